This design comes from an exercise in tuning for small area and few clock cycles per item on the open sky130 flow, not from production work. Where RTL was checked, it was by simulation tests only, not by an equivalence proof against the original. Runs are listed by start time; runs that overlapped did not see each other's results, and the first one shown may already differ from the original design. The series may have gaps, and a smaller design here may also do less where the tests do not look. No functional check of the RTL was part of runs 3, 9 and 10. Power and IR drop assume default switching activity.

==> design/flow/design.v <==
`timescale 1ns / 1ps
package bhs_pkg;
    localparam int DEF_BUCKET_COUNT     = 10;
    localparam int DEF_SLOTS_PER_BUCKET = 8;
    localparam int KEY_W = 31;
    localparam int CMD_W = 2;
    localparam int STS_W = 2;
    localparam logic [CMD_W-1:0] CMD_FIND   = 2'd0;
    localparam logic [CMD_W-1:0] CMD_INSERT = 2'd1;
    localparam logic [CMD_W-1:0] CMD_DELETE = 2'd2;
    localparam logic [STS_W-1:0] ST_OK   = 2'd0;
    localparam logic [STS_W-1:0] ST_MISS = 2'd1;
    localparam logic [STS_W-1:0] ST_FULL = 2'd2;
    typedef struct packed {
        logic [STS_W-1:0] status;
        logic             row_we;
    } t_upd_ctl;
    typedef enum logic {
        CLR_SWEEP,
        CLR_DONE
    } t_clr_state;
endpackage
`timescale 1ns / 1ps
import bhs_pkg::*;
module bhs_bucket_calc #(
    parameter int BUCKET_COUNT = DEF_BUCKET_COUNT
) (
    input  logic             i_clk,
    input  logic             i_s1_load,
    input  logic             i_s2_load,
    input  logic [CMD_W-1:0] i_cmd,
    input  logic [KEY_W-1:0] i_key,
    output logic [CMD_W-1:0] o_cmd,
    output logic [KEY_W-1:0] o_key,
    output logic [(BUCKET_COUNT > 1 ? $clog2(BUCKET_COUNT) : 1)-1:0] o_bucket
);
    localparam int BKT_W  = (BUCKET_COUNT > 1) ? $clog2(BUCKET_COUNT) : 1;
    localparam int RCP_SH = $clog2(BUCKET_COUNT);
    localparam int RCP_W  = KEY_W + 2;
    localparam int PROD_W = KEY_W + RCP_W;
    localparam logic [63:0] RECIP_FULL =
        ((64'd1 << (KEY_W + RCP_SH)) / 64'(BUCKET_COUNT)) + 64'd1;
    localparam logic [RCP_W-1:0] RECIP = RECIP_FULL[RCP_W-1:0];
    logic [CMD_W-1:0]  r1_cmd;
    logic [KEY_W-1:0]  r1_key;
    logic [CMD_W-1:0]  r2_cmd;
    logic [KEY_W-1:0]  r2_key;
    logic [KEY_W-1:0]  r2_quot;
    logic [PROD_W-1:0] w_prod;
    logic [KEY_W-1:0]  n_quot;
    logic [KEY_W-1:0]  w_qd;
    logic [KEY_W-1:0]  w_rem;
    always_ff @(posedge i_clk) begin
        if (i_s1_load) begin
            r1_cmd <= i_cmd;
            r1_key <= i_key;
        end
    end
    assign w_prod = PROD_W'(r1_key) * PROD_W'(RECIP);
    assign n_quot = KEY_W'(w_prod >> (KEY_W + RCP_SH));
    always_ff @(posedge i_clk) begin
        if (i_s2_load) begin
            r2_cmd  <= r1_cmd;
            r2_key  <= r1_key;
            r2_quot <= n_quot;
        end
    end
    assign w_qd  = r2_quot * KEY_W'(BUCKET_COUNT);
    assign w_rem = r2_key - w_qd;
    assign o_cmd    = r2_cmd;
    assign o_key    = r2_key;
    assign o_bucket = w_rem[BKT_W-1:0];
endmodule
`timescale 1ns / 1ps
import bhs_pkg::*;
module bhs_row_store #(
    parameter int BUCKET_COUNT     = DEF_BUCKET_COUNT,
    parameter int SLOTS_PER_BUCKET = DEF_SLOTS_PER_BUCKET
) (
    input  logic                                 i_clk,
    input  logic                                 i_rst_n,
    input  logic                                 i_rd_en,
    input  logic [(BUCKET_COUNT > 1 ? $clog2(BUCKET_COUNT) : 1)-1:0] i_rd_addr,
    input  logic                                 i_wr_en,
    input  logic [(BUCKET_COUNT > 1 ? $clog2(BUCKET_COUNT) : 1)-1:0] i_wr_addr,
    input  logic [SLOTS_PER_BUCKET*KEY_W-1:0]    i_wr_keys,
    input  logic [SLOTS_PER_BUCKET-1:0]          i_wr_valid,
    output logic [SLOTS_PER_BUCKET*KEY_W-1:0]    o_rd_keys,
    output logic [SLOTS_PER_BUCKET-1:0]          o_rd_valid,
    output logic                                 o_ready
);
    localparam int BKT_W = (BUCKET_COUNT > 1) ? $clog2(BUCKET_COUNT) : 1;
    localparam int ROW_W = SLOTS_PER_BUCKET * KEY_W;
    logic [ROW_W-1:0]            mem_keys  [BUCKET_COUNT];
    logic [SLOTS_PER_BUCKET-1:0] mem_valid [BUCKET_COUNT];
    logic [ROW_W-1:0]            r_rd_keys;
    logic [SLOTS_PER_BUCKET-1:0] r_rd_valid;
    logic                        r_fwd_hit;
    logic [ROW_W-1:0]            r_fwd_keys;
    logic [SLOTS_PER_BUCKET-1:0] r_fwd_valid;
    bhs_pkg::t_clr_state                  r_clr_state;
    bhs_pkg::t_clr_state                  n_clr_state;
    logic [BKT_W-1:0]            r_clr_addr, n_clr_addr;
    logic                        w_v_we;
    logic [BKT_W-1:0]            w_v_addr;
    logic [SLOTS_PER_BUCKET-1:0] w_v_data;
    always_ff @(posedge i_clk) begin
        if (i_wr_en) begin
            mem_keys[i_wr_addr] <= i_wr_keys;
        end
        if (i_rd_en) begin
            r_rd_keys <= mem_keys[i_rd_addr];
        end
    end
    always_comb begin
        if (r_clr_state == CLR_SWEEP) begin
            w_v_we   = 1'b1;
            w_v_addr = r_clr_addr;
            w_v_data = '0;
        end else begin
            w_v_we   = i_wr_en;
            w_v_addr = i_wr_addr;
            w_v_data = i_wr_valid;
        end
    end
    always_ff @(posedge i_clk) begin
        if (w_v_we) begin
            mem_valid[w_v_addr] <= w_v_data;
        end
        if (i_rd_en) begin
            r_rd_valid <= mem_valid[i_rd_addr];
        end
    end
    always_ff @(posedge i_clk) begin
        if (!i_rst_n) begin
            r_fwd_hit <= 1'b0;
        end else if (i_rd_en) begin
            r_fwd_hit <= i_wr_en && (i_wr_addr == i_rd_addr);
        end
    end
    always_ff @(posedge i_clk) begin
        if (i_rd_en) begin
            r_fwd_keys  <= i_wr_keys;
            r_fwd_valid <= i_wr_valid;
        end
    end
    assign o_rd_keys  = r_fwd_hit ? r_fwd_keys  : r_rd_keys;
    assign o_rd_valid = r_fwd_hit ? r_fwd_valid : r_rd_valid;
    always_ff @(posedge i_clk) begin
        if (!i_rst_n) begin
            r_clr_state <= CLR_SWEEP;
            r_clr_addr  <= '0;
        end else begin
            r_clr_state <= n_clr_state;
            r_clr_addr  <= n_clr_addr;
        end
    end
    always_comb begin
        n_clr_state = r_clr_state;
        n_clr_addr  = r_clr_addr;
        o_ready     = 1'b0;
        case (r_clr_state)
            CLR_SWEEP: begin
                n_clr_addr = r_clr_addr + 1'b1;
                if (r_clr_addr == BKT_W'(BUCKET_COUNT - 1)) begin
                    n_clr_state = CLR_DONE;
                end
            end
            CLR_DONE: begin
                o_ready = 1'b1;
            end
            default: begin
                n_clr_state = CLR_SWEEP;
                n_clr_addr  = '0;
            end
        endcase
    end
endmodule
`timescale 1ns / 1ps
import bhs_pkg::*;
module bhs_update #(
    parameter int SLOTS_PER_BUCKET = DEF_SLOTS_PER_BUCKET
) (
    input  logic [CMD_W-1:0]                  i_cmd,
    input  logic [KEY_W-1:0]                  i_key,
    input  logic [SLOTS_PER_BUCKET*KEY_W-1:0] i_row_keys,
    input  logic [SLOTS_PER_BUCKET-1:0]       i_row_valid,
    output bhs_pkg::t_upd_ctl                     o_ctl,
    output logic [SLOTS_PER_BUCKET*KEY_W-1:0] o_new_keys,
    output logic [SLOTS_PER_BUCKET-1:0]       o_new_valid
);
    logic [SLOTS_PER_BUCKET-1:0]       w_hit;
    logic [SLOTS_PER_BUCKET-1:0]       w_free;
    logic [SLOTS_PER_BUCKET-1:0]       w_first;
    logic [SLOTS_PER_BUCKET*KEY_W-1:0] w_ins_keys;
    logic                              w_hit_any;
    logic                              w_full;
    always_comb begin
        for (int s = 0; s < SLOTS_PER_BUCKET; s++) begin
            w_hit[s] = i_row_valid[s] && (i_row_keys[s*KEY_W +: KEY_W] == i_key);
        end
    end
    assign w_free    = ~i_row_valid;
    assign w_first   = w_free & (~w_free + SLOTS_PER_BUCKET'(1));
    assign w_hit_any = |w_hit;
    assign w_full    = ~|w_free;
    always_comb begin
        for (int s = 0; s < SLOTS_PER_BUCKET; s++) begin
            w_ins_keys[s*KEY_W +: KEY_W] = w_first[s] ? i_key : i_row_keys[s*KEY_W +: KEY_W];
        end
    end
    always_comb begin
        o_ctl.status = ST_MISS;
        o_ctl.row_we = 1'b0;
        o_new_keys   = i_row_keys;
        o_new_valid  = i_row_valid;
        case (i_cmd)
            CMD_FIND: begin
                o_ctl.status = w_hit_any ? ST_OK : ST_MISS;
            end
            CMD_INSERT: begin
                if (w_hit_any) begin
                    o_ctl.status = ST_MISS;
                end else if (w_full) begin
                    o_ctl.status = ST_FULL;
                end else begin
                    o_ctl.status = ST_OK;
                    o_ctl.row_we = 1'b1;
                    o_new_keys   = w_ins_keys;
                    o_new_valid  = i_row_valid | w_first;
                end
            end
            CMD_DELETE: begin
                if (w_hit_any) begin
                    o_ctl.status = ST_OK;
                    o_ctl.row_we = 1'b1;
                    o_new_valid  = i_row_valid & ~w_hit;
                end
            end
            default: begin
                o_ctl.status = ST_MISS;
            end
        endcase
    end
endmodule
`timescale 1ns / 1ps
import bhs_pkg::*;
module bucketed_hash_set #(
    parameter int BUCKET_COUNT     = DEF_BUCKET_COUNT,
    parameter int SLOTS_PER_BUCKET = DEF_SLOTS_PER_BUCKET
) (
    input  logic      i_clk,
    input  logic      i_rst_n,
    input  logic             i_req_valid,
    output logic             o_req_ready,
    input  logic [CMD_W-1:0] i_req_command,
    input  logic [KEY_W-1:0] i_req_key,
    output logic             o_rsp_valid,
    input  logic             i_rsp_ready,
    output logic [STS_W-1:0] o_rsp_status
);
    localparam int BKT_W = (BUCKET_COUNT > 1) ? $clog2(BUCKET_COUNT) : 1;
    localparam int ROW_W = SLOTS_PER_BUCKET * KEY_W;
    logic r_v1, r_v2, r_v3, r_out_v;
    logic n_v1, n_v2, n_v3, n_out_v;
    logic [STS_W-1:0] r_out_status;
    logic [CMD_W-1:0] r3_cmd;
    logic [KEY_W-1:0] r3_key;
    logic [BKT_W-1:0] r3_bucket;
    logic w_free_out, w_mv1, w_mv2, w_mv3, w_take1, w_take2, w_take3, w_acc;
    logic w_store_ready;
    logic w_wr_en;
    logic [CMD_W-1:0]            w2_cmd;
    logic [KEY_W-1:0]            w2_key;
    logic [BKT_W-1:0]            w2_bucket;
    logic [ROW_W-1:0]            w_rd_keys;
    logic [SLOTS_PER_BUCKET-1:0] w_rd_valid;
    logic [ROW_W-1:0]            w_new_keys;
    logic [SLOTS_PER_BUCKET-1:0] w_new_valid;
    bhs_pkg::t_upd_ctl                  w_upd;
    assign w_free_out = !r_out_v || i_rsp_ready;
    assign w_mv3      = r_v3 && w_free_out;
    assign w_take3    = !r_v3 || w_mv3;
    assign w_mv2      = r_v2 && w_take3;
    assign w_take2    = !r_v2 || w_mv2;
    assign w_mv1      = r_v1 && w_take2;
    assign w_take1    = !r_v1 || w_mv1;
    assign o_req_ready = w_take1 && w_store_ready;
    assign w_acc       = i_req_valid && o_req_ready;
    assign n_v1    = w_acc || (r_v1 && !w_mv1);
    assign n_v2    = w_mv1 || (r_v2 && !w_mv2);
    assign n_v3    = w_mv2 || (r_v3 && !w_mv3);
    assign n_out_v = w_mv3 || (r_out_v && !i_rsp_ready);
    always_ff @(posedge i_clk) begin
        if (!i_rst_n) begin
            r_v1    <= 1'b0;
            r_v2    <= 1'b0;
            r_v3    <= 1'b0;
            r_out_v <= 1'b0;
        end else begin
            r_v1    <= n_v1;
            r_v2    <= n_v2;
            r_v3    <= n_v3;
            r_out_v <= n_out_v;
        end
    end
    bhs_bucket_calc #(
        .BUCKET_COUNT (BUCKET_COUNT)
    ) u_calc (
        .i_clk     (i_clk),
        .i_s1_load (w_acc),
        .i_s2_load (w_mv1),
        .i_cmd     (i_req_command),
        .i_key     (i_req_key),
        .o_cmd     (w2_cmd),
        .o_key     (w2_key),
        .o_bucket  (w2_bucket)
    );
    always_ff @(posedge i_clk) begin
        if (w_mv2) begin
            r3_cmd    <= w2_cmd;
            r3_key    <= w2_key;
            r3_bucket <= w2_bucket;
        end
    end
    assign w_wr_en = w_mv3 && w_upd.row_we;
    bhs_row_store #(
        .BUCKET_COUNT     (BUCKET_COUNT),
        .SLOTS_PER_BUCKET (SLOTS_PER_BUCKET)
    ) u_store (
        .i_clk      (i_clk),
        .i_rst_n    (i_rst_n),
        .i_rd_en    (w_mv2),
        .i_rd_addr  (w2_bucket),
        .i_wr_en    (w_wr_en),
        .i_wr_addr  (r3_bucket),
        .i_wr_keys  (w_new_keys),
        .i_wr_valid (w_new_valid),
        .o_rd_keys  (w_rd_keys),
        .o_rd_valid (w_rd_valid),
        .o_ready    (w_store_ready)
    );
    bhs_update #(
        .SLOTS_PER_BUCKET (SLOTS_PER_BUCKET)
    ) u_update (
        .i_cmd       (r3_cmd),
        .i_key       (r3_key),
        .i_row_keys  (w_rd_keys),
        .i_row_valid (w_rd_valid),
        .o_ctl       (w_upd),
        .o_new_keys  (w_new_keys),
        .o_new_valid (w_new_valid)
    );
    always_ff @(posedge i_clk) begin
        if (w_mv3) begin
            r_out_status <= w_upd.status;
        end
    end
    assign o_rsp_valid  = r_out_v;
    assign o_rsp_status = r_out_status;
endmodule
==> design/flow/run.sh <==
#!/bin/bash
# synth_recipe.tcl (not shown) runs the flow's synth.tcl, then flattens the netlist and writes it again
# the make line also repeats each setting of config.mk as NAME=value (left out here)
make -C /OpenROAD-flow-scripts/flow DESIGN_CONFIG=/design/flow/config.mk WORK_HOME=/design/flow/orfs CLKGATE_MAP_FILE= SYNTH_SCRIPT=/design/flow/synth_recipe.tcl finish
==> design/flow/config.mk <==
export PLATFORM = sky130hd
export DESIGN_NAME = bucketed_hash_set
export DESIGN_NICKNAME = bucketed_hash_set
export VERILOG_FILES = /design/flow/design.v
export SDC_FILE = /design/flow/constraint.sdc
export NUM_CORES = 4
export LEC_CHECK = 0
export CAP_MARGIN = 20
export CORE_MARGIN = 2
export CORE_UTILIZATION = 40
export SLEW_MARGIN = 20
==> design/flow/constraint.sdc <==
create_clock -name core_clock -period 10.0 [get_ports {i_clk}]
set_input_delay 2.0000 -clock core_clock [delete_from_list [all_inputs] [get_ports {i_clk}]]
set_output_delay 2.0000 -clock core_clock [all_outputs]
set_load 0.01 [all_outputs]
==> results of run 1 <==
## logic make-up after synthesis
family                     Yosys count  share of synthesized area [%]
and+or+nand+nor                    504                           2.24
muxes                             1245                           14.2
adders and majority gates          369                           4.47
xor gates and xnor gates           278                           1.84
AOI/OAI and AO/OA                  635                           3.01
DFF                               3189                           72.2
buffers and inverters              645                           1.98
## worst max path at each step
stage               slack [ns]                     end  depth (start not counted)
global route              2.05       u_calc.r2_quot[2]                         24
finish                    2.56       u_calc.r2_quot[2]                         24
detailed placement        2.52       u_calc.r2_quot[2]                         24
floorplan                -3.71  u_store.mem_keys[5][0]                          5
CTS                       2.49       u_calc.r2_quot[2]                         24
global placement          2.45       u_calc.r2_quot[2]                         24
## worst reg2reg max path, delay by kind of cell (launching register included)
| kind | cells | cell delay [ns] |
|---|---|---|
| compound gates | 5 | 1.21 |
| xor+xnor | 1 | 0.12 |
| fa+ha+maj | 9 | 4.18 |
| buf+inv | 6 | 0.47 |
| flops | 1 | 0.59 |
| simple gates | 3 | 0.60 |
## stage by stage
step           instances  worst slack [ns]  utilization, %  hold slack (ns)  setup TNS (ns)
2_1_floorplan       6865             -3.71               -            0.400        -7831.20
3_3_place_gp       11073              2.45            42.1            0.403               0
3_5_place_dp       11076              2.52            42.1            0.405               0
4_1_cts            11627              2.49            45.2            0.414               0
5_1_grt            11628              2.05            45.2            0.419               0
6_report           11631              2.56            45.2            0.415               0
## area by class of cell
cell class	count	area [um^2]
antenna	4	10.0
clock buffer	394	8430
clock inverter	157	1670
fill	27689	181000
inverter	286	1070
multi-input combinational	3031	34500
sequential	3189	95700
tap	4366	5460
timing repair buffer	204	2370
## per-layer routing
layer  GRT usage, %  vias to the layer above
li1               -                    27615
met1           26.6                    34595
met2           32.9                     1929
met3           2.65                      441
met4           6.12                        0
met5              0                        -
## state kept, by name (all words and copies together) (netlist names)
register,cells
u_store.mem_valid,80
r_out_v,1
u_calc.r2_quot,3
u_calc.r2_cmd,2
r_v3,1
r_v1,1
u_store.r_rd_valid,8
u_store.r_fwd_valid,8
u_store.r_fwd_hit,1
r3_cmd,2
u_calc.r1_key,31
u_store.r_fwd_keys,248
u_calc.r2_key,31
r_out_status,2
r3_bucket,3
u_store.r_clr_addr,4
u_store.r_rd_keys,248
u_store.r_clr_state,1
r3_key,31
u_calc.r1_cmd,2
u_store.mem_keys,2480
r_v2,1
## synth_stat cells (15+ instances only)
cell / instances
clkbuf_1: 225
nor2b_1: 264
nand2_1: 22
clkinv_1: 16
a21oi_1: 309
mux2i_1: 727
ha_1: 195
o21ai_0: 15
nor2_1: 51
buf_2: 19
nor3_1: 30
buf_1: 80
xnor2_1: 269
buf_4: 23
fa_1: 174
nor4_1: 55
inv_1: 269
mux4_2: 512
a211oi_1: 256
edfxtp_1: 3179
nand4_1: 22
==> results.toml, run 1 <==
[outcome]
status = "finished clean"

[grt]
grt_max_degree = 134
grt_usage_pct = 19.6
grt_pass1_vias = 66740
grt-ovfl-total = 0
grt_pass1_wl_um = 478000
antenna_found_initial = 8

[critical_path]
cp_slowest_cell = "fa_1"
ff2ff_setup_slack_ns = 2.56
r2r_end = "u_calc.r2_quot[2]"
path_delay_family = "adder cells"
setup.worst_path.end_class = "flop"
worstRegToRegCells = 24
critPathLaunch = "u_calc.r1_key[4]"
crit_type = "flop to flop"
crit_buf_inv = 6
crit_path_max_incr_delay_ns = 0.61
path_cells = "ha_1, inv_1, fa_1, fa_1, inv_1, fa_1, inv_1, fa_1, inv_1, fa_1, fa_1, inv_1, fa_1, inv_1, ha_1, nand3_1, nor3_1, o211ai_1, nor3_1, o21ai_0, a21boi_0, a311o_1, a21oi_1, xnor2_1"
crit_required_ns = 10.62
r2r-start = "u_calc.r1_key[4]"
critPathMostFrequentCell = "fa_1"
worstPathArrival_ns = 8.06
startpoint_type = "flop"
critPathMaxFanout = 7

[route]
detail-route-antenna-nets = 0
drc = 0
avgRoutedWirePerCell_um = 28.4
dr_wl_met3_um = 18400
met1_length_um = 138000
dr_wl_met2_um = 163000
first_pass_iters = 5
dr_total_vias = 64580
wirelength_um = 330000
via_per_inst = 5.55
drt_iter0_drc = 5882
dr.max_layer_used = "met4"

[hold_path]
hold_class = "flop to flop"
hold_path_end = "r3_key[21]"
min_from = "u_calc.r2_key[21]"
hold-path-cell-count = 0

[clock_network]
cts_sinks = 3189
clk_pin_slew_ns = 0.06
cts_setup_buffers = 0
htreeDepth = 5
postCtsResizedCells = 0
worstSkewPairLatency_ns = 0.90
clockBufferDepth = 4
cts_inserted_buffers = 319
cts_tree = "built"
ctsHoldBuffers = 0
clock-root-buffer = "clkbuf_16"

[synthesis]
synth_warnings = 4
synth_top_area_share_pct = 72.1
syn_inst = 6865
ys_ff_latch = 3189
ys_seq_area_share_pct = 72.2
syn_area_per_cell_um2 = 19.3
ys_types = 57
synth_nets = 7271
synth_ff_type = "edfxtp_1"
yosys.area.top_type = "edfxtp_1"
synth_edf_count = 3179
async_reset_ff_share_pct = 0
synth.area.top_cells = "edfxtp_1 72%, mux4_2 8.7%, mux2i_1 5.5%"
netlist_area_um2 = 132000

[placed_design]
gp_congestion = 0.827
place_area_um2 = 139000
io_buffers = 40
place_hpwl_um = 185000

[cells_and_area]
final_cell_mix = "3,179 x edfxtp_1, 727 x mux2i_1, 512 x mux4_2"
fin_nets = 7437
drive_gt1_share_pct = 16.1
syn2layout_area_growth_pct = 12.6
fin_area_um2 = 149000
layout_commonest_cell = "edfxtp_1"

[floorplanning]
die_h_um = 579
start_util_pct = 40.1
coreArea_um2 = 330000
die_area_um2 = 336000
die_w_um = 579
num_rows = 211
ios = 41

[timing]
setup_viol = 0
slew_headroom_pct = 15.5
fin_crit_sh_pct = 74.4
skew_ns = 0.0631
hold_violations = 0
rsz0062_at_grt = "no"
fmax_mhz = 134
fin_crit_ns = 7.44
worst_slew_pin_slew_ns = 1.26
drv_slew = 0

[run]
max_cap_viol_count = 0
Testbench counts, summed over its fixed seeds: cycles 24,112, items 24,000.
Power of run 1 is not shown: the default activity estimate is doubtful for this run.
==> run 2: changes to the inputs <==
==> design/flow/design.v (replaced) <==
`timescale 1ns / 1ps
package bhs_pkg;
    localparam int DEF_BUCKET_COUNT     = 10;
    localparam int DEF_SLOTS_PER_BUCKET = 8;
    localparam int KEY_W = 31;
    localparam int CMD_W = 2;
    localparam int STS_W = 2;
    localparam logic [CMD_W-1:0] CMD_FIND   = 2'd0;
    localparam logic [CMD_W-1:0] CMD_INSERT = 2'd1;
    localparam logic [CMD_W-1:0] CMD_DELETE = 2'd2;
    localparam logic [STS_W-1:0] ST_OK   = 2'd0;
    localparam logic [STS_W-1:0] ST_MISS = 2'd1;
    localparam logic [STS_W-1:0] ST_FULL = 2'd2;
    typedef struct packed {
        logic [STS_W-1:0] status;
        logic             row_we;
    } t_upd_ctl;
    typedef enum logic {
        CLR_SWEEP,
        CLR_DONE
    } t_clr_state;
endpackage
`timescale 1ns / 1ps
import bhs_pkg::*;
module bhs_bucket_calc #(
    parameter int BUCKET_COUNT = DEF_BUCKET_COUNT
) (
    input  logic [KEY_W-1:0]        i_key,
    output logic [BUCKET_COUNT-1:0] o_bucket_sel,
    output logic [KEY_W-4:0]        o_code
);
    logic [29:0] w_x;
    logic [6:0]  w_sum;
    logic [4:0]  w_fold;
    logic [2:0]  w_c;
    logic [2:0]  w_tag;
    assign w_x = i_key[30:1];
    assign w_sum = 7'(w_x[3:0])   + 7'(w_x[7:4])   + 7'(w_x[11:8])  + 7'(w_x[15:12]) +
                   7'(w_x[19:16]) + 7'(w_x[23:20]) + 7'(w_x[27:24]) + 7'(w_x[29:28]);
    assign w_fold = 5'(w_sum[6:4]) + 5'(w_sum[3:0]);
    always_comb begin
        case (w_fold)
            5'd0, 5'd5, 5'd10, 5'd15, 5'd20: w_c = 3'd0;
            5'd1, 5'd6, 5'd11, 5'd16, 5'd21: w_c = 3'd1;
            5'd2, 5'd7, 5'd12, 5'd17:        w_c = 3'd2;
            5'd3, 5'd8, 5'd13, 5'd18:        w_c = 3'd3;
            default:                         w_c = 3'd4;
        endcase
    end
    always_comb begin
        case (w_c)
            3'd0:    w_tag = 3'd4;
            3'd1:    w_tag = 3'd3;
            3'd2:    w_tag = 3'd2;
            3'd3:    w_tag = 3'd1;
            default: w_tag = 3'd0;
        endcase
    end
    assign o_code = {i_key[30:6], i_key[5:3] ^ w_tag};
    always_comb begin
        logic [BUCKET_COUNT-1:0] v_sel;
        v_sel = '0;
        for (int b = 0; b < BUCKET_COUNT; b++) begin
            v_sel[b] = (b == 2 * int'(w_c) + int'(i_key[0]));
        end
        o_bucket_sel = v_sel;
    end
endmodule
`timescale 1ns / 1ps
import bhs_pkg::*;
module bhs_row_store #(
    parameter int BUCKET_COUNT     = DEF_BUCKET_COUNT,
    parameter int SLOTS_PER_BUCKET = DEF_SLOTS_PER_BUCKET
) (
    input  logic                                  i_clk,
    input  logic                                  i_rst_n,
    input  logic                                  i_we,
    input  logic [BUCKET_COUNT-1:0]               i_bucket_sel,
    input  logic [SLOTS_PER_BUCKET-1:0]           i_slot_we,
    input  logic [KEY_W-4:0]                      i_wr_code,
    output logic [SLOTS_PER_BUCKET*(KEY_W-3)-1:0] o_rd_codes
);
    localparam int CODE_W = KEY_W - 3;
    logic [CODE_W-1:0] r_slot [BUCKET_COUNT][SLOTS_PER_BUCKET];
    logic [CODE_W-1:0] w_wr_code;
    assign w_wr_code = i_wr_code & {CODE_W{i_rst_n}};
    always_ff @(posedge i_clk) begin
        for (int b = 0; b < BUCKET_COUNT; b++) begin
            for (int s = 0; s < SLOTS_PER_BUCKET; s++) begin
                if (!i_rst_n || (i_we && i_bucket_sel[b] && i_slot_we[s])) begin
                    r_slot[b][s] <= w_wr_code;
                end
            end
        end
    end
    always_comb begin
        logic [SLOTS_PER_BUCKET*CODE_W-1:0] v_rd;
        v_rd = '0;
        for (int b = 0; b < BUCKET_COUNT; b++) begin
            for (int s = 0; s < SLOTS_PER_BUCKET; s++) begin
                v_rd[s*CODE_W +: CODE_W] = v_rd[s*CODE_W +: CODE_W] |
                    (r_slot[b][s] & {CODE_W{i_bucket_sel[b]}});
            end
        end
        o_rd_codes = v_rd;
    end
endmodule
`timescale 1ns / 1ps
import bhs_pkg::*;
module bhs_update #(
    parameter int SLOTS_PER_BUCKET = DEF_SLOTS_PER_BUCKET
) (
    input  logic [CMD_W-1:0]                      i_cmd,
    input  logic [KEY_W-4:0]                      i_code,
    input  logic [SLOTS_PER_BUCKET*(KEY_W-3)-1:0] i_row_codes,
    output logic [STS_W-1:0]                      o_status,
    output logic [SLOTS_PER_BUCKET-1:0]           o_set,
    output logic [SLOTS_PER_BUCKET-1:0]           o_clr
);
    localparam int CODE_W = KEY_W - 3;
    logic [SLOTS_PER_BUCKET-1:0] w_hit;
    logic [SLOTS_PER_BUCKET-1:0] w_free;
    logic [SLOTS_PER_BUCKET-1:0] w_first;
    logic                        w_hit_any;
    logic                        w_full;
    always_comb begin
        for (int s = 0; s < SLOTS_PER_BUCKET; s++) begin
            w_hit[s]  = (i_row_codes[s*CODE_W +: CODE_W] == i_code);
            w_free[s] = ~|i_row_codes[s*CODE_W +: CODE_W];
        end
    end
    assign w_first   = w_free & (~w_free + SLOTS_PER_BUCKET'(1));
    assign w_hit_any = |w_hit;
    assign w_full    = ~|w_free;
    always_comb begin
        o_status = ST_MISS;
        o_set    = '0;
        o_clr    = '0;
        case (i_cmd)
            CMD_FIND: begin
                o_status = w_hit_any ? ST_OK : ST_MISS;
            end
            CMD_INSERT: begin
                if (w_hit_any) begin
                    o_status = ST_MISS;
                end else if (w_full) begin
                    o_status = ST_FULL;
                end else begin
                    o_status = ST_OK;
                    o_set    = w_first;
                end
            end
            CMD_DELETE: begin
                if (w_hit_any) begin
                    o_status = ST_OK;
                    o_clr    = w_hit;
                end
            end
            default: begin
                o_status = ST_MISS;
            end
        endcase
    end
endmodule
`timescale 1ns / 1ps
import bhs_pkg::*;
module bucketed_hash_set #(
    parameter int BUCKET_COUNT     = DEF_BUCKET_COUNT,
    parameter int SLOTS_PER_BUCKET = DEF_SLOTS_PER_BUCKET
) (
    input  logic      i_clk,
    input  logic      i_rst_n,
    input  logic             i_req_valid,
    output logic             o_req_ready,
    input  logic [CMD_W-1:0] i_req_command,
    input  logic [KEY_W-1:0] i_req_key,
    output logic             o_rsp_valid,
    input  logic             i_rsp_ready,
    output logic [STS_W-1:0] o_rsp_status
);
    localparam int CODE_W = KEY_W - 3;
    logic                                  r_v;
    logic [CMD_W-1:0]                      r_cmd;
    logic [BUCKET_COUNT-1:0]               r_sel;
    logic [CODE_W-1:0]                     r_code;
    logic                                  w_acc;
    logic                                  w_done;
    logic [BUCKET_COUNT-1:0]               w_sel;
    logic [CODE_W-1:0]                     w_code;
    logic [SLOTS_PER_BUCKET*CODE_W-1:0]    w_row;
    logic [STS_W-1:0]                      w_status;
    logic [SLOTS_PER_BUCKET-1:0]           w_set;
    logic [SLOTS_PER_BUCKET-1:0]           w_clr;
    logic [SLOTS_PER_BUCKET-1:0]           w_slot_we;
    logic [CODE_W-1:0]                     w_wr_code;
    assign o_req_ready = !r_v || i_rsp_ready;
    assign w_acc       = i_req_valid && o_req_ready;
    assign w_done      = r_v && i_rsp_ready;
    bhs_bucket_calc #(
        .BUCKET_COUNT (BUCKET_COUNT)
    ) u_calc (
        .i_key        (i_req_key),
        .o_bucket_sel (w_sel),
        .o_code       (w_code)
    );
    always_ff @(posedge i_clk) begin
        if (!i_rst_n) begin
            r_v <= 1'b0;
        end else if (o_req_ready) begin
            r_v <= i_req_valid;
        end
    end
    always_ff @(posedge i_clk) begin
        if (w_acc) begin
            r_cmd  <= i_req_command;
            r_sel  <= w_sel;
            r_code <= w_code;
        end
    end
    assign w_slot_we = w_set | w_clr;
    assign w_wr_code = (r_cmd == CMD_INSERT) ? r_code : '0;
    bhs_row_store #(
        .BUCKET_COUNT     (BUCKET_COUNT),
        .SLOTS_PER_BUCKET (SLOTS_PER_BUCKET)
    ) u_store (
        .i_clk        (i_clk),
        .i_rst_n      (i_rst_n),
        .i_we         (w_done),
        .i_bucket_sel (r_sel),
        .i_slot_we    (w_slot_we),
        .i_wr_code    (w_wr_code),
        .o_rd_codes   (w_row)
    );
    bhs_update #(
        .SLOTS_PER_BUCKET (SLOTS_PER_BUCKET)
    ) u_update (
        .i_cmd       (r_cmd),
        .i_code      (r_code),
        .i_row_codes (w_row),
        .o_status    (w_status),
        .o_set       (w_set),
        .o_clr       (w_clr)
    );
    assign o_rsp_valid  = r_v;
    assign o_rsp_status = w_status;
endmodule
==> run 2 against run 1 <==
Still clean. Sequential share of layout area rose by 5.0 points. Worst setup slack lost 0.66 ns. Register-to-register slack better by 1.6 ns. Global-route usage is 4.2 points higher. Wire length down 18%. Via count decreased by 20%. Die area is 34% lower. Sequential cell count down 908. Synthesized cell count fell by 27%. Hold slack better by 0.13 ns. Clock skew fell by 0.020 ns. Fmax down 8.2%. Critical endpoint is now o_rsp_status[0]. Largest cell class unchanged. Highest routed layer is now met5.
==> results.toml, run 2 <==
[cells_and_area]
regMostFlops = "u_store.r_slot"
fin_nets = 5235
final_cell_mix = "2,280 x edfxtp_1, 769 x a22oi_1, 223 x clkbuf_16"
stdcell_count = 8199
syn2layout_area_growth_pct = 13.7
seq_area_um2 = 68500
fillers = 18282
reg_top3 = "u_store.r_slot x2240, r_code x28, r_sel x10"
drive_gt1_share_pct = 11.7
multi_input_area_um2 = 17800
layout_commonest_cell = "edfxtp_1"
largest_reg_flops = 2240

[synthesis]
synth_ff_type = "edfxtp_1"
synth_warnings = 5
yosys.area.top_type = "edfxtp_1"
synth_top_area_share_pct = 78.6
synth.area.top_cells = "edfxtp_1 79%, a22oi_1 6.6%, a22o_1 1.9%"
synth_nets = 5064
ys_types = 65
ys_seq_area_share_pct = 78.6
ys_ff_latch = 2281
synth_edf_count = 2280
async_reset_ff_share_pct = 0
syn_area_per_cell_um2 = 17.5
synthTopCellsByCount = "2,280 x edfxtp_1, 769 x a22oi_1, 188 x a22o_1"
yosysMostFrequentCell = "edfxtp_1"
syn_inst = 4990
netlist_area_um2 = 87100

[grt]
grt_pass1_vias = 50297
grt_pass1_wl_um = 379000
grt-ovfl-total = 0
grt_usage_pct = 23.9
antenna_found_initial = 20
grt_max_degree = 118

[floorplanning]
die_w_um = 471
num_rows = 171
ios = 41
start_util_pct = 40.2
die_h_um = 471
coreArea_um2 = 217000
die_area_um2 = 222000

[clock_network]
cts_tree = "built"
clock-root-buffer = "clkbuf_16"
ctsHoldBuffers = 0
cts_sinks = 2281
cts_inserted_buffers = 220
htreeDepth = 4
clk_pin_slew_ns = 0.06
postCtsResizedCells = 0
clockBufferDepth = 3
cts_setup_buffers = 0
worstSkewPairLatency_ns = 0.86

[power_and_ir_drop]
p_leak_nw = 33.9
power-per-cell-area_nw_per_um2 = 273
total_power_w = 0.0270
ir_drop_v = 0.000458

[critical_path]
startpoint_type = "flop"
path_cells = "buf_4, buf_4, a22o_1, a221oi_1, and3_1, xnor2_1, nand4_1, nor4_1, nand4_1, and3_1, a31oi_1, clkdlybuf4s50_1"
setup.worst_path.end_class = "output pin"
crit_path_max_incr_delay_ns = 1.07
r2r-start = "r_sel[4]"
worstPathArrival_ns = 6.11
crit_required_ns = 8.00
crit_type = "flop to output pin"
cp_slowest_cell = "edfxtp_1"
critPathMaxFanout = 19
critPathLaunch = "r_sel[4]"

[timing]
rsz0062_at_grt = "no"
holdWs_ns = 0.550
worst_slew_pin_slew_ns = 1.23
fin_setup_tns_ns = 0
setup_viol = 0
fin_crit_sh_pct = 81.1
skew_ns = 0.0426
slew_headroom_pct = 17.5
drv_slew = 0
hold_violations = 0
fin_crit_ns = 8.11
fin_ws_ns = 1.89
fmax_mhz = 123

[placed_design]
place_hpwl_um = 144000
gp_congestion = 0.871
place_inst = 7786
io_buffers = 40
preCtsSetupSlack_ns = 1.51

[route]
dr_total_vias = 51710
detail-route-antenna-nets = 0
via_per_inst = 6.31
first_pass_iters = 9
drt_iter0_drc = 7350
avgRoutedWirePerCell_um = 33.1
wirelength_um = 271000
drc = 0

[hold_path]
min_from = "r_v"
hold_class = "flop to flop"

[outcome]
status = "finished clean"

[run]
max_cap_viol_count = 0
-- run 2: path summary, 6_finish.rpt --
path,slack [ns],cells past startpoint,to
worst max-delay path,1.89,12,o_rsp_status[0]
worst min-delay path,0.55,2,r_v
worst max register to register,4.13,14,u_store.r_slot[11][12]
worst min register to register,0.55,2,r_v
-- run 2: cell families (layout without fill, tap and decap cells) --
| kind of cell | count (synthesis) | after routing | synth area share, % |
|---|---|---|---|
| other | 0 | 7 | 0 |
| buffers and inverters | 353 | 701 | 2.08 |
| AO/OA/AOI/OAI | 1399 | 1399 | 12.2 |
| flip-flops | 2281 | 2281 | 78.6 |
| XOR/XNOR | 91 | 91 | 0.915 |
| adder cells (fa/ha/maj) | 37 | 37 | 0.704 |
| AND/OR/NAND/NOR | 826 | 826 | 5.44 |
| multiplexers | 3 | 3 | 0.0488 |
-- run 2: power by group --
part,internal (W),switching [W],total [W]
registers,0.0112,0.000248,0.0114
clock network,0.00432,0.00353,0.00785
logic,0.00231,0.00545,0.00777
total,0.0178,0.00923,0.0270
-- run 2: layout make-up --
type	instances	area share, %
inverters	65	0.248
flip-flops and latches	2281	69.1
clock inverters	105	0.829
clock buffers	294	5.90
multi-input cells	2356	18.0
repair buffers	237	2.30
diodes	7	0.0177
well taps	2854	3.60
-- run 2: metal layers --
| metal | track usage [%] | routed length [um] |
|---|---|---|
| met1 | 32.4 | 106000 |
| met2 | 37.6 | 126000 |
| met3 | 4.99 | 28400 |
| met4 | 9.44 | 11100 |
| met5 | 0 | 58 |
-- run 2: metrics by stage --
| stage | area [um^2] | util [%] |
|---|---|---|
| after floorplan | 87100 | - |
| after global placement | 92200 | 42.5 |
| after detailed placement | 92200 | 42.5 |
| after CTS | 98900 | 45.6 |
| after global routing | 99000 | 45.7 |
| final | 99100 | 45.7 |
-- run 2: worst max-delay path, delay by kind of cell, from the launching register on --
| family | cells | cell delay, ns |
|---|---|---|
| flops | 1 | 1.07 |
| compound gates | 3 | 0.92 |
| buf+inv | 3 | 1.57 |
| xor+xnor | 1 | 0.15 |
| simple gates | 5 | 1.50 |
Testbench counts for the RTL of run 2, summed over its fixed seeds: cycles 24,008, items 24,000.
==> run 3: changes to the inputs <==
--- a/design/flow/design.v
+++ b/design/flow/design.v
@@ -68,6 +68,21 @@
 endmodule
 `timescale 1ns / 1ps
 import bhs_pkg::*;
+module bhs_slot #(
+    parameter int W = KEY_W - 3
+) (
+    input  logic         i_clk,
+    input  logic         i_keep,
+    input  logic         i_ins,
+    input  logic [W-1:0] i_code,
+    output logic [W-1:0] o_code
+);
+    logic [W-1:0] r_code;
+    always_ff @(posedge i_clk) begin
+        r_code <= (r_code & {W{i_keep}}) | (i_code & {W{i_ins}});
+    end
+    assign o_code = r_code;
+endmodule
 module bhs_row_store #(
     parameter int BUCKET_COUNT     = DEF_BUCKET_COUNT,
     parameter int SLOTS_PER_BUCKET = DEF_SLOTS_PER_BUCKET
@@ -76,21 +91,34 @@
     input  logic                                  i_rst_n,
     input  logic                                  i_we,
     input  logic [BUCKET_COUNT-1:0]               i_bucket_sel,
-    input  logic [SLOTS_PER_BUCKET-1:0]           i_slot_we,
+    input  logic [SLOTS_PER_BUCKET-1:0]           i_slot_set,
+    input  logic [SLOTS_PER_BUCKET-1:0]           i_slot_clr,
     input  logic [KEY_W-4:0]                      i_wr_code,
     output logic [SLOTS_PER_BUCKET*(KEY_W-3)-1:0] o_rd_codes
 );
     localparam int CODE_W = KEY_W - 3;
     logic [CODE_W-1:0] r_slot [BUCKET_COUNT][SLOTS_PER_BUCKET];
-    logic [CODE_W-1:0] w_wr_code;
-    assign w_wr_code = i_wr_code & {CODE_W{i_rst_n}};
-    always_ff @(posedge i_clk) begin
+    logic [SLOTS_PER_BUCKET-1:0] w_keep [BUCKET_COUNT];
+    logic [SLOTS_PER_BUCKET-1:0] w_ins  [BUCKET_COUNT];
+    always_comb begin
         for (int b = 0; b < BUCKET_COUNT; b++) begin
             for (int s = 0; s < SLOTS_PER_BUCKET; s++) begin
-                if (!i_rst_n || (i_we && i_bucket_sel[b] && i_slot_we[s])) begin
-                    r_slot[b][s] <= w_wr_code;
-                end
-            end
+                w_keep[b][s] = i_rst_n && !(i_we && i_bucket_sel[b] && i_slot_clr[s]);
+                w_ins[b][s]  = i_rst_n && i_we && i_bucket_sel[b] && i_slot_set[s];
+            end
+        end
+    end
+    for (genvar b = 0; b < BUCKET_COUNT; b++) begin : g_bkt
+        for (genvar s = 0; s < SLOTS_PER_BUCKET; s++) begin : g_slot
+            bhs_slot #(
+                .W (CODE_W)
+            ) u_slot (
+                .i_clk  (i_clk),
+                .i_keep (w_keep[b][s]),
+                .i_ins  (w_ins[b][s]),
+                .i_code (i_wr_code),
+                .o_code (r_slot[b][s])
+            );
         end
     end
     always_comb begin
@@ -191,8 +219,6 @@
     logic [STS_W-1:0]                      w_status;
     logic [SLOTS_PER_BUCKET-1:0]           w_set;
     logic [SLOTS_PER_BUCKET-1:0]           w_clr;
-    logic [SLOTS_PER_BUCKET-1:0]           w_slot_we;
-    logic [CODE_W-1:0]                     w_wr_code;
     assign o_req_ready = !r_v || i_rsp_ready;
     assign w_acc       = i_req_valid && o_req_ready;
     assign w_done      = r_v && i_rsp_ready;
@@ -217,8 +243,6 @@
             r_code <= w_code;
         end
     end
-    assign w_slot_we = w_set | w_clr;
-    assign w_wr_code = (r_cmd == CMD_INSERT) ? r_code : '0;
     bhs_row_store #(
         .BUCKET_COUNT     (BUCKET_COUNT),
         .SLOTS_PER_BUCKET (SLOTS_PER_BUCKET)
@@ -227,8 +251,9 @@
         .i_rst_n      (i_rst_n),
         .i_we         (w_done),
         .i_bucket_sel (r_sel),
-        .i_slot_we    (w_slot_we),
-        .i_wr_code    (w_wr_code),
+        .i_slot_set   (w_set),
+        .i_slot_clr   (w_clr),
+        .i_wr_code    (r_code),
         .o_rd_codes   (w_row)
     );
     bhs_update #(
--- a/design/flow/config.mk
+++ b/design/flow/config.mk
@@ -8,4 +8,6 @@
 export CAP_MARGIN = 20
 export CORE_MARGIN = 2
 export CORE_UTILIZATION = 40
+export CTS_BUF_LIST = sky130_fd_sc_hd__clkbuf_4 sky130_fd_sc_hd__clkbuf_8
 export SLEW_MARGIN = 20
+export SYNTH_HIERARCHICAL = 1
==> run 3 against run 2 <==
First-iteration DRC count up 7.8%. Combinational power down 23%. Largest cell class unchanged. Still clean on timing, DRC and antenna. Design area decreased by 1.1%. Core utilization fell by 2.2 points. Die area increased by 4.0%. Non-clock buffer count grew 11. Hold slack lost 0.073 ns.
==> results.toml, run 3 <==
[synthesis]
async_reset_ff_share_pct = 0
synthTopCellsByCount = "2,241 x dfxtp_1, 1,904 x a22o_1, 674 x a22oi_1"
ys_ff_latch = 2281
syn_area_per_cell_um2 = 12.2
yosysMostFrequentCell = "dfxtp_1"
synth.area.top_cells = "dfxtp_1 50%, a22o_1 18%, buf_6 6.6%"
synth_edf_count = 40
synth_top_area_share_pct = 49.5
synth_nets = 7493
ys_types = 57
synth_ff_type = "dfxtp_1"
netlist_area_um2 = 90600
synth_warnings = 16
yosys.area.top_type = "dfxtp_1"
ys_seq_area_share_pct = 50.8
syn_inst = 7418

[critical_path]
ff2ff_setup_slack_ns = 3.95
crit_path_max_incr_delay_ns = 0.88
critPathMostFrequentCell = "nand4_1"
startpoint_type = "flop"
r2r_end = "u_store.g_bkt[0].g_slot[3].u_slot.r_code[4]"
crit_type = "flop to output pin"
worstRegToRegCells = 13
worstPathArrival_ns = 6.20
setup.worst_path.end_class = "output pin"
crit_required_ns = 8.00
r2r-start = "r_sel[5]"
critPathMaxFanout = 38
cp_slowest_cell = "edfxtp_1"
path_cells = "buf_4, buf_4, a22o_1, a221oi_2, nand4_1, xnor2_1, nand4_1, nor4_1, nand4_1, nand4_2, nor4b_4, o21ba_2, clkdlybuf4s50_1"

[timing]
worst_slew_pin_slew_ns = 1.20
fin_setup_tns_ns = 0
skew_ns = 0.0757
rsz0062_at_grt = "no"
setup_viol = 0
hold_violations = 0
fmax_mhz = 122
slew_headroom_pct = 19.9
fin_crit_sh_pct = 82.0
fin_crit_ns = 8.20
drv_slew = 0

[hold_path]
min_from = "u_store.g_bkt[8].g_slot[0].u_slot.r_code[25]"
hold-path-cell-count = 1
hold_class = "flop to flop"
hold_path_end = "u_store.g_bkt[8].g_slot[0].u_slot.r_code[25]"

[floorplanning]
die_area_um2 = 230000
die_w_um = 480
start_util_pct = 40.3
num_rows = 174
ios = 41
die_h_um = 480
coreArea_um2 = 225000

[cells_and_area]
fillers = 20941
drive_gt1_share_pct = 23.1
post-route-util_pct = 43.5
regMostFlops = "u_store.g_bkt.g_slot.u_slot.r_code"
largest_reg_flops = 2240
final_cell_mix = "2,241 x dfxtp_1, 1,904 x a22o_1, 674 x a22oi_1"
syn2layout_area_growth_pct = 8.08
reg_top3 = "u_store.g_bkt.g_slot.u_slot.r_code x2240, r_code x28, r_sel x10"
fin_nets = 7309
layout_commonest_cell = "dfxtp_1"

[grt]
antenna_found_initial = 7
grt_max_degree = 125
grt-ovfl-total = 0
grt_pass1_wl_um = 462000
grt_usage_pct = 26.0
grt_pass1_vias = 69352

[route]
detail-route-antenna-nets = 0
dr_total_vias = 69518
drt_iter0_drc = 7922
first_pass_iters = 8
drc = 0
wirelength_um = 313000
via_per_inst = 6.62
avgRoutedWirePerCell_um = 29.9

[clock_network]
cts_inserted_buffers = 385
postCtsResizedCells = 0
clock-root-buffer = "clkbuf_8"
ctsHoldBuffers = 0
htreeDepth = 5
cts_tree = "built"
cts_setup_buffers = 0
worstSkewPairLatency_ns = 1.10
cts_sinks = 2281
clk_pin_slew_ns = 0.06
clockBufferDepth = 4

[run]
max_cap_viol_count = 0

[placed_design]
place_hpwl_um = 160000
io_buffers = 40
gp_congestion = 0.831

[power_and_ir_drop]
ir_drop_v = 0.000560
power-per-cell-area_nw_per_um2 = 246
p_leak_nw = 37.1
total_power_w = 0.0241

[outcome]
status = "finished clean"
==> run 3: changes by cell type in the layout (fill, tap and decap cells not counted), sizes merged, moves of 78 or more <==
cell / before / now
clkbuf: 295 / 603
nand3: 132 / 12
nand4: 112 / 276
a21boi: 1 / 82
a22o: 188 / 2464
xor2: 4 / 98
or3: 78 / 0
o21ai: 159 / 3
edfxtp: 2280 / 40
dfxtp: 1 / 2241
nand2: 134 / 15
a22oi: 769 / 674
==> run 3: kinds of logic (layout without fill, tap and decap cells) <==
logic type	Yosys count	count (layout)	synth area share, %
AND/OR/NAND/NOR	536	536	3.65
adder cells (fa/ha/maj)	38	38	0.707
multiplexers	5	5	0.0621
buffers and inverters	866	945	8.24
other	0	6	0
XOR/XNOR	232	232	2.26
flip-flops	2281	2281	50.8
AO/OA/AOI/OAI	3460	3460	34.2
==> run 3: power breakdown <==
part	internal (W)	total, W	switching, W
clock network	0.00487	0.00866	0.00380
logic	0.00144	0.00599	0.00455
registers	0.00931	0.00946	0.000157
==> run 3: cell type report <==
cell class / instances / area (um^2) / area share (%)
tap: 2992 / 3740 / 3.82
clock inverter: 47 / 378 / 0.386
clock buffer: 603 / 7520 / 7.68
multi-input combinational: 4271 / 37600 / 38.4
timing repair buffer: 248 / 2450 / 2.51
antenna: 6 / 15.0 / 0.0153
sequential: 2281 / 46100 / 47.0
inverter: 47 / 176 / 0.180
==> run 3: how the worst max path moves through the flow <==
stage | endpoint | slack [ns] | depth (start not counted) | from
floorplan | r_code[1] | 2.70 | 21 | i_req_key[2]
global placement | r_code[0] | 1.89 | 22 | i_req_key[2]
detailed placement | r_code[0] | 1.80 | 21 | i_req_key[6]
CTS | o_rsp_status[1] | 1.85 | 12 | r_sel[5]
global route | o_rsp_status[1] | 1.71 | 12 | r_sel[5]
finish | o_rsp_status[0] | 1.80 | 13 | r_sel[5]
==> run 3: per-layer routing <==
metal  vias to the layer above  part of all wire (%)  GRT usage [%]
met5                         -                     0              0
met4                         0                   3.6           10.5
met3                       718                   8.8           5.38
met2                      3568                    45           40.6
met1                     35841                    43           35.0
li1                      29391                     -              -
==> run 3: worst max-delay path, delay by kind of cell, from the launching register on <==
| kind | cells | cell delay [ns] |
|---|---|---|
| AND/OR/NAND/NOR | 6 | 1.57 |
| XOR/XNOR | 1 | 0.16 |
| flip-flops | 1 | 0.88 |
| buffers and inverters | 3 | 1.92 |
| AO/OA/AOI/OAI | 3 | 0.56 |
==> run 3: stage by stage <==
step	hold slack (ns)	setup WS, ns	std cells	instance area, um^2
floorplan	0.449	2.70	7418	90600
global route	0.494	1.71	10493	97900
finish	0.477	1.80	10495	97900
global placement	0.462	1.89	9838	90000
detailed placement	0.465	1.80	9839	90000
CTS	0.482	1.85	10489	97900
==> run 4: changes to the inputs <==
==> design/flow/design.v (replaced) <==
`timescale 1ns / 1ps
package bhs_pkg;
    localparam int DEF_BUCKET_COUNT     = 10;
    localparam int DEF_SLOTS_PER_BUCKET = 8;
    localparam int KEY_W = 31;
    localparam int CMD_W = 2;
    localparam int STS_W = 2;
    localparam logic [CMD_W-1:0] CMD_FIND   = 2'd0;
    localparam logic [CMD_W-1:0] CMD_INSERT = 2'd1;
    localparam logic [CMD_W-1:0] CMD_DELETE = 2'd2;
    localparam logic [STS_W-1:0] ST_OK   = 2'd0;
    localparam logic [STS_W-1:0] ST_MISS = 2'd1;
    localparam logic [STS_W-1:0] ST_FULL = 2'd2;
    typedef struct packed {
        logic [STS_W-1:0] status;
        logic             row_we;
    } t_upd_ctl;
    typedef enum logic {
        CLR_SWEEP,
        CLR_DONE
    } t_clr_state;
endpackage
`timescale 1ns / 1ps
import bhs_pkg::*;
module bhs_bucket_calc #(
    parameter int BUCKET_COUNT = DEF_BUCKET_COUNT
) (
    input  logic [KEY_W-1:0]        i_key,
    output logic [BUCKET_COUNT-1:0] o_bucket_sel,
    output logic [KEY_W-4:0]        o_code
);
    logic [29:0] w_x;
    logic [6:0]  w_sum;
    logic [4:0]  w_fold;
    logic [2:0]  w_c;
    assign w_x = i_key[30:1];
    assign w_sum = 7'(w_x[3:0])   + 7'(w_x[7:4])   + 7'(w_x[11:8])  + 7'(w_x[15:12]) +
                   7'(w_x[19:16]) + 7'(w_x[23:20]) + 7'(w_x[27:24]) + 7'(w_x[29:28]);
    assign w_fold = 5'(w_sum[6:4]) + 5'(w_sum[3:0]);
    always_comb begin
        case (w_fold)
            5'd0, 5'd5, 5'd10, 5'd15, 5'd20: w_c = 3'd0;
            5'd1, 5'd6, 5'd11, 5'd16, 5'd21: w_c = 3'd1;
            5'd2, 5'd7, 5'd12, 5'd17:        w_c = 3'd2;
            5'd3, 5'd8, 5'd13, 5'd18:        w_c = 3'd3;
            default:                         w_c = 3'd4;
        endcase
    end
    assign o_code = i_key[30:3];
    always_comb begin
        logic [BUCKET_COUNT-1:0] v_sel;
        v_sel = '0;
        for (int b = 0; b < BUCKET_COUNT; b++) begin
            v_sel[b] = (b == 2 * int'(w_c) + int'(i_key[0]));
        end
        o_bucket_sel = v_sel;
    end
endmodule
`timescale 1ns / 1ps
import bhs_pkg::*;
module bhs_row_store #(
    parameter int BUCKET_COUNT     = DEF_BUCKET_COUNT,
    parameter int SLOTS_PER_BUCKET = DEF_SLOTS_PER_BUCKET
) (
    input  logic                                  i_clk,
    input  logic                                  i_rst_n,
    input  logic [BUCKET_COUNT-1:0]               i_bucket_sel,
    input  logic                                  i_clr_en,
    input  logic [SLOTS_PER_BUCKET-1:0]           i_clr,
    input  logic [BUCKET_COUNT-1:0]               i_fill,
    input  logic [KEY_W-4:0]                      i_fill_code,
    output logic [SLOTS_PER_BUCKET*(KEY_W-3)-1:0] o_rd_codes,
    output logic [SLOTS_PER_BUCKET-1:0]           o_rd_valid,
    output logic [BUCKET_COUNT-1:0]               o_port_free
);
    localparam int CODE_W = KEY_W - 3;
    localparam int LAST   = SLOTS_PER_BUCKET - 1;
    logic [CODE_W-1:0]           r_code  [BUCKET_COUNT][SLOTS_PER_BUCKET];
    logic [SLOTS_PER_BUCKET-1:0] r_valid [BUCKET_COUNT];
    always_ff @(posedge i_clk) begin
        for (int b = 0; b < BUCKET_COUNT; b++) begin
            r_code[b][0] <= i_fill[b] ? i_fill_code : r_code[b][LAST];
            for (int s = 1; s < SLOTS_PER_BUCKET; s++) begin
                r_code[b][s] <= r_code[b][s-1];
            end
        end
    end
    always_ff @(posedge i_clk) begin
        for (int b = 0; b < BUCKET_COUNT; b++) begin
            r_valid[b][0] <= i_rst_n && (i_fill[b] ||
                             (r_valid[b][LAST] && !(i_clr_en && i_bucket_sel[b] && i_clr[LAST])));
            for (int s = 1; s < SLOTS_PER_BUCKET; s++) begin
                r_valid[b][s] <= i_rst_n && r_valid[b][s-1] &&
                                 !(i_clr_en && i_bucket_sel[b] && i_clr[s-1]);
            end
        end
    end
    always_comb begin
        logic [BUCKET_COUNT-1:0] v_free;
        for (int b = 0; b < BUCKET_COUNT; b++) begin
            v_free[b] = !r_valid[b][LAST];
        end
        o_port_free = v_free;
    end
    always_comb begin
        logic [SLOTS_PER_BUCKET*CODE_W-1:0] v_rd;
        logic [SLOTS_PER_BUCKET-1:0]        v_vd;
        v_rd = '0;
        v_vd = '0;
        for (int b = 0; b < BUCKET_COUNT; b++) begin
            for (int s = 0; s < SLOTS_PER_BUCKET; s++) begin
                v_rd[s*CODE_W +: CODE_W] = v_rd[s*CODE_W +: CODE_W] |
                    (r_code[b][s] & {CODE_W{i_bucket_sel[b]}});
            end
            v_vd = v_vd | (r_valid[b] & {SLOTS_PER_BUCKET{i_bucket_sel[b]}});
        end
        o_rd_codes = v_rd;
        o_rd_valid = v_vd;
    end
endmodule
`timescale 1ns / 1ps
import bhs_pkg::*;
module bhs_update #(
    parameter int SLOTS_PER_BUCKET = DEF_SLOTS_PER_BUCKET
) (
    input  logic [CMD_W-1:0]                      i_cmd,
    input  logic [KEY_W-4:0]                      i_code,
    input  logic [SLOTS_PER_BUCKET*(KEY_W-3)-1:0] i_row_codes,
    input  logic [SLOTS_PER_BUCKET-1:0]           i_row_valid,
    input  logic                                  i_pend_row,
    input  logic                                  i_pend_hit,
    output logic [STS_W-1:0]                      o_status,
    output logic                                  o_add,
    output logic                                  o_del_pend,
    output logic [SLOTS_PER_BUCKET-1:0]           o_clr
);
    localparam int CODE_W = KEY_W - 3;
    logic [SLOTS_PER_BUCKET-1:0] w_hit;
    logic                        w_hit_row;
    logic                        w_hit_any;
    logic [SLOTS_PER_BUCKET-1:0] w_free;
    logic                        w_one_free;
    logic                        w_full;
    always_comb begin
        for (int s = 0; s < SLOTS_PER_BUCKET; s++) begin
            w_hit[s] = i_row_valid[s] && (i_row_codes[s*CODE_W +: CODE_W] == i_code);
        end
    end
    assign w_hit_row = |w_hit;
    assign w_hit_any = w_hit_row || i_pend_hit;
    assign w_free     = ~i_row_valid;
    assign w_one_free = (|w_free) && ((w_free & (w_free - SLOTS_PER_BUCKET'(1))) == '0);
    assign w_full = (&i_row_valid) || (i_pend_row && w_one_free);
    always_comb begin
        o_status   = ST_MISS;
        o_add      = 1'b0;
        o_del_pend = 1'b0;
        o_clr      = '0;
        case (i_cmd)
            CMD_FIND: begin
                o_status = w_hit_any ? ST_OK : ST_MISS;
            end
            CMD_INSERT: begin
                if (w_hit_any) begin
                    o_status = ST_MISS;
                end else if (w_full) begin
                    o_status = ST_FULL;
                end else begin
                    o_status = ST_OK;
                    o_add    = 1'b1;
                end
            end
            CMD_DELETE: begin
                if (w_hit_any) begin
                    o_status   = ST_OK;
                    o_clr      = w_hit;
                    o_del_pend = i_pend_hit;
                end
            end
            default: begin
                o_status = ST_MISS;
            end
        endcase
    end
endmodule
`timescale 1ns / 1ps
import bhs_pkg::*;
module bucketed_hash_set #(
    parameter int BUCKET_COUNT     = DEF_BUCKET_COUNT,
    parameter int SLOTS_PER_BUCKET = DEF_SLOTS_PER_BUCKET
) (
    input  logic      i_clk,
    input  logic      i_rst_n,
    input  logic             i_req_valid,
    output logic             o_req_ready,
    input  logic [CMD_W-1:0] i_req_command,
    input  logic [KEY_W-1:0] i_req_key,
    output logic             o_rsp_valid,
    input  logic             i_rsp_ready,
    output logic [STS_W-1:0] o_rsp_status
);
    localparam int CODE_W = KEY_W - 3;
    logic                                  r_v;
    logic [CMD_W-1:0]                      r_cmd;
    logic [BUCKET_COUNT-1:0]               r_sel;
    logic [CODE_W-1:0]                     r_code;
    logic                                  r_pend_v;
    logic [BUCKET_COUNT-1:0]               r_pend_sel;
    logic [CODE_W-1:0]                     r_pend_code;
    logic                                  r_out_v;
    logic [STS_W-1:0]                      r_out_status;
    logic [BUCKET_COUNT-1:0]               w_sel;
    logic [CODE_W-1:0]                     w_code;
    logic [SLOTS_PER_BUCKET*CODE_W-1:0]    w_row;
    logic [SLOTS_PER_BUCKET-1:0]           w_row_valid;
    logic [BUCKET_COUNT-1:0]               w_port_free;
    logic                                  w_pend_row;
    logic                                  w_pend_hit;
    logic [STS_W-1:0]                      w_status;
    logic                                  w_add;
    logic                                  w_del_pend;
    logic [SLOTS_PER_BUCKET-1:0]           w_clr;
    logic                                  w_drain;
    logic                                  w_direct;
    logic                                  w_stall;
    logic                                  w_go;
    logic                                  w_done;
    logic                                  w_load_pend;
    logic [BUCKET_COUNT-1:0]               w_fill;
    logic [CODE_W-1:0]                     w_fill_code;
    assign o_req_ready = !r_v || w_done;
    bhs_bucket_calc #(
        .BUCKET_COUNT (BUCKET_COUNT)
    ) u_calc (
        .i_key        (i_req_key),
        .o_bucket_sel (w_sel),
        .o_code       (w_code)
    );
    always_ff @(posedge i_clk) begin
        if (!i_rst_n) begin
            r_v <= 1'b0;
        end else if (o_req_ready) begin
            r_v <= i_req_valid;
        end
    end
    always_ff @(posedge i_clk) begin
        if (i_req_valid && o_req_ready) begin
            r_cmd  <= i_req_command;
            r_sel  <= w_sel;
            r_code <= w_code;
        end
    end
    bhs_row_store #(
        .BUCKET_COUNT     (BUCKET_COUNT),
        .SLOTS_PER_BUCKET (SLOTS_PER_BUCKET)
    ) u_store (
        .i_clk        (i_clk),
        .i_rst_n      (i_rst_n),
        .i_bucket_sel (r_sel),
        .i_clr_en     (w_done),
        .i_clr        (w_clr),
        .i_fill       (w_fill),
        .i_fill_code  (w_fill_code),
        .o_rd_codes   (w_row),
        .o_rd_valid   (w_row_valid),
        .o_port_free  (w_port_free)
    );
    assign w_pend_row = r_pend_v && |(r_pend_sel & r_sel);
    assign w_pend_hit = w_pend_row && (r_pend_code == r_code);
    bhs_update #(
        .SLOTS_PER_BUCKET (SLOTS_PER_BUCKET)
    ) u_update (
        .i_cmd       (r_cmd),
        .i_code      (r_code),
        .i_row_codes (w_row),
        .i_row_valid (w_row_valid),
        .i_pend_row  (w_pend_row),
        .i_pend_hit  (w_pend_hit),
        .o_status    (w_status),
        .o_add       (w_add),
        .o_del_pend  (w_del_pend),
        .o_clr       (w_clr)
    );
    assign w_go = r_v && (!r_out_v || i_rsp_ready);
    assign w_drain = r_pend_v && |(r_pend_sel & w_port_free) && !(w_go && w_del_pend);
    assign w_direct    = !w_drain && !w_pend_row && !w_row_valid[SLOTS_PER_BUCKET-1];
    assign w_stall     = w_add && !w_direct && r_pend_v && !w_drain;
    assign w_done      = w_go && !w_stall;
    assign w_load_pend = w_done && w_add && !w_direct;
    assign w_fill      = w_drain ? r_pend_sel : ((w_done && w_add && w_direct) ? r_sel : '0);
    assign w_fill_code = w_drain ? r_pend_code : r_code;
    always_ff @(posedge i_clk) begin
        if (!i_rst_n) begin
            r_pend_v <= 1'b0;
        end else if (w_load_pend) begin
            r_pend_v <= 1'b1;
        end else if (w_drain || (w_done && w_del_pend)) begin
            r_pend_v <= 1'b0;
        end
    end
    always_ff @(posedge i_clk) begin
        if (w_load_pend) begin
            r_pend_sel  <= r_sel;
            r_pend_code <= r_code;
        end
    end
    always_ff @(posedge i_clk) begin
        if (!i_rst_n) begin
            r_out_v <= 1'b0;
        end else begin
            r_out_v <= w_done || (r_out_v && !i_rsp_ready);
        end
    end
    always_ff @(posedge i_clk) begin
        if (w_done) begin
            r_out_status <= w_status;
        end
    end
    assign o_rsp_valid  = r_out_v;
    assign o_rsp_status = r_out_status;
endmodule
--- a/design/flow/config.mk
+++ b/design/flow/config.mk
@@ -8,6 +8,4 @@
 export CAP_MARGIN = 20
 export CORE_MARGIN = 2
 export CORE_UTILIZATION = 40
-export CTS_BUF_LIST = sky130_fd_sc_hd__clkbuf_4 sky130_fd_sc_hd__clkbuf_8
 export SLEW_MARGIN = 20
-export SYNTH_HIERARCHICAL = 1
==> run 4 against run 3 <==
Synthesized area decreased by 19%. Critical path type unchanged. Hold slack worse by 0.16 ns. First-iteration DRC count down 34%. Non-clock buffer count shrank 105. Die area shrank 19%. Clock power decreased by 2%. Sequential cell count increased by 122. Core utilization rose by 2.2 points.
==> results.toml, run 4 <==
[synthesis]
ys_seq_area_share_pct = 67.0
synth_simple_gate_area_share_pct = 6.16
syn_area_per_cell_um2 = 13.2
synth_comb_area_leader = "compound AO/OA/AOI/OAI gates"
synth_warnings = 6
synth.area.top_cells = "dfxtp_1 64%, a22oi_1 7.2%, edfxtp_1 3.3%"
synth_compound_area_share_pct = 15.9
async_reset_ff_share_pct = 0
netlist_area_um2 = 73000
syn_inst = 5533
ys_types = 76
yosys.area.top_type = "dfxtp_1"
synth_xor_area_share_pct = 1.36
synth_nets = 5607
yosysMostFrequentCell = "dfxtp_1"
synth_edf_count = 80
ys_ff_latch = 2403
synth_top_area_share_pct = 63.7
synthAdderAreaFrac_pct = 0.840
synth_mux_area_share_pct = 5.23
synth_ff_type = "dfxtp_1"
synthTopCellsByCount = "2,323 x dfxtp_1, 703 x a22oi_1, 238 x a22o_1"

[power_and_ir_drop]
netSwitchingFraction_pct = 35.7
pwr-share-seq_pct = 42.8
power_frac_comb_pct = 26.8
ir_drop_v = 0.000296
p_leak_nw = 31.2
switching_power_w = 0.0100
intPower_w = 0.0181
clkPwrFrac_pct = 30.3
total_power_w = 0.0281
power-per-cell-area_nw_per_um2 = 340

[cells_and_area]
reg_top3 = "u_store.r_code x2240, u_store.r_valid x80"
regMostFlops = "u_store.r_code"
syn2layout_area_growth_pct = 13.4
fin_area_um2 = 82700
drive_gt1_share_pct = 14.3
layout_commonest_cell = "dfxtp_1"
largest_reg_flops = 2240
multi_input_area_um2 = 21700
fin_nets = 5607
fillers = 15979
final_cell_mix = "2,323 x dfxtp_1, 703 x a22oi_1, 238 x a22o_1"
seq_area_um2 = 48900

[critical_path]
setup.worst_path.end_class = "output pin"
cp_slowest_cell = "edfxtp_1"
crit_type = "flop to output pin"
path_cells = "buf_12, a22oi_1, and3_1, nand3_1, nand4b_1, or4_1, or4_1, o2111a_1, nand2_1, nor4_2, buf_4, o21ai_0, clkdlybuf4s50_1"
critPathMostFrequentCell = "or4_1"
path_delay_family = "simple AND/OR/NAND/NOR gates"
worstPathArrival_ns = 5.96
startpoint_type = "flop"
crit_required_ns = 8.00
crit_path_max_incr_delay_ns = 1.19
critPathMaxFanout = 74
crit_buf_inv = 3

[timing]
holdWs_ns = 0.317
fin_crit_sh_pct = 79.6
hold_violations = 0
fmax_mhz = 126
fin_crit_ns = 7.96
rsz0062_at_grt = "no"
slew_headroom_pct = 16.6
fin_setup_tns_ns = 0
drv_slew = 0
setup_viol = 0
worst_slew_pin_slew_ns = 1.25
skew_ns = 0.0601

[grt]
grt_pass1_vias = 46586
grt_max_degree = 97
antenna_found_initial = 7
grt-ovfl-total = 0
grt_pass1_wl_um = 339000
grt_usage_pct = 25.0

[clock_network]
clock-root-buffer = "clkbuf_16"
cts_tree = "built"
clockBufferDepth = 3
cts_inserted_buffers = 221
htreeDepth = 4
ctsHoldBuffers = 0
postCtsResizedCells = 0
cts_setup_buffers = 0
clk_pin_slew_ns = 0.06
cts_sinks = 2403
worstSkewPairLatency_ns = 0.89

[route]
first_pass_iters = 8
drc = 0
via_per_inst = 5.85
wirelength_um = 238000
drt_iter0_drc = 5214
dr_total_vias = 47322
detail-route-antenna-nets = 0
avgRoutedWirePerCell_um = 29.4

[floorplanning]
num_rows = 156
die_area_um2 = 186000
die_w_um = 431
start_util_pct = 40.3
ios = 41
coreArea_um2 = 181000
die_h_um = 431

[placed_design]
io_buffers = 40
gp_congestion = 0.990
place_hpwl_um = 162000
place_area_um2 = 75300

[hold_path]
hold_class = "flop to flop"

[outcome]
status = "finished clean"

[run]
max_cap_viol_count = 0
[run 4: worst paths after layout]
kind	start	end	slack (ns)	depth (start not counted)
worst min register to register	u_store.r_code[28][7]	u_store.r_code[29][7]	0.32	0
worst min-delay path	u_store.r_code[28][7]	u_store.r_code[29][7]	0.32	0
worst max-delay path	r_sel[2]	o_req_ready	2.04	13
worst max register to register	r_sel[5]	u_store.r_code[56][7]	3.19	13
[run 4: routing by layer]
| metal | GRT usage [%] | routed length [um] |
|---|---|---|
| met1 | 33.9 | 102000 |
| met4 | 11.2 | 11600 |
| met3 | 5.09 | 19200 |
| met5 | 0 | 26 |
| met2 | 38.4 | 105000 |
[run 4: logic make-up (layout without fill, tap and decap cells)]
| group | after synthesis | in the layout |
|---|---|---|
| AO/OA/AOI/OAI | 1471 | 1471 |
| XOR/XNOR | 113 | 113 |
| adder cells (fa/ha/maj) | 37 | 37 |
| buffers and inverters | 421 | 607 |
| flip-flops | 2403 | 2403 |
| multiplexers | 308 | 308 |
| other | 0 | 5 |
| AND/OR/NAND/NOR | 780 | 780 |
[run 4: cell type report]
| cell class | count | area share [%] |
|---|---|---|
| flip-flops and latches | 2403 | 59.1 |
| multi-input cells | 2709 | 26.3 |
| clock buffers | 317 | 7.78 |
| well taps | 2370 | 3.58 |
| repair buffers | 143 | 1.78 |
| clock inverters | 92 | 1.21 |
| inverters | 55 | 0.250 |
| diodes | 5 | 0.0151 |
[run 4: power by group through the flow]
stage | combinational, W | sequential (W) | clock [W]
finish | 0.00754 | 0.0120 | 0.00852
floorplan | 0.00466 | 0.0117 | 0
CTS | 0.00736 | 0.0120 | 0.00859
detailed placement | 0.00732 | 0.0122 | 0
global route | 0.00783 | 0.0121 | 0.00900
global placement | 0.00730 | 0.0122 | 0
[run 4: stage by stage]
step	setup slack, ns	util, %	instances
2_1_floorplan	2.50	-	5533
3_3_place_gp	1.74	41.6	7679
4_1_cts	2.11	45.7	8088
6_report	2.04	45.7	8094
5_1_grt	2.04	45.7	8090
3_5_place_dp	1.67	41.6	7679
Testbench counts for the RTL of run 4, summed over its fixed seeds: cycles 24,552, items 24,000.
==> run 5: changes to the inputs <==
--- a/design/flow/config.mk
+++ b/design/flow/config.mk
@@ -8,4 +8,6 @@
 export CAP_MARGIN = 20
 export CORE_MARGIN = 2
 export CORE_UTILIZATION = 40
+export CTS_CLUSTER_DIAMETER = 60
+export CTS_CLUSTER_SIZE = 26
 export SLEW_MARGIN = 20
==> run 5 against run 4 <==
Highest routed layer unchanged. Clock skew is 0.019 ns lower. Count of clock-buffer cells in the layout fell by 163. Largest power group unchanged. Synthesized area unchanged. Synthesized cell count stayed put.
==> results.toml, run 5 <==
[synthesis]
async_reset_ff_share_pct = 0
synth_warnings = 6
synthTopCellsByCount = "2,323 x dfxtp_1, 703 x a22oi_1, 238 x a22o_1"
ys_types = 76
syn_inst = 5533
ys_seq_area_share_pct = 67.0
yosys.area.top_type = "dfxtp_1"
synth_ff_type = "dfxtp_1"
syn_area_per_cell_um2 = 13.2
synth_edf_count = 80
yosysMostFrequentCell = "dfxtp_1"
synth_nets = 5607
synth.area.top_cells = "dfxtp_1 64%, a22oi_1 7.2%, edfxtp_1 3.3%"
ys_ff_latch = 2403
synth_top_area_share_pct = 63.7
netlist_area_um2 = 73000

[timing]
skew_ns = 0.0407
holdWs_ns = 0.336
fin_setup_tns_ns = 0
hold_violations = 0
worst_slew_pin_slew_ns = 1.18
setup_viol = 0
fmax_mhz = 126
rsz0062_at_grt = "no"
fin_crit_sh_pct = 79.1
slew_headroom_pct = 21.5
fin_crit_ns = 7.91
fin_ws_ns = 2.09
drv_slew = 0

[power_and_ir_drop]
p_leak_nw = 29.8
intPower_w = 0.0160
pwr-share-seq_pct = 46.7
switching_power_w = 0.00972
ir_drop_v = 0.000267
power_frac_comb_pct = 29.2
clkPwrFrac_pct = 24.1
netSwitchingFraction_pct = 37.8
power-per-cell-area_nw_per_um2 = 323

[floorplanning]
die_w_um = 431
die_h_um = 431
die_area_um2 = 186000
num_rows = 156
start_util_pct = 40.3
ios = 41
coreArea_um2 = 181000

[critical_path]
critPathMaxFanout = 51
crit_buf_inv = 4
path_delay_family = "simple AND/OR/NAND/NOR gates"
ff2ff_setup_slack_ns = 3.26
r2r_end = "u_store.r_code[56][10]"
r2r-start = "r_sel[5]"
cp_slowest_cell = "edfxtp_1"
path_cells = "buf_12, buf_4, a22oi_1, and3_1, nand3_1, nand4b_1, nor4_1, nand4_1, o2111ai_1, nor4_2, buf_4, o21ai_0, clkdlybuf4s50_1"
crit_required_ns = 8.00
worstPathArrival_ns = 5.91
crit_type = "flop to output pin"
critPathMostFrequentCell = "buf_4"
worstRegToRegCells = 14
crit_path_max_incr_delay_ns = 1.13
startpoint_type = "flop"
setup.worst_path.end_class = "output pin"

[clock_network]
clock-root-buffer = "clkbuf_16"
clk_pin_slew_ns = 0.09
ctsHoldBuffers = 0
cts_tree = "built"
cts_inserted_buffers = 133
cts_setup_buffers = 0
clockBufferDepth = 3
postCtsResizedCells = 0
cts_sinks = 2403
worstSkewPairLatency_ns = 0.83
htreeDepth = 4

[route]
dr_total_vias = 46618
drc = 0
first_pass_iters = 6
drt_iter0_drc = 5018
via_per_inst = 5.89
avgRoutedWirePerCell_um = 29.7
wirelength_um = 235000
detail-route-antenna-nets = 0

[cells_and_area]
stdcell_count = 7912
largest_reg_flops = 2240
fillers = 16254
regMostFlops = "u_store.r_code"
fin_nets = 5519
reg_top3 = "u_store.r_code x2240, u_store.r_valid x80"
drive_gt1_share_pct = 12.3
syn2layout_area_growth_pct = 9.33
post-route-util_pct = 44.1
layout_commonest_cell = "dfxtp_1"
final_cell_mix = "2,323 x dfxtp_1, 703 x a22oi_1, 238 x a22o_1"

[placed_design]
preCtsSetupSlack_ns = 1.67
io_buffers = 40
gp_congestion = 0.990
place_hpwl_um = 162000
place_inst = 7679

[grt]
grt-ovfl-total = 0
grt_pass1_wl_um = 334000
antenna_found_initial = 5
grt_usage_pct = 24.7
grt_pass1_vias = 45689
grt_max_degree = 97

[run]
max_cap_viol_count = 0

[outcome]
status = "finished clean"

[hold_path]
hold_class = "flop to flop"
hold-path-cell-count = 0
min_from = "u_store.r_code[51][6]"
hold_path_end = "u_store.r_code[52][6]"
## run 5: cell types whose count changed in the layout (fill, tap and decap cells not counted), sizes merged
cell | before | now
clkinvlp | 10 | 6
clkbuf | 318 | 155
bufinv | 12 | 2
inv | 68 | 95
diode | 5 | 1
clkinv | 57 | 29
## run 5: power groups by stage
stage	logic [W]	registers, W	clock network, W
after floorplan	0.00466	0.0117	0
after global placement	0.00730	0.0122	0
after detailed placement	0.00732	0.0122	0
after CTS	0.00735	0.0120	0.00625
after global routing	0.00782	0.0121	0.00662
final	0.00752	0.0120	0.00619
## run 5: layout make-up
cell class / instances / area, um^2 / area share [%]
Sequential cell: 2403 / 48900 / 61.3
Timing Repair Buffer: 143 / 1470 / 1.84
Inverter: 55 / 206 / 0.259
Clock inverter: 77 / 913 / 1.14
Clock buffer: 154 / 3580 / 4.49
Tap cell: 2370 / 2970 / 3.72
Antenna cell: 1 / 2.50 / 0.00314
Multi-Input combinational cell: 2709 / 21700 / 27.2
## run 5: worst max-delay path by stage
stage	startpoint	to	cells after the start
5_1_grt	r_sel[5]	o_req_ready	14
6_report	r_sel[5]	o_req_ready	13
3_5_place_dp	i_req_key[5]	r_sel[7]	21
3_3_place_gp	i_req_key[1]	r_sel[7]	21
2_1_floorplan	i_req_key[1]	r_sel[7]	20
4_1_cts	r_sel[2]	o_req_ready	13
## run 5: kinds of logic after synthesis
group	synth area share, %
DFF	67.0
AOI/OAI and AO/OA	15.9
and+or+nand+nor	6.16
buffers and inverters	3.43
muxes	5.23
xor gates and xnor gates	1.36
adders and majority gates	0.840
## run 5: per-stage QoR
stage | total power (W) | cell area [um^2]
after floorplan | 0.0164 | 73000
after global placement | 0.0195 | 75300
after detailed placement | 0.0195 | 75300
after CTS | 0.0256 | 79800
after global routing | 0.0266 | 79800
final | 0.0257 | 79800
## run 5: layer usage
| metal | global-route usage [%] | wire [um] |
|---|---|---|
| met2 | 37.7 | 103000 |
| met3 | 4.93 | 18000 |
| met1 | 33.8 | 102000 |
| met4 | 11.0 | 11500 |
| met5 | 0 | 23 |
==> run 6: changes to the inputs <==
--- a/design/flow/config.mk
+++ b/design/flow/config.mk
@@ -7,7 +7,8 @@
 export LEC_CHECK = 0
 export CAP_MARGIN = 20
 export CORE_MARGIN = 2
-export CORE_UTILIZATION = 40
-export CTS_CLUSTER_DIAMETER = 60
-export CTS_CLUSTER_SIZE = 26
+export CORE_UTILIZATION = 55
+export CTS_CLUSTER_DIAMETER = 50
+export CTS_CLUSTER_SIZE = 30
+export PLACE_DENSITY = 0.7
 export SLEW_MARGIN = 20
==> run 6 against run 5 <==
Combinational power is 3% lower. Clock skew is 0.019 ns higher. Register-to-register slack worse by 0.07 ns. Via count is 1.5% higher. Largest power group unchanged. Worst setup slack worse by 0.21 ns. Critical path depth is 1 lower. Synthesized cell count stayed put. Global-route usage is 7.7 points higher.
==> results.toml, run 6 <==
[outcome]
status = "finished clean"

[synthesis]
yosysMostFrequentCell = "dfxtp_1"
synth_warnings = 6
synth.area.top_cells = "dfxtp_1 64%, a22oi_1 7.2%, edfxtp_1 3.3%"
async_reset_ff_share_pct = 0
yosys.area.top_type = "dfxtp_1"
synth_ff_type = "dfxtp_1"
synth_top_area_share_pct = 63.7
ys_seq_area_share_pct = 67.0
ys_types = 76
syn_inst = 5533
syn_area_per_cell_um2 = 13.2
synth_edf_count = 80
netlist_area_um2 = 73000
ys_ff_latch = 2403
synth_nets = 5607
synthTopCellsByCount = "2,323 x dfxtp_1, 703 x a22oi_1, 238 x a22o_1"

[placed_design]
io_buffers = 40
preCtsSetupSlack_ns = 1.66
gp_congestion = 1.06
place_hpwl_um = 153000

[critical_path]
crit_type = "flop to output pin"
crit_required_ns = 8.00
critPathMaxFanout = 34
setup.worst_path.end_class = "output pin"
startpoint_type = "flop"
worstPathArrival_ns = 6.12

[route]
detail-route-antenna-nets = 0
first_pass_iters = 8
drc = 0
via_per_inst = 6.45
avgRoutedWirePerCell_um = 30.7
drt_iter0_drc = 5790
wirelength_um = 225000
dr_total_vias = 47336

[cells_and_area]
fillers = 10135
fin_nets = 5524
largest_reg_flops = 2240
reg_top3 = "u_store.r_code x2240, u_store.r_valid x80"
regMostFlops = "u_store.r_code"
final_cell_mix = "2,323 x dfxtp_1, 703 x a22oi_1, 238 x a22o_1"
layout_commonest_cell = "dfxtp_1"
syn2layout_area_growth_pct = 9.78
drive_gt1_share_pct = 12.9

[floorplanning]
die_area_um2 = 136000
ios = 41
die_h_um = 368
die_w_um = 368
coreArea_um2 = 132000
num_rows = 133
start_util_pct = 55.4

[timing]
worst_slew_pin_slew_ns = 1.22
fin_setup_tns_ns = 0
fin_crit_ns = 8.12
hold_violations = 0
skew_ns = 0.0596
fmax_mhz = 123
rsz0062_at_grt = "no"
fin_ws_ns = 1.88
setup_viol = 0
drv_slew = 0
fin_crit_sh_pct = 81.2
slew_headroom_pct = 18.0

[power_and_ir_drop]
switching_power_w = 0.00990
power_frac_comb_pct = 27.7
power-per-cell-area_nw_per_um2 = 330
p_leak_nw = 30.3
clkPwrFrac_pct = 26.9
ir_drop_v = 0.000473
pwr-share-seq_pct = 45.4
netSwitchingFraction_pct = 37.5
intPower_w = 0.0165

[grt]
grt_pass1_wl_um = 321000
grt_usage_pct = 32.4
grt-ovfl-total = 0
grt_pass1_vias = 45819
grt_max_degree = 122
antenna_found_initial = 7

[hold_path]
hold_class = "flop to flop"

[clock_network]
cts_sinks = 2403
clk_pin_slew_ns = 0.10
htreeDepth = 4
postCtsResizedCells = 0
clock-root-buffer = "clkbuf_16"
clockBufferDepth = 3
ctsHoldBuffers = 0
cts_inserted_buffers = 152
worstSkewPairLatency_ns = 0.83
cts_tree = "built"
cts_setup_buffers = 0

[run]
max_cap_viol_count = 0
run 6: logic make-up (layout without fill, tap and decap cells):
family,count (synthesis),count (layout),synth area share (%)
compound gates,1471,1471,15.9
flops,2403,2403,67.0
simple gates,780,780,6.16
mux,308,308,5.23
buf+inv,421,467,3.43
xor+xnor,113,113,1.36
fa+ha+maj,37,37,0.840
other cells,0,1,0
run 6: path summary, 6_finish.rpt:
kind	startpoint	to	slack [ns]	cells after the start
max	r_sel[6]	o_req_ready	1.88	12
min	u_store.r_code[70][27]	u_store.r_code[71][27]	0.32	0
max reg2reg	r_sel[6]	u_store.r_code[16][0]	3.19	13
min reg2reg	u_store.r_code[70][27]	u_store.r_code[71][27]	0.32	0
run 6: per-stage QoR:
step | power [W] | instance area, um^2 | utilization, % | std cells | hold WS [ns]
2_1_floorplan | 0.0164 | 73000 | - | 5533 | 0.331
3_3_place_gp | 0.0191 | 74300 | 56.4 | 7047 | 0.332
3_5_place_dp | 0.0192 | 74400 | 56.5 | 7049 | 0.336
4_1_cts | 0.0262 | 80100 | 60.8 | 7332 | 0.324
5_1_grt | 0.0272 | 80100 | 60.8 | 7334 | 0.319
6_report | 0.0264 | 80100 | 60.9 | 7335 | 0.325
run 6: layout make-up:
type                       count  area (um^2)  area share (%)
sequential                  2403        48900            61.1
multi-input combinational   2709        21700            27.1
clock buffer                 172         4100            5.12
tap                         1755         2200            2.74
clock inverter               111         1600            2.00
timing repair buffer         129         1360            1.70
inverter                      55          206           0.258
antenna                        1         2.50         0.00312
run 6: per-layer routing:
metal	vias to the layer above	GRT usage, %	wire (um)
li1	20649	-	-
met4	8	15.4	12200
met5	-	0	50
met2	2548	48.4	97800
met1	23605	43.8	92200
met3	526	8.42	22700
run 6: power by group through the flow:
stage	logic [W]	clock network, W	registers [W]
after floorplan	0.00466	0	0.0117
after CTS	0.00707	0.00715	0.0119
after global routing	0.00759	0.00751	0.0121
final	0.00733	0.00710	0.0120
after detailed placement	0.00702	0	0.0121
after global placement	0.00695	0	0.0121
run 6: worst max-delay path: stages (launching register included):
cell             delay [ns]
edfxtp_1               0.94
buf_4                  0.59
buf_4                  0.46
a221oi_2               0.12
nand4_1                0.14
xor2_1                 0.80
nor3_1                 0.12
nor4b_1                0.22
nand4_1                0.14
o2111ai_1              0.24
nor4_2                 0.68
o21ai_0                0.25
clkdlybuf4s50_1        0.54
==> run 7: changes to the inputs <==
--- a/design/flow/config.mk
+++ b/design/flow/config.mk
@@ -7,8 +7,7 @@
 export LEC_CHECK = 0
 export CAP_MARGIN = 20
 export CORE_MARGIN = 2
-export CORE_UTILIZATION = 55
-export CTS_CLUSTER_DIAMETER = 50
-export CTS_CLUSTER_SIZE = 30
-export PLACE_DENSITY = 0.7
+export CORE_UTILIZATION = 40
+export CTS_CLUSTER_DIAMETER = 65
+export CTS_CLUSTER_SIZE = 32
 export SLEW_MARGIN = 20
==> run 7 against run 6 <==
Synthesized area unchanged. Highest routed layer unchanged. Largest cell class unchanged. Sequential power barely moved. Sequential cell count is the same. Via count decreased by 1.4%.
==> results.toml, run 7 <==
[outcome]
status = "finished clean"

[synthesis]
synth_comb_area_leader = "compound AO/OA/AOI/OAI gates"
yosysMostFrequentCell = "dfxtp_1"
netlist_area_um2 = 73000
syn_area_per_cell_um2 = 13.2
synth.area.top_cells = "dfxtp_1 64%, a22oi_1 7.2%, edfxtp_1 3.3%"
synthAdderAreaFrac_pct = 0.840
synth_simple_gate_area_share_pct = 6.16
yosys.area.top_type = "dfxtp_1"
async_reset_ff_share_pct = 0
synth_top_area_share_pct = 63.7
synth_xor_area_share_pct = 1.36
ys_ff_latch = 2403
synth_nets = 5607
syn_inst = 5533
synth_edf_count = 80
synthTopCellsByCount = "2,323 x dfxtp_1, 703 x a22oi_1, 238 x a22o_1"
ys_types = 76
ys_seq_area_share_pct = 67.0
synth_ff_type = "dfxtp_1"
synth_compound_area_share_pct = 15.9
synth_mux_area_share_pct = 5.23
synth_warnings = 6

[floorplanning]
ios = 41
die_area_um2 = 186000
die_w_um = 431
num_rows = 156
start_util_pct = 40.3
coreArea_um2 = 181000
die_h_um = 431

[power_and_ir_drop]
switching_power_w = 0.00984
clkPwrFrac_pct = 24.0
power-per-cell-area_nw_per_um2 = 322
pwr-share-seq_pct = 46.7
intPower_w = 0.0159
p_leak_nw = 29.8
netSwitchingFraction_pct = 38.2
power_frac_comb_pct = 29.2
ir_drop_v = 0.000256

[clock_network]
clock-root-buffer = "clkbuf_16"
cts_inserted_buffers = 117
cts_setup_buffers = 0
cts_tree = "built"
htreeDepth = 3
cts_sinks = 2403
worstSkewPairLatency_ns = 0.82
clockBufferDepth = 3
ctsHoldBuffers = 0
postCtsResizedCells = 0
clk_pin_slew_ns = 0.11

[cells_and_area]
syn2layout_area_growth_pct = 9.39
fillers = 16238
fin_nets = 5503
seq_area_um2 = 48900
drive_gt1_share_pct = 12.1
stdcell_count = 7897
final_cell_mix = "2,323 x dfxtp_1, 703 x a22oi_1, 238 x a22o_1"
layout_commonest_cell = "dfxtp_1"
regMostFlops = "u_store.r_code"
largest_reg_flops = 2240
reg_top3 = "u_store.r_code x2240, u_store.r_valid x80"
multi_input_area_um2 = 21700

[placed_design]
gp_congestion = 0.990
place_inst = 7679
io_buffers = 40
place_hpwl_um = 162000

[timing]
worst_slew_pin_slew_ns = 1.22
slew_headroom_pct = 18.7
setup_viol = 0
fin_crit_ns = 7.94
hold_violations = 0
fin_setup_tns_ns = 0
fin_crit_sh_pct = 79.4
skew_ns = 0.0621
fmax_mhz = 126
rsz0062_at_grt = "no"
drv_slew = 0

[route]
via_per_inst = 5.91
first_pass_iters = 8
drt_iter0_drc = 5101
drc = 0
wirelength_um = 235000
detail-route-antenna-nets = 0
dr_total_vias = 46668
avgRoutedWirePerCell_um = 29.8

[run]
max_cap_viol_count = 0

[grt]
grt_max_degree = 97
grt_usage_pct = 24.5
grt-ovfl-total = 0
grt_pass1_wl_um = 333000
grt_pass1_vias = 45416
antenna_found_initial = 8

[critical_path]
crit_buf_inv = 3
path_delay_family = "simple AND/OR/NAND/NOR gates"
setup.worst_path.end_class = "output pin"
startpoint_type = "flop"
path_cells = "buf_12, a22oi_1, and3_1, nand3_1, nand4b_1, or4_1, or4_1, o2111a_1, nand2_1, nor4_2, buf_4, o21ai_0, clkdlybuf4s50_1"
critPathMostFrequentCell = "or4_1"
crit_type = "flop to output pin"
critPathMaxFanout = 74
cp_slowest_cell = "edfxtp_1"
worstPathArrival_ns = 5.94
crit_required_ns = 8.00
crit_path_max_incr_delay_ns = 1.17

[hold_path]
hold_class = "flop to flop"
[run 7: cell counts after synthesis]
No cell type changed its count.
[run 7: cell type report]
cell class                 count  area share (%)
clock buffer                 127            3.87
tap                         2370            3.72
inverter                      55           0.259
clock inverter                88            1.81
multi-input combinational   2709            27.2
antenna                        2         0.00627
timing repair buffer         143            1.84
sequential                  2403            61.3
[run 7: worst register-to-register path: cells and delay by family, from the launching register on]
| family | cells | cell delay, ns |
|---|---|---|
| buf+inv | 4 | 1.79 |
| compound gates | 4 | 1.73 |
| simple gates | 5 | 1.47 |
| flops | 1 | 1.13 |
| mux | 1 | 0.44 |
[run 7: final timing paths]
kind / slack, ns / from / to / cells past startpoint
min: 0.32 / u_store.r_code[27][0] / u_store.r_code[28][0] / 0
min reg2reg: 0.32 / u_store.r_code[27][0] / u_store.r_code[28][0] / 0
max reg2reg: 3.29 / r_sel[5] / u_store.r_code[56][8] / 14
max: 2.06 / r_sel[2] / o_req_ready / 13
[run 7: metrics by stage]
stage / power [W] / worst slack [ns] / hold slack (ns) / utilization, % / area (um^2)
after global routing: 0.0265 / 2.08 / 0.332 / 44.1 / 79800
after detailed placement: 0.0195 / 1.67 / 0.336 / 41.6 / 75300
after global placement: 0.0195 / 1.74 / 0.333 / 41.6 / 75300
after CTS: 0.0256 / 2.16 / 0.328 / 44.1 / 79800
after floorplan: 0.0164 / 2.50 / 0.331 / - / 73000
final: 0.0257 / 2.06 / 0.323 / 44.1 / 79800
[run 7: cells by family after synthesis]
family,Yosys count
fa+ha+maj,37
xor+xnor,113
buf+inv,421
flops,2403
compound gates,1471
mux,308
simple gates,780
[run 7: metal layers]
layer	up-vias	GRT usage (%)	wire [um]
li1	20543	-	-
met1	23759	34.1	103000
met2	1985	38.0	104000
met3	377	4.12	17600
met4	4	9.92	10300
met5	-	0	27
[run 7: power groups by stage]
| stage | clock [W] | combinational [W] | sequential, W |
|---|---|---|---|
| after floorplan | 0 | 0.00466 | 0.0117 |
| after global placement | 0 | 0.00730 | 0.0122 |
| after detailed placement | 0 | 0.00732 | 0.0122 |
| after CTS | 0.00622 | 0.00736 | 0.0120 |
| after global routing | 0.00659 | 0.00782 | 0.0121 |
| final | 0.00618 | 0.00752 | 0.0120 |
==> run 8: changes to the inputs <==
--- a/design/flow/config.mk
+++ b/design/flow/config.mk
@@ -8,6 +8,7 @@
 export CAP_MARGIN = 20
 export CORE_MARGIN = 2
 export CORE_UTILIZATION = 40
-export CTS_CLUSTER_DIAMETER = 65
-export CTS_CLUSTER_SIZE = 32
+export CTS_CLUSTER_DIAMETER = 60
+export CTS_CLUSTER_SIZE = 26
 export SLEW_MARGIN = 20
+export SYNTH_HIERARCHICAL = 1
==> run 8 against run 7 <==
Synthesized cell count shrank 4.9%. Highest routed layer unchanged. Critical path depth grew 1. Largest cell class unchanged. Combinational power grew 2%. Wire length shrank 13%. Critical path type unchanged. Fmax shrank 5.4%. Clock skew shrank 0.022 ns.
==> results.toml, run 8 <==
[outcome]
status = "finished clean"

[critical_path]
critPathMostFrequentCell = "nand4_1"
r2r-start = "r_sel[1]"
path_delay_family = "simple AND/OR/NAND/NOR gates"
r2r_end = "u_store.r_code[72][12]"
worstPathArrival_ns = 6.39
worstRegToRegCells = 16
crit_type = "flop to output pin"
ff2ff_setup_slack_ns = 2.78
crit_required_ns = 8.00
cp_slowest_cell = "edfxtp_1"
crit_buf_inv = 3
critPathLaunch = "r_sel[0]"
crit_path_max_incr_delay_ns = 1.11
crit_end = "o_req_ready"
critPathMaxFanout = 37
startpoint_type = "flop"
setup.worst_path.end_class = "output pin"
worst-path-stages = 14
path_cells = "buf_4, buf_4, a22oi_1, nand4_1, xnor2_1, nand4_1, nor4_1, nand4_1, nand3_1, nor4_2, and2_1, and3_1, a32oi_1, clkdlybuf4s50_1"

[synthesis]
synth_warnings = 12
synth_nets = 5337
ys_types = 61
syn_inst = 5261
synthTopCellsByCount = "2,323 x dfxtp_1, 704 x a22oi_1, 308 x mux2_2"
ys_ff_latch = 2403
syn_area_per_cell_um2 = 13.7
synth.area.top_cells = "dfxtp_1 65%, a22oi_1 7.3%, mux2_2 4.8%"
async_reset_ff_share_pct = 0
synth_ff_type = "dfxtp_1"
yosys.area.top_type = "dfxtp_1"
netlist_area_um2 = 72000
synth_edf_count = 80
ys_seq_area_share_pct = 68.0
yosysMostFrequentCell = "dfxtp_1"
synth_top_area_share_pct = 64.6

[floorplanning]
die_h_um = 428
start_util_pct = 40.3
coreArea_um2 = 179000
ios = 41
die_w_um = 428
die_area_um2 = 183000
num_rows = 155

[clock_network]
worstSkewPairLatency_ns = 0.80
ctsHoldBuffers = 0
postCtsResizedCells = 0
clockBufferDepth = 3
cts_sinks = 2403
clk_pin_slew_ns = 0.10
htreeDepth = 3
clock-root-buffer = "clkbuf_16"
cts_setup_buffers = 0
cts_inserted_buffers = 121
cts_tree = "built"

[timing]
setup_viol = 0
fin_crit_ns = 8.39
fin_ws_ns = 1.61
rsz0062_at_grt = "no"
fmax_mhz = 119
slew_headroom_pct = 21.8
worst_slew_pin_slew_ns = 1.17
hold_violations = 0
drv_slew = 0
fin_crit_sh_pct = 83.9
skew_ns = 0.0397
fin_setup_tns_ns = 0

[route]
drc = 0
via_per_inst = 5.61
avgRoutedWirePerCell_um = 27.0
detail-route-antenna-nets = 0
wirelength_um = 204000
dr_total_vias = 42536
drt_iter0_drc = 3664
first_pass_iters = 7

[grt]
grt_usage_pct = 21.5
antenna_found_initial = 3
grt-ovfl-total = 0
grt_max_degree = 109
grt_pass1_vias = 42310
grt_pass1_wl_um = 295000

[cells_and_area]
seq_area_um2 = 48900
fin_nets = 5210
post-route-util_pct = 43.9
layout_commonest_cell = "dfxtp_1"
reg_top3 = "u_store.r_code x2240, u_store.r_valid x80"
multi_input_area_um2 = 20800
regMostFlops = "u_store.r_code"
final_cell_mix = "2,323 x dfxtp_1, 704 x a22oi_1, 308 x mux2_2"
fin_area_um2 = 78400
syn2layout_area_growth_pct = 8.91
drive_gt1_share_pct = 15.4
largest_reg_flops = 2240
fillers = 16050

[hold_path]
min_from = "u_store.r_code[35][2]"
hold_class = "flop to flop"

[placed_design]
preCtsSetupSlack_ns = 2.00
place_hpwl_um = 138000
gp_congestion = 0.954
io_buffers = 40
place_area_um2 = 74200

[power_and_ir_drop]
power-per-cell-area_nw_per_um2 = 334
p_leak_nw = 28.9
ir_drop_v = 0.000469
total_power_w = 0.0261

[run]
max_cap_viol_count = 0
[run 8: per-stage QoR]
stage / instances / hold WS, ns
floorplan: 5261 / 0.331
global placement: 7366 / 0.333
detailed placement: 7366 / 0.336
CTS: 7575 / 0.340
global route: 7575 / 0.342
finish: 7576 / 0.329
[run 8: cell families after synthesis]
kind of cell / Yosys count / synth area share [%]
flip-flops: 2403 / 68.0
XOR/XNOR: 258 / 3.16
multiplexers: 317 / 4.95
AO/OA/AOI/OAI: 1325 / 15.9
buffers and inverters: 452 / 3.36
adder cells (fa/ha/maj): 40 / 0.923
AND/OR/NAND/NOR: 466 / 3.72
[run 8: how the worst min path moves through the flow]
stage | endpoint | slack (ns) | cells past startpoint
3_3_place_gp | u_store.r_code[22][19] | 0.33 | 0
6_report | u_store.r_code[36][2] | 0.33 | 0
5_1_grt | u_store.r_code[49][9] | 0.34 | 0
4_1_cts | u_store.r_code[17][12] | 0.34 | 0
2_1_floorplan | u_store.r_code[10][1] | 0.33 | 0
3_5_place_dp | u_store.r_code[53][12] | 0.34 | 0
[run 8: per-layer routing]
layer	GRT usage (%)	share of wire (%)	vias up	routed length [um]
li1	-	-	19265	-
met1	30.8	46	21611	94500
met2	33.1	44	1346	90200
met3	3.99	6.4	312	13000
met4	6.49	3.2	2	6590
met5	0	0.0073	-	15
[run 8: power breakdown]
part / switching, W / total [W] / internal [W]
Sequential: 0.00112 / 0.0125 / 0.0114
Combinational: 0.00526 / 0.00768 / 0.00242
Clock: 0.00325 / 0.00592 / 0.00267
Total: 0.00963 / 0.0261 / 0.0165
[run 8: final cells by class]
cell class | instances | area share [%]
clock buffer | 149 | 4.29
antenna | 1 | 0.00319
multi-input combinational | 2406 | 26.5
tap | 2355 | 3.76
timing repair buffer | 135 | 1.67
clock inverter | 60 | 1.01
sequential | 2403 | 62.4
inverter | 67 | 0.321
==> run 9: changes to the inputs <==
--- a/design/flow/design.v
+++ b/design/flow/design.v
@@ -127,7 +127,7 @@
     input  logic [KEY_W-4:0]                      i_code,
     input  logic [SLOTS_PER_BUCKET*(KEY_W-3)-1:0] i_row_codes,
     input  logic [SLOTS_PER_BUCKET-1:0]           i_row_valid,
-    input  logic                                  i_pend_row,
+    input  logic [1:0]                            i_pend_n,
     input  logic                                  i_pend_hit,
     output logic [STS_W-1:0]                      o_status,
     output logic                                  o_add,
@@ -138,8 +138,7 @@
     logic [SLOTS_PER_BUCKET-1:0] w_hit;
     logic                        w_hit_row;
     logic                        w_hit_any;
-    logic [SLOTS_PER_BUCKET-1:0] w_free;
-    logic                        w_one_free;
+    logic [3:0]                  w_nfree;
     logic                        w_full;
     always_comb begin
         for (int s = 0; s < SLOTS_PER_BUCKET; s++) begin
@@ -148,9 +147,15 @@
     end
     assign w_hit_row = |w_hit;
     assign w_hit_any = w_hit_row || i_pend_hit;
-    assign w_free     = ~i_row_valid;
-    assign w_one_free = (|w_free) && ((w_free & (w_free - SLOTS_PER_BUCKET'(1))) == '0);
-    assign w_full = (&i_row_valid) || (i_pend_row && w_one_free);
+    always_comb begin
+        logic [3:0] v_n;
+        v_n = '0;
+        for (int s = 0; s < SLOTS_PER_BUCKET; s++) begin
+            v_n = v_n + 4'(!i_row_valid[s]);
+        end
+        w_nfree = v_n;
+    end
+    assign w_full = (w_nfree <= 4'(i_pend_n));
     always_comb begin
         o_status   = ST_MISS;
         o_add      = 1'b0;
@@ -204,9 +209,9 @@
     logic [CMD_W-1:0]                      r_cmd;
     logic [BUCKET_COUNT-1:0]               r_sel;
     logic [CODE_W-1:0]                     r_code;
-    logic                                  r_pend_v;
-    logic [BUCKET_COUNT-1:0]               r_pend_sel;
-    logic [CODE_W-1:0]                     r_pend_code;
+    logic [1:0]                            r_pend_v;
+    logic [BUCKET_COUNT-1:0]               r_pend_sel  [2];
+    logic [CODE_W-1:0]                     r_pend_code [2];
     logic                                  r_out_v;
     logic [STS_W-1:0]                      r_out_status;
     logic [BUCKET_COUNT-1:0]               w_sel;
@@ -214,8 +219,15 @@
     logic [SLOTS_PER_BUCKET*CODE_W-1:0]    w_row;
     logic [SLOTS_PER_BUCKET-1:0]           w_row_valid;
     logic [BUCKET_COUNT-1:0]               w_port_free;
-    logic                                  w_pend_row;
+    logic [1:0]                            w_pend_row;
+    logic [1:0]                            w_pend_hit_e;
+    logic [1:0]                            w_pend_n;
     logic                                  w_pend_hit;
+    logic [1:0]                            w_del_e;
+    logic [1:0]                            w_can_drain;
+    logic [1:0]                            w_drain_e;
+    logic [1:0]                            w_free_e;
+    logic [1:0]                            w_load_e;
     logic [STS_W-1:0]                      w_status;
     logic                                  w_add;
     logic                                  w_del_pend;
@@ -265,8 +277,14 @@
         .o_rd_valid   (w_row_valid),
         .o_port_free  (w_port_free)
     );
-    assign w_pend_row = r_pend_v && |(r_pend_sel & r_sel);
-    assign w_pend_hit = w_pend_row && (r_pend_code == r_code);
+    always_comb begin
+        for (int e = 0; e < 2; e++) begin
+            w_pend_row[e]   = r_pend_v[e] && |(r_pend_sel[e] & r_sel);
+            w_pend_hit_e[e] = w_pend_row[e] && (r_pend_code[e] == r_code);
+        end
+    end
+    assign w_pend_n   = 2'(w_pend_row[0]) + 2'(w_pend_row[1]);
+    assign w_pend_hit = |w_pend_hit_e;
     bhs_update #(
         .SLOTS_PER_BUCKET (SLOTS_PER_BUCKET)
     ) u_update (
@@ -274,7 +292,7 @@
         .i_code      (r_code),
         .i_row_codes (w_row),
         .i_row_valid (w_row_valid),
-        .i_pend_row  (w_pend_row),
+        .i_pend_n    (w_pend_n),
         .i_pend_hit  (w_pend_hit),
         .o_status    (w_status),
         .o_add       (w_add),
@@ -282,26 +300,42 @@
         .o_clr       (w_clr)
     );
     assign w_go = r_v && (!r_out_v || i_rsp_ready);
-    assign w_drain = r_pend_v && |(r_pend_sel & w_port_free) && !(w_go && w_del_pend);
-    assign w_direct    = !w_drain && !w_pend_row && !w_row_valid[SLOTS_PER_BUCKET-1];
-    assign w_stall     = w_add && !w_direct && r_pend_v && !w_drain;
+    always_comb begin
+        for (int e = 0; e < 2; e++) begin
+            w_del_e[e]     = w_go && w_del_pend && w_pend_hit_e[e];
+            w_can_drain[e] = r_pend_v[e] && |(r_pend_sel[e] & w_port_free) && !w_del_e[e];
+        end
+    end
+    assign w_drain_e = {w_can_drain[1] && !w_can_drain[0], w_can_drain[0]};
+    assign w_drain   = |w_drain_e;
+    assign w_free_e  = ~r_pend_v | w_drain_e;
+    assign w_direct    = !w_drain && (w_pend_n == 2'd0) && !w_row_valid[SLOTS_PER_BUCKET-1];
+    assign w_stall     = w_add && !w_direct && !(|w_free_e);
     assign w_done      = w_go && !w_stall;
     assign w_load_pend = w_done && w_add && !w_direct;
-    assign w_fill      = w_drain ? r_pend_sel : ((w_done && w_add && w_direct) ? r_sel : '0);
-    assign w_fill_code = w_drain ? r_pend_code : r_code;
+    assign w_load_e    = {w_load_pend && !w_free_e[0], w_load_pend && w_free_e[0]};
+    assign w_fill      = w_drain_e[0] ? r_pend_sel[0] :
+                         w_drain_e[1] ? r_pend_sel[1] :
+                         ((w_done && w_add && w_direct) ? r_sel : '0);
+    assign w_fill_code = w_drain_e[0] ? r_pend_code[0] :
+                         w_drain_e[1] ? r_pend_code[1] : r_code;
     always_ff @(posedge i_clk) begin
-        if (!i_rst_n) begin
-            r_pend_v <= 1'b0;
-        end else if (w_load_pend) begin
-            r_pend_v <= 1'b1;
-        end else if (w_drain || (w_done && w_del_pend)) begin
-            r_pend_v <= 1'b0;
+        for (int e = 0; e < 2; e++) begin
+            if (!i_rst_n) begin
+                r_pend_v[e] <= 1'b0;
+            end else if (w_load_e[e]) begin
+                r_pend_v[e] <= 1'b1;
+            end else if (w_drain_e[e] || (w_done && w_del_e[e])) begin
+                r_pend_v[e] <= 1'b0;
+            end
         end
     end
     always_ff @(posedge i_clk) begin
-        if (w_load_pend) begin
-            r_pend_sel  <= r_sel;
-            r_pend_code <= r_code;
+        for (int e = 0; e < 2; e++) begin
+            if (w_load_e[e]) begin
+                r_pend_sel[e]  <= r_sel;
+                r_pend_code[e] <= r_code;
+            end
         end
     end
     always_ff @(posedge i_clk) begin
==> run 9 against run 8 <==
Worst setup slack got worse by 0.37 ns. Still clean. Wire length increased by 1.4%. Hold slack got worse by 0.0085 ns. Critical path type unchanged. Largest power group unchanged.
==> results.toml, run 9 <==
[critical_path]
cp_slowest_cell = "fa_1"
critPathMaxFanout = 48
worstPathArrival_ns = 6.76
crit_path_max_incr_delay_ns = 0.55
crit_type = "flop to output pin"
setup.worst_path.end_class = "output pin"
crit_required_ns = 8.00
startpoint_type = "flop"
path_cells = "buf_4, a22o_1, a221oi_1, nand4_1, fa_1, inv_1, fa_1, inv_1, fa_1, inv_1, ha_1, fa_1, ha_1, and2b_2, o21ai_0, a21boi_1, nand3_1, a21oi_1, a21o_1, nand2_1, clkdlybuf4s50_1"
critPathMostFrequentCell = "fa_1"

[placed_design]
place_hpwl_um = 139000
io_buffers = 40
gp_congestion = 0.952

[timing]
slew_headroom_pct = 20.9
holdWs_ns = 0.320
skew_ns = 0.0422
drv_slew = 0
rsz0062_at_grt = "no"
hold_violations = 0
setup_viol = 0
fmax_mhz = 114
fin_setup_tns_ns = 0
fin_crit_ns = 8.76
worst_slew_pin_slew_ns = 1.18
fin_crit_sh_pct = 87.6

[grt]
antenna_found_initial = 5
grt_usage_pct = 21.6
grt_pass1_vias = 43385
grt-ovfl-total = 0
grt_pass1_wl_um = 298000
grt_max_degree = 122

[synthesis]
yosysMostFrequentCell = "dfxtp_1"
syn_area_per_cell_um2 = 13.6
synth_edf_count = 118
synth_warnings = 14
synth_nets = 5511
netlist_area_um2 = 73900
ys_seq_area_share_pct = 67.8
ys_ff_latch = 2442
ys_types = 58
yosys.area.top_type = "dfxtp_1"
async_reset_ff_share_pct = 0
syn_inst = 5424
synth_top_area_share_pct = 63.0
synth_ff_type = "dfxtp_1"
synth.area.top_cells = "dfxtp_1 63%, a22oi_1 7.2%, edfxtp_1 4.8%"
synthTopCellsByCount = "2,324 x dfxtp_1, 710 x a22oi_1, 282 x mux2_2"

[route]
drc = 0
dr_total_vias = 43748
drt_iter0_drc = 4164
detail-route-antenna-nets = 0
first_pass_iters = 6
via_per_inst = 5.56
avgRoutedWirePerCell_um = 26.4
wirelength_um = 207000

[hold_path]
hold_class = "flop to flop"

[clock_network]
cts_inserted_buffers = 137
clockBufferDepth = 3
htreeDepth = 4
clock-root-buffer = "clkbuf_16"
worstSkewPairLatency_ns = 0.82
cts_setup_buffers = 0
postCtsResizedCells = 0
cts_sinks = 2442
cts_tree = "built"
ctsHoldBuffers = 0
clk_pin_slew_ns = 0.09

[cells_and_area]
fin_nets = 5380
syn2layout_area_growth_pct = 9.56
layout_commonest_cell = "dfxtp_1"
reg_top3 = "u_store.r_code x2240, u_store.r_valid x80, r_pend_code x56"
regMostFlops = "u_store.r_code"
drive_gt1_share_pct = 14.7
largest_reg_flops = 2240
final_cell_mix = "2,324 x dfxtp_1, 710 x a22oi_1, 282 x mux2_2"

[power_and_ir_drop]
clkPwrFrac_pct = 23.2
p_leak_nw = 30.2
power-per-cell-area_nw_per_um2 = 345
netSwitchingFraction_pct = 37.1
power_frac_comb_pct = 30.1
pwr-share-seq_pct = 46.7
switching_power_w = 0.0104
ir_drop_v = 0.000422
intPower_w = 0.0176

[floorplanning]
ios = 41
num_rows = 157
start_util_pct = 40.3
die_w_um = 434
die_area_um2 = 188000
die_h_um = 434
coreArea_um2 = 183000

[outcome]
status = "finished clean"

[run]
max_cap_viol_count = 0
[run 9: worst paths after layout]
| kind | start | endpoint | slack [ns] | cells after the start |
|---|---|---|---|---|
| worst max-delay path | r_sel[8] | o_req_ready | 1.24 | 21 |
| worst min-delay path | u_store.r_code[56][11] | u_store.r_code[57][11] | 0.32 | 0 |
| worst max register to register | r_sel[8] | u_store.r_code[24][9] | 2.60 | 18 |
| worst min register to register | u_store.r_code[56][11] | u_store.r_code[57][11] | 0.32 | 0 |
[run 9: through the flow]
step | instances | power [W] | instance area [um^2] | setup slack, ns | utilization, %
5_1_grt | 7859 | 0.0290 | 80900 | 0.812 | 44.1
2_1_floorplan | 5424 | 0.0183 | 73900 | 2.76 | -
3_3_place_gp | 7617 | 0.0215 | 76000 | 1.97 | 41.5
6_report | 7863 | 0.0279 | 80900 | 1.24 | 44.1
4_1_cts | 7858 | 0.0280 | 80900 | 1.19 | 44.1
3_5_place_dp | 7618 | 0.0216 | 76100 | 1.93 | 41.5
[run 9: cell families (layout without fill, tap and decap cells)]
family	after synthesis	count (layout)	synth area share [%]
muxes	318	318	4.79
buffers and inverters	457	427	3.23
AOI/OAI and AO/OA	1352	1352	15.7
and+or+nand+nor	522	522	3.96
xor gates and xnor gates	283	283	3.38
DFF	2442	2442	67.8
other	0	5	0
adders and majority gates	50	50	1.11
[run 9: layout make-up]
cell class,count,area (um^2)
fillers,16421,102000
clock inverters,75,1070
multi-input cells,2525,21600
clock buffers,165,3760
diodes,5,12.5
repair buffers,114,1090
flip-flops and latches,2442,50100
well taps,2464,3080
inverters,73,274
[run 9: per-layer routing]
metal	global-route usage (%)	up-vias	wire length [um]
met5	0	-	27
li1	-	19899	-
met1	30.2	22184	94600
met4	7.76	4	7490
met3	3.20	327	11200
met2	33.9	1334	93800
[run 9: critical path: cells and delay by family (launching register included)]
kind / cells / cell delay, ns
compound gates: 6 / 1.46
buf+inv: 5 / 0.97
flops: 1 / 0.39
simple gates: 4 / 0.59
fa+ha+maj: 6 / 2.52
[run 9: power by group through the flow]
stage | Sequential (W) | Clock (W) | Combinational (W)
finish | 0.0131 | 0.00647 | 0.00840
global route | 0.0133 | 0.00692 | 0.00887
detailed placement | 0.0132 | 0 | 0.00832
CTS | 0.0130 | 0.00657 | 0.00836
floorplan | 0.0128 | 0 | 0.00550
global placement | 0.0132 | 0 | 0.00830
==> run 10: changes to the inputs <==
--- a/design/flow/config.mk
+++ b/design/flow/config.mk
@@ -8,7 +8,7 @@
 export CAP_MARGIN = 20
 export CORE_MARGIN = 2
 export CORE_UTILIZATION = 40
-export CTS_CLUSTER_DIAMETER = 60
-export CTS_CLUSTER_SIZE = 26
+export CTS_CLUSTER_DIAMETER = 70
+export CTS_CLUSTER_SIZE = 32
 export SLEW_MARGIN = 20
 export SYNTH_HIERARCHICAL = 1
==> run 10 against run 9 <==
Still clean. Non-clock buffer count did not move. Combinational power hardly changed. Sequential cell count did not move. Global-route usage down 0.12 points. Hold slack worse by 0.0059 ns.
==> results.toml, run 10 <==
[route]
dr_total_vias = 43236
detail-route-antenna-nets = 0
first_pass_iters = 5
drc = 0
drt_iter0_drc = 4079
wirelength_um = 207000
via_per_inst = 5.52
avgRoutedWirePerCell_um = 26.4

[run]
max_cap_viol_count = 0

[critical_path]
r2r-start = "r_sel[8]"
worstPathArrival_ns = 6.73
ff2ff_setup_slack_ns = 2.68
crit_type = "flop to output pin"
critPathMaxFanout = 48
startpoint_type = "flop"
setup.worst_path.end_class = "output pin"
crit_required_ns = 8.00
critPathLaunch = "r_sel[8]"
crit_end = "o_req_ready"
worstRegToRegCells = 21
r2r_end = "u_store.r_code[64][9]"

[placed_design]
preCtsSetupSlack_ns = 1.93
io_buffers = 40
place_inst = 7618
gp_congestion = 0.952
place_hpwl_um = 139000

[cells_and_area]
drive_gt1_share_pct = 14.4
fin_nets = 5357
post-route-util_pct = 43.8
syn2layout_area_growth_pct = 8.62
reg_top3 = "u_store.r_code x2240, u_store.r_valid x80, r_pend_code x56"
layout_commonest_cell = "dfxtp_1"
regMostFlops = "u_store.r_code"
final_cell_mix = "2,324 x dfxtp_1, 710 x a22oi_1, 282 x mux2_2"
largest_reg_flops = 2240
stdcell_count = 7833

[timing]
slew_headroom_pct = 15.5
hold_violations = 0
skew_ns = 0.0503
worst_slew_pin_slew_ns = 1.26
fin_crit_sh_pct = 87.3
fin_ws_ns = 1.27
drv_slew = 0
fin_setup_tns_ns = 0
setup_viol = 0
holdWs_ns = 0.314
fin_crit_ns = 8.73
rsz0062_at_grt = "no"
fmax_mhz = 115

[clock_network]
worstSkewPairLatency_ns = 0.80
postCtsResizedCells = 0
clock-root-buffer = "clkbuf_16"
cts_tree = "built"
htreeDepth = 3
clockBufferDepth = 3
cts_inserted_buffers = 114
ctsHoldBuffers = 0
cts_setup_buffers = 0
cts_sinks = 2442
clk_pin_slew_ns = 0.12

[power_and_ir_drop]
p_leak_nw = 29.9
netSwitchingFraction_pct = 37.8
power-per-cell-area_nw_per_um2 = 341
ir_drop_v = 0.000425
power_frac_comb_pct = 30.7
clkPwrFrac_pct = 21.6
intPower_w = 0.0170
pwr-share-seq_pct = 47.7
switching_power_w = 0.0104

[floorplanning]
ios = 41
die_h_um = 434
coreArea_um2 = 183000
die_w_um = 434
die_area_um2 = 188000
start_util_pct = 40.3
num_rows = 157

[synthesis]
syn_inst = 5424
synth_top_area_share_pct = 63.0
synth_nets = 5511
yosysMostFrequentCell = "dfxtp_1"
ys_ff_latch = 2442
async_reset_ff_share_pct = 0
synth_edf_count = 118
netlist_area_um2 = 73900
synth_ff_type = "dfxtp_1"
synth_warnings = 14
yosys.area.top_type = "dfxtp_1"
synth.area.top_cells = "dfxtp_1 63%, a22oi_1 7.2%, edfxtp_1 4.8%"
ys_types = 58
syn_area_per_cell_um2 = 13.6
synthTopCellsByCount = "2,324 x dfxtp_1, 710 x a22oi_1, 282 x mux2_2"
ys_seq_area_share_pct = 67.8

[hold_path]
hold_class = "flop to flop"
min_from = "u_store.r_code[76][2]"

[grt]
antenna_found_initial = 6
grt-ovfl-total = 0
grt_pass1_wl_um = 297000
grt_max_degree = 122
grt_usage_pct = 21.5
grt_pass1_vias = 43068

[outcome]
status = "finished clean"
[run 10: cell types whose count changed in the layout (fill, tap and decap cells not counted), sizes merged]
cell,before,now
bufinv,6,4
inv,101,123
clkinvlp,6,7
clkinv,35,28
diode,5,3
clkbuf,165,123
[run 10: area by class of cell]
type	count	area (um^2)
fill	16492	103000
sequential	2442	50100
multi-input combinational	2525	21600
tap	2464	3080
clock buffer	123	2960
clock inverter	89	1180
timing repair buffer	114	1090
inverter	73	274
antenna	3	7.51
[run 10: cell families (layout without fill, tap and decap cells)]
kind of cell / after synthesis / after routing / synth area share (%)
compound gates: 1352 / 1352 / 15.7
xor+xnor: 283 / 283 / 3.38
fa+ha+maj: 50 / 50 / 1.11
buf+inv: 457 / 399 / 3.23
flops: 2442 / 2442 / 67.8
mux: 318 / 318 / 4.79
other cells: 0 / 3 / 0
simple gates: 522 / 522 / 3.96
[run 10: power groups by stage]
stage / sequential, W / clock, W / combinational (W)
after floorplan: 0.0128 / 0 / 0.00550
after global placement: 0.0132 / 0 / 0.00830
after detailed placement: 0.0132 / 0 / 0.00832
after CTS: 0.0130 / 0.00599 / 0.00836
after global routing: 0.0133 / 0.00633 / 0.00888
final: 0.0131 / 0.00592 / 0.00840
[run 10: per-stage QoR]
stage | total power, W | cell area [um^2]
3_5_place_dp | 0.0216 | 76100
5_1_grt | 0.0285 | 80200
6_report | 0.0274 | 80200
3_3_place_gp | 0.0215 | 76000
4_1_cts | 0.0274 | 80200
2_1_floorplan | 0.0183 | 73900
[run 10: critical path: stages, from the launching register on]
cell	delay [ns]
edfxtp_1	0.39
buf_4	0.34
a22o_1	0.29
a221oi_1	0.21
nand4_1	0.23
fa_1	0.55
inv_1	0.05
fa_1	0.50
inv_1	0.05
fa_1	0.48
inv_1	0.04
ha_1	0.21
fa_1	0.48
ha_1	0.31
and2b_2	0.13
o21ai_0	0.08
a21boi_1	0.25
nand3_1	0.15
a21oi_1	0.28
a21o_1	0.33
nand2_1	0.09
clkdlybuf4s50_1	0.49
[run 10: worst min path at each step]
stage                                   endpoint  slack (ns)  cells after the start
after floorplan            u_store.r_code[10][1]        0.33                      0
after global placement    u_store.r_code[52][23]        0.33                      0
after detailed placement  u_store.r_code[54][21]        0.34                      0
after CTS                  u_store.r_code[77][2]        0.32                      0
after global routing      u_store.r_code[50][25]        0.32                      0
final                      u_store.r_code[77][2]        0.31                      0
[run 10: metal layers]
| metal | up-vias | GRT usage [%] | part of all wire [%] |
|---|---|---|---|
| li1 | 19822 | - | - |
| met3 | 307 | 3.53 | 5.7 |
| met5 | - | 0 | 0.0063 |
| met4 | 2 | 7.08 | 3.5 |
| met1 | 21930 | 29.8 | 46 |
| met2 | 1175 | 34.0 | 45 |
==> run 11: changes to the inputs <==
==> design/flow/design.v: back to that of run 4 <==
==> run 11 against run 10 <==
Highest routed layer unchanged. Hold slack improved by 0.016 ns. Die area decreased by 2.5%. Sequential cell count decreased by 39. Fmax increased by 4.0%. Clock skew decreased by 0.0049 ns. First-iteration DRC count decreased by 4.5%. Critical path type unchanged.
==> results.toml, run 11 <==
[outcome]
status = "finished clean"

[critical_path]
path_cells = "buf_12, a221oi_2, nand4_1, xnor2_1, nand4_1, nor4_1, nand4_1, nand3_1, nor4_2, and2_1, and3_1, a32oi_1, clkdlybuf4s50_1"
crit_required_ns = 8.00
worstPathArrival_ns = 6.40
crit_type = "flop to output pin"
setup.worst_path.end_class = "output pin"
startpoint_type = "flop"
crit_buf_inv = 2
cp_slowest_cell = "edfxtp_1"
critPathMostFrequentCell = "nand4_1"
path_delay_family = "simple AND/OR/NAND/NOR gates"
crit_path_max_incr_delay_ns = 0.85
critPathMaxFanout = 56

[synthesis]
ys_seq_area_share_pct = 68.0
yosysMostFrequentCell = "dfxtp_1"
ys_ff_latch = 2403
synthAdderAreaFrac_pct = 0.923
synth_nets = 5337
ys_types = 61
synth_ff_type = "dfxtp_1"
async_reset_ff_share_pct = 0
synth_warnings = 12
synth.area.top_cells = "dfxtp_1 65%, a22oi_1 7.3%, mux2_2 4.8%"
netlist_area_um2 = 72000
synth_top_area_share_pct = 64.6
synth_edf_count = 80
syn_area_per_cell_um2 = 13.7
syn_inst = 5261
synth_compound_area_share_pct = 15.9
synth_xor_area_share_pct = 3.16
synth_mux_area_share_pct = 4.95
synth_comb_area_leader = "compound AO/OA/AOI/OAI gates"
yosys.area.top_type = "dfxtp_1"
synthTopCellsByCount = "2,323 x dfxtp_1, 704 x a22oi_1, 308 x mux2_2"
synth_simple_gate_area_share_pct = 3.72

[grt]
grt_max_degree = 109
grt_pass1_vias = 41976
grt-ovfl-total = 0
grt_pass1_wl_um = 295000
grt_usage_pct = 21.5
antenna_found_initial = 4

[route]
wirelength_um = 204000
drt_iter0_drc = 3894
dr_total_vias = 42443
first_pass_iters = 6
drc = 0
via_per_inst = 5.61
detail-route-antenna-nets = 0
avgRoutedWirePerCell_um = 26.9

[timing]
slew_headroom_pct = 25.9
fin_ws_ns = 1.60
rsz0062_at_grt = "no"
setup_viol = 0
drv_slew = 0
hold_violations = 0
fin_crit_sh_pct = 84.0
fin_crit_ns = 8.40
skew_ns = 0.0454
worst_slew_pin_slew_ns = 1.11
fin_setup_tns_ns = 0
fmax_mhz = 119

[placed_design]
place_area_um2 = 74200
place_hpwl_um = 138000
gp_congestion = 0.954
place_inst = 7366
preCtsSetupSlack_ns = 2.00
io_buffers = 40

[clock_network]
cts_tree = "built"
clk_pin_slew_ns = 0.11
worstSkewPairLatency_ns = 0.79
clock-root-buffer = "clkbuf_16"
clockBufferDepth = 3
cts_inserted_buffers = 108
cts_setup_buffers = 0
cts_sinks = 2403
postCtsResizedCells = 0
htreeDepth = 3
ctsHoldBuffers = 0

[cells_and_area]
drive_gt1_share_pct = 15.4
fin_nets = 5197
syn2layout_area_growth_pct = 8.48
final_cell_mix = "2,323 x dfxtp_1, 704 x a22oi_1, 308 x mux2_2"
fin_area_um2 = 78100
stdcell_count = 7562
fillers = 16080
regMostFlops = "u_store.r_code"
reg_top3 = "u_store.r_code x2240, u_store.r_valid x80"
layout_commonest_cell = "dfxtp_1"
largest_reg_flops = 2240
post-route-util_pct = 43.7

[power_and_ir_drop]
ir_drop_v = 0.000482
power-per-cell-area_nw_per_um2 = 332
p_leak_nw = 28.8

[floorplanning]
coreArea_um2 = 179000
num_rows = 155
die_area_um2 = 183000
ios = 41
die_w_um = 428
start_util_pct = 40.3
die_h_um = 428

[hold_path]
hold_class = "flop to flop"

[run]
max_cap_viol_count = 0
## run 11: cell types whose count changed after synthesis, sizes merged, moves of 7 or more
| cell | before | now |
|---|---|---|
| and2 | 21 | 12 |
| o31ai | 5 | 12 |
| nor4 | 50 | 37 |
| edfxtp | 118 | 80 |
| o21ai | 36 | 7 |
| ha | 24 | 17 |
| nand2 | 120 | 89 |
| o211ai | 0 | 12 |
| xor2 | 145 | 90 |
| mux2 | 282 | 310 |
| mux2i | 36 | 7 |
| a221o | 10 | 0 |
| xnor2 | 138 | 168 |
| nand3 | 13 | 5 |
## run 11: final timing paths
kind / startpoint / to / slack, ns / depth (start not counted)
setup / recovery: r_sel[0] / o_req_ready / 1.60 / 13
hold / removal: u_store.r_code[74][0] / u_store.r_code[75][0] / 0.33 / 0
setup reg to reg: r_sel[1] / u_store.r_code[48][12] / 2.82 / 16
hold reg to reg: u_store.r_code[74][0] / u_store.r_code[75][0] / 0.33 / 0
## run 11: where the power goes
group	switching [W]	leakage (nW)	total, W	internal (W)
Clock	0.00330	1.86	0.00564	0.00234
Sequential	0.00112	19.7	0.0125	0.0114
Combinational	0.00527	7.21	0.00770	0.00242
Total	0.00970	28.8	0.0259	0.0162
## run 11: layout make-up
| class | count | area, um^2 | share of cell area, % |
|---|---|---|---|
| flip-flops and latches | 2403 | 48900 | 62.6 |
| multi-input cells | 2406 | 20800 | 26.6 |
| well taps | 2355 | 2950 | 3.77 |
| clock buffers | 121 | 2890 | 3.70 |
| repair buffers | 135 | 1310 | 1.68 |
| clock inverters | 74 | 960 | 1.23 |
| inverters | 67 | 251 | 0.322 |
| diodes | 1 | 2.50 | 0.00321 |
## run 11: routing by layer
layer / up-vias / routed length [um] / track usage [%]
li1: 19256 / - / -
met1: 21554 / 95500 / 31.3
met3: 273 / 12000 / 3.28
met2: 1356 / 90500 / 33.0
met5: - / 31 / 0
met4: 4 / 5620 / 5.91
## run 11: cells by family after synthesis
kind of cell | after synthesis
DFF | 2403
and+or+nand+nor | 466
xor gates and xnor gates | 258
muxes | 317
buffers and inverters | 452
AOI/OAI and AO/OA | 1325
adders and majority gates | 40
## run 11: metrics by stage
step	hold slack, ns	power (W)
final	0.330	0.0259
after global routing	0.336	0.0269
after global placement	0.333	0.0202
after CTS	0.335	0.0258
after floorplan	0.331	0.0172
after detailed placement	0.336	0.0203
## run 11: worst reg2reg max path: stages (launching register included)
cell	delay [ns]
edfxtp_1	0.94
buf_4	0.56
buf_4	0.59
a221oi_2	0.16
nand4_1	0.18
xor2_1	0.44
nor4_1	0.25
nand4_2	0.17
nand4_1	0.23
nor4_2	0.54
and2_1	0.28
nand2_1	0.15
nor3_1	0.29
a31oi_4	0.35
o31ai_4	0.68
buf_4	0.77
mux2_2	0.50
Testbench counts for the RTL of run 11, summed over its fixed seeds: cycles 24,552, items 24,000.
==> run 12: changes to the inputs <==
--- a/design/flow/config.mk
+++ b/design/flow/config.mk
@@ -10,5 +10,6 @@
 export CORE_UTILIZATION = 40
 export CTS_CLUSTER_DIAMETER = 70
 export CTS_CLUSTER_SIZE = 32
+export PLACE_DENSITY = 0.75
 export SLEW_MARGIN = 20
 export SYNTH_HIERARCHICAL = 1
==> run 12 against run 11 <==
Global-route usage down 1.4 points. Die area unchanged. Sequential cell count unchanged. Critical endpoint unchanged. Synthesized area unchanged. Register-to-register slack got worse by 0.02 ns. Combinational power is 1% lower. Synthesized cell count unchanged. Clock power decreased by 8.5%. Wire length shrank 5.4%. Critical path depth unchanged. Sequential share of layout area grew 0.58 points. Critical path type unchanged. Final cell count decreased by 0.74%.
==> results.toml, run 12 <==
[outcome]
status = "finished clean"

[cells_and_area]
fillers = 15881
fin_nets = 5160
reg_top3 = "u_store.r_code x2240, u_store.r_valid x80"
largest_reg_flops = 2240
layout_commonest_cell = "dfxtp_1"
drive_gt1_share_pct = 14.4
regMostFlops = "u_store.r_code"
stdcell_count = 7506
final_cell_mix = "2,323 x dfxtp_1, 704 x a22oi_1, 308 x mux2_2"
syn2layout_area_growth_pct = 7.49
post-route-util_pct = 43.3

[route]
dr_total_vias = 43265
avgRoutedWirePerCell_um = 25.7
drc = 0
detail-route-antenna-nets = 0
first_pass_iters = 6
via_per_inst = 5.76
drt_iter0_drc = 4708
wirelength_um = 193000

[synthesis]
ys_seq_area_share_pct = 68.0
synth_top_area_share_pct = 64.6
synth.area.top_cells = "dfxtp_1 65%, a22oi_1 7.3%, mux2_2 4.8%"
synth_ff_type = "dfxtp_1"
yosysMostFrequentCell = "dfxtp_1"
synth_edf_count = 80
ys_types = 61
synthTopCellsByCount = "2,323 x dfxtp_1, 704 x a22oi_1, 308 x mux2_2"
netlist_area_um2 = 72000
syn_area_per_cell_um2 = 13.7
synth_warnings = 12
yosys.area.top_type = "dfxtp_1"
ys_ff_latch = 2403
async_reset_ff_share_pct = 0
synth_nets = 5337
syn_inst = 5261

[critical_path]
critPathMostFrequentCell = "nand4_1"
crit_end = "o_req_ready"
startpoint_type = "flop"
crit_path_max_incr_delay_ns = 1.14
crit_type = "flop to output pin"
r2r_end = "u_store.r_code[48][20]"
path_cells = "buf_12, a22o_1, a221oi_2, nand4_1, xor2_1, nor4_1, nand4_1, nand4_1, nor4_2, and2_1, and3_1, a32oi_1, clkdlybuf4s50_1"
crit_required_ns = 8.00
worstRegToRegCells = 16
setup.worst_path.end_class = "output pin"
ff2ff_setup_slack_ns = 2.80
critPathLaunch = "r_sel[8]"
cp_slowest_cell = "nor4_1"
r2r-start = "r_sel[8]"
worstPathArrival_ns = 6.15
critPathMaxFanout = 67

[power_and_ir_drop]
power-per-cell-area_nw_per_um2 = 327
p_leak_nw = 28.4
ir_drop_v = 0.000424

[timing]
fin_ws_ns = 1.85
fin_setup_tns_ns = 0
setup_viol = 0
skew_ns = 0.0574
hold_violations = 0
fin_crit_sh_pct = 81.5
holdWs_ns = 0.320
rsz0062_at_grt = "no"
slew_headroom_pct = 14.1
worst_slew_pin_slew_ns = 1.28
fin_crit_ns = 8.15
fmax_mhz = 123
drv_slew = 0

[run]
max_cap_viol_count = 0

[floorplanning]
die_h_um = 428
ios = 41
num_rows = 155
coreArea_um2 = 179000
die_area_um2 = 183000
die_w_um = 428
start_util_pct = 40.3

[clock_network]
cts_sinks = 2403
cts_setup_buffers = 0
clk_pin_slew_ns = 0.11
postCtsResizedCells = 0
ctsHoldBuffers = 0
clockBufferDepth = 3
cts_inserted_buffers = 98
cts_tree = "built"
clock-root-buffer = "clkbuf_16"
worstSkewPairLatency_ns = 0.78
htreeDepth = 3

[grt]
antenna_found_initial = 3
grt_pass1_wl_um = 280000
grt_max_degree = 117
grt-ovfl-total = 0
grt_pass1_vias = 42659
grt_usage_pct = 20.1

[hold_path]
hold_class = "flop to flop"

[placed_design]
io_buffers = 40
place_inst = 7339
gp_congestion = 0.967
place_hpwl_um = 128000
preCtsSetupSlack_ns = 2.00
## run 12: cell counts after synthesis
No cell type changed its count.
## run 12: layout make-up
class | instances | area, um^2 | share of cell area (%)
Timing Repair Buffer | 108 | 1130 | 1.46
Clock buffer | 112 | 2620 | 3.39
Antenna cell | 3 | 7.51 | 0.00971
Tap cell | 2355 | 2950 | 3.81
Inverter | 67 | 251 | 0.325
Clock inverter | 52 | 682 | 0.882
Sequential cell | 2403 | 48900 | 63.2
Multi-Input combinational cell | 2406 | 20800 | 26.9
## run 12: metal layers
metal  vias to the layer above  global-route usage (%)  share of wire (%)
met4                         4                    8.09                4.7
li1                      19109                       -                  -
met3                       435                    4.20                8.3
met1                     21805                    26.8                 42
met5                         -                       0              0.016
met2                      1912                    31.9                 45
## run 12: metrics by stage
stage                     total power (W)  cell area, um^2
after floorplan                    0.0172            72000
after global placement             0.0198            74000
after detailed placement           0.0200            74000
after CTS                          0.0250            77300
after global routing               0.0261            77300
final                              0.0253            77400
## run 12: worst max-delay path, delay by kind of cell, from the launching register on
family	cells	cell delay, ns
and+or+nand+nor	7	2.62
xor gates and xnor gates	1	0.35
AOI/OAI and AO/OA	3	0.68
buffers and inverters	2	0.91
DFF	1	0.74
## run 12: how the worst min path moves through the flow
| stage | endpoint | slack, ns | depth (start not counted) | start |
|---|---|---|---|---|
| final | u_store.r_code[57][12] | 0.32 | 0 | u_store.r_code[56][12] |
| after global routing | u_store.r_code[66][12] | 0.33 | 0 | u_store.r_code[65][12] |
| after CTS | u_store.r_code[57][12] | 0.33 | 0 | u_store.r_code[56][12] |
| after detailed placement | u_store.r_code[28][8] | 0.34 | 0 | u_store.r_code[27][8] |
| after global placement | u_store.r_code[30][15] | 0.33 | 0 | u_store.r_code[29][15] |
| after floorplan | u_store.r_code[10][1] | 0.33 | 0 | u_store.r_code[9][1] |
## run 12: where the power goes
part / switching [W] / internal [W] / total, W / leakage, nW
combinational: 0.00521 / 0.00240 / 0.00760 / 7.08
clock: 0.00308 / 0.00208 / 0.00516 / 1.60
sequential: 0.00110 / 0.0114 / 0.0125 / 19.7
total: 0.00939 / 0.0159 / 0.0253 / 28.4
## run 12: kinds of logic after synthesis
kind of cell | synth area share [%]
buf+inv | 3.36
simple gates | 3.72
compound gates | 15.9
flops | 68.0
mux | 4.95
fa+ha+maj | 0.923
xor+xnor | 3.16
==> run 13: changes to the inputs <==
--- a/design/flow/config.mk
+++ b/design/flow/config.mk
@@ -10,6 +10,6 @@
 export CORE_UTILIZATION = 40
 export CTS_CLUSTER_DIAMETER = 70
 export CTS_CLUSTER_SIZE = 32
-export PLACE_DENSITY = 0.75
+export PLACE_DENSITY = 0.88
 export SLEW_MARGIN = 20
 export SYNTH_HIERARCHICAL = 1
==> run 13 against run 12 <==
Sequential cell count stayed put. Die area did not move. Combinational power hardly changed. Count of clock-buffer cells in the layout fell by 3. Global-route usage fell by 0.072 points. Synthesized area is the same. Register-to-register slack about the same. Core utilization fell by 0.28 points. Critical endpoint unchanged. Largest cell class unchanged. Highest routed layer unchanged.
==> results.toml, run 13 <==
[grt]
grt_pass1_wl_um = 283000
grt_max_degree = 124
grt_pass1_vias = 44143
grt-ovfl-total = 0
antenna_found_initial = 7
grt_usage_pct = 20.1

[cells_and_area]
regMostFlops = "u_store.r_code"
reg_top3 = "u_store.r_code x2240, u_store.r_valid x80"
n_antenna_cell = 0
syn2layout_area_growth_pct = 6.80
final_cell_mix = "2,323 x dfxtp_1, 704 x a22oi_1, 308 x mux2_2"
fin_area_um2 = 76900
drive_gt1_share_pct = 13.9
largest_reg_flops = 2240
layout_commonest_cell = "dfxtp_1"
fin_nets = 5159

[synthesis]
ys_types = 61
synth.area.top_cells = "dfxtp_1 65%, a22oi_1 7.3%, mux2_2 4.8%"
netlist_area_um2 = 72000
async_reset_ff_share_pct = 0
syn_area_per_cell_um2 = 13.7
synth_warnings = 12
syn_inst = 5261
yosysMostFrequentCell = "dfxtp_1"
synth_ff_type = "dfxtp_1"
ys_seq_area_share_pct = 68.0
synth_nets = 5337
synthTopCellsByCount = "2,323 x dfxtp_1, 704 x a22oi_1, 308 x mux2_2"
synth_edf_count = 80
yosys.area.top_type = "dfxtp_1"
synth_top_area_share_pct = 64.6
ys_ff_latch = 2403

[power_and_ir_drop]
ir_drop_v = 0.000351
intPower_w = 0.0157
netSwitchingFraction_pct = 37.1
p_leak_nw = 28.2
power_frac_comb_pct = 30.4
pwr-share-seq_pct = 50.5
clkPwrFrac_pct = 19.1
power-per-cell-area_nw_per_um2 = 325
switching_power_w = 0.00926

[timing]
setup_viol = 0
hold_violations = 0
slew_headroom_pct = 18.5
fin_setup_tns_ns = 0
fin_crit_sh_pct = 81.5
worst_slew_pin_slew_ns = 1.21
fin_crit_ns = 8.15
rsz0062_at_grt = "no"
drv_slew = 0
fmax_mhz = 123
skew_ns = 0.0484

[clock_network]
clockBufferDepth = 3
htreeDepth = 3
cts_setup_buffers = 0
ctsHoldBuffers = 0
postCtsResizedCells = 0
cts_inserted_buffers = 92
cts_sinks = 2403
clock-root-buffer = "clkbuf_16"
clk_pin_slew_ns = 0.12
worstSkewPairLatency_ns = 0.74
cts_tree = "built"

[floorplanning]
ios = 41
die_w_um = 428
die_h_um = 428
num_rows = 155
coreArea_um2 = 179000
start_util_pct = 40.3
die_area_um2 = 183000

[critical_path]
cp_slowest_cell = "nor4_1"
setup.worst_path.end_class = "output pin"
startpoint_type = "flop"
crit_type = "flop to output pin"
worstRegToRegCells = 16
r2r_end = "u_store.r_code[56][6]"
crit_path_max_incr_delay_ns = 1.04
critPathMostFrequentCell = "nand4_1"
ff2ff_setup_slack_ns = 2.79
r2r-start = "r_sel[5]"
crit_required_ns = 8.00
critPathMaxFanout = 107
path_cells = "buf_12, a22o_1, a221oi_1, nand4_1, xor2_1, nor4_1, nand4_1, nand3_1, nor4_2, and2_1, and3_1, a32oi_1, clkdlybuf4s50_1"
worstPathArrival_ns = 6.15

[route]
via_per_inst = 5.92
drc = 0
drt_iter0_drc = 5711
detail-route-antenna-nets = 0
avgRoutedWirePerCell_um = 25.8
wirelength_um = 193000
first_pass_iters = 14
dr_total_vias = 44301

[placed_design]
place_hpwl_um = 128000
gp_congestion = 0.950
place_area_um2 = 74100
io_buffers = 40

[run]
max_cap_viol_count = 0

[outcome]
status = "finished clean"

[hold_path]
hold-path-cell-count = 0
hold_class = "flop to flop"
min_from = "u_store.r_code[34][16]"
hold_path_end = "u_store.r_code[35][16]"
run 13: through the flow:
stage | hold WS (ns) | utilization (%) | worst slack, ns | power [W] | instances
global route | 0.336 | 43.0 | 1.82 | 0.0256 | 7486
CTS | 0.334 | 43.0 | 2.10 | 0.0246 | 7486
detailed placement | 0.336 | 41.5 | 1.95 | 0.0200 | 7344
global placement | 0.332 | 41.5 | 2.16 | 0.0195 | 7343
finish | 0.333 | 43.0 | 1.85 | 0.0249 | 7486
floorplan | 0.331 | - | 2.90 | 0.0172 | 5261
run 13: cells by family (layout without fill, tap and decap cells):
| group | after synthesis | in the layout | synth area share [%] |
|---|---|---|---|
| AOI/OAI and AO/OA | 1325 | 1325 | 15.9 |
| xor gates and xnor gates | 258 | 258 | 3.16 |
| adders and majority gates | 40 | 40 | 0.923 |
| buffers and inverters | 452 | 322 | 3.36 |
| DFF | 2403 | 2403 | 68.0 |
| muxes | 317 | 317 | 4.95 |
| and+or+nand+nor | 466 | 466 | 3.72 |
run 13: layout make-up:
type | instances | area (um^2)
fillers | 15307 | 102000
multi-input cells | 2406 | 20800
flip-flops and latches | 2403 | 48900
repair buffers | 113 | 1160
inverters | 67 | 251
well taps | 2355 | 2950
clock inverters | 33 | 362
clock buffers | 109 | 2430
run 13: worst max-delay path, delay by kind of cell, from the launching register on:
| kind | cells | cell delay [ns] |
|---|---|---|
| AO/OA/AOI/OAI | 3 | 0.79 |
| XOR/XNOR | 1 | 0.28 |
| buffers and inverters | 2 | 0.96 |
| flip-flops | 1 | 0.76 |
| AND/OR/NAND/NOR | 7 | 2.44 |
run 13: worst max-delay path by stage:
stage,start,endpoint,cells past startpoint
after floorplan,i_req_key[2],r_sel[0],20
after global placement,i_req_key[2],r_sel[4],21
after detailed placement,i_req_key[15],r_sel[8],21
after CTS,r_sel[5],o_req_ready,13
after global routing,r_sel[5],o_req_ready,13
final,r_sel[5],o_req_ready,13
run 13: metal layers:
layer	routed length [um]	vias up	track usage, %
li1	-	19106	-
met1	74800	22060	25.6
met2	87200	2573	31.7
met3	20100	550	4.72
met4	11000	12	10.2
met5	69	-	0
run 13: power by group through the flow:
stage / sequential (W) / combinational, W / clock [W]
floorplan: 0.0122 / 0.00500 / 0
global placement: 0.0126 / 0.00693 / 0
detailed placement: 0.0127 / 0.00723 / 0
CTS: 0.0125 / 0.00731 / 0.00476
global route: 0.0127 / 0.00787 / 0.00507
finish: 0.0126 / 0.00759 / 0.00477
==> run 14: changes to the inputs <==
--- a/design/flow/config.mk
+++ b/design/flow/config.mk
@@ -10,6 +10,6 @@
 export CORE_UTILIZATION = 40
 export CTS_CLUSTER_DIAMETER = 70
 export CTS_CLUSTER_SIZE = 32
-export PLACE_DENSITY = 0.88
+export PLACE_DENSITY = 0.95
 export SLEW_MARGIN = 20
 export SYNTH_HIERARCHICAL = 1
==> run 14 against run 13 <==
Synthesized area did not move. Count of clock-buffer cells in the layout down 1. Global-route usage up 1.0 points. Via count up 3.4%. Critical path depth is 1 higher. Design area is essentially flat. Critical endpoint unchanged. Largest power group unchanged.
==> results.toml, run 14 <==
[synthesis]
syn_area_per_cell_um2 = 13.7
ys_types = 61
synth_xor_area_share_pct = 3.16
synth_simple_gate_area_share_pct = 3.72
synthAdderAreaFrac_pct = 0.923
ys_seq_area_share_pct = 68.0
synth_edf_count = 80
async_reset_ff_share_pct = 0
synth.area.top_cells = "dfxtp_1 65%, a22oi_1 7.3%, mux2_2 4.8%"
synth_nets = 5337
synth_warnings = 12
netlist_area_um2 = 72000
ys_ff_latch = 2403
synth_compound_area_share_pct = 15.9
yosysMostFrequentCell = "dfxtp_1"
syn_inst = 5261
synth_top_area_share_pct = 64.6
synth_mux_area_share_pct = 4.95
synth_comb_area_leader = "compound AO/OA/AOI/OAI gates"
synth_ff_type = "dfxtp_1"
synthTopCellsByCount = "2,323 x dfxtp_1, 704 x a22oi_1, 308 x mux2_2"
yosys.area.top_type = "dfxtp_1"

[clock_network]
postCtsResizedCells = 0
cts_tree = "built"
cts_inserted_buffers = 92
htreeDepth = 3
worstSkewPairLatency_ns = 0.74
clk_pin_slew_ns = 0.12
cts_setup_buffers = 0
clockBufferDepth = 3
ctsHoldBuffers = 0
clock-root-buffer = "clkbuf_16"
cts_sinks = 2403

[placed_design]
gp_congestion = 0.997
place_hpwl_um = 130000
io_buffers = 40

[critical_path]
setup.worst_path.end_class = "output pin"
critPathMaxFanout = 77
critPathMostFrequentCell = "nand4_1"
path_cells = "buf_12, a22o_1, a221oi_1, nand4_1, xnor2_1, nand4_1, nor4_1, nand4_1, nand3_1, nor4_2, and2_1, and3_1, a32oi_1, clkdlybuf4s50_1"
r2r-start = "r_sel[8]"
crit_path_max_incr_delay_ns = 0.89
crit_required_ns = 8.00
worstRegToRegCells = 17
worst-path-stages = 14
path_delay_family = "simple AND/OR/NAND/NOR gates"
r2r_end = "u_store.r_code[64][5]"
cp_slowest_cell = "xnor2_1"
ff2ff_setup_slack_ns = 3.02
crit_type = "flop to output pin"
crit_buf_inv = 2
worstPathArrival_ns = 6.57
startpoint_type = "flop"

[timing]
slew_headroom_pct = 20.9
rsz0062_at_grt = "no"
worst_slew_pin_slew_ns = 1.18
setup_viol = 0
holdWs_ns = 0.337
fmax_mhz = 117
skew_ns = 0.0538
drv_slew = 0
fin_setup_tns_ns = 0
hold_violations = 0
fin_crit_ns = 8.57
fin_crit_sh_pct = 85.7

[route]
avgRoutedWirePerCell_um = 27.0
wirelength_um = 202000
via_per_inst = 6.12
first_pass_iters = 8
drc = 0
detail-route-antenna-nets = 0
drt_iter0_drc = 6618
dr_total_vias = 45819

[grt]
grt_usage_pct = 21.1
antenna_found_initial = 7
grt_max_degree = 169
grt_pass1_wl_um = 297000
grt_pass1_vias = 45867
grt-ovfl-total = 0

[cells_and_area]
reg_top3 = "u_store.r_code x2240, u_store.r_valid x80"
layout_commonest_cell = "dfxtp_1"
largest_reg_flops = 2240
drive_gt1_share_pct = 14.0
fin_nets = 5156
regMostFlops = "u_store.r_code"
final_cell_mix = "2,323 x dfxtp_1, 704 x a22oi_1, 308 x mux2_2"
syn2layout_area_growth_pct = 6.82

[floorplanning]
ios = 41
die_h_um = 428
start_util_pct = 40.3
coreArea_um2 = 179000
num_rows = 155
die_w_um = 428
die_area_um2 = 183000

[power_and_ir_drop]
p_leak_nw = 28.2
ir_drop_v = 0.000400
power-per-cell-area_nw_per_um2 = 327

[hold_path]
hold_class = "flop to flop"
hold-path-cell-count = 0
hold_path_end = "u_store.r_code[9][14]"
min_from = "u_store.r_code[8][14]"

[outcome]
status = "finished clean"

[run]
max_cap_viol_count = 0
## run 14: cell types whose count changed in the layout (fill, tap and decap cells not counted), sizes merged
cell / previous run / this run
clkinv: 8 / 14
buf: 74 / 71
inv: 88 / 85
clkbuf: 109 / 108
clkinvlp: 2 / 3
diode: 0 / 1
## run 14: through the flow
step	instance area (um^2)	cells	total power [W]	utilization, %	worst slack, ns
after floorplan	72000	5261	0.0172	-	2.90
after global placement	74000	7340	0.0195	41.4	2.16
after detailed placement	74000	7341	0.0199	41.4	1.94
after CTS	76900	7486	0.0247	43.0	2.04
after global routing	76900	7486	0.0257	43.0	1.36
final	76900	7487	0.0251	43.0	1.43
## run 14: area by class of cell
cell class / count / area (um^2)
antenna: 1 / 2.50
inverter: 67 / 251
clock buffer: 108 / 2420
sequential: 2403 / 48900
fill: 14702 / 102000
clock inverter: 37 / 414
timing repair buffer: 110 / 1120
tap: 2355 / 2950
multi-input combinational: 2406 / 20800
## run 14: worst max path at each step
| stage | start | end |
|---|---|---|
| after floorplan | i_req_key[2] | r_sel[0] |
| final | r_sel[8] | o_req_ready |
| after CTS | r_sel[8] | o_req_ready |
| after detailed placement | i_req_key[2] | r_sel[8] |
| after global routing | r_sel[8] | o_req_ready |
| after global placement | i_req_key[2] | r_sel[5] |
## run 14: metal layers
| layer | track usage [%] | wire length (um) | share of wire [%] | vias up |
|---|---|---|---|---|
| li1 | - | - | - | 19112 |
| met3 | 5.07 | 22900 | 11 | 834 |
| met1 | 26.0 | 73600 | 36 | 22747 |
| met5 | 0 | 91 | 0.045 | - |
| met4 | 13.6 | 15400 | 7.6 | 14 |
| met2 | 33.0 | 90500 | 45 | 3112 |
## run 14: logic make-up (layout without fill, tap and decap cells)
| group | count (synthesis) | in the layout |
|---|---|---|
| flops | 2403 | 2403 |
| compound gates | 1325 | 1325 |
| simple gates | 466 | 466 |
| buf+inv | 452 | 322 |
| mux | 317 | 317 |
| xor+xnor | 258 | 258 |
| fa+ha+maj | 40 | 40 |
| other cells | 0 | 1 |
## run 14: worst reg2reg max path, cell delays in order (launching register included)
cell	delay, ns
edfxtp_1	0.85
buf_12	0.44
a22o_1	0.27
a221oi_1	0.37
nand4_1	0.33
xnor2_1	0.46
nand4_1	0.39
nor4_1	0.13
nand4_1	0.17
nand3_1	0.13
nor4_2	0.61
and2_1	0.32
nand2_1	0.17
nor3_1	0.30
a31oi_4	0.34
o31ai_4	0.28
buf_4	0.82
mux2_2	0.48
## run 14: power breakdown
| group | switching, W | internal [W] |
|---|---|---|
| Clock | 0.00294 | 0.00187 |
| Combinational | 0.00520 | 0.00240 |
| Sequential | 0.00127 | 0.0114 |
==> run 15: changes to the inputs <==
--- a/design/flow/config.mk
+++ b/design/flow/config.mk
@@ -8,8 +8,8 @@
 export CAP_MARGIN = 20
 export CORE_MARGIN = 2
 export CORE_UTILIZATION = 40
-export CTS_CLUSTER_DIAMETER = 70
-export CTS_CLUSTER_SIZE = 32
-export PLACE_DENSITY = 0.95
+export CTS_CLUSTER_DIAMETER = 60
+export CTS_CLUSTER_SIZE = 38
+export PLACE_DENSITY = 0.88
 export SLEW_MARGIN = 20
 export SYNTH_HIERARCHICAL = 1
==> run 15 against run 14 <==
Still clean. Die area did not move. Register-to-register slack got worse by 0.36 ns. Final cell count rose by 0.80%. Sequential power barely moved. Fmax rose by 2.5%. Hold slack got worse by 0.042 ns. First-iteration DRC count fell by 15%. Power rose by 3.8%. Sequential share of layout area fell by 1.1 points. Count of clock-buffer cells in the layout rose by 1. Clock power rose by about 20%. Synthesized cell count did not move. Highest routed layer unchanged.
==> results.toml, run 15 <==
[synthesis]
yosys.area.top_type = "dfxtp_1"
netlist_area_um2 = 72000
syn_area_per_cell_um2 = 13.7
ys_ff_latch = 2403
synth.area.top_cells = "dfxtp_1 65%, a22oi_1 7.3%, mux2_2 4.8%"
yosysMostFrequentCell = "dfxtp_1"
synth_nets = 5337
synth_warnings = 12
async_reset_ff_share_pct = 0
ys_types = 61
synth_edf_count = 80
synth_ff_type = "dfxtp_1"
ys_seq_area_share_pct = 68.0
synth_top_area_share_pct = 64.6
synthTopCellsByCount = "2,323 x dfxtp_1, 704 x a22oi_1, 308 x mux2_2"
syn_inst = 5261

[floorplanning]
ios = 41
die_w_um = 428
die_area_um2 = 183000
start_util_pct = 40.3
die_h_um = 428
num_rows = 155
coreArea_um2 = 179000

[route]
wirelength_um = 197000
dr_total_vias = 44962
avgRoutedWirePerCell_um = 26.1
drt_iter0_drc = 5627
via_per_inst = 5.96
first_pass_iters = 8
detail-route-antenna-nets = 0
drc = 0

[clock_network]
worstSkewPairLatency_ns = 0.81
htreeDepth = 3
cts_sinks = 2403
postCtsResizedCells = 0
clock-root-buffer = "clkbuf_16"
cts_tree = "built"
ctsHoldBuffers = 0
clk_pin_slew_ns = 0.12
cts_inserted_buffers = 106
clockBufferDepth = 3
cts_setup_buffers = 0

[grt]
grt_usage_pct = 20.5
grt_use_met2_pct = 32.0
grt-busiest-layer = "met2"
grt-ovfl-total = 0
antenna_found_initial = 10
grt_max_degree = 124
grt_pass1_vias = 44859
grt_pass1_wl_um = 288000
grt.met1_usage_pct = 25.4
grt_use_met3_pct = 5.97

[power_and_ir_drop]
ir_drop_v = 0.000379
power-per-cell-area_nw_per_um2 = 333
total_power_w = 0.0261
p_leak_nw = 28.8

[hold_path]
hold_class = "flop to flop"

[critical_path]
worstPathArrival_ns = 6.36
crit_type = "flop to output pin"
startpoint_type = "flop"
critPathMaxFanout = 120
setup.worst_path.end_class = "output pin"
crit_required_ns = 8.00

[placed_design]
place_hpwl_um = 128000
gp_congestion = 0.950
place_inst = 7344
preCtsSetupSlack_ns = 1.95
io_buffers = 40

[cells_and_area]
largest_reg_flops = 2240
stdcell_count = 7547
fin_nets = 5173
regMostFlops = "u_store.r_code"
final_cell_mix = "2,323 x dfxtp_1, 704 x a22oi_1, 308 x mux2_2"
syn2layout_area_growth_pct = 8.65
layout_commonest_cell = "dfxtp_1"
reg_top3 = "u_store.r_code x2240, u_store.r_valid x80"
seq_area_um2 = 48900
drive_gt1_share_pct = 15.2
fillers = 15009
multi_input_area_um2 = 20800

[timing]
worst_slew_pin_slew_ns = 1.21
hold_violations = 0
setup_viol = 0
holdWs_ns = 0.295
slew_headroom_pct = 18.7
skew_ns = 0.0671
fin_crit_ns = 8.36
rsz0062_at_grt = "no"
fin_ws_ns = 1.64
fmax_mhz = 120
fin_setup_tns_ns = 0
drv_slew = 0
fin_crit_sh_pct = 83.6

[run]
max_cap_viol_count = 0

[outcome]
status = "finished clean"
[run 15: report_power, final]
part	switching [W]	total, W	leakage, nW	internal (W)
Combinational	0.00526	0.00767	7.10	0.00241
Sequential	0.00119	0.0126	19.7	0.0114
Clock	0.00344	0.00579	1.98	0.00236
[run 15: kinds of logic (layout without fill, tap and decap cells)]
family / Yosys count / after routing / share of synthesized area (%)
adder cells (fa/ha/maj): 40 / 40 / 0.923
XOR/XNOR: 258 / 258 / 3.16
AND/OR/NAND/NOR: 466 / 466 / 3.72
multiplexers: 317 / 317 / 4.95
buffers and inverters: 452 / 382 / 3.36
other: 0 / 1 / 0
flip-flops: 2403 / 2403 / 68.0
AO/OA/AOI/OAI: 1325 / 1325 / 15.9
[run 15: through the flow]
stage	cell area, um^2	utilization, %
floorplan	72000	-
CTS	78200	43.8
global placement	74100	41.5
detailed placement	74100	41.5
global route	78200	43.8
finish	78200	43.8
[run 15: final timing paths]
kind              slack (ns)                    end                   from  cells past startpoint
setup / recovery        1.64            o_req_ready               r_sel[9]                     13
hold / removal          0.29  u_store.r_code[17][1]  u_store.r_code[16][1]                      0
setup reg to reg        2.66  u_store.r_code[56][6]               r_sel[9]                     15
hold reg to reg         0.29  u_store.r_code[17][1]  u_store.r_code[16][1]                      0
[run 15: layout make-up]
class	count	share of cell area (%)
inverters	67	0.322
clock inverters	93	1.80
clock buffers	109	3.46
flip-flops and latches	2403	62.5
multi-input cells	2406	26.6
repair buffers	113	1.48
well taps	2355	3.77
diodes	1	0.00320
[run 15: layer usage]
layer / up-vias / part of all wire, %
met5: - / 0.055
met2: 2644 / 45
li1: 19212 / -
met4: 16 / 6.2
met1: 22446 / 38
met3: 644 / 11
[run 15: critical path: stages (launching register included)]
cell and delay [ns]:
edfxtp_1 0.79, buf_12 0.35, a22oi_1 0.35, nand4_1 0.20, xnor2_1 0.81, nand4_1 0.17, nor4_1 0.67, nand4_1 0.40
nand3_1 0.24, nor4_2 0.08, and2_1 0.19, and3_1 0.25, a32oi_1 0.20, clkdlybuf4s50_1 0.59

## afterwards: timing with drivers on the ports
The flow's constraints put no driver on any port. The routed layouts listed below were extracted and timed again, unchanged, in two steps.
Step 1, drivers: a clkbuf_16 drives i_clk and a buf_2 each remaining input, both assumed.
Step 2 moves the port delays by t, midway between the first and last clock arrival at a register: inputs arrive t later, outputs are due t later. That takes back most of the time a late clock gives input paths.
Three values: ideal ports, drivers, drivers and shift; two values: the first two.
| run | t, ns | slack for setup (ns) | clock arrival spread, ns | cell pins on the clock port's net |
|---|---|---|---|---|
| run 1 | 0.975 | 2.558 / 2.558 / 2.558 | 0.063 / 0.064 | 1 |
| run 2 | 0.927 | 1.893 / 1.805 / 1.452 | 0.042 / 0.042 | 1 |
| run 3 | 1.145 | 1.805 / 1.722 / 1.722 | 0.075 / 0.076 | 1 |
| run 4 | 0.948 | 2.040 / 1.952 / 1.663 | 0.060 / 0.060 | 1 |
| run 5 | 0.903 | 2.086 / 1.992 / 1.673 | 0.041 / 0.041 | 1 |
| run 6 | 0.881 | 1.879 / 1.798 / 1.656 | 0.059 / 0.059 | 1 |
| run 7 | 0.883 | 2.057 / 1.968 / 1.670 | 0.062 / 0.062 | 1 |
| run 8 | 0.858 | 1.608 / 1.531 / 1.976 | 0.040 / 0.040 | 1 |
| run 9 | 0.878 | 1.237 / 1.157 / 1.932 | 0.042 / 0.042 | 1 |
| run 10 | 0.861 | 1.269 / 1.187 / 1.922 | 0.051 / 0.051 | 1 |
| run 11 | 0.845 | 1.605 / 1.524 / 1.971 | 0.045 / 0.045 | 1 |
| run 12 | 0.815 | 1.846 / 1.778 / 1.906 | 0.057 / 0.058 | 1 |
| run 13 | 0.802 | 1.855 / 1.773 / 1.774 | 0.048 / 0.049 | 1 |
| run 14 | 0.795 | 1.432 / 1.350 / 1.745 | 0.053 / 0.054 | 1 |
| run 15 | 0.855 | 1.639 / 1.558 / 1.709 | 0.069 / 0.069 | 1 |
After both steps every run listed still meets setup and hold. For run 2, which loses most, drivers alone change the setup slack by -0.088 ns; drivers and shift together by -0.441 ns.
